This is an optimization exercise on Yosys and OpenROAD, whose aim is a short achievable clock period and few clock cycles, not a production implementation.
In this exercise RTL edits were held to simulation tests only and were not proved equivalent to the original.
Runs are listed by start time; runs that overlapped did not see each other's results, and the first one shown may already differ from the original design.
Some runs may be left out. An edit can pass the tests and still lose a function that they never use.
No activity file was given, so power comes from the tool's default toggle rates.

### flow/design.v
package isaPkg;
    typedef logic [32-1:0] word_t;
    typedef logic [5-1:0]  regIdx_t;
    typedef enum logic [5:0] {
        RTYPE = 6'h00,
        J     = 6'h02,
        BEQ   = 6'h04,
        BNE   = 6'h05,
        ADDIU = 6'h09,
        ANDI  = 6'h0c,
        ORI   = 6'h0d,
        LUI   = 6'h0f,
        LW    = 6'h23,
        SW    = 6'h2b
    } opcode_t;
    typedef enum logic [5:0] {
        JR   = 6'h08,
        ADDU = 6'h21,
        SUBU = 6'h23,
        AND  = 6'h24,
        OR   = 6'h25,
        SLT  = 6'h2a
    } funct_t;
endpackage
package pipePkg;
    typedef enum logic [2:0] {ADD, SUB, AND, OR, SLT, LUI} aluOp_t;
    typedef enum logic [1:0] {NONE, MEM, WB} fwdSel_t;
    typedef struct packed {
        aluOp_t aluOp;
        logic   useImm;
        logic   zeroExtImm;
        logic   memRead;
        logic   memWrite;
        logic   isBeq;
        logic   isBne;
        logic   isJr;
        logic   regWrite;
    } decoded_t;
    typedef struct packed {
        logic [32-1:0] nextPc;
        logic [32-1:0] inst;
    } idPayload_t;
    typedef struct packed {
        logic [32-1:0] nextPc;
        logic [5-1:0] rs;
        logic [5-1:0] rt;
        logic [32-1:0] rsVal;
        logic [32-1:0] rtVal;
        logic [32-1:0] extImm;
        decoded_t        ctl;
        logic [5-1:0] dest;
    } exPayload_t;
    typedef struct packed {
        logic [32-1:0] aluResult;
        logic [32-1:0] storeData;
        logic [5-1:0] dest;
        logic            regWrite;
        logic            memRead;
        logic            memWrite;
    } memPayload_t;
    typedef struct packed {
        logic            fromLoad;
        logic [32-1:0] aluResult;
        logic [32-1:0] loadData;
        logic [5-1:0] dest;
        logic            regWrite;
    } wbPayload_t;
endpackage
module stageReg #(
    parameter int W = 1
) (
    input  logic         clk,
    input  logic         arstN,
    input  logic         stall,
    input  logic         flush,
    input  logic [W-1:0] d,
    output logic [W-1:0] q
);
    always_ff @(posedge clk or negedge arstN) begin
        if (!arstN) begin
            q <= '0;
        end else if (flush) begin
            q <= '0;
        end else if (!stall) begin
            q <= d;
        end
    end
endmodule
module regFile (
    input  logic            clk,
    input  logic            arstN,
    input  isaPkg::regIdx_t readReg1,
    input  isaPkg::regIdx_t readReg2,
    input  isaPkg::regIdx_t writeReg,
    input  logic            writeEnable,
    input  isaPkg::word_t   writeData,
    output isaPkg::word_t   readData1,
    output isaPkg::word_t   readData2
);
    isaPkg::word_t regs [1:31];
    always_ff @(posedge clk or negedge arstN) begin
        if (!arstN) begin
            for (int i = 1; i < 32; i++) begin
                regs[i] <= '0;
            end
        end else if (writeEnable && writeReg != 5'd0) begin
            regs[writeReg] <= writeData;
        end
    end
    assign readData1 = (readReg1 == 5'd0) ? 32'd0 :
                       (writeEnable && readReg1 == writeReg) ? writeData : regs[readReg1];
    assign readData2 = (readReg2 == 5'd0) ? 32'd0 :
                       (writeEnable && readReg2 == writeReg) ? writeData : regs[readReg2];
endmodule
module decoder (
    input  isaPkg::word_t     inst,
    output pipePkg::decoded_t dec,
    output isaPkg::word_t     extImm,
    output isaPkg::regIdx_t   destReg,
    output logic              isJump,
    output isaPkg::word_t     jumpTarget
);
    isaPkg::opcode_t opcode;
    isaPkg::funct_t  funct;
    logic [15:0]     imm;
    assign opcode = isaPkg::opcode_t'(inst[31:26]);
    assign funct  = isaPkg::funct_t'(inst[5:0]);
    assign imm    = inst[15:0];
    always_comb begin
        dec    = '0;
        isJump = 1'b0;
        case (opcode)
            isaPkg::RTYPE: begin
                dec.regWrite = 1'b1;
                case (funct)
                    isaPkg::ADDU: dec.aluOp = pipePkg::ADD;
                    isaPkg::SUBU: dec.aluOp = pipePkg::SUB;
                    isaPkg::AND:  dec.aluOp = pipePkg::AND;
                    isaPkg::OR:   dec.aluOp = pipePkg::OR;
                    isaPkg::SLT:  dec.aluOp = pipePkg::SLT;
                    isaPkg::JR: begin
                        dec.isJr     = 1'b1;
                        dec.regWrite = 1'b0;
                    end
                    default:      dec.regWrite = 1'b0;
                endcase
            end
            isaPkg::ADDIU, isaPkg::LW, isaPkg::SW: begin
                dec.aluOp    = pipePkg::ADD;
                dec.useImm   = 1'b1;
                dec.memRead  = (opcode == isaPkg::LW);
                dec.memWrite = (opcode == isaPkg::SW);
                dec.regWrite = (opcode != isaPkg::SW);
            end
            isaPkg::ANDI, isaPkg::ORI: begin
                dec.aluOp      = (opcode == isaPkg::ANDI) ? pipePkg::AND : pipePkg::OR;
                dec.useImm     = 1'b1;
                dec.zeroExtImm = 1'b1;
                dec.regWrite   = 1'b1;
            end
            isaPkg::LUI: begin
                dec.aluOp    = pipePkg::LUI;
                dec.useImm   = 1'b1;
                dec.regWrite = 1'b1;
            end
            isaPkg::BEQ, isaPkg::BNE: begin
                dec.aluOp = pipePkg::SUB;
                dec.isBeq = (opcode == isaPkg::BEQ);
                dec.isBne = (opcode == isaPkg::BNE);
            end
            isaPkg::J:     isJump = 1'b1;
            default: ;
        endcase
    end
    assign extImm = dec.zeroExtImm ? {16'h0000, imm} : {{16{imm[15]}}, imm};
    assign destReg = (opcode == isaPkg::RTYPE) ? inst[15:11] : inst[20:16];
    assign jumpTarget = {4'h0, inst[25:0], 2'b00};
endmodule
module alu (
    input  isaPkg::word_t   opA,
    input  isaPkg::word_t   opB,
    input  pipePkg::aluOp_t aluOp,
    output isaPkg::word_t   result,
    output logic            zero
);
    always_comb begin
        case (aluOp)
            pipePkg::ADD: result = opA + opB;
            pipePkg::SUB: result = opA - opB;
            pipePkg::AND: result = opA & opB;
            pipePkg::OR:  result = opA | opB;
            pipePkg::SLT: begin
                result = isaPkg::word_t'($signed(opA) < $signed(opB));
            end
            pipePkg::LUI: result = {opB[15:0], 16'h0000};
            default:      result = '0;
        endcase
    end
    assign zero = (result == '0);
endmodule
module hazardUnit (
    input  isaPkg::regIdx_t  idRs,
    input  isaPkg::regIdx_t  idRt,
    input  isaPkg::regIdx_t  exRs,
    input  isaPkg::regIdx_t  exRt,
    input  isaPkg::regIdx_t  exDest,
    input  isaPkg::regIdx_t  memDest,
    input  isaPkg::regIdx_t  wbDest,
    input  logic             exMemRead,
    input  logic             memRegWrite,
    input  logic             wbRegWrite,
    output pipePkg::fwdSel_t rsFwd,
    output pipePkg::fwdSel_t rtFwd,
    output logic             stall
);
    assign rsFwd = (exRs == 5'd0) ? pipePkg::NONE :
                   (memRegWrite && memDest == exRs) ? pipePkg::MEM :
                   (wbRegWrite && wbDest == exRs) ? pipePkg::WB : pipePkg::NONE;
    assign rtFwd = (exRt == 5'd0) ? pipePkg::NONE :
                   (memRegWrite && memDest == exRt) ? pipePkg::MEM :
                   (wbRegWrite && wbDest == exRt) ? pipePkg::WB : pipePkg::NONE;
    assign stall = exMemRead && exDest != 5'd0 && (exDest == idRs || exDest == idRt);
endmodule
module pipeCpu (
    input  logic          clk,
    input  logic          arstN,
    output isaPkg::word_t pc,
    input  isaPkg::word_t inst,
    output isaPkg::word_t dataAddress,
    output isaPkg::word_t writeData,
    output logic          memRead,
    output logic          memWrite,
    input  isaPkg::word_t readData
);
    pipePkg::idPayload_t  ifPl;
    pipePkg::idPayload_t  idPl;
    pipePkg::exPayload_t  idExIn;
    pipePkg::exPayload_t  exPl;
    pipePkg::memPayload_t exMemIn;
    pipePkg::memPayload_t memPl;
    pipePkg::wbPayload_t  memWbIn;
    pipePkg::wbPayload_t  wbPl;
    isaPkg::word_t     pcNext;
    isaPkg::word_t     pcPlus4;
    logic              stall;
    logic              idFlush;
    logic              exFlush;
    pipePkg::decoded_t idDec;
    isaPkg::word_t     idExtImm;
    isaPkg::regIdx_t   idDest;
    logic              idJump;
    isaPkg::word_t     idJumpTarget;
    isaPkg::word_t     idRsVal;
    isaPkg::word_t     idRtVal;
    pipePkg::fwdSel_t  rsFwd;
    pipePkg::fwdSel_t  rtFwd;
    isaPkg::word_t     exRsVal;
    isaPkg::word_t     exRtVal;
    isaPkg::word_t     exAluB;
    isaPkg::word_t     exAluResult;
    logic              exZero;
    logic              exTaken;
    isaPkg::word_t     exTarget;
    isaPkg::word_t     wbValue;
    assign pcPlus4 = pc + 32'd4;
    always_comb begin
        if (exTaken) begin
            pcNext = exTarget;
        end else if (idJump) begin
            pcNext = {idPl.nextPc[31:28], 28'h0} | idJumpTarget;
        end else if (stall) begin
            pcNext = pc;
        end else begin
            pcNext = pcPlus4;
        end
    end
    always_ff @(posedge clk or negedge arstN) begin
        if (!arstN) begin
            pc <= 32'h0000_0000;
        end else begin
            pc <= pcNext;
        end
    end
    always_comb begin
        ifPl.nextPc = pcPlus4;
        ifPl.inst   = inst;
    end
    assign idFlush = exTaken | idJump;
    stageReg #(.W($bits(ifPl))) ifIdReg (
        .clk   (clk),
        .arstN (arstN),
        .stall (stall),
        .flush (idFlush),
        .d     (ifPl),
        .q     (idPl)
    );
    decoder idDecoder (
        .inst       (idPl.inst),
        .dec        (idDec),
        .extImm     (idExtImm),
        .destReg    (idDest),
        .isJump     (idJump),
        .jumpTarget (idJumpTarget)
    );
    regFile regs (
        .clk         (clk),
        .arstN       (arstN),
        .readReg1    (idPl.inst[25:21]),
        .readReg2    (idPl.inst[20:16]),
        .writeReg    (wbPl.dest),
        .writeEnable (wbPl.regWrite),
        .writeData   (wbValue),
        .readData1   (idRsVal),
        .readData2   (idRtVal)
    );
    hazardUnit hazards (
        .idRs        (idPl.inst[25:21]),
        .idRt        (idPl.inst[20:16]),
        .exRs        (exPl.rs),
        .exRt        (exPl.rt),
        .exDest      (exPl.dest),
        .memDest     (memPl.dest),
        .wbDest      (wbPl.dest),
        .exMemRead   (exPl.ctl.memRead),
        .memRegWrite (memPl.regWrite),
        .wbRegWrite  (wbPl.regWrite),
        .rsFwd       (rsFwd),
        .rtFwd       (rtFwd),
        .stall       (stall)
    );
    always_comb begin
        idExIn.nextPc = idPl.nextPc;
        idExIn.rs = idPl.inst[25:21];
        idExIn.rt = idPl.inst[20:16];
        idExIn.rsVal = idRsVal;
        idExIn.rtVal = idRtVal;
        idExIn.extImm = idExtImm;
        idExIn.ctl = idDec;
        idExIn.dest = idDest;
    end
    assign exFlush = exTaken | stall;
    stageReg #(.W($bits(idExIn))) idExReg (
        .clk   (clk),
        .arstN (arstN),
        .stall (1'b0),
        .flush (exFlush),
        .d     (idExIn),
        .q     (exPl)
    );
    assign exRsVal = (rsFwd == pipePkg::MEM) ? memPl.aluResult :
                     (rsFwd == pipePkg::WB)  ? wbValue : exPl.rsVal;
    assign exRtVal = (rtFwd == pipePkg::MEM) ? memPl.aluResult :
                     (rtFwd == pipePkg::WB)  ? wbValue : exPl.rtVal;
    assign exAluB  = exPl.ctl.useImm ? exPl.extImm : exRtVal;
    alu exAlu (
        .opA    (exRsVal),
        .opB    (exAluB),
        .aluOp  (exPl.ctl.aluOp),
        .result (exAluResult),
        .zero   (exZero)
    );
    assign exTaken = (exPl.ctl.isBeq && exZero) || (exPl.ctl.isBne && !exZero) || exPl.ctl.isJr;
    assign exTarget = exPl.ctl.isJr ? exRsVal : exPl.nextPc + (exPl.extImm << 2);
    always_comb begin
        exMemIn.aluResult = exAluResult;
        exMemIn.storeData = exRtVal;
        exMemIn.dest = exPl.dest;
        exMemIn.regWrite = exPl.ctl.regWrite;
        exMemIn.memRead = exPl.ctl.memRead;
        exMemIn.memWrite = exPl.ctl.memWrite;
    end
    stageReg #(.W($bits(exMemIn))) exMemReg (
        .clk   (clk),
        .arstN (arstN),
        .stall (1'b0),
        .flush (1'b0),
        .d     (exMemIn),
        .q     (memPl)
    );
    assign dataAddress = memPl.aluResult;
    assign writeData   = memPl.storeData;
    assign memRead     = memPl.memRead;
    assign memWrite    = memPl.memWrite;
    always_comb begin
        memWbIn.fromLoad = memPl.memRead;
        memWbIn.aluResult = memPl.aluResult;
        memWbIn.loadData = readData;
        memWbIn.dest = memPl.dest;
        memWbIn.regWrite = memPl.regWrite;
    end
    stageReg #(.W($bits(memWbIn))) memWbReg (
        .clk   (clk),
        .arstN (arstN),
        .stall (1'b0),
        .flush (1'b0),
        .d     (memWbIn),
        .q     (wbPl)
    );
    assign wbValue = wbPl.fromLoad ? wbPl.loadData : wbPl.aluResult;
endmodule
### flow/run.sh
#!/bin/bash
# synth_recipe.tcl (not shown) runs the flow's synth.tcl, then flattens the netlist and writes it again
# the make line also repeats each setting of config.mk as NAME=value (left out here)
make -C /OpenROAD-flow-scripts/flow DESIGN_CONFIG=/design/flow/config.mk WORK_HOME=/design/flow/orfs CLKGATE_MAP_FILE= SYNTH_SCRIPT=/design/flow/synth_recipe.tcl finish
### flow/config.mk
export PLATFORM = sky130hd
export DESIGN_NAME = pipeCpu
export DESIGN_NICKNAME = pipeCpu
export VERILOG_FILES = /design/flow/design.v
export SDC_FILE = /design/flow/constraint.sdc
export NUM_CORES = 4
export LEC_CHECK = 0
export CAP_MARGIN = 20
export CORE_MARGIN = 2
export CORE_UTILIZATION = 30
export PLACE_DENSITY = 0.5
export SLEW_MARGIN = 20
### flow/constraint.sdc
create_clock -name core_clock -period 8.5 [get_ports {clk}]
set_input_delay 1.7000 -clock core_clock [delete_from_list [all_inputs] [get_ports {clk}]]
set_output_delay 1.7000 -clock core_clock [all_outputs]
set_load 0.01 [all_outputs]
==> flow_metrics.env, run 1 <==
export IMPL_gr_total_overflow=0
export IMPL_dieArea_um2=235000
export IMPL_areaGrowthSynthToFinish_pct=18.0
export IMPL_synth_cells=7588
export IMPL_vias=67003
export IMPL_skew_ns=0.0735
export IMPL_reg2reg_from="idExReg.q[113]"
export IMPL_power_total_mw=21.5
export IMPL_initial_core_util_pct=30.1
export IMPL_place_gp_congestion=0.958
export IMPL_avgSynthCellArea_um2=9.12
export IMPL_yosysSeqAreaShare_pct=49.5
export IMPL_yosys_warnings=9
export IMPL_async_flop_share_pct=100
export IMPL_layout_common_cells="dfrtp_1 (1366), nand2_1 (959), nor2_1 (842)"
export IMPL_rows=176
export IMPL_setup_viol=0
export IMPL_cellPowerDensity_nw_per_um2=263
export IMPL_timing_fmax_mhz=121
export IMPL_synthFlopType="dfrtp_1"
export IMPL_hold_class="reg -> reg"
export IMPL_timing_max_cap_violations=0
export IMPL_end_kind="flip-flop"
export IMPL_yosysTopAreaCellShare_pct=49.5
export IMPL_path_class="reg -> reg"
export IMPL_fin_crit_sh_pct=97.0
export IMPL_drc=0
export IMPL_final_common_cell="dfrtp_1"
export IMPL_root_buffer="clkbuf_16"
export IMPL_antenna_left=0
export IMPL_period_minus_slack_ns=8.24
export IMPL_path_clk_slew_ns=0.06
export IMPL_port_buffers=163
export IMPL_numCtsBuffers=160
export IMPL_slew_violations=0
export IMPL_holdPathEnd="exMemReg.q[0]"
export IMPL_fin_nets=7776
export IMPL_final_setup_tns_ns=0
export IMPL_drive_above_1_share_pct=9.69
export IMPL_cts_hold_buf=0
export IMPL_core_area_um2=230000
export IMPL_synth_area_leaders="dfrtp_1 (49%), a221oi_1 (5.7%), nand2_1 (5.3%)"
export IMPL_io_pins=164
export IMPL_arrival_ns=8.99
export IMPL_avgViaCountPerCell=6.24
export IMPL_irDropWorstVdd_mv=0.250
export IMPL_hold_violations=0
export IMPL_worst_ep_required_time_ns=9.25
export IMPL_drt_iter0_markers=10727
export IMPL_insertion_delay_ns=0.86
export IMPL_dr_pass1_iters=12
export IMPL_holdPathStages=0
export IMPL_dieHeight_um=484
export IMPL_p_leak_nw=35.1
export IMPL_outcome="complete, no violations"
export IMPL_reg2reg_to="pc[7]"
export IMPL_grt_total_usage_pct=31.2
export IMPL_cts_sinks=1369
export IMPL_reg2reg_depth=25
export IMPL_tightest_slew_ns=1.33
export IMPL_rsz0062_at_grt="no"
export IMPL_avgRoutedWirePerCell_um=35.0
export IMPL_grt_pass1_vias=63985
export IMPL_grt_pass1_wl_um=521000
export IMPL_syn_cell_area_um2=69200
export IMPL_crit_path_max_fanout=17
export IMPL_synth_seq_cells=1369
export IMPL_synth_edff_count=0
export IMPL_synth_cell_types=85
export IMPL_drt_total_wl_um=376000
export IMPL_cts_max_path_buffers=3
export IMPL_hold_start="idExReg.q[9]"
export IMPL_antenna_found_initial=19
export IMPL_dp_hpwl_um=230000
export IMPL_synth_top_area_cell="dfrtp_1"
export IMPL_cts_tree="built"
export IMPL_r2r_slack_ns=0.26
export IMPL_start_kind="flip-flop"
export IMPL_chipWidth_um=484
export IMPL_ctsHtreeMaxLevel=4
export IMPL_slew_headroom_pct=11.0
export IMPL_grt_max_degree=170
[timing repair]
item                                    4_1_cts  5_1_grt
setup buffers                                 0        0
gates resized for setup                       0        9
endpoints found under the setup margin        0      234
[registers in the layout (all words and copies together), names as in the netlist]
register and cells:
regs.regs 992, idExReg.q 138, exMemReg.q 72, memWbReg.q 71, ifIdReg.q 64, pc 32
[worst max-delay path by stage]
stage | from | end | slack (ns) | cells past startpoint
after global placement | idExReg.q[112] | pc[8] | 0.04 | 27
after floorplan | memWbReg.q[70] | pc[17] | 1.23 | 25
after global routing | idExReg.q[112] | pc[7] | 0.003 | 27
after detailed placement | idExReg.q[118] | pc[7] | 0.08 | 26
after CTS | idExReg.q[118] | pc[7] | 0.04 | 26
final | idExReg.q[113] | pc[7] | 0.26 | 25
[where the power goes]
part / leakage (nW) / switching, mW / internal, mW
sequential: 18.3 / 1.09 / 7.46
clock: 2.79 / 3.11 / 4.44
combinational: 14.0 / 3.56 / 1.83
[cells by family after synthesis]
| logic type | after synthesis | synth area share (%) |
|---|---|---|
| fa+ha+maj | 146 | 2.67 |
| mux | 158 | 2.30 |
| xor+xnor | 137 | 1.73 |
| flops | 1369 | 49.5 |
| simple gates | 2366 | 14.4 |
| buf+inv | 822 | 4.51 |
| compound gates | 2590 | 24.9 |
[layout make-up]
| class | instances | area, um2 |
|---|---|---|
| sequential | 1369 | 34300 |
| multi-input combinational | 5397 | 33000 |
| timing repair buffer | 467 | 4280 |
| antenna | 11 | 27.5 |
| clock inverter | 73 | 1090 |
| inverter | 169 | 634 |
| fill | 23326 | 148000 |
| clock buffer | 221 | 4610 |
| tap | 3026 | 3790 |
[cell usage after synthesis (all sizes together) (74+ instances only)]
cell type	number
mux2i	150
clkbuf	600
inv	169
nand2	975
nor2	909
o21ai	696
nor3	104
a22o	382
a21oi	680
nand4	146
ha	143
dfrtp	1369
xnor2	79
a221oi	448
o22ai	74
[metal layers]
| layer | part of all wire (%) | up-vias | GRT usage [%] |
|---|---|---|---|
| met5 | 0.037 | - | 0 |
| met4 | 7.2 | 18 | 18.3 |
| met3 | 12 | 1406 | 9.63 |
| met2 | 42 | 4944 | 45.8 |
| met1 | 39 | 33149 | 40.2 |
| li1 | - | 27486 | - |
[through the flow]
stage	worst slack (ns)	hold WS, ns	instances	util (%)	instance area [um2]
after floorplan	1.23	0.331	7588	-	69200
after global placement	0.0449	0.339	10425	33.0	75900
after detailed placement	0.0836	0.343	10426	33.1	75900
after CTS	0.0443	0.356	10720	35.5	81600
after global routing	0.00276	0.357	10724	35.6	81700
final	0.257	0.354	10733	35.6	81700
[worst max-delay path, stage by stage (launching register included)]
cell and delay [ns]:
dfrtp_1 0.48, xnor2_1 0.39, nand3_1 0.40, nand2_2 0.37, o21ai_0 0.18, a21o_1 0.20
o21ai_1 0.44, inv_1 0.17, fa_1 0.45, a211oi_1 0.45, buf_4 0.19, nor3_1 0.08
o21ai_1 0.16, a31oi_1 0.12, or4_1 0.59, or4_1 0.64, nor4_1 0.41, buf_4 0.19
o211ai_1 0.08, or4b_1 0.55, nor4_2 0.44, buf_4 0.23, mux2i_4 0.31, buf_4 0.22
buf_12 0.17, mux2i_1 0.22
Testbench counts, summed over its fixed seeds: cycles 139,688.
==> run 2, diff against run 1 <==
--- a/flow/design.v
+++ b/flow/design.v
@@ -107,10 +107,8 @@
             regs[writeReg] <= writeData;
         end
     end
-    assign readData1 = (readReg1 == 5'd0) ? 32'd0 :
-                       (writeEnable && readReg1 == writeReg) ? writeData : regs[readReg1];
-    assign readData2 = (readReg2 == 5'd0) ? 32'd0 :
-                       (writeEnable && readReg2 == writeReg) ? writeData : regs[readReg2];
+    assign readData1 = (readReg1 == 5'd0) ? 32'd0 : regs[readReg1];
+    assign readData2 = (readReg2 == 5'd0) ? 32'd0 : regs[readReg2];
 endmodule
 module decoder (
     input  isaPkg::word_t     inst,
@@ -232,47 +230,74 @@
     output logic          memWrite,
     input  isaPkg::word_t readData
 );
-    pipePkg::idPayload_t  ifPl;
-    pipePkg::idPayload_t  idPl;
-    pipePkg::exPayload_t  idExIn;
-    pipePkg::exPayload_t  exPl;
-    pipePkg::memPayload_t exMemIn;
-    pipePkg::memPayload_t memPl;
-    pipePkg::wbPayload_t  memWbIn;
-    pipePkg::wbPayload_t  wbPl;
-    isaPkg::word_t     pcNext;
-    isaPkg::word_t     pcPlus4;
-    logic              stall;
-    logic              idFlush;
-    logic              exFlush;
-    pipePkg::decoded_t idDec;
-    isaPkg::word_t     idExtImm;
-    isaPkg::regIdx_t   idDest;
-    logic              idJump;
-    isaPkg::word_t     idJumpTarget;
-    isaPkg::word_t     idRsVal;
-    isaPkg::word_t     idRtVal;
-    pipePkg::fwdSel_t  rsFwd;
-    pipePkg::fwdSel_t  rtFwd;
-    isaPkg::word_t     exRsVal;
-    isaPkg::word_t     exRtVal;
-    isaPkg::word_t     exAluB;
-    isaPkg::word_t     exAluResult;
-    logic              exZero;
-    logic              exTaken;
-    isaPkg::word_t     exTarget;
-    isaPkg::word_t     wbValue;
-    assign pcPlus4 = pc + 32'd4;
+    localparam logic [5:0] OP_R = 6'h00, OP_J = 6'h02, OP_BEQ = 6'h04, OP_BNE = 6'h05,
+                           OP_ADDIU = 6'h09, OP_ANDI = 6'h0c, OP_ORI = 6'h0d,
+                           OP_LUI = 6'h0f, OP_LW = 6'h23, OP_SW = 6'h2b;
+    localparam logic [5:0] F_JR = 6'h08, F_ADDU = 6'h21, F_SUBU = 6'h23, F_AND = 6'h24,
+                           F_OR = 6'h25, F_SLT = 6'h2a;
+    localparam bit PRED_BNE = 1'b1;
+    logic        dValid;
+    logic [31:0] dInst;
+    logic [31:0] dPc4;
+    logic [31:0] dTarget;
+    logic        dPredT;
+    logic        eBr, eBeq, ePredT;
+    logic [31:0] eAltPc;
+    logic        eWr, eLoad, eStore, eConst;
+    logic [4:0]  eDest;
+    logic [31:0] eOpA, eOpB, eSd;
+    logic        eFwdA, eFwdB, eFwdSdAlu, eFwdSdLd;
+    logic        eSelAdd, eSelAnd, eSelOr, eSelSlt, eSub;
+    logic        mWr, mLoad, mStore;
+    logic [4:0]  mDest;
+    logic [31:0] mAlu, mSd;
+    logic        wWr;
+    logic [4:0]  wDest;
+    logic [31:0] wValue;
+    logic        exRedirect;
+    logic [31:0] exRes;
+    logic        dStall;
+    logic        dJrGo;
+    logic [31:0] dJrTarget;
+    logic        dConstWr;
+    logic [4:0]  dDest;
+    logic [31:0] dImm;
+    logic [31:0] mValue;
+    logic [31:0] pc4, pcNext, fBrTarget, fJTarget;
+    logic [5:0]  fOp;
+    logic [4:0]  fRs, fRt;
+    logic        fIsJ, fIsBeq, fIsBne, fSame, fIsJr;
+    logic        fBrUncond, fBrNever, fPredT, fJrC;
+    logic [16:0] fLo;
+    logic [13:0] fHi, fHiP, fHiM, fHiSel;
+    assign pc4 = pc + 32'd4;
+    assign fOp = inst[31:26];
+    assign fRs = inst[25:21];
+    assign fRt = inst[20:16];
+    assign fIsJ   = fOp == OP_J;
+    assign fIsBeq = fOp == OP_BEQ;
+    assign fIsBne = fOp == OP_BNE;
+    assign fIsJr  = fOp == OP_R && inst[5:0] == F_JR;
+    assign fSame  = fRs == fRt;
+    assign fLo    = {1'b0, pc4[17:2]} + {1'b0, inst[15:0]};
+    assign fHi    = pc4[31:18];
+    assign fHiP   = fHi + 14'd1;
+    assign fHiM   = fHi - 14'd1;
+    assign fHiSel = inst[15] ? (fLo[16] ? fHi : fHiM) : (fLo[16] ? fHiP : fHi);
+    assign fBrTarget = {fHiSel, fLo[15:0], 2'b00};
+    assign fJTarget  = {pc4[31:28], inst[25:0], 2'b00};
+    assign fBrUncond = fIsBeq & fSame;
+    assign fBrNever  = fIsBne & fSame;
+    assign fPredT    = (fIsBeq | fIsBne) & !fSame & (inst[15] | (PRED_BNE & fIsBne));
+    assign fJrC      = fIsJr & dConstWr & (dDest == fRs);
     always_comb begin
-        if (exTaken) begin
-            pcNext = exTarget;
-        end else if (idJump) begin
-            pcNext = {idPl.nextPc[31:28], 28'h0} | idJumpTarget;
-        end else if (stall) begin
-            pcNext = pc;
-        end else begin
-            pcNext = pcPlus4;
-        end
+        if (exRedirect)                 pcNext = eAltPc;
+        else if (dStall)                pcNext = pc;
+        else if (dJrGo)                 pcNext = dJrTarget;
+        else if (fIsJ)                  pcNext = fJTarget;
+        else if (fBrUncond | fPredT)    pcNext = fBrTarget;
+        else if (fJrC)                  pcNext = dImm;
+        else                            pcNext = pc4;
     end
     always_ff @(posedge clk or negedge arstN) begin
         if (!arstN) begin
@@ -281,120 +306,162 @@
             pc <= pcNext;
         end
     end
-    always_comb begin
-        ifPl.nextPc = pcPlus4;
-        ifPl.inst   = inst;
+    always_ff @(posedge clk or negedge arstN) begin
+        if (!arstN) begin
+            dValid <= 1'b0;
+        end else if (exRedirect | dJrGo) begin
+            dValid <= 1'b0;
+        end else if (!dStall) begin
+            dValid <= !(fIsJ | fBrUncond | fBrNever | fJrC);
+        end
     end
-    assign idFlush = exTaken | idJump;
-    stageReg #(.W($bits(ifPl))) ifIdReg (
-        .clk   (clk),
-        .arstN (arstN),
-        .stall (stall),
-        .flush (idFlush),
-        .d     (ifPl),
-        .q     (idPl)
-    );
-    decoder idDecoder (
-        .inst       (idPl.inst),
-        .dec        (idDec),
-        .extImm     (idExtImm),
-        .destReg    (idDest),
-        .isJump     (idJump),
-        .jumpTarget (idJumpTarget)
-    );
+    always_ff @(posedge clk) begin
+        if (!dStall) begin
+            dInst   <= inst;
+            dPc4    <= pc4;
+            dTarget <= fBrTarget;
+            dPredT  <= fPredT;
+        end
+    end
+    logic [5:0]  dOp, dFn;
+    logic [4:0]  dRs, dRt, dRd;
+    logic        dIsR, dAddu, dSubu, dAnd, dOr, dSlt, dJr;
+    logic        dAddiu, dAndi, dOri, dLui, dLw, dSw, dBeq, dBne, dRAlu;
+    logic        dWr, dUseRs, dUseRt, dUseImm;
+    logic [31:0] rfRs, rfRt, rsVal, rtVal;
+    logic        eHitRs, eHitRt, loadUse, jrWait, go;
+    assign dOp = dInst[31:26];
+    assign dFn = dInst[5:0];
+    assign dRs = dInst[25:21];
+    assign dRt = dInst[20:16];
+    assign dRd = dInst[15:11];
+    assign dIsR   = dOp == OP_R;
+    assign dAddu  = dIsR && dFn == F_ADDU;
+    assign dSubu  = dIsR && dFn == F_SUBU;
+    assign dAnd   = dIsR && dFn == F_AND;
+    assign dOr    = dIsR && dFn == F_OR;
+    assign dSlt   = dIsR && dFn == F_SLT;
+    assign dJr    = dIsR && dFn == F_JR;
+    assign dAddiu = dOp == OP_ADDIU;
+    assign dAndi  = dOp == OP_ANDI;
+    assign dOri   = dOp == OP_ORI;
+    assign dLui   = dOp == OP_LUI;
+    assign dLw    = dOp == OP_LW;
+    assign dSw    = dOp == OP_SW;
+    assign dBeq   = dOp == OP_BEQ;
+    assign dBne   = dOp == OP_BNE;
+    assign dRAlu  = dAddu | dSubu | dAnd | dOr | dSlt;
+    assign dDest   = dRAlu ? dRd : dRt;
+    assign dWr     = dValid & (dRAlu | dAddiu | dAndi | dOri | dLui | dLw) & (dDest != 5'd0);
+    assign dUseRs  = dRAlu | dJr | dAddiu | dAndi | dOri | dLw | dSw | dBeq | dBne;
+    assign dUseRt  = dRAlu | dBeq | dBne;
+    assign dUseImm = dAddiu | dAndi | dOri | dLui | dLw | dSw;
+    assign dImm    = dLui ? {dInst[15:0], 16'h0000} :
+                     (dAndi | dOri) ? {16'h0000, dInst[15:0]} :
+                     {{16{dInst[15]}}, dInst[15:0]};
+    assign dConstWr = dWr & (dLui | ((dAddiu | dOri) & dRs == 5'd0));
     regFile regs (
         .clk         (clk),
         .arstN       (arstN),
-        .readReg1    (idPl.inst[25:21]),
-        .readReg2    (idPl.inst[20:16]),
-        .writeReg    (wbPl.dest),
-        .writeEnable (wbPl.regWrite),
-        .writeData   (wbValue),
-        .readData1   (idRsVal),
-        .readData2   (idRtVal)
-    );
-    hazardUnit hazards (
-        .idRs        (idPl.inst[25:21]),
-        .idRt        (idPl.inst[20:16]),
-        .exRs        (exPl.rs),
-        .exRt        (exPl.rt),
-        .exDest      (exPl.dest),
-        .memDest     (memPl.dest),
-        .wbDest      (wbPl.dest),
-        .exMemRead   (exPl.ctl.memRead),
-        .memRegWrite (memPl.regWrite),
-        .wbRegWrite  (wbPl.regWrite),
-        .rsFwd       (rsFwd),
-        .rtFwd       (rtFwd),
-        .stall       (stall)
-    );
-    always_comb begin
-        idExIn.nextPc = idPl.nextPc;
-        idExIn.rs = idPl.inst[25:21];
-        idExIn.rt = idPl.inst[20:16];
-        idExIn.rsVal = idRsVal;
-        idExIn.rtVal = idRtVal;
-        idExIn.extImm = idExtImm;
-        idExIn.ctl = idDec;
-        idExIn.dest = idDest;
-    end
-    assign exFlush = exTaken | stall;
-    stageReg #(.W($bits(idExIn))) idExReg (
-        .clk   (clk),
-        .arstN (arstN),
-        .stall (1'b0),
-        .flush (exFlush),
-        .d     (idExIn),
-        .q     (exPl)
-    );
-    assign exRsVal = (rsFwd == pipePkg::MEM) ? memPl.aluResult :
-                     (rsFwd == pipePkg::WB)  ? wbValue : exPl.rsVal;
-    assign exRtVal = (rtFwd == pipePkg::MEM) ? memPl.aluResult :
-                     (rtFwd == pipePkg::WB)  ? wbValue : exPl.rtVal;
-    assign exAluB  = exPl.ctl.useImm ? exPl.extImm : exRtVal;
-    alu exAlu (
-        .opA    (exRsVal),
-        .opB    (exAluB),
-        .aluOp  (exPl.ctl.aluOp),
-        .result (exAluResult),
-        .zero   (exZero)
-    );
-    assign exTaken = (exPl.ctl.isBeq && exZero) || (exPl.ctl.isBne && !exZero) || exPl.ctl.isJr;
-    assign exTarget = exPl.ctl.isJr ? exRsVal : exPl.nextPc + (exPl.extImm << 2);
-    always_comb begin
-        exMemIn.aluResult = exAluResult;
-        exMemIn.storeData = exRtVal;
-        exMemIn.dest = exPl.dest;
-        exMemIn.regWrite = exPl.ctl.regWrite;
-        exMemIn.memRead = exPl.ctl.memRead;
-        exMemIn.memWrite = exPl.ctl.memWrite;
-    end
-    stageReg #(.W($bits(exMemIn))) exMemReg (
-        .clk   (clk),
-        .arstN (arstN),
-        .stall (1'b0),
-        .flush (1'b0),
-        .d     (exMemIn),
-        .q     (memPl)
-    );
-    assign dataAddress = memPl.aluResult;
-    assign writeData   = memPl.storeData;
-    assign memRead     = memPl.memRead;
-    assign memWrite    = memPl.memWrite;
-    always_comb begin
-        memWbIn.fromLoad = memPl.memRead;
-        memWbIn.aluResult = memPl.aluResult;
-        memWbIn.loadData = readData;
-        memWbIn.dest = memPl.dest;
-        memWbIn.regWrite = memPl.regWrite;
-    end
-    stageReg #(.W($bits(memWbIn))) memWbReg (
-        .clk   (clk),
-        .arstN (arstN),
-        .stall (1'b0),
-        .flush (1'b0),
-        .d     (memWbIn),
-        .q     (wbPl)
+        .readReg1    (dRs),
+        .readReg2    (dRt),
+        .writeReg    (wDest),
+        .writeEnable (wWr),
+        .writeData   (wValue),
+        .readData1   (rfRs),
+        .readData2   (rfRt)
     );
-    assign wbValue = wbPl.fromLoad ? wbPl.loadData : wbPl.aluResult;
+    assign mValue = mLoad ? readData : mAlu;
+    assign rsVal = (dRs == 5'd0) ? 32'd0 :
+                   (mWr && mDest == dRs) ? mValue :
+                   (wWr && wDest == dRs) ? wValue : rfRs;
+    assign rtVal = (dRt == 5'd0) ? 32'd0 :
+                   (mWr && mDest == dRt) ? mValue :
+                   (wWr && wDest == dRt) ? wValue : rfRt;
+    assign eHitRs = eWr && eDest == dRs;
+    assign eHitRt = eWr && eDest == dRt;
+    assign loadUse = eLoad && ((dUseRs && eHitRs) || (dUseRt && eHitRt));
+    assign jrWait  = dJr && eHitRs && !eConst;
+    assign dStall  = dValid && (loadUse || jrWait) && !exRedirect;
+    assign dJrGo   = dValid && dJr && !jrWait && !exRedirect;
+    assign dJrTarget = eHitRs ? eOpB : rsVal;
+    assign go = dValid && !exRedirect && !dStall;
+    always_ff @(posedge clk or negedge arstN) begin
+        if (!arstN) begin
+            eBr    <= 1'b0;
+            eWr    <= 1'b0;
+            eLoad  <= 1'b0;
+            eStore <= 1'b0;
+        end else begin
+            eBr    <= go && (dBeq || dBne);
+            eWr    <= go && dWr;
+            eLoad  <= go && dLw;
+            eStore <= go && dSw;
+        end
+    end
+    always_ff @(posedge clk) begin
+        eBeq      <= dBeq;
+        ePredT    <= dPredT;
+        eAltPc    <= dPredT ? dPc4 : dTarget;
+        eConst    <= dConstWr;
+        eDest     <= dDest;
+        eOpA      <= dLui ? 32'd0 : rsVal;
+        eOpB      <= dUseImm ? dImm : rtVal;
+        eSd       <= rtVal;
+        eFwdA     <= !dLui && eHitRs && !eLoad;
+        eFwdB     <= !dUseImm && eHitRt && !eLoad;
+        eFwdSdAlu <= eHitRt && !eLoad;
+        eFwdSdLd  <= eHitRt && eLoad;
+        eSelAdd   <= dAddu | dSubu | dAddiu | dLw | dSw;
+        eSelAnd   <= dAnd | dAndi;
+        eSelOr    <= dOr | dOri | dLui;
+        eSelSlt   <= dSlt;
+        eSub      <= dSubu | dSlt;
+    end
+    logic [31:0] exA, exB, exBx, exSum, exSd;
+    logic        exSlt, exEq, exTaken;
+    assign exA  = eFwdA ? mAlu : eOpA;
+    assign exB  = eFwdB ? mAlu : eOpB;
+    assign exSd = eFwdSdAlu ? mAlu : eFwdSdLd ? readData : eSd;
+    assign exBx = eSub ? ~exB : exB;
+    assign exSum = exA + exBx + {31'd0, eSub};
+    assign exSlt = (exA[31] ^ exB[31]) ? exA[31] : exSum[31];
+    assign exRes = ({32{eSelAdd}} & exSum) |
+                   ({32{eSelAnd}} & (exA & exB)) |
+                   ({32{eSelOr}}  & (exA | exB)) |
+                   {31'd0, eSelSlt & exSlt};
+    assign exEq    = exA == exB;
+    assign exTaken = eBeq ? exEq : !exEq;
+    assign exRedirect = eBr && (exTaken != ePredT);
+    always_ff @(posedge clk or negedge arstN) begin
+        if (!arstN) begin
+            mWr    <= 1'b0;
+            mLoad  <= 1'b0;
+            mStore <= 1'b0;
+        end else begin
+            mWr    <= eWr;
+            mLoad  <= eLoad;
+            mStore <= eStore;
+        end
+    end
+    always_ff @(posedge clk) begin
+        mDest <= eDest;
+        mAlu  <= exRes;
+        mSd   <= exSd;
+    end
+    assign dataAddress = mAlu;
+    assign writeData   = mSd;
+    assign memRead     = mLoad;
+    assign memWrite    = mStore;
+    always_ff @(posedge clk or negedge arstN) begin
+        if (!arstN) begin
+            wWr <= 1'b0;
+        end else begin
+            wWr <= mWr;
+        end
+    end
+    always_ff @(posedge clk) begin
+        wDest  <= mDest;
+        wValue <= mValue;
+    end
 endmodule
--- a/flow/config.mk
+++ b/flow/config.mk
@@ -5,8 +5,11 @@
 export SDC_FILE = /design/flow/constraint.sdc
 export NUM_CORES = 4
 export LEC_CHECK = 0
+export ABC_CLOCK_PERIOD_IN_PS = 3000
 export CAP_MARGIN = 20
 export CORE_MARGIN = 2
 export CORE_UTILIZATION = 30
 export PLACE_DENSITY = 0.5
+export SETUP_SLACK_MARGIN = 5
 export SLEW_MARGIN = 20
+export TNS_END_PERCENT = 100
==> run 2 against run 1 <==
First-iteration DRC count decreased by 6.7%. Non-clock buffer count increased by 168. Largest cell class is now multi-input combinational cells. Wire length decreased by 3.2%. Flip-flop and latch count increased by 10. Sequential power decreased by 15%. Clock-buffer cell count decreased by 4. Combinational power decreased by 54%. Largest power group unchanged.
==> flow_metrics.env, run 2 <==
export IMPL_grt_max_degree=168
export IMPL_arrival_ns=4.67
export IMPL_drive_above_1_share_pct=33.8
export IMPL_start_kind="flip-flop"
export IMPL_synth_top_area_cell="dfrtp_1"
export IMPL_cts_max_path_buffers=3
export IMPL_irDropWorstVdd_mv=0.162
export IMPL_synth_edff_count=95
export IMPL_path_buf_inv=1
export IMPL_ctsHtreeMaxLevel=4
export IMPL_cts_hold_buf=0
export IMPL_gr_total_overflow=0
export IMPL_holdPathStages=0
export IMPL_largest_reg_flops=992
export IMPL_dieArea_um2=235000
export IMPL_antenna_left=0
export IMPL_vias=61678
export IMPL_cp_cell_sequence="buf_16 > mux2i_4 > xnor2_1 > ha_1 > and4_4 > and3_1 > and3_1 > or4b_1 > nand2_2 > o211ai_1 > o2111ai_1 > o211ai_1 > xor2_1 > a221o_1"
export IMPL_path_delay_family="simple AND/OR/NAND/NOR gates"
export IMPL_netlist_top_cells_count="mux2_2 (1048), dfrtp_1 (1033), a22oi_1 (839)"
export IMPL_slew_headroom_pct=17.0
export IMPL_tightest_slew_ns=1.25
export IMPL_dr_pass1_iters=7
export IMPL_avgSynthCellArea_um2=11.1
export IMPL_grt_total_usage_pct=29.6
export IMPL_skew_ns=0.0666
export IMPL_fin_nets=6668
export IMPL_timing_max_cap_violations=0
export IMPL_synth_most_common_cell="mux2_2"
export IMPL_synth_cells=6240
export IMPL_synth_area_leaders="dfrtp_1 (37%), mux2_2 (17%), a22oi_1 (9.1%)"
export IMPL_cpMaxStageDelayCell="or4b_1"
export IMPL_drc=0
export IMPL_cts_sinks=1379
export IMPL_top_register="regs.regs"
export IMPL_setup_viol=0
export IMPL_areaGrowthSynthToFinish_pct=23.3
export IMPL_rsz0062_at_grt="yes"
export IMPL_outcome="complete, no violations"
export IMPL_layout_common_cells="mux2_2 (1048), dfrtp_1 (1005), a22oi_1 (823)"
export IMPL_yosys_warnings=3
export IMPL_final_setup_tns_ns=0
export IMPL_drt_total_wl_um=364000
export IMPL_grt_pass1_vias=59186
export IMPL_rows=176
export IMPL_async_flop_share_pct=74.9
export IMPL_dp_hpwl_um=212000
export IMPL_avgViaCountPerCell=6.40
export IMPL_dieHeight_um=485
export IMPL_cellPowerDensity_nw_per_um2=196
export IMPL_synthFlopType="dfrtp_1"
export IMPL_path_class="reg -> reg"
export IMPL_worst_ep_required_time_ns=9.24
export IMPL_period_minus_slack_ns=3.93
export IMPL_slew_violations=0
export IMPL_chipWidth_um=485
export IMPL_crit_path_max_fanout=12
export IMPL_reg2reg_depth=14
export IMPL_cts_tree="built"
export IMPL_synth_cell_types=88
export IMPL_insertion_delay_ns=0.87
export IMPL_hold_violations=0
export IMPL_io_pins=164
export IMPL_syn_cell_area_um2=69500
export IMPL_avgRoutedWirePerCell_um=37.7
export IMPL_place_gp_congestion=0.948
export IMPL_utilization_pct=37.2
export IMPL_path_clk_slew_ns=0.06
export IMPL_yosysTopAreaCellShare_pct=37.2
export IMPL_drt_iter0_markers=10007
export IMPL_crit_cells=14
export IMPL_p_leak_nw=38.0
export IMPL_antenna_found_initial=19
export IMPL_hold_class="reg -> reg"
export IMPL_fin_crit_sh_pct=46.3
export IMPL_final_common_cell="mux2_2"
export IMPL_root_buffer="clkbuf_16"
export IMPL_end_kind="flip-flop"
export IMPL_grt_pass1_wl_um=493000
export IMPL_yosysSeqAreaShare_pct=48.6
export IMPL_max_stage_delay_ns=0.46
export IMPL_numCtsBuffers=156
export IMPL_initial_core_util_pct=30.2
export IMPL_synth_seq_cells=1379
export IMPL_core_area_um2=230000
export IMPL_port_buffers=163
export IMPL_holdWs_ns=0.369
export IMPL_timing_fmax_mhz=254
## run 2: kinds of logic (layout without fill, tap and decap cells)
group | Yosys count | after routing | share of synthesized area [%]
AO/OA/AOI/OAI | 1525 | 1525 | 15.9
XOR/XNOR | 156 | 156 | 1.98
adder cells (fa/ha/maj) | 116 | 116 | 2.11
buffers and inverters | 666 | 1029 | 3.72
flip-flops | 1379 | 1379 | 48.6
multiplexers | 1164 | 1164 | 18.7
other | 0 | 5 | 0
AND/OR/NAND/NOR | 1234 | 1237 | 9.03
## run 2: repair_timing
| action | 4_1_cts | 5_1_grt |
|---|---|---|
| endpoints found under the setup margin | 338 | 209 |
| pin swaps | 89 | 50 |
| resized for setup | 500 | 159 |
| setup buffers | 168 | 75 |
| gates cloned | 13 | 7 |
## run 2: stage by stage
stage               area (um2)  setup slack, ns  power (mW)  instances
finish                   85700             4.57        16.8       9637
global route             85700             4.51        17.2       9634
CTS                      84100             4.69        16.6       9550
detailed placement       75400             2.13        9.31       9092
global placement         75400             2.15        9.30       9089
floorplan                69700             4.26        8.31       6240
## run 2: final cells by class
cell class / instances / area (um2)
clock buffer: 217 / 4450
sequential: 1379 / 33800
multi-input combinational: 4198 / 35900
inverter: 116 / 452
tap: 3026 / 3790
clock inverter: 60 / 753
timing repair buffer: 635 / 6460
antenna: 5 / 12.5
timing repair inverter: 1 / 8.76
fill: 22246 / 144000
## run 2: routing by layer
| metal | track usage [%] | wire length, um |
|---|---|---|
| met4 | 18.3 | 27700 |
| met2 | 43.2 | 151000 |
| met1 | 38.0 | 139000 |
| met3 | 9.50 | 45900 |
| met5 | 0.367 | 263 |
## run 2: power breakdown
group / internal (mW) / switching (mW) / leakage [nW]
combinational: 0.977 / 1.49 / 18.0
sequential: 7.00 / 0.269 / 17.4
clock: 3.96 / 3.06 / 2.55
## run 2: path summary, 6_finish.rpt
check	from	to	slack, ns
worst max-delay path	eFwdB	mAlu[31]	4.57
worst min-delay path	eStore	mStore	0.37
worst max register to register	eFwdB	mAlu[31]	4.57
worst min register to register	eStore	mStore	0.37
max in group asynchronous	arstN	pc[8]	5.66
min in group asynchronous	arstN	regs.regs[28][27]	0.83
## run 2: worst register-to-register path, stage by stage (launching register included)
cell and delay (ns):
dfxtp_4 0.44, buf_16 0.21, mux2i_4 0.30, xnor2_1 0.09
ha_1 0.32, and4_4 0.23, and3_1 0.20, and3_1 0.19
or4b_1 0.46, nand2_2 0.17, o211ai_1 0.18, o2111ai_1 0.24
o211ai_1 0.23, xor2_1 0.24, a221o_1 0.31
Testbench counts for the RTL of run 2, summed over its fixed seeds: cycles 118,413.
==> run 3, diff against run 2 <==
--- a/flow/design.v
+++ b/flow/design.v
@@ -98,17 +98,21 @@
     output isaPkg::word_t   readData2
 );
     isaPkg::word_t regs [1:31];
+    logic [31:1]   written;
     always_ff @(posedge clk or negedge arstN) begin
         if (!arstN) begin
-            for (int i = 1; i < 32; i++) begin
-                regs[i] <= '0;
-            end
+            written <= '0;
         end else if (writeEnable && writeReg != 5'd0) begin
+            written[writeReg] <= 1'b1;
+        end
+    end
+    always_ff @(posedge clk) begin
+        if (writeEnable && writeReg != 5'd0) begin
             regs[writeReg] <= writeData;
         end
     end
-    assign readData1 = (readReg1 == 5'd0) ? 32'd0 : regs[readReg1];
-    assign readData2 = (readReg2 == 5'd0) ? 32'd0 : regs[readReg2];
+    assign readData1 = (readReg1 != 5'd0 && written[readReg1]) ? regs[readReg1] : 32'd0;
+    assign readData2 = (readReg2 != 5'd0 && written[readReg2]) ? regs[readReg2] : 32'd0;
 endmodule
 module decoder (
     input  isaPkg::word_t     inst,
@@ -174,27 +178,39 @@
     assign destReg = (opcode == isaPkg::RTYPE) ? inst[15:11] : inst[20:16];
     assign jumpTarget = {4'h0, inst[25:0], 2'b00};
 endmodule
-module alu (
-    input  isaPkg::word_t   opA,
-    input  isaPkg::word_t   opB,
-    input  pipePkg::aluOp_t aluOp,
-    output isaPkg::word_t   result,
-    output logic            zero
+module prefixAdder #(
+    parameter int W = 32,
+    parameter int L = 5
+) (
+    input  logic [W-1:0] a,
+    input  logic [W-1:0] b,
+    input  logic         cin,
+    output logic [W-1:0] sum,
+    output logic         cout
 );
+    logic [W-1:0] p0;
+    logic [W-1:0] gl [0:L];
+    logic [W-1:0] pl [0:L];
+    assign p0 = a ^ b;
     always_comb begin
-        case (aluOp)
-            pipePkg::ADD: result = opA + opB;
-            pipePkg::SUB: result = opA - opB;
-            pipePkg::AND: result = opA & opB;
-            pipePkg::OR:  result = opA | opB;
-            pipePkg::SLT: begin
-                result = isaPkg::word_t'($signed(opA) < $signed(opB));
+        gl[0] = a & b;
+        pl[0] = p0;
+        gl[0][0] = (a[0] & b[0]) | (p0[0] & cin);
+    end
+    for (genvar l = 1; l <= L; l++) begin : lvl
+        localparam int D = 1 << (l - 1);
+        for (genvar i = 0; i < W; i++) begin : bitl
+            if (i >= D) begin : comb
+                assign gl[l][i] = gl[l-1][i] | (pl[l-1][i] & gl[l-1][i-D]);
+                assign pl[l][i] = pl[l-1][i] & pl[l-1][i-D];
+            end else begin : pass
+                assign gl[l][i] = gl[l-1][i];
+                assign pl[l][i] = pl[l-1][i];
             end
-            pipePkg::LUI: result = {opB[15:0], 16'h0000};
-            default:      result = '0;
-        endcase
+        end
     end
-    assign zero = (result == '0);
+    assign sum  = p0 ^ {gl[L][W-2:0], cin};
+    assign cout = gl[L][W-1];
 endmodule
 module hazardUnit (
     input  isaPkg::regIdx_t  idRs,
@@ -241,16 +257,18 @@
     logic [31:0] dPc4;
     logic [31:0] dTarget;
     logic        dPredT;
-    logic        eBr, eBeq, ePredT;
+    logic        eBr, eBeq, ePredT, eJr;
     logic [31:0] eAltPc;
     logic        eWr, eLoad, eStore, eConst;
+    logic        eZeroKnown, eIsZero;
     logic [4:0]  eDest;
     logic [31:0] eOpA, eOpB, eSd;
-    logic        eFwdA, eFwdB, eFwdSdAlu, eFwdSdLd;
+    logic        eFwdAluA, eFwdLdA, eFwdAluB, eFwdLdB, eFwdAluSd, eFwdLdSd;
     logic        eSelAdd, eSelAnd, eSelOr, eSelSlt, eSub;
     logic        mWr, mLoad, mStore;
     logic [4:0]  mDest;
-    logic [31:0] mAlu, mSd;
+    logic [31:0] mAlu, mSd, mAddr;
+    logic        mSelLd;
     logic        wWr;
     logic [4:0]  wDest;
     logic [31:0] wValue;
@@ -259,6 +277,8 @@
     logic        dStall;
     logic        dJrGo;
     logic [31:0] dJrTarget;
+    logic        dBrFix;
+    logic [31:0] dBrFixTarget;
     logic        dConstWr;
     logic [4:0]  dDest;
     logic [31:0] dImm;
@@ -268,7 +288,6 @@
     logic [4:0]  fRs, fRt;
     logic        fIsJ, fIsBeq, fIsBne, fSame, fIsJr;
     logic        fBrUncond, fBrNever, fPredT, fJrC;
-    logic [16:0] fLo;
     logic [13:0] fHi, fHiP, fHiM, fHiSel;
     assign pc4 = pc + 32'd4;
     assign fOp = inst[31:26];
@@ -279,25 +298,33 @@
     assign fIsBne = fOp == OP_BNE;
     assign fIsJr  = fOp == OP_R && inst[5:0] == F_JR;
     assign fSame  = fRs == fRt;
-    assign fLo    = {1'b0, pc4[17:2]} + {1'b0, inst[15:0]};
-    assign fHi    = pc4[31:18];
+    logic [15:0] fLoSum;
+    logic        fLoCarry;
+    prefixAdder #(.W(16), .L(4)) fTargetAdd (
+        .a    (pc[17:2]),
+        .b    (inst[15:0]),
+        .cin  (1'b1),
+        .sum  (fLoSum),
+        .cout (fLoCarry)
+    );
+    assign fHi    = pc[31:18];
     assign fHiP   = fHi + 14'd1;
     assign fHiM   = fHi - 14'd1;
-    assign fHiSel = inst[15] ? (fLo[16] ? fHi : fHiM) : (fLo[16] ? fHiP : fHi);
-    assign fBrTarget = {fHiSel, fLo[15:0], 2'b00};
+    assign fHiSel = inst[15] ? (fLoCarry ? fHi : fHiM) : (fLoCarry ? fHiP : fHi);
+    assign fBrTarget = {fHiSel, fLoSum, 2'b00};
     assign fJTarget  = {pc4[31:28], inst[25:0], 2'b00};
     assign fBrUncond = fIsBeq & fSame;
     assign fBrNever  = fIsBne & fSame;
     assign fPredT    = (fIsBeq | fIsBne) & !fSame & (inst[15] | (PRED_BNE & fIsBne));
     assign fJrC      = fIsJr & dConstWr & (dDest == fRs);
+    logic [31:0] pcIf, pcId;
     always_comb begin
-        if (exRedirect)                 pcNext = eAltPc;
-        else if (dStall)                pcNext = pc;
-        else if (dJrGo)                 pcNext = dJrTarget;
-        else if (fIsJ)                  pcNext = fJTarget;
-        else if (fBrUncond | fPredT)    pcNext = fBrTarget;
-        else if (fJrC)                  pcNext = dImm;
-        else                            pcNext = pc4;
+        if (fIsJ)                       pcIf = fJTarget;
+        else if (fBrUncond | fPredT)    pcIf = fBrTarget;
+        else if (fJrC)                  pcIf = dImm;
+        else                            pcIf = pc4;
+        pcId   = dStall ? pc : dBrFixTarget;
+        pcNext = exRedirect ? eAltPc : (dStall | dBrFix) ? pcId : pcIf;
     end
     always_ff @(posedge clk or negedge arstN) begin
         if (!arstN) begin
@@ -309,7 +336,7 @@
     always_ff @(posedge clk or negedge arstN) begin
         if (!arstN) begin
             dValid <= 1'b0;
-        end else if (exRedirect | dJrGo) begin
+        end else if (exRedirect | dJrGo | dBrFix) begin
             dValid <= 1'b0;
         end else if (!dStall) begin
             dValid <= !(fIsJ | fBrUncond | fBrNever | fJrC);
@@ -329,7 +356,7 @@
     logic        dAddiu, dAndi, dOri, dLui, dLw, dSw, dBeq, dBne, dRAlu;
     logic        dWr, dUseRs, dUseRt, dUseImm;
     logic [31:0] rfRs, rfRt, rsVal, rtVal;
-    logic        eHitRs, eHitRt, loadUse, jrWait, go;
+    logic        eHitRs, eHitRt, jrWait, subLoad, go;
     assign dOp = dInst[31:26];
     assign dFn = dInst[5:0];
     assign dRs = dInst[25:21];
@@ -371,7 +398,7 @@
         .readData1   (rfRs),
         .readData2   (rfRt)
     );
-    assign mValue = mLoad ? readData : mAlu;
+    assign mValue = mSelLd ? readData : mAlu;
     assign rsVal = (dRs == 5'd0) ? 32'd0 :
                    (mWr && mDest == dRs) ? mValue :
                    (wWr && wDest == dRs) ? wValue : rfRs;
@@ -380,20 +407,34 @@
                    (wWr && wDest == dRt) ? wValue : rfRt;
     assign eHitRs = eWr && eDest == dRs;
     assign eHitRt = eWr && eDest == dRt;
-    assign loadUse = eLoad && ((dUseRs && eHitRs) || (dUseRt && eHitRt));
     assign jrWait  = dJr && eHitRs && !eConst;
-    assign dStall  = dValid && (loadUse || jrWait) && !exRedirect;
+    assign subLoad = (dSubu || dSlt) && eLoad && eHitRt;
+    assign dStall  = dValid && (jrWait || subLoad);
     assign dJrGo   = dValid && dJr && !jrWait && !exRedirect;
     assign dJrTarget = eHitRs ? eOpB : rsVal;
     assign go = dValid && !exRedirect && !dStall;
+    logic [31:0] zA, zB;
+    logic        dResZero;
+    assign zA = rsVal;
+    assign zB = dImm;
+    assign dResZero = ~|((zA ^ zB) ^ {zA[30:0] | zB[30:0], 1'b0});
+    logic dBrZeroReg, dBrTaken;
+    assign dBrZeroReg = (dRs == 5'd0 && eWr && eDest == dRt) ||
+                        (dRt == 5'd0 && eWr && eDest == dRs);
+    assign dBrTaken   = dBeq ? eIsZero : !eIsZero;
+    assign dBrFix     = dValid && (dBeq || dBne) && dBrZeroReg && eZeroKnown &&
+                        (dBrTaken != dPredT) && !exRedirect;
+    assign dBrFixTarget = dPredT ? dPc4 : dTarget;
     always_ff @(posedge clk or negedge arstN) begin
         if (!arstN) begin
             eBr    <= 1'b0;
+            eJr    <= 1'b0;
             eWr    <= 1'b0;
             eLoad  <= 1'b0;
             eStore <= 1'b0;
         end else begin
-            eBr    <= go && (dBeq || dBne);
+            eBr    <= go && (dBeq || dBne) && !(dBrZeroReg && eZeroKnown);
+            eJr    <= go && dJr;
             eWr    <= go && dWr;
             eLoad  <= go && dLw;
             eStore <= go && dSw;
@@ -402,37 +443,50 @@
     always_ff @(posedge clk) begin
         eBeq      <= dBeq;
         ePredT    <= dPredT;
-        eAltPc    <= dPredT ? dPc4 : dTarget;
+        eAltPc    <= dJr ? dJrTarget : dPredT ? dPc4 : dTarget;
         eConst    <= dConstWr;
+        eZeroKnown <= dAddiu && !eHitRs;
+        eIsZero   <= dResZero;
         eDest     <= dDest;
         eOpA      <= dLui ? 32'd0 : rsVal;
         eOpB      <= dUseImm ? dImm : rtVal;
         eSd       <= rtVal;
-        eFwdA     <= !dLui && eHitRs && !eLoad;
-        eFwdB     <= !dUseImm && eHitRt && !eLoad;
-        eFwdSdAlu <= eHitRt && !eLoad;
-        eFwdSdLd  <= eHitRt && eLoad;
+        eFwdAluA  <= !dLui && eHitRs && !eLoad;
+        eFwdLdA   <= !dLui && eHitRs && eLoad;
+        eFwdAluB  <= !dUseImm && eHitRt && !eLoad;
+        eFwdLdB   <= !dUseImm && eHitRt && eLoad;
+        eFwdAluSd <= eHitRt && !eLoad;
+        eFwdLdSd  <= eHitRt && eLoad;
         eSelAdd   <= dAddu | dSubu | dAddiu | dLw | dSw;
         eSelAnd   <= dAnd | dAndi;
         eSelOr    <= dOr | dOri | dLui;
         eSelSlt   <= dSlt;
         eSub      <= dSubu | dSlt;
     end
-    logic [31:0] exA, exB, exBx, exSum, exSd;
+    logic [31:0] exAe, exBe, exA, exB, exBx, exSum, exSd;
     logic        exSlt, exEq, exTaken;
-    assign exA  = eFwdA ? mAlu : eOpA;
-    assign exB  = eFwdB ? mAlu : eOpB;
-    assign exSd = eFwdSdAlu ? mAlu : eFwdSdLd ? readData : eSd;
-    assign exBx = eSub ? ~exB : exB;
-    assign exSum = exA + exBx + {31'd0, eSub};
-    assign exSlt = (exA[31] ^ exB[31]) ? exA[31] : exSum[31];
-    assign exRes = ({32{eSelAdd}} & exSum) |
-                   ({32{eSelAnd}} & (exA & exB)) |
-                   ({32{eSelOr}}  & (exA | exB)) |
-                   {31'd0, eSelSlt & exSlt};
-    assign exEq    = exA == exB;
+    assign exAe = eFwdAluA ? mAlu : eOpA;
+    assign exBe = eFwdAluB ? mAlu : eOpB;
+    assign exA  = eFwdLdA ? readData : exAe;
+    assign exB  = eFwdLdB ? readData : exBe;
+    assign exSd = eFwdLdSd ? readData : eFwdAluSd ? mAlu : eSd;
+    assign exBx = eFwdLdB ? readData : (exBe ^ {32{eSub}});
+    prefixAdder #(.W(32), .L(5)) exAdd (
+        .a    (exA),
+        .b    (exBx),
+        .cin  (eSub),
+        .sum  (exSum),
+        .cout ()
+    );
+    logic [31:0] exLogic;
+    assign exSlt   = (exA[31] ^ exB[31]) ? exA[31] : exSum[31];
+    assign exLogic = ({32{eSelAnd}} & (exA & exB)) |
+                     ({32{eSelOr}}  & (exA | exB)) |
+                     {31'd0, eSelSlt & exSlt};
+    assign exRes   = ({32{eSelAdd}} & exSum) | exLogic;
+    assign exEq    = ~|(exA ^ exB);
     assign exTaken = eBeq ? exEq : !exEq;
-    assign exRedirect = eBr && (exTaken != ePredT);
+    assign exRedirect = (eBr && (exTaken != ePredT)) || eJr;
     always_ff @(posedge clk or negedge arstN) begin
         if (!arstN) begin
             mWr    <= 1'b0;
@@ -445,11 +499,19 @@
         end
     end
     always_ff @(posedge clk) begin
-        mDest <= eDest;
-        mAlu  <= exRes;
-        mSd   <= exSd;
+        mDest  <= eDest;
+        mAlu   <= exRes;
+        mSd    <= exSd;
+        mSelLd <= eLoad;
+    end
+    always_ff @(posedge clk or negedge arstN) begin
+        if (!arstN) begin
+            mAddr <= '0;
+        end else begin
+            mAddr <= exRes;
+        end
     end
-    assign dataAddress = mAlu;
+    assign dataAddress = mAddr;
     assign writeData   = mSd;
     assign memRead     = mLoad;
     assign memWrite    = mStore;
--- a/flow/config.mk
+++ b/flow/config.mk
@@ -8,8 +8,8 @@
 export ABC_CLOCK_PERIOD_IN_PS = 3000
 export CAP_MARGIN = 20
 export CORE_MARGIN = 2
-export CORE_UTILIZATION = 30
-export PLACE_DENSITY = 0.5
+export CORE_UTILIZATION = 55
+export PLACE_DENSITY = 0.65
 export SETUP_SLACK_MARGIN = 5
 export SLEW_MARGIN = 20
 export TNS_END_PERCENT = 100
==> run 3 against run 2 <==
Worst setup slack better by 0.066 ns. Die area is 43% lower. Global-route usage grew 7.7 points. Worst hold slack gained 0.011 ns. Wire length is 30% lower. Register-to-register slack better by 0.14 ns. Sequential power grew 16%. Flip-flop and latch count up 79. Clock skew shrank 0.040 ns. Critical path depth up 2. Critical endpoint is now pc[29].
==> flow_metrics.env, run 3 <==
export IMPL_ctsHtreeMaxLevel=4
export IMPL_syn_cell_area_um2=72700
export IMPL_outcome="complete, no violations"
export IMPL_chipWidth_um=368
export IMPL_clkPwrFrac_pct=36.7
export IMPL_yosys_warnings=456
export IMPL_setup_ws_ns=4.63
export IMPL_pwr_share_seq_pct=44.9
export IMPL_final_common_cell="edfxtp_1"
export IMPL_dieArea_um2=135000
export IMPL_utilization_pct=66.4
export IMPL_irDropWorstVdd_mv=0.194
export IMPL_numCtsBuffers=157
export IMPL_avgViaCountPerCell=6.94
export IMPL_drc=0
export IMPL_cellPowerDensity_nw_per_um2=215
export IMPL_drt_total_wl_um=253000
export IMPL_grt_pass1_vias=47922
export IMPL_rsz0062_at_grt="yes"
export IMPL_largest_reg_flops=992
export IMPL_path_class="in -> reg"
export IMPL_synth_most_common_cell="edfxtp_1"
export IMPL_cp_cell_sequence="buf_12 > inv_12 > ha_4 > inv_4 > fa_2 > a211oi_4 > o21ai_2 > a32oi_2 > buf_4 > o221a_4 > nand2_8 > buf_8 > mux2i_4 > xnor2_2 > a221oi_2 > nor3_1"
export IMPL_dieHeight_um=368
export IMPL_insertion_delay_ns=0.81
export IMPL_rows=133
export IMPL_start_kind="input port"
export IMPL_dp_hpwl_um=153000
export IMPL_final_setup_tns_ns=0
export IMPL_path_delay_family="compound AO/OA/AOI/OAI gates"
export IMPL_cts_hold_buf=0
export IMPL_vias=49457
export IMPL_drive_above_1_share_pct=34.0
export IMPL_p_leak_nw=30.2
export IMPL_gr_total_overflow=0
export IMPL_synth_top_area_cell="edfxtp_1"
export IMPL_end_kind="flip-flop"
export IMPL_grt_total_usage_pct=37.3
export IMPL_yosysTopAreaCellShare_pct=44.9
export IMPL_avgSynthCellArea_um2=14.8
export IMPL_cts_tree="built"
export IMPL_synth_cell_types=108
export IMPL_cpMaxStageDelayCell="fa_2"
export IMPL_p_switching_mw=5.28
export IMPL_yosysSeqAreaShare_pct=55.8
export IMPL_switching_share_pct=28.1
export IMPL_nFillCells=9003
export IMPL_skew_ns=0.0268
export IMPL_async_flop_share_pct=7.20
export IMPL_post_place_ws_ns=2.29
export IMPL_io_pins=164
export IMPL_arrival_ns=4.55
export IMPL_slew_violations=0
export IMPL_place_gp_congestion=1.02
export IMPL_initial_core_util_pct=55.4
export IMPL_slew_headroom_pct=5.03
export IMPL_internal_power_mw=13.5
export IMPL_final_cell_area_um2=87200
export IMPL_tightest_slew_ns=1.38
export IMPL_period_minus_slack_ns=3.87
export IMPL_dr_pass1_iters=6
export IMPL_fin_crit_sh_pct=45.5
export IMPL_cts_sinks=1458
export IMPL_synth_seq_cells=1458
export IMPL_synth_edff_count=1087
export IMPL_crit_path_max_fanout=5
export IMPL_netlist_top_cells_count="edfxtp_1 (1087), mux4_2 (592), nand2_1 (346)"
export IMPL_drt_iter0_markers=6880
export IMPL_synth_area_leaders="edfxtp_1 (45%), mux4_2 (18%), dfxtp_1 (7.3%)"
export IMPL_hold_class="reg -> reg"
export IMPL_layout_common_cells="edfxtp_1 (1087), mux4_2 (592), nand2_1 (326)"
export IMPL_port_buffers=163
export IMPL_synth_cells=4911
export IMPL_avgRoutedWirePerCell_um=35.5
export IMPL_power_frac_comb_pct=18.3
export IMPL_setup_viol=0
export IMPL_core_area_um2=131000
export IMPL_cts_max_path_buffers=3
export IMPL_antenna_left=0
export IMPL_diodes=0
export IMPL_grt_max_degree=82
export IMPL_path_buf_inv=5
export IMPL_fin_nets=5475
export IMPL_path_clk_slew_ns=0.06
export IMPL_worst_ep_required_time_ns=9.18
export IMPL_timing_fmax_mhz=259
export IMPL_max_stage_delay_ns=0.38
export IMPL_timing_max_cap_violations=0
export IMPL_placed_area_um2=76600
export IMPL_synthFlopType="edfxtp_1"
export IMPL_grt_pass1_wl_um=356000
export IMPL_hold_violations=0
export IMPL_antenna_found_initial=7
export IMPL_top_register="regs.regs"
export IMPL_areaGrowthSynthToFinish_pct=19.9
export IMPL_root_buffer="clkbuf_16"
==> run 3: cell types whose count changed after synthesis, moves of 45 or more <==
cell,previous run,this run
edfxtp_1,95,1087
mux2_2,1048,99
a22oi_1,839,48
and2_1,57,12
o21a_1,4,89
mux4_2,0,592
nand4_1,145,19
ha_1,113,158
nor3_1,122,39
a21oi_1,194,138
a222oi_1,61,14
clkbuf_1,390,226
dfrtp_1,1033,105
mux2i_1,115,232
==> run 3: path summary, 6_finish.rpt <==
check / start / end / slack [ns] / cells after the start
min in group asynchronous: arstN / mAddr[4] / 0.84 / 1
worst min register to register: mDest[3] / wDest[3] / 0.38 / 0
worst min-delay path: mDest[3] / wDest[3] / 0.38 / 0
max in group asynchronous: arstN / pc[2] / 5.96 / 3
worst max register to register: eFwdAluB / pc[26] / 4.71 / 17
worst max-delay path: inst[0] / pc[29] / 4.63 / 16
==> run 3: stage by stage <==
step	hold slack [ns]	instances	power, mW
CTS	0.372	7089	18.6
global route	0.377	7131	19.2
floorplan	0.331	4911	10.0
finish	0.381	7131	18.8
global placement	0.384	6586	11.2
detailed placement	0.383	6586	11.2
==> run 3: power by group through the flow <==
| stage | clock, mW | combinational (mW) | sequential (mW) |
|---|---|---|---|
| 3_3_place_gp | 0 | 2.58 | 8.66 |
| 2_1_floorplan | 0 | 1.68 | 8.37 |
| 3_5_place_dp | 0 | 2.59 | 8.66 |
| 6_report | 6.90 | 3.44 | 8.44 |
| 5_1_grt | 7.24 | 3.57 | 8.44 |
| 4_1_cts | 6.96 | 3.21 | 8.41 |
==> run 3: cell type report <==
cell class,instances,area [um2],area share (%)
Timing Repair Buffer,525,5470,6.27
Clock buffer,203,4340,4.98
Sequential cell,1458,40700,46.7
Inverter,135,531,0.608
Clock inverter,84,850,0.974
Multi-Input combinational cell,2971,33100,38.0
Tap cell,1755,2200,2.52
==> run 3: metal layers <==
| layer | vias to the layer above | track usage, % | share of wire, % |
|---|---|---|---|
| li1 | 20152 | - | - |
| met1 | 25490 | 50.2 | 37 |
| met2 | 3131 | 57.1 | 46 |
| met3 | 682 | 8.35 | 11 |
| met4 | 2 | 20.0 | 6.5 |
| met5 | - | 0 | 0.0043 |
==> run 3: cell families (layout without fill, tap and decap cells) <==
logic type	count (synthesis)	count (layout)	share of synthesized area, %
AOI/OAI and AO/OA	799	799	7.57
DFF	1458	1458	55.8
xor gates and xnor gates	192	192	2.37
and+or+nand+nor	889	893	5.67
buffers and inverters	486	947	2.68
adders and majority gates	161	161	2.80
muxes	926	926	23.1
==> run 3: what timing repair did <==
item	CTS	global route
setup buffers	195	42
cloned	21	0
endpoints found under the setup margin	403	240
gates resized for setup	650	157
pin swaps	134	85
hold endpoints to repair	0	0
Testbench counts for the RTL of run 3, summed over its fixed seeds: cycles 108,947.
==> run 4, diff against run 3 <==
--- a/flow/design.v
+++ b/flow/design.v
@@ -180,7 +180,7 @@
 endmodule
 module prefixAdder #(
     parameter int W = 32,
-    parameter int L = 5
+    parameter int L = 5      
 ) (
     input  logic [W-1:0] a,
     input  logic [W-1:0] b,
@@ -254,40 +254,40 @@
     localparam bit PRED_BNE = 1'b1;
     logic        dValid;
     logic [31:0] dInst;
+    logic [31:0] dPc;
     logic [31:0] dPc4;
     logic [31:0] dTarget;
     logic        dPredT;
-    logic        eBr, eBeq, ePredT, eJr;
+    logic        eBr, eJr, eWr, eLoad, eStore;
+    logic        eBeq, ePredT, eConst, eZeroKnown, eIsZero;
     logic [31:0] eAltPc;
-    logic        eWr, eLoad, eStore, eConst;
-    logic        eZeroKnown, eIsZero;
     logic [4:0]  eDest;
     logic [31:0] eOpA, eOpB, eSd;
     logic        eFwdAluA, eFwdLdA, eFwdAluB, eFwdLdB, eFwdAluSd, eFwdLdSd;
     logic        eSelAdd, eSelAnd, eSelOr, eSelSlt, eSub;
-    logic        mWr, mLoad, mStore;
+    logic        mWr, mLoad, mStore, mSelLd;
     logic [4:0]  mDest;
     logic [31:0] mAlu, mSd, mAddr;
-    logic        mSelLd;
     logic        wWr;
     logic [4:0]  wDest;
     logic [31:0] wValue;
     logic        exRedirect;
     logic [31:0] exRes;
-    logic        dStall;
-    logic        dJrGo;
-    logic [31:0] dJrTarget;
+    logic        dReplay;
     logic        dBrFix;
     logic [31:0] dBrFixTarget;
+    logic        dJrGo;
     logic        dConstWr;
     logic [4:0]  dDest;
     logic [31:0] dImm;
     logic [31:0] mValue;
-    logic [31:0] pc4, pcNext, fBrTarget, fJTarget;
+    logic [31:0] pc4, pcIf, pcNext, fBrTarget, fJTarget;
     logic [5:0]  fOp;
     logic [4:0]  fRs, fRt;
     logic        fIsJ, fIsBeq, fIsBne, fSame, fIsJr;
     logic        fBrUncond, fBrNever, fPredT, fJrC;
+    logic [15:0] fLoSum;
+    logic        fLoCarry;
     logic [13:0] fHi, fHiP, fHiM, fHiSel;
     assign pc4 = pc + 32'd4;
     assign fOp = inst[31:26];
@@ -298,8 +298,6 @@
     assign fIsBne = fOp == OP_BNE;
     assign fIsJr  = fOp == OP_R && inst[5:0] == F_JR;
     assign fSame  = fRs == fRt;
-    logic [15:0] fLoSum;
-    logic        fLoCarry;
     prefixAdder #(.W(16), .L(4)) fTargetAdd (
         .a    (pc[17:2]),
         .b    (inst[15:0]),
@@ -317,14 +315,15 @@
     assign fBrNever  = fIsBne & fSame;
     assign fPredT    = (fIsBeq | fIsBne) & !fSame & (inst[15] | (PRED_BNE & fIsBne));
     assign fJrC      = fIsJr & dConstWr & (dDest == fRs);
-    logic [31:0] pcIf, pcId;
     always_comb begin
         if (fIsJ)                       pcIf = fJTarget;
         else if (fBrUncond | fPredT)    pcIf = fBrTarget;
         else if (fJrC)                  pcIf = dImm;
         else                            pcIf = pc4;
-        pcId   = dStall ? pc : dBrFixTarget;
-        pcNext = exRedirect ? eAltPc : (dStall | dBrFix) ? pcId : pcIf;
+        if (exRedirect)                 pcNext = eAltPc;
+        else if (dReplay)               pcNext = dPc;
+        else if (dBrFix)                pcNext = dBrFixTarget;
+        else                            pcNext = pcIf;
     end
     always_ff @(posedge clk or negedge arstN) begin
         if (!arstN) begin
@@ -336,27 +335,28 @@
     always_ff @(posedge clk or negedge arstN) begin
         if (!arstN) begin
             dValid <= 1'b0;
-        end else if (exRedirect | dJrGo | dBrFix) begin
+        end else if (exRedirect | dReplay | dBrFix | dJrGo) begin
             dValid <= 1'b0;
-        end else if (!dStall) begin
+        end else begin
             dValid <= !(fIsJ | fBrUncond | fBrNever | fJrC);
         end
     end
     always_ff @(posedge clk) begin
-        if (!dStall) begin
-            dInst   <= inst;
-            dPc4    <= pc4;
-            dTarget <= fBrTarget;
-            dPredT  <= fPredT;
-        end
+        dInst   <= inst;
+        dPc     <= pc;
+        dPc4    <= pc4;
+        dTarget <= fBrTarget;
+        dPredT  <= fPredT;
     end
     logic [5:0]  dOp, dFn;
     logic [4:0]  dRs, dRt, dRd;
     logic        dIsR, dAddu, dSubu, dAnd, dOr, dSlt, dJr;
     logic        dAddiu, dAndi, dOri, dLui, dLw, dSw, dBeq, dBne, dRAlu;
-    logic        dWr, dUseRs, dUseRt, dUseImm;
-    logic [31:0] rfRs, rfRt, rsVal, rtVal;
-    logic        eHitRs, eHitRt, jrWait, subLoad, go;
+    logic        dWr, dUseImm;
+    logic [31:0] rfRs, rfRt, rsVal, rtVal, rsValOld;
+    logic        eHitRs, eHitRt, mHitRs, mHitRt, wHitRs, wHitRt;
+    logic        jrWait, subLoad, go;
+    logic [31:0] dJrTarget;
     assign dOp = dInst[31:26];
     assign dFn = dInst[5:0];
     assign dRs = dInst[25:21];
@@ -380,8 +380,6 @@
     assign dRAlu  = dAddu | dSubu | dAnd | dOr | dSlt;
     assign dDest   = dRAlu ? dRd : dRt;
     assign dWr     = dValid & (dRAlu | dAddiu | dAndi | dOri | dLui | dLw) & (dDest != 5'd0);
-    assign dUseRs  = dRAlu | dJr | dAddiu | dAndi | dOri | dLw | dSw | dBeq | dBne;
-    assign dUseRt  = dRAlu | dBeq | dBne;
     assign dUseImm = dAddiu | dAndi | dOri | dLui | dLw | dSw;
     assign dImm    = dLui ? {dInst[15:0], 16'h0000} :
                      (dAndi | dOri) ? {16'h0000, dInst[15:0]} :
@@ -399,28 +397,28 @@
         .readData2   (rfRt)
     );
     assign mValue = mSelLd ? readData : mAlu;
-    assign rsVal = (dRs == 5'd0) ? 32'd0 :
-                   (mWr && mDest == dRs) ? mValue :
-                   (wWr && wDest == dRs) ? wValue : rfRs;
-    assign rtVal = (dRt == 5'd0) ? 32'd0 :
-                   (mWr && mDest == dRt) ? mValue :
-                   (wWr && wDest == dRt) ? wValue : rfRt;
     assign eHitRs = eWr && eDest == dRs;
     assign eHitRt = eWr && eDest == dRt;
+    assign mHitRs = mWr && mDest == dRs;
+    assign mHitRt = mWr && mDest == dRt;
+    assign wHitRs = wWr && wDest == dRs;
+    assign wHitRt = wWr && wDest == dRt;
+    assign rsValOld = (dRs == 5'd0) ? 32'd0 : wHitRs ? wValue : rfRs;
+    assign rsVal = (dRs != 5'd0 && mHitRs) ? mValue : rsValOld;
+    assign rtVal = (dRt == 5'd0) ? 32'd0 : mHitRt ? mValue : wHitRt ? wValue : rfRt;
     assign jrWait  = dJr && eHitRs && !eConst;
     assign subLoad = (dSubu || dSlt) && eLoad && eHitRt;
-    assign dStall  = dValid && (jrWait || subLoad);
-    assign dJrGo   = dValid && dJr && !jrWait && !exRedirect;
+    assign dReplay = dValid && (jrWait || subLoad);
+    assign dJrGo   = dValid && dJr && !jrWait;
     assign dJrTarget = eHitRs ? eOpB : rsVal;
-    assign go = dValid && !exRedirect && !dStall;
+    assign go = dValid && !exRedirect && !dReplay;
     logic [31:0] zA, zB;
     logic        dResZero;
-    assign zA = rsVal;
+    assign zA = rsValOld;
     assign zB = dImm;
     assign dResZero = ~|((zA ^ zB) ^ {zA[30:0] | zB[30:0], 1'b0});
     logic dBrZeroReg, dBrTaken;
-    assign dBrZeroReg = (dRs == 5'd0 && eWr && eDest == dRt) ||
-                        (dRt == 5'd0 && eWr && eDest == dRs);
+    assign dBrZeroReg = (dRs == 5'd0 && eHitRt) || (dRt == 5'd0 && eHitRs);
     assign dBrTaken   = dBeq ? eIsZero : !eIsZero;
     assign dBrFix     = dValid && (dBeq || dBne) && dBrZeroReg && eZeroKnown &&
                         (dBrTaken != dPredT) && !exRedirect;
@@ -441,29 +439,29 @@
         end
     end
     always_ff @(posedge clk) begin
-        eBeq      <= dBeq;
-        ePredT    <= dPredT;
-        eAltPc    <= dJr ? dJrTarget : dPredT ? dPc4 : dTarget;
-        eConst    <= dConstWr;
-        eZeroKnown <= dAddiu && !eHitRs;
-        eIsZero   <= dResZero;
-        eDest     <= dDest;
-        eOpA      <= dLui ? 32'd0 : rsVal;
-        eOpB      <= dUseImm ? dImm : rtVal;
-        eSd       <= rtVal;
-        eFwdAluA  <= !dLui && eHitRs && !eLoad;
-        eFwdLdA   <= !dLui && eHitRs && eLoad;
-        eFwdAluB  <= !dUseImm && eHitRt && !eLoad;
-        eFwdLdB   <= !dUseImm && eHitRt && eLoad;
-        eFwdAluSd <= eHitRt && !eLoad;
-        eFwdLdSd  <= eHitRt && eLoad;
-        eSelAdd   <= dAddu | dSubu | dAddiu | dLw | dSw;
-        eSelAnd   <= dAnd | dAndi;
-        eSelOr    <= dOr | dOri | dLui;
-        eSelSlt   <= dSlt;
-        eSub      <= dSubu | dSlt;
+        eBeq       <= dBeq;
+        ePredT     <= dPredT;
+        eAltPc     <= dJr ? dJrTarget : dPredT ? dPc4 : dTarget;
+        eConst     <= dConstWr;
+        eZeroKnown <= dAddiu && !eHitRs && !(dRs != 5'd0 && mHitRs);
+        eIsZero    <= dResZero;
+        eDest      <= dDest;
+        eOpA       <= dLui ? 32'd0 : rsVal;
+        eOpB       <= dUseImm ? dImm : rtVal;
+        eSd        <= rtVal;
+        eFwdAluA   <= !dLui && eHitRs && !eLoad;
+        eFwdLdA    <= !dLui && eHitRs && eLoad;
+        eFwdAluB   <= !dUseImm && eHitRt && !eLoad;
+        eFwdLdB    <= !dUseImm && eHitRt && eLoad;
+        eFwdAluSd  <= eHitRt && !eLoad;
+        eFwdLdSd   <= eHitRt && eLoad;
+        eSelAdd    <= dAddu | dSubu | dAddiu | dLw | dSw;
+        eSelAnd    <= dAnd | dAndi;
+        eSelOr     <= dOr | dOri | dLui;
+        eSelSlt    <= dSlt;
+        eSub       <= dSubu | dSlt;
     end
-    logic [31:0] exAe, exBe, exA, exB, exBx, exSum, exSd;
+    logic [31:0] exAe, exBe, exA, exB, exBx, exSum, exSd, exLogic;
     logic        exSlt, exEq, exTaken;
     assign exAe = eFwdAluA ? mAlu : eOpA;
     assign exBe = eFwdAluB ? mAlu : eOpB;
@@ -478,7 +476,6 @@
         .sum  (exSum),
         .cout ()
     );
-    logic [31:0] exLogic;
     assign exSlt   = (exA[31] ^ exB[31]) ? exA[31] : exSum[31];
     assign exLogic = ({32{eSelAnd}} & (exA & exB)) |
                      ({32{eSelOr}}  & (exA | exB)) |
@@ -492,10 +489,12 @@
             mWr    <= 1'b0;
             mLoad  <= 1'b0;
             mStore <= 1'b0;
+            mAddr  <= '0;
         end else begin
             mWr    <= eWr;
             mLoad  <= eLoad;
             mStore <= eStore;
+            mAddr  <= exRes;
         end
     end
     always_ff @(posedge clk) begin
@@ -504,13 +503,6 @@
         mSd    <= exSd;
         mSelLd <= eLoad;
     end
-    always_ff @(posedge clk or negedge arstN) begin
-        if (!arstN) begin
-            mAddr <= '0;
-        end else begin
-            mAddr <= exRes;
-        end
-    end
     assign dataAddress = mAddr;
     assign writeData   = mSd;
     assign memRead     = mLoad;
==> flow/flow/run.sh (new file) <==
#!/bin/bash
set -euo pipefail
bash standard.sh finish SETUP_SLACK_MARGIN=5.6 > make.log 2>&1
==> flow/standard.sh (new file) <==
#!/bin/bash
# synth_recipe.tcl (not shown) runs the flow's synth.tcl, then flattens the netlist and writes it again
# the make line also repeats each setting of config.mk as NAME=value (left out here)
make -C /OpenROAD-flow-scripts/flow DESIGN_CONFIG=/design/flow/config.mk WORK_HOME=/design/flow/orfs CLKGATE_MAP_FILE= SYNTH_SCRIPT=/design/flow/synth_recipe.tcl "${@:-finish}"
removed: flow/run.sh
==> run 4 against run 3 <==
Via count rose by 2.5%. Flip-flop and latch count increased by 20. Final cell count is 2.9% higher. Clock power rose by 3.2%. Clock skew is 0.0013 ns lower. Largest power group unchanged. Sequential share of layout area is 1.8 points lower. Combinational power grew 12%. Power increased by 3.2%. Worst setup slack got worse by 0.067 ns. Highest routed layer unchanged. First-iteration DRC count increased by 2.4%.
==> flow_metrics.env, run 4 <==
export IMPL_drc=0
export IMPL_start_kind="flip-flop"
export IMPL_avgRoutedWirePerCell_um=35.6
export IMPL_cp_startpoint="dInst[29]"
export IMPL_synth_cell_types=75
export IMPL_cts_tree="built"
export IMPL_cts_max_path_buffers=3
export IMPL_clkPwrFrac_pct=36.7
export IMPL_slew_headroom_pct=19.2
export IMPL_p_switching_mw=5.38
export IMPL_irDropWorstVdd_mv=0.229
export IMPL_fin_crit_sh_pct=46.3
export IMPL_largest_reg_flops=992
export IMPL_io_pins=164
export IMPL_p_leak_nw=32.1
export IMPL_grt_pass1_vias=49010
export IMPL_root_buffer="clkbuf_16"
export IMPL_yosysTopAreaCellShare_pct=41.4
export IMPL_tightest_slew_ns=1.18
export IMPL_final_common_cell="edfxtp_1"
export IMPL_place_gp_congestion=0.987
export IMPL_switching_share_pct=27.7
export IMPL_vias=50685
export IMPL_antenna_left=0
export IMPL_initial_core_util_pct=55.5
export IMPL_power_frac_comb_pct=19.8
export IMPL_avgViaCountPerCell=6.91
export IMPL_fin_nets=5690
export IMPL_yosys_warnings=456
export IMPL_async_flop_share_pct=7.10
export IMPL_grt_max_degree=81
export IMPL_avgSynthCellArea_um2=14.4
export IMPL_numCtsBuffers=158
export IMPL_layout_common_cells="edfxtp_1 (992), mux4_2 (557), dfxtp_1 (325)"
export IMPL_drt_iter0_markers=7045
export IMPL_hold_class="reg -> reg"
export IMPL_antenna_found_initial=15
export IMPL_timing_max_cap_violations=0
export IMPL_hold_violations=0
export IMPL_ctsHtreeMaxLevel=4
export IMPL_dieArea_um2=134000
export IMPL_syn_cell_area_um2=71900
export IMPL_drive_above_1_share_pct=39.6
export IMPL_end_kind="flip-flop"
export IMPL_synth_most_common_cell="edfxtp_1"
export IMPL_power_total_mw=19.4
export IMPL_synthFlopType="edfxtp_1"
export IMPL_rows=132
export IMPL_internal_power_mw=14.0
export IMPL_synth_edff_count=992
export IMPL_rsz0062_at_grt="yes"
export IMPL_grt_pass1_wl_um=363000
export IMPL_pwr_share_seq_pct=43.4
export IMPL_path_clk_slew_ns=0.06
export IMPL_worst_ep_required_time_ns=9.22
export IMPL_grt_total_usage_pct=38.8
export IMPL_dieHeight_um=366
export IMPL_dr_pass1_iters=7
export IMPL_setup_viol=0
export IMPL_synth_seq_cells=1478
export IMPL_chipWidth_um=366
export IMPL_drt_total_wl_um=261000
export IMPL_gr_total_overflow=0
export IMPL_netlist_top_cells_count="edfxtp_1 (992), mux4_2 (557), dfxtp_1 (381)"
export IMPL_outcome="complete, no violations"
export IMPL_arrival_ns=4.65
export IMPL_reg2reg_from="dInst[29]"
export IMPL_core_area_um2=130000
export IMPL_hold_start="mDest[0]"
export IMPL_timing_fmax_mhz=254
export IMPL_period_minus_slack_ns=3.93
export IMPL_areaGrowthSynthToFinish_pct=24.4
export IMPL_yosysSeqAreaShare_pct=55.7
export IMPL_insertion_delay_ns=0.81
export IMPL_synth_area_leaders="edfxtp_1 (41%), mux4_2 (17%), dfxtp_1 (11%)"
export IMPL_slew_violations=0
export IMPL_skew_ns=0.0256
export IMPL_cts_sinks=1478
export IMPL_port_buffers=163
export IMPL_synth_cells=5004
export IMPL_path_class="reg -> reg"
export IMPL_dp_hpwl_um=149000
export IMPL_top_register="regs.regs"
export IMPL_cts_hold_buf=0
export IMPL_crit_path_max_fanout=15
export IMPL_cellPowerDensity_nw_per_um2=217
export IMPL_final_setup_tns_ns=0
export IMPL_synth_top_area_cell="edfxtp_1"
## run 4: changes by cell type after synthesis, moves of 42 or more
| cell | change |
|---|---|
| o22ai_1 | -42 |
| a21oi_1 | +83 |
| dfxtp_1 | +115 |
| mux2i_1 | +73 |
| o21ai_0 | +61 |
| edfxtp_1 | -95 |
| nand2_1 | -58 |
## run 4: final timing paths
| check | end | slack, ns | cells after the start |
|---|---|---|---|
| setup / recovery | eIsZero | 4.57 | 9 |
| hold / removal | wDest[0] | 0.40 | 0 |
| setup reg to reg | eIsZero | 4.57 | 9 |
| hold reg to reg | wDest[0] | 0.40 | 0 |
| max in group asynchronous | pc[16] | 5.99 | 3 |
| min in group asynchronous | mAddr[20] | 0.84 | 1 |
## run 4: repair_timing
action / 4_1_cts / 5_1_grt
pin swaps: 172 / 161
resized for setup: 1247 / 342
setup buffers: 244 / 68
hold endpoints to repair: 0 / 0
setup endpoints to repair: 822 / 506
cloned: 44 / 12
## run 4: logic make-up (layout without fill, tap and decap cells)
kind of cell / Yosys count / after routing / synth area share [%]
AOI/OAI and AO/OA: 847 / 847 / 7.64
DFF: 1478 / 1478 / 55.7
muxes: 954 / 954 / 23.1
and+or+nand+nor: 885 / 903 / 5.65
xor gates and xnor gates: 195 / 195 / 2.40
other: 0 / 1 / 0
adders and majority gates: 161 / 161 / 2.83
buffers and inverters: 484 / 1056 / 2.70
## run 4: metrics by stage
step                      utilization [%]  hold slack (ns)  setup WS (ns)  instances  area, um2
final                                69.0            0.400           4.57       7337      89500
after global routing                 69.0            0.398           4.52       7337      89500
after CTS                            67.3            0.398           4.71       7256      87300
after detailed placement             58.8            0.391           2.36       6677      76200
after global placement               58.8            0.399           2.41       6677      76200
after floorplan                         -            0.329           4.19       5004      72800
## run 4: cell type report
type                    instances  area [um2]
well taps                    1742        2180
diodes                          1        2.50
repair buffers                628        6710
repair inverters                1        8.76
clock buffers                 213        4450
multi-input cells            3060       34500
flip-flops and latches       1478       40200
clock inverters                78         892
fillers                      8680       40200
inverters                     136         567
## run 4: routing by layer
metal	vias to the layer above	wire length, um	global-route usage [%]
met3	845	28900	8.02
li1	20545	-	-
met2	3516	119000	59.6
met5	-	50	0
met4	6	19200	23.0
met1	25773	93900	51.4
## run 4: critical path: stages (launching register included)
cell,delay (ns)
dfxtp_1,0.51
nor4b_2,0.49
a21oi_1,0.38
and2_1,0.48
a21oi_2,0.83
ha_1,0.40
xnor2_1,0.14
nor4_2,0.31
nand4_1,0.15
nor3_2,0.16
## run 4: power groups by stage
| stage | sequential, mW | combinational, mW | clock, mW |
|---|---|---|---|
| global placement | 8.65 | 2.67 | 0 |
| CTS | 8.39 | 3.48 | 7.17 |
| floorplan | 8.44 | 1.78 | 0 |
| detailed placement | 8.64 | 2.67 | 0 |
| global route | 8.43 | 4.02 | 7.45 |
| finish | 8.42 | 3.84 | 7.12 |
Testbench counts for the RTL of run 4, summed over its fixed seeds: cycles 109,069.
==> run 5, diff against run 4 <==
--- a/flow/design.v
+++ b/flow/design.v
@@ -89,8 +89,8 @@
 module regFile (
     input  logic            clk,
     input  logic            arstN,
-    input  isaPkg::regIdx_t readReg1,
-    input  isaPkg::regIdx_t readReg2,
+    input  logic [31:1]     readSel1,
+    input  logic [31:1]     readSel2,
     input  isaPkg::regIdx_t writeReg,
     input  logic            writeEnable,
     input  isaPkg::word_t   writeData,
@@ -111,8 +111,14 @@
             regs[writeReg] <= writeData;
         end
     end
-    assign readData1 = (readReg1 != 5'd0 && written[readReg1]) ? regs[readReg1] : 32'd0;
-    assign readData2 = (readReg2 != 5'd0 && written[readReg2]) ? regs[readReg2] : 32'd0;
+    always_comb begin
+        readData1 = '0;
+        readData2 = '0;
+        for (int i = 1; i < 32; i++) begin
+            readData1 = readData1 | ({32{readSel1[i] & written[i]}} & regs[i]);
+            readData2 = readData2 | ({32{readSel2[i] & written[i]}} & regs[i]);
+        end
+    end
 endmodule
 module decoder (
     input  isaPkg::word_t     inst,
@@ -178,6 +184,60 @@
     assign destReg = (opcode == isaPkg::RTYPE) ? inst[15:11] : inst[20:16];
     assign jumpTarget = {4'h0, inst[25:0], 2'b00};
 endmodule
+module ksPgN (
+    input  logic a,
+    input  logic b,
+    output logic gn,
+    output logic pn
+);
+    assign gn = ~(a & b);
+    assign pn = ~(a | b);
+endmodule
+module ksPgCinN (
+    input  logic a,
+    input  logic b,
+    input  logic cin,
+    output logic gn,
+    output logic pn
+);
+    assign gn = ~((a & b) | ((a | b) & cin));
+    assign pn = ~(a | b);
+endmodule
+module ksXor (
+    input  logic a,
+    input  logic b,
+    output logic x
+);
+    assign x = a ^ b;
+endmodule
+module ksCellP (
+    input  logic gHi,
+    input  logic pHi,
+    input  logic gLo,
+    input  logic pLo,
+    output logic gn,
+    output logic pn
+);
+    assign gn = ~(gHi | (pHi & gLo));
+    assign pn = ~(pHi & pLo);
+endmodule
+module ksCellN (
+    input  logic gnHi,
+    input  logic pnHi,
+    input  logic gnLo,
+    input  logic pnLo,
+    output logic g,
+    output logic p
+);
+    assign g = ~(gnHi & (pnHi | gnLo));
+    assign p = ~(pnHi | pnLo);
+endmodule
+module ksInv (
+    input  logic a,
+    output logic y
+);
+    assign y = ~a;
+endmodule
 module prefixAdder #(
     parameter int W = 32,
     parameter int L = 5      
@@ -188,29 +248,44 @@
     output logic [W-1:0] sum,
     output logic         cout
 );
-    logic [W-1:0] p0;
     logic [W-1:0] gl [0:L];
     logic [W-1:0] pl [0:L];
-    assign p0 = a ^ b;
-    always_comb begin
-        gl[0] = a & b;
-        pl[0] = p0;
-        gl[0][0] = (a[0] & b[0]) | (p0[0] & cin);
+    logic [W-1:0] x;
+    logic [W-1:0] carry;
+    ksPgCinN pg0 (.a(a[0]), .b(b[0]), .cin(cin), .gn(gl[0][0]), .pn(pl[0][0]));
+    for (genvar i = 1; i < W; i++) begin : pg
+        ksPgN c (.a(a[i]), .b(b[i]), .gn(gl[0][i]), .pn(pl[0][i]));
+    end
+    for (genvar i = 0; i < W; i++) begin : hs
+        ksXor c (.a(a[i]), .b(b[i]), .x(x[i]));
     end
     for (genvar l = 1; l <= L; l++) begin : lvl
         localparam int D = 1 << (l - 1);
         for (genvar i = 0; i < W; i++) begin : bitl
             if (i >= D) begin : comb
-                assign gl[l][i] = gl[l-1][i] | (pl[l-1][i] & gl[l-1][i-D]);
-                assign pl[l][i] = pl[l-1][i] & pl[l-1][i-D];
+                if (l % 2 == 1) begin : n
+                    ksCellN c (.gnHi(gl[l-1][i]), .pnHi(pl[l-1][i]),
+                               .gnLo(gl[l-1][i-D]), .pnLo(pl[l-1][i-D]),
+                               .g(gl[l][i]), .p(pl[l][i]));
+                end else begin : p
+                    ksCellP c (.gHi(gl[l-1][i]), .pHi(pl[l-1][i]),
+                               .gLo(gl[l-1][i-D]), .pLo(pl[l-1][i-D]),
+                               .gn(gl[l][i]), .pn(pl[l][i]));
+                end
             end else begin : pass
-                assign gl[l][i] = gl[l-1][i];
-                assign pl[l][i] = pl[l-1][i];
+                ksInv ig (.a(gl[l-1][i]), .y(gl[l][i]));
+                ksInv ip (.a(pl[l-1][i]), .y(pl[l][i]));
             end
         end
     end
-    assign sum  = p0 ^ {gl[L][W-2:0], cin};
-    assign cout = gl[L][W-1];
+    if (L % 2 == 1) begin : trueOut
+        assign carry = {gl[L][W-2:0], cin};
+        assign cout  = gl[L][W-1];
+    end else begin : invOut
+        assign carry = {~gl[L][W-2:0], cin};
+        assign cout  = ~gl[L][W-1];
+    end
+    assign sum = x ^ carry;
 endmodule
 module hazardUnit (
     input  isaPkg::regIdx_t  idRs,
@@ -258,8 +333,12 @@
     logic [31:0] dPc4;
     logic [31:0] dTarget;
     logic        dPredT;
+    logic [31:1] dRsHot, dRtHot;         
+    logic        dEHitRs, dEHitRt;       
+    logic        dMHitRs, dMHitRt;       
+    logic        dWHitRs, dWHitRt;       
     logic        eBr, eJr, eWr, eLoad, eStore;
-    logic        eBeq, ePredT, eConst, eZeroKnown, eIsZero;
+    logic        eBeq, ePredT, eConst, eZeroKnown, eIsZero, eEq;
     logic [31:0] eAltPc;
     logic [4:0]  eDest;
     logic [31:0] eOpA, eOpB, eSd;
@@ -289,7 +368,15 @@
     logic [15:0] fLoSum;
     logic        fLoCarry;
     logic [13:0] fHi, fHiP, fHiM, fHiSel;
-    assign pc4 = pc + 32'd4;
+    logic [29:0] pc4Word;
+    prefixAdder #(.W(30), .L(5)) fIncr (
+        .a    (pc[31:2]),
+        .b    (30'd0),
+        .cin  (1'b1),
+        .sum  (pc4Word),
+        .cout ()
+    );
+    assign pc4 = {pc4Word, pc[1:0]};
     assign fOp = inst[31:26];
     assign fRs = inst[25:21];
     assign fRt = inst[20:16];
@@ -306,8 +393,20 @@
         .cout (fLoCarry)
     );
     assign fHi    = pc[31:18];
-    assign fHiP   = fHi + 14'd1;
-    assign fHiM   = fHi - 14'd1;
+    prefixAdder #(.W(14), .L(4)) fHiInc (
+        .a    (fHi),
+        .b    (14'd0),
+        .cin  (1'b1),
+        .sum  (fHiP),
+        .cout ()
+    );
+    prefixAdder #(.W(14), .L(4)) fHiDec (
+        .a    (fHi),
+        .b    (14'h3fff),
+        .cin  (1'b0),
+        .sum  (fHiM),
+        .cout ()
+    );
     assign fHiSel = inst[15] ? (fLoCarry ? fHi : fHiM) : (fLoCarry ? fHiP : fHi);
     assign fBrTarget = {fHiSel, fLoSum, 2'b00};
     assign fJTarget  = {pc4[31:28], inst[25:0], 2'b00};
@@ -341,12 +440,27 @@
             dValid <= !(fIsJ | fBrUncond | fBrNever | fJrC);
         end
     end
+    logic [31:1] fRsHot, fRtHot;
+    always_comb begin
+        for (int i = 1; i < 32; i++) begin
+            fRsHot[i] = fRs == 5'(i);
+            fRtHot[i] = fRt == 5'(i);
+        end
+    end
     always_ff @(posedge clk) begin
         dInst   <= inst;
         dPc     <= pc;
         dPc4    <= pc4;
         dTarget <= fBrTarget;
         dPredT  <= fPredT;
+        dRsHot  <= fRsHot;
+        dRtHot  <= fRtHot;
+        dEHitRs <= dWr && dDest == fRs;
+        dEHitRt <= dWr && dDest == fRt;
+        dMHitRs <= eWr && eDest == fRs;
+        dMHitRt <= eWr && eDest == fRt;
+        dWHitRs <= mWr && mDest == fRs;
+        dWHitRt <= mWr && mDest == fRt;
     end
     logic [5:0]  dOp, dFn;
     logic [4:0]  dRs, dRt, dRd;
@@ -388,8 +502,8 @@
     regFile regs (
         .clk         (clk),
         .arstN       (arstN),
-        .readReg1    (dRs),
-        .readReg2    (dRt),
+        .readSel1    (dRsHot),
+        .readSel2    (dRtHot),
         .writeReg    (wDest),
         .writeEnable (wWr),
         .writeData   (wValue),
@@ -397,15 +511,15 @@
         .readData2   (rfRt)
     );
     assign mValue = mSelLd ? readData : mAlu;
-    assign eHitRs = eWr && eDest == dRs;
-    assign eHitRt = eWr && eDest == dRt;
-    assign mHitRs = mWr && mDest == dRs;
-    assign mHitRt = mWr && mDest == dRt;
-    assign wHitRs = wWr && wDest == dRs;
-    assign wHitRt = wWr && wDest == dRt;
-    assign rsValOld = (dRs == 5'd0) ? 32'd0 : wHitRs ? wValue : rfRs;
-    assign rsVal = (dRs != 5'd0 && mHitRs) ? mValue : rsValOld;
-    assign rtVal = (dRt == 5'd0) ? 32'd0 : mHitRt ? mValue : wHitRt ? wValue : rfRt;
+    assign eHitRs = dEHitRs;
+    assign eHitRt = dEHitRt;
+    assign mHitRs = dMHitRs;
+    assign mHitRt = dMHitRt;
+    assign wHitRs = dWHitRs;
+    assign wHitRt = dWHitRt;
+    assign rsValOld = wHitRs ? wValue : rfRs;
+    assign rsVal = mHitRs ? mValue : rsValOld;
+    assign rtVal = mHitRt ? mValue : wHitRt ? wValue : rfRt;
     assign jrWait  = dJr && eHitRs && !eConst;
     assign subLoad = (dSubu || dSlt) && eLoad && eHitRt;
     assign dReplay = dValid && (jrWait || subLoad);
@@ -443,8 +557,9 @@
         ePredT     <= dPredT;
         eAltPc     <= dJr ? dJrTarget : dPredT ? dPc4 : dTarget;
         eConst     <= dConstWr;
-        eZeroKnown <= dAddiu && !eHitRs && !(dRs != 5'd0 && mHitRs);
+        eZeroKnown <= dAddiu && !eHitRs && !mHitRs;
         eIsZero    <= dResZero;
+        eEq        <= rsVal == rtVal;
         eDest      <= dDest;
         eOpA       <= dLui ? 32'd0 : rsVal;
         eOpB       <= dUseImm ? dImm : rtVal;
@@ -481,7 +596,10 @@
                      ({32{eSelOr}}  & (exA | exB)) |
                      {31'd0, eSelSlt & exSlt};
     assign exRes   = ({32{eSelAdd}} & exSum) | exLogic;
-    assign exEq    = ~|(exA ^ exB);
+    assign exEq    = eFwdAluA ? (mAlu == eOpB) :
+                     eFwdAluB ? (eOpA == mAlu) :
+                     eFwdLdA  ? (readData == eOpB) :
+                     eFwdLdB  ? (eOpA == readData) : eEq;
     assign exTaken = eBeq ? exEq : !exEq;
     assign exRedirect = (eBr && (exTaken != ePredT)) || eJr;
     always_ff @(posedge clk or negedge arstN) begin
==> flow/run.sh (new file) <==
#!/bin/bash
# synth_recipe.tcl (not shown) runs the flow's synth.tcl, then flattens the netlist and writes it again
# the make line also repeats each setting of config.mk as NAME=value (left out here)
make -C /OpenROAD-flow-scripts/flow DESIGN_CONFIG=/design/flow/config.mk WORK_HOME=/design/flow/orfs CLKGATE_MAP_FILE= SYNTH_SCRIPT=/design/flow/synth_recipe.tcl finish
--- a/flow/config.mk
+++ b/flow/config.mk
@@ -5,11 +5,12 @@
 export SDC_FILE = /design/flow/constraint.sdc
 export NUM_CORES = 4
 export LEC_CHECK = 0
-export ABC_CLOCK_PERIOD_IN_PS = 3000
 export CAP_MARGIN = 20
 export CORE_MARGIN = 2
 export CORE_UTILIZATION = 55
 export PLACE_DENSITY = 0.65
 export SETUP_SLACK_MARGIN = 5
 export SLEW_MARGIN = 20
+export SYNTH_HIERARCHICAL = 1
+export SYNTH_MINIMUM_KEEP_SIZE = 0
 export TNS_END_PERCENT = 100
removed: flow/flow/run.sh
removed: flow/standard.sh
==> run 5 against run 4 <==
Die area rose by 3.0%. Worst hold slack got worse by 0.00083 ns. Critical path type unchanged. Critical endpoint is now eEq. Still clean on timing, DRC and antenna. Clock-buffer cell count fell by 3. Global-route usage rose by 9.0 points. Register-to-register slack improved by 0.06 ns. Clock power rose by 2%. Wire length rose by 30%. Sequential share of layout area rose by 2.8 points. Critical path depth rose by 1. Synthesized area rose by 3.0%. Final area fell by 2.7%. Clock skew rose by 0.039 ns.
==> flow_metrics.env, run 5 <==
export IMPL_outcome="complete, no violations"
export IMPL_io_pins=164
export IMPL_initial_core_util_pct=55.5
export IMPL_post_place_ws_ns=2.90
export IMPL_setup_viol=0
export IMPL_syn_cell_area_um2=74100
export IMPL_dp_cells=8299
export IMPL_wl_met2_um=140000
export IMPL_drc=0
export IMPL_arrival_ns=4.60
export IMPL_timing_max_cap_violations=0
export IMPL_period_minus_slack_ns=3.87
export IMPL_layout_common_cells="edfxtp_1 (992), a22oi_1 (541), nand2_1 (441)"
export IMPL_hold_class="reg -> reg"
export IMPL_fin_nets=6929
export IMPL_grt_total_usage_pct=47.7
export IMPL_chipWidth_um=371
export IMPL_areaGrowthSynthToFinish_pct=17.4
export IMPL_start_kind="flip-flop"
export IMPL_pwr_share_seq_pct=42.1
export IMPL_cts_tree="built"
export IMPL_worst_ep_required_time_ns=9.23
export IMPL_end_kind="flip-flop"
export IMPL_holdWs_ns=0.400
export IMPL_synth_cells=6513
export IMPL_avgRoutedWirePerCell_um=38.8
export IMPL_dieArea_um2=138000
export IMPL_ctsHtreeMaxLevel=4
export IMPL_vias=63754
export IMPL_top_layer="met5"
export IMPL_grt_max_degree=70
export IMPL_antenna_left=0
export IMPL_placed_area_um2=78400
export IMPL_port_buffers=163
export IMPL_cts_sinks=1547
export IMPL_dp_hpwl_um=195000
export IMPL_yosys_warnings=20
export IMPL_final_cell_area_um2=87000
export IMPL_top_register="regs.regs"
export IMPL_crit_path_max_fanout=16
export IMPL_antenna_found_initial=14
export IMPL_core_area_um2=134000
export IMPL_p_switching_mw=6.54
export IMPL_setup_ws_ns=4.63
export IMPL_numCtsBuffers=159
export IMPL_wl_met1_um=112000
export IMPL_path_clk_slew_ns=0.06
export IMPL_insertion_delay_ns=0.83
export IMPL_drive_above_1_share_pct=21.7
export IMPL_place_gp_congestion=0.975
export IMPL_nFillCells=10374
export IMPL_power_frac_comb_pct=23.3
export IMPL_root_buffer="clkbuf_16"
export IMPL_switching_share_pct=31.3
export IMPL_internal_power_mw=14.4
export IMPL_cts_hold_buf=0
export IMPL_grt_pass1_vias=59836
export IMPL_rsz0062_at_grt="yes"
export IMPL_largest_reg_flops=992
export IMPL_utilization_pct=65.1
export IMPL_slew_violations=0
export IMPL_fin_crit_sh_pct=45.6
export IMPL_dieHeight_um=371
export IMPL_avgSynthCellArea_um2=11.4
export IMPL_dr_wl_met3_um=52000
export IMPL_grt_pass1_wl_um=460000
export IMPL_skew_ns=0.0647
export IMPL_p_leak_nw=32.1
export IMPL_slew_headroom_pct=16.1
export IMPL_timing_fmax_mhz=258
export IMPL_cellPowerDensity_nw_per_um2=240
export IMPL_instances_no_fill=8730
export IMPL_gr_total_overflow=0
export IMPL_path_class="reg -> reg"
export IMPL_avgViaCountPerCell=7.30
export IMPL_final_common_cell="edfxtp_1"
export IMPL_tightest_slew_ns=1.26
export IMPL_rows=134
export IMPL_cts_max_path_buffers=3
export IMPL_r2r_slack_ns=4.63
export IMPL_final_setup_tns_ns=0
export IMPL_power_total_mw=20.9
export IMPL_drt_iter0_markers=13371
export IMPL_irDropWorstVdd_mv=0.200
export IMPL_drt_total_wl_um=338000
export IMPL_clkPwrFrac_pct=34.6
export IMPL_hold_violations=0
export IMPL_dr_pass1_iters=12
run 5: area by class of cell:
type                    count  area [um2]  share of cell area (%)
multi-input cells        4497       32800                    37.7
flip-flops and latches   1547       41500                    47.7
clock inverters            83         981                    1.13
clock buffers             210        4370                    5.02
well taps                1768        2210                    2.54
inverters                 191         717                   0.824
diodes                     12        30.0                  0.0345
repair buffers            422        4420                    5.08
run 5: path summary, 6_finish.rpt:
check | from | end | depth (start not counted)
min reg2reg | eDest[2] | mDest[2] | 0
max in group asynchronous | arstN | pc[23] | 2
min in group asynchronous | arstN | pc[13] | 1
max reg2reg | dRtHot[31] | eEq | 10
min | eDest[2] | mDest[2] | 0
max | dRtHot[31] | eEq | 10
run 5: timing repair:
item / CTS / global route
gates cloned: 16 / 5
gates resized for setup: 602 / 248
endpoints found under the hold margin: 0 / 0
setup endpoints to repair: 217 / 132
pin swaps: 46 / 61
setup buffers: 67 / 38
run 5: metal layers:
layer	vias to the layer above	GRT usage, %
met5	-	0
met4	12	34.7
met2	6176	69.7
met1	30344	57.5
met3	1951	18.4
li1	25271	-
run 5: critical path: stages (launching register included):
cell and delay (ns):
dfxtp_1 0.58, and2_2 0.96, a22oi_1 0.22, nand4_1 0.13, or3_1 0.38, mux2i_1 0.18
o21ai_1 0.64, xnor2_1 0.20, nor4_2 0.23, nand4_1 0.12, nor2_1 0.12
run 5: power by group through the flow:
stage | clock [mW] | sequential (mW) | combinational (mW)
floorplan | 0 | 8.91 | 2.94
global placement | 0 | 9.08 | 4.11
detailed placement | 0 | 9.08 | 4.13
CTS | 7.20 | 8.78 | 4.63
global route | 7.51 | 8.82 | 5.19
finish | 7.23 | 8.80 | 4.88
Testbench counts for the RTL of run 5, summed over its fixed seeds: cycles 109,069.
==> run 6, diff against run 5 <==
--- a/flow/design.v
+++ b/flow/design.v
@@ -95,10 +95,10 @@
     input  logic            writeEnable,
     input  isaPkg::word_t   writeData,
     output isaPkg::word_t   readData1,
-    output isaPkg::word_t   readData2
+    output isaPkg::word_t   readData2,
+    output logic [31:1]     written
 );
     isaPkg::word_t regs [1:31];
-    logic [31:1]   written;
     always_ff @(posedge clk or negedge arstN) begin
         if (!arstN) begin
             written <= '0;
@@ -111,14 +111,14 @@
             regs[writeReg] <= writeData;
         end
     end
+    logic [31:1][31:0] regsFlat;
     always_comb begin
-        readData1 = '0;
-        readData2 = '0;
         for (int i = 1; i < 32; i++) begin
-            readData1 = readData1 | ({32{readSel1[i] & written[i]}} & regs[i]);
-            readData2 = readData2 | ({32{readSel2[i] & written[i]}} & regs[i]);
+            regsFlat[i] = regs[i];
         end
     end
+    oneHotRead read1 (.sel(readSel1), .words(regsFlat), .data(readData1));
+    oneHotRead read2 (.sel(readSel2), .words(regsFlat), .data(readData2));
 endmodule
 module decoder (
     input  isaPkg::word_t     inst,
@@ -287,6 +287,60 @@
     end
     assign sum = x ^ carry;
 endmodule
+module rfAoi22 (
+    input  logic s0,
+    input  logic d0,
+    input  logic s1,
+    input  logic d1,
+    output logic y
+);
+    assign y = ~((s0 & d0) | (s1 & d1));
+endmodule
+module rfNand4 (
+    input  logic a,
+    input  logic b,
+    input  logic c,
+    input  logic d,
+    output logic y
+);
+    assign y = ~(a & b & c & d);
+endmodule
+module rfNor2 (
+    input  logic a,
+    input  logic b,
+    output logic y
+);
+    assign y = ~(a | b);
+endmodule
+module rfNand2 (
+    input  logic a,
+    input  logic b,
+    output logic y
+);
+    assign y = ~(a & b);
+endmodule
+module oneHotRead (
+    input  logic [31:1]  sel,
+    input  logic [31:1][31:0] words,
+    output logic [31:0]  data
+);
+    for (genvar k = 0; k < 32; k++) begin : bitk
+        logic [15:0] l1;
+        logic [3:0]  l2;
+        logic [1:0]  l3;
+        rfAoi22 p0 (.s0(1'b0), .d0(1'b0), .s1(sel[1]), .d1(words[1][k]), .y(l1[0]));
+        for (genvar j = 1; j < 16; j++) begin : pr
+            rfAoi22 p (.s0(sel[2*j]), .d0(words[2*j][k]),
+                       .s1(sel[2*j+1]), .d1(words[2*j+1][k]), .y(l1[j]));
+        end
+        for (genvar j = 0; j < 4; j++) begin : q
+            rfNand4 n (.a(l1[4*j]), .b(l1[4*j+1]), .c(l1[4*j+2]), .d(l1[4*j+3]), .y(l2[j]));
+        end
+        rfNor2 r0 (.a(l2[0]), .b(l2[1]), .y(l3[0]));
+        rfNor2 r1 (.a(l2[2]), .b(l2[3]), .y(l3[1]));
+        rfNand2 f (.a(l3[0]), .b(l3[1]), .y(data[k]));
+    end
+endmodule
 module hazardUnit (
     input  isaPkg::regIdx_t  idRs,
     input  isaPkg::regIdx_t  idRt,
@@ -328,17 +382,20 @@
                            F_OR = 6'h25, F_SLT = 6'h2a;
     localparam bit PRED_BNE = 1'b1;
     logic        dValid;
-    logic [31:0] dInst;
     logic [31:0] dPc;
     logic [31:0] dPc4;
     logic [31:0] dTarget;
     logic        dPredT;
     logic [31:1] dRsHot, dRtHot;         
+    logic        dAddu, dSubu, dAnd, dOr, dSlt, dJr;
+    logic        dAddiu, dAndi, dOri, dLui, dLw, dSw, dBeq, dBne;
+    logic        dWrRaw, dUseImm, dConstRaw, dRsZero, dRtZero;
     logic        dEHitRs, dEHitRt;       
     logic        dMHitRs, dMHitRt;       
     logic        dWHitRs, dWHitRt;       
-    logic        eBr, eJr, eWr, eLoad, eStore;
-    logic        eBeq, ePredT, eConst, eZeroKnown, eIsZero, eEq;
+    logic        eJr, eWr, eLoad, eStore;
+    logic [4:0]  eRdEq, eRdNe;
+    logic        eConst, eZeroKnown, eIsZero, eEq;
     logic [31:0] eAltPc;
     logic [4:0]  eDest;
     logic [31:0] eOpA, eOpB, eSd;
@@ -440,19 +497,67 @@
             dValid <= !(fIsJ | fBrUncond | fBrNever | fJrC);
         end
     end
-    logic [31:1] fRsHot, fRtHot;
+    logic [5:0]  fFn;
+    logic        fIsR, fAddu, fSubu, fAnd, fOr, fSlt, fJr;
+    logic        fAddiu, fAndi, fOri, fLui, fLw, fSw, fRAlu;
+    logic [4:0]  fDest;
+    logic        fWrRaw, fUseImm, fConstRaw;
+    logic [31:0] fImm;
+    assign fFn    = inst[5:0];
+    assign fIsR   = fOp == OP_R;
+    assign fAddu  = fIsR && fFn == F_ADDU;
+    assign fSubu  = fIsR && fFn == F_SUBU;
+    assign fAnd   = fIsR && fFn == F_AND;
+    assign fOr    = fIsR && fFn == F_OR;
+    assign fSlt   = fIsR && fFn == F_SLT;
+    assign fJr    = fIsJr;
+    assign fAddiu = fOp == OP_ADDIU;
+    assign fAndi  = fOp == OP_ANDI;
+    assign fOri   = fOp == OP_ORI;
+    assign fLui   = fOp == OP_LUI;
+    assign fLw    = fOp == OP_LW;
+    assign fSw    = fOp == OP_SW;
+    assign fRAlu  = fAddu | fSubu | fAnd | fOr | fSlt;
+    assign fDest    = fRAlu ? inst[15:11] : fRt;
+    assign fWrRaw   = (fRAlu | fAddiu | fAndi | fOri | fLui | fLw) & (fDest != 5'd0);
+    assign fUseImm  = fAddiu | fAndi | fOri | fLui | fLw | fSw;
+    assign fImm     = fLui ? {inst[15:0], 16'h0000} :
+                      (fAndi | fOri) ? {16'h0000, inst[15:0]} :
+                      {{16{inst[15]}}, inst[15:0]};
+    assign fConstRaw = fWrRaw & (fLui | ((fAddiu | fOri) & fRs == 5'd0));
+    logic [31:1] fRsHot, fRtHot, rfWritten;
     always_comb begin
         for (int i = 1; i < 32; i++) begin
-            fRsHot[i] = fRs == 5'(i);
-            fRtHot[i] = fRt == 5'(i);
+            fRsHot[i] = fRs == 5'(i) && (rfWritten[i] || (wWr && wDest == 5'(i)));
+            fRtHot[i] = fRt == 5'(i) && (rfWritten[i] || (wWr && wDest == 5'(i)));
         end
     end
     always_ff @(posedge clk) begin
-        dInst   <= inst;
         dPc     <= pc;
         dPc4    <= pc4;
         dTarget <= fBrTarget;
         dPredT  <= fPredT;
+        dAddu   <= fAddu;
+        dSubu   <= fSubu;
+        dAnd    <= fAnd;
+        dOr     <= fOr;
+        dSlt    <= fSlt;
+        dJr     <= fJr;
+        dAddiu  <= fAddiu;
+        dAndi   <= fAndi;
+        dOri    <= fOri;
+        dLui    <= fLui;
+        dLw     <= fLw;
+        dSw     <= fSw;
+        dBeq    <= fIsBeq;
+        dBne    <= fIsBne;
+        dDest   <= fDest;
+        dWrRaw  <= fWrRaw;
+        dUseImm <= fUseImm;
+        dConstRaw <= fConstRaw;
+        dImm    <= fImm;
+        dRsZero <= fRs == 5'd0;
+        dRtZero <= fRt == 5'd0;
         dRsHot  <= fRsHot;
         dRtHot  <= fRtHot;
         dEHitRs <= dWr && dDest == fRs;
@@ -462,43 +567,13 @@
         dWHitRs <= mWr && mDest == fRs;
         dWHitRt <= mWr && mDest == fRt;
     end
-    logic [5:0]  dOp, dFn;
-    logic [4:0]  dRs, dRt, dRd;
-    logic        dIsR, dAddu, dSubu, dAnd, dOr, dSlt, dJr;
-    logic        dAddiu, dAndi, dOri, dLui, dLw, dSw, dBeq, dBne, dRAlu;
-    logic        dWr, dUseImm;
+    logic        dWr;
     logic [31:0] rfRs, rfRt, rsVal, rtVal, rsValOld;
     logic        eHitRs, eHitRt, mHitRs, mHitRt, wHitRs, wHitRt;
     logic        jrWait, subLoad, go;
     logic [31:0] dJrTarget;
-    assign dOp = dInst[31:26];
-    assign dFn = dInst[5:0];
-    assign dRs = dInst[25:21];
-    assign dRt = dInst[20:16];
-    assign dRd = dInst[15:11];
-    assign dIsR   = dOp == OP_R;
-    assign dAddu  = dIsR && dFn == F_ADDU;
-    assign dSubu  = dIsR && dFn == F_SUBU;
-    assign dAnd   = dIsR && dFn == F_AND;
-    assign dOr    = dIsR && dFn == F_OR;
-    assign dSlt   = dIsR && dFn == F_SLT;
-    assign dJr    = dIsR && dFn == F_JR;
-    assign dAddiu = dOp == OP_ADDIU;
-    assign dAndi  = dOp == OP_ANDI;
-    assign dOri   = dOp == OP_ORI;
-    assign dLui   = dOp == OP_LUI;
-    assign dLw    = dOp == OP_LW;
-    assign dSw    = dOp == OP_SW;
-    assign dBeq   = dOp == OP_BEQ;
-    assign dBne   = dOp == OP_BNE;
-    assign dRAlu  = dAddu | dSubu | dAnd | dOr | dSlt;
-    assign dDest   = dRAlu ? dRd : dRt;
-    assign dWr     = dValid & (dRAlu | dAddiu | dAndi | dOri | dLui | dLw) & (dDest != 5'd0);
-    assign dUseImm = dAddiu | dAndi | dOri | dLui | dLw | dSw;
-    assign dImm    = dLui ? {dInst[15:0], 16'h0000} :
-                     (dAndi | dOri) ? {16'h0000, dInst[15:0]} :
-                     {{16{dInst[15]}}, dInst[15:0]};
-    assign dConstWr = dWr & (dLui | ((dAddiu | dOri) & dRs == 5'd0));
+    assign dWr      = dValid & dWrRaw;
+    assign dConstWr = dValid & dConstRaw;
     regFile regs (
         .clk         (clk),
         .arstN       (arstN),
@@ -508,7 +583,8 @@
         .writeEnable (wWr),
         .writeData   (wValue),
         .readData1   (rfRs),
-        .readData2   (rfRt)
+        .readData2   (rfRt),
+        .written     (rfWritten)
     );
     assign mValue = mSelLd ? readData : mAlu;
     assign eHitRs = dEHitRs;
@@ -532,20 +608,27 @@
     assign zB = dImm;
     assign dResZero = ~|((zA ^ zB) ^ {zA[30:0] | zB[30:0], 1'b0});
     logic dBrZeroReg, dBrTaken;
-    assign dBrZeroReg = (dRs == 5'd0 && eHitRt) || (dRt == 5'd0 && eHitRs);
+    assign dBrZeroReg = (dRsZero && eHitRt) || (dRtZero && eHitRs);
     assign dBrTaken   = dBeq ? eIsZero : !eIsZero;
     assign dBrFix     = dValid && (dBeq || dBne) && dBrZeroReg && eZeroKnown &&
-                        (dBrTaken != dPredT) && !exRedirect;
+                        (dBrTaken != dPredT);
     assign dBrFixTarget = dPredT ? dPc4 : dTarget;
+    logic       dBrGo;
+    logic [4:0] dCmpSel;
+    assign dBrGo   = go && (dBeq || dBne) && !(dBrZeroReg && eZeroKnown);
+    assign dCmpSel = {eHitRs && !eLoad, eHitRt && !eLoad, eHitRs && eLoad, eHitRt && eLoad,
+                      !eHitRs && !eHitRt};
     always_ff @(posedge clk or negedge arstN) begin
         if (!arstN) begin
-            eBr    <= 1'b0;
+            eRdEq  <= '0;
+            eRdNe  <= '0;
             eJr    <= 1'b0;
             eWr    <= 1'b0;
             eLoad  <= 1'b0;
             eStore <= 1'b0;
         end else begin
-            eBr    <= go && (dBeq || dBne) && !(dBrZeroReg && eZeroKnown);
+            eRdEq  <= {5{dBrGo && (dBeq != dPredT)}} & dCmpSel;
+            eRdNe  <= {5{dBrGo && (dBeq == dPredT)}} & dCmpSel;
             eJr    <= go && dJr;
             eWr    <= go && dWr;
             eLoad  <= go && dLw;
@@ -553,8 +636,6 @@
         end
     end
     always_ff @(posedge clk) begin
-        eBeq       <= dBeq;
-        ePredT     <= dPredT;
         eAltPc     <= dJr ? dJrTarget : dPredT ? dPc4 : dTarget;
         eConst     <= dConstWr;
         eZeroKnown <= dAddiu && !eHitRs && !mHitRs;
@@ -577,7 +658,6 @@
         eSub       <= dSubu | dSlt;
     end
     logic [31:0] exAe, exBe, exA, exB, exBx, exSum, exSd, exLogic;
-    logic        exSlt, exEq, exTaken;
     assign exAe = eFwdAluA ? mAlu : eOpA;
     assign exBe = eFwdAluB ? mAlu : eOpB;
     assign exA  = eFwdLdA ? readData : exAe;
@@ -591,17 +671,16 @@
         .sum  (exSum),
         .cout ()
     );
-    assign exSlt   = (exA[31] ^ exB[31]) ? exA[31] : exSum[31];
+    logic exSameSign;
+    assign exSameSign = exA[31] ~^ exB[31];
     assign exLogic = ({32{eSelAnd}} & (exA & exB)) |
                      ({32{eSelOr}}  & (exA | exB)) |
-                     {31'd0, eSelSlt & exSlt};
-    assign exRes   = ({32{eSelAdd}} & exSum) | exLogic;
-    assign exEq    = eFwdAluA ? (mAlu == eOpB) :
-                     eFwdAluB ? (eOpA == mAlu) :
-                     eFwdLdA  ? (readData == eOpB) :
-                     eFwdLdB  ? (eOpA == readData) : eEq;
-    assign exTaken = eBeq ? exEq : !exEq;
-    assign exRedirect = (eBr && (exTaken != ePredT)) || eJr;
+                     {31'd0, eSelSlt & !exSameSign & exA[31]};
+    assign exRes   = ({32{eSelAdd}} & exSum) | exLogic |
+                     {31'd0, eSelSlt & exSameSign & exSum[31]};
+    logic [4:0] exCmp;
+    assign exCmp = {mAlu == eOpB, eOpA == mAlu, readData == eOpB, eOpA == readData, eEq};
+    assign exRedirect = |((exCmp & eRdEq) | (~exCmp & eRdNe)) || eJr;
     always_ff @(posedge clk or negedge arstN) begin
         if (!arstN) begin
             mWr    <= 1'b0;
==> flow/flow/run.sh (new file) <==
#!/bin/bash
set -euo pipefail
bash standard.sh finish SETUP_SLACK_MARGIN=5.8 > make.log 2>&1
==> flow/standard.sh (new file) <==
#!/bin/bash
# synth_recipe.tcl (not shown) runs the flow's synth.tcl, then flattens the netlist and writes it again
# the make line also repeats each setting of config.mk as NAME=value (left out here)
make -C /OpenROAD-flow-scripts/flow DESIGN_CONFIG=/design/flow/config.mk WORK_HOME=/design/flow/orfs CLKGATE_MAP_FILE= SYNTH_SCRIPT=/design/flow/synth_recipe.tcl "${@:-finish}"
removed: flow/run.sh
==> run 6 against run 5 <==
Global-route usage is 6.4 points lower. Clock skew is 0.031 ns lower. Final cell count is 8.6% higher. Non-clock buffer count is 254 higher. Maximum frequency is 14% higher. Worst setup slack better by 0.48 ns. Synthesized area is 7.5% higher. Wire length is 7.1% lower. Combinational power is 19% higher. Worst hold slack worse by 0.021 ns. Die area is 7.4% higher. Power is 5.1% higher.
==> flow_metrics.env, run 6 <==
export IMPL_pwr_share_seq_pct=40.9
export IMPL_post_place_ws_ns=2.98
export IMPL_initial_core_util_pct=55.5
export IMPL_vias=62943
export IMPL_core_area_um2=144000
export IMPL_yosys_warnings=20
export IMPL_skew_ns=0.0333
export IMPL_placed_area_um2=86500
export IMPL_hold_class="reg -> reg"
export IMPL_io_pins=164
export IMPL_synth_cells=6505
export IMPL_final_setup_tns_ns=0
export IMPL_cellPowerDensity_nw_per_um2=221
export IMPL_dieHeight_um=385
export IMPL_root_buffer="clkbuf_16"
export IMPL_nFillCells=10340
export IMPL_setup_ws_ns=5.11
export IMPL_power_total_mw=22.0
export IMPL_outcome="complete, no violations"
export IMPL_rsz0062_at_grt="yes"
export IMPL_numCtsBuffers=166
export IMPL_place_gp_congestion=0.989
export IMPL_p_leak_nw=35.0
export IMPL_start_kind="input port"
export IMPL_period_minus_slack_ns=3.39
export IMPL_grt_total_usage_pct=41.3
export IMPL_holdPathEnd="eSelSlt"
export IMPL_end_kind="flip-flop"
export IMPL_largest_reg_flops=992
export IMPL_switching_share_pct=31.9
export IMPL_r2r_slack_ns=5.21
export IMPL_irDropWorstVdd_mv=0.199
export IMPL_chipWidth_um=385
export IMPL_avgSynthCellArea_um2=12.2
export IMPL_layout_common_cells="a22oi_2 (1026), edfxtp_1 (992), nor2_1 (413)"
export IMPL_areaGrowthSynthToFinish_pct=24.7
export IMPL_holdWs_ns=0.379
export IMPL_instances_no_fill=9484
export IMPL_drt_iter0_markers=7547
export IMPL_final_cell_area_um2=99400
export IMPL_p_switching_mw=7.01
export IMPL_worst_ep_required_time_ns=9.17
export IMPL_clkPwrFrac_pct=32.7
export IMPL_avgViaCountPerCell=6.64
export IMPL_port_buffers=163
export IMPL_antenna_found_initial=16
export IMPL_cts_sinks=1578
export IMPL_top_register="regs.regs"
export IMPL_syn_cell_area_um2=79700
export IMPL_final_common_cell="a22oi_2"
export IMPL_grt_max_degree=74
export IMPL_antenna_left=0
export IMPL_max_stage_delay_ns=0.41
export IMPL_dieArea_um2=148000
export IMPL_cts_tree="built"
export IMPL_setup_viol=0
export IMPL_avgRoutedWirePerCell_um=33.2
export IMPL_reg2reg_to="pc[25]"
export IMPL_power_frac_comb_pct=26.4
export IMPL_gr_total_overflow=0
export IMPL_dp_cells=8831
export IMPL_timing_max_cap_violations=0
export IMPL_hold_start="dSlt"
export IMPL_ctsHtreeMaxLevel=4
export IMPL_grt_pass1_vias=59472
export IMPL_drc=0
export IMPL_timing_fmax_mhz=295
export IMPL_cts_hold_buf=0
export IMPL_crit_path_max_fanout=7
export IMPL_grt_pass1_wl_um=435000
export IMPL_reg2reg_from="mAlu[5]"
export IMPL_path_clk_slew_ns=0.06
export IMPL_fin_nets=7547
export IMPL_cpMaxStageDelayCell="nor4_2"
export IMPL_dp_hpwl_um=196000
export IMPL_tightest_slew_ns=1.17
export IMPL_utilization_pct=69.2
export IMPL_internal_power_mw=15.0
export IMPL_hold_violations=0
export IMPL_reg2reg_depth=9
export IMPL_crit_path_frequent_cell="buf_12"
export IMPL_insertion_delay_ns=0.82
export IMPL_cp_cell_sequence="buf_12 > xor2_2 > nor4_2 > nand4_1 > o41ai_4 > and4_4 > buf_12 > buf_12 > mux2_4"
export IMPL_cts_max_path_buffers=3
export IMPL_slew_headroom_pct=22.2
export IMPL_path_class="in -> reg"
export IMPL_holdPathStages=0
export IMPL_drive_above_1_share_pct=42.5
export IMPL_arrival_ns=4.07
export IMPL_drt_total_wl_um=314000
export IMPL_slew_violations=0
export IMPL_fin_crit_sh_pct=39.9
export IMPL_rows=139
export IMPL_dr_pass1_iters=17
## run 6: worst max path at each step
stage,slack [ns],endpoint,cells past startpoint,start
2_1_floorplan,4.88,pc[26],9,readData[18]
3_3_place_gp,2.88,pc[30],8,readData[4]
3_5_place_dp,2.98,pc[29],8,readData[4]
4_1_cts,5.24,pc[1],9,readData[4]
5_1_grt,5.11,pc[19],11,readData[14]
6_report,5.11,pc[25],9,readData[14]
## run 6: metal layers
metal	track usage, %	share of wire [%]
met2	59.9	43
met3	10.8	12
met4	19.9	5.6
met5	0	0.030
met1	57.6	40
## run 6: power groups by stage
stage | combinational (mW) | sequential (mW) | clock, mW
after detailed placement | 4.79 | 9.22 | 0
after global placement | 4.75 | 9.21 | 0
after global routing | 6.13 | 9.01 | 7.53
after CTS | 5.48 | 8.96 | 7.20
final | 5.80 | 8.99 | 7.19
after floorplan | 3.32 | 9.15 | 0
## run 6: final cells by class
type                            count  area, um2  area share [%]
Clock buffer                      225       4620            4.65
Clock inverter                     80        724           0.729
Sequential cell                  1578      42300            42.6
Timing Repair Buffer              676       7220            7.27
Antenna cell                        8       20.0          0.0201
Inverter                          198        797           0.802
Tap cell                         1903       2380            2.40
Multi-Input combinational cell   4815      41300            41.5
Timing Repair inverter              1       8.76         0.00881
## run 6: timing repair
item | 4_1_cts | 5_1_grt
setup buffers | 216 | 102
endpoints found under the hold margin | 0 | 0
pin swaps | 232 | 128
resized for setup | 1523 | 281
endpoints found under the setup margin | 756 | 317
gates cloned | 16 | 6
## run 6: worst max-delay path, delay by kind of cell
family,cells,cell delay [ns]
AOI/OAI and AO/OA,1,0.38
xor gates and xnor gates,1,0.14
buffers and inverters,3,0.43
muxes,1,0.30
and+or+nand+nor,3,1.09
Testbench counts for the RTL of run 6, summed over its fixed seeds: cycles 109,069.
==> run 7, diff against run 6 <==
--- a/flow/design.v
+++ b/flow/design.v
@@ -390,6 +390,7 @@
     logic        dAddu, dSubu, dAnd, dOr, dSlt, dJr;
     logic        dAddiu, dAndi, dOri, dLui, dLw, dSw, dBeq, dBne;
     logic        dWrRaw, dUseImm, dConstRaw, dRsZero, dRtZero;
+    logic        dReplayPre, dJrGoPre, dBrZeroPre, dBrK;
     logic        dEHitRs, dEHitRt;       
     logic        dMHitRs, dMHitRt;       
     logic        dWHitRs, dWHitRt;       
@@ -532,7 +533,16 @@
             fRtHot[i] = fRt == 5'(i) && (rfWritten[i] || (wWr && wDest == 5'(i)));
         end
     end
+    logic fEHitRs, fEHitRt, fJrWait, fSubLoad;
+    assign fEHitRs  = dWr && dDest == fRs;
+    assign fEHitRt  = dWr && dDest == fRt;
+    assign fJrWait  = fJr && fEHitRs && !dConstWr;
+    assign fSubLoad = (fSubu || fSlt) && dLw && fEHitRt;
     always_ff @(posedge clk) begin
+        dReplayPre <= fJrWait || fSubLoad;
+        dJrGoPre   <= fJr && !fJrWait;
+        dBrZeroPre <= (fIsBeq || fIsBne) && ((fRs == 5'd0 && fEHitRt) || (fRt == 5'd0 && fEHitRs));
+        dBrK       <= fPredT ^ fIsBne;
         dPc     <= pc;
         dPc4    <= pc4;
         dTarget <= fBrTarget;
@@ -560,8 +570,8 @@
         dRtZero <= fRt == 5'd0;
         dRsHot  <= fRsHot;
         dRtHot  <= fRtHot;
-        dEHitRs <= dWr && dDest == fRs;
-        dEHitRt <= dWr && dDest == fRt;
+        dEHitRs <= fEHitRs;
+        dEHitRt <= fEHitRt;
         dMHitRs <= eWr && eDest == fRs;
         dMHitRt <= eWr && eDest == fRt;
         dWHitRs <= mWr && mDest == fRs;
@@ -570,7 +580,7 @@
     logic        dWr;
     logic [31:0] rfRs, rfRt, rsVal, rtVal, rsValOld;
     logic        eHitRs, eHitRt, mHitRs, mHitRt, wHitRs, wHitRt;
-    logic        jrWait, subLoad, go;
+    logic        go;
     logic [31:0] dJrTarget;
     assign dWr      = dValid & dWrRaw;
     assign dConstWr = dValid & dConstRaw;
@@ -596,10 +606,8 @@
     assign rsValOld = wHitRs ? wValue : rfRs;
     assign rsVal = mHitRs ? mValue : rsValOld;
     assign rtVal = mHitRt ? mValue : wHitRt ? wValue : rfRt;
-    assign jrWait  = dJr && eHitRs && !eConst;
-    assign subLoad = (dSubu || dSlt) && eLoad && eHitRt;
-    assign dReplay = dValid && (jrWait || subLoad);
-    assign dJrGo   = dValid && dJr && !jrWait;
+    assign dReplay = dValid && dReplayPre;
+    assign dJrGo   = dValid && dJrGoPre;
     assign dJrTarget = eHitRs ? eOpB : rsVal;
     assign go = dValid && !exRedirect && !dReplay;
     logic [31:0] zA, zB;
@@ -607,11 +615,9 @@
     assign zA = rsValOld;
     assign zB = dImm;
     assign dResZero = ~|((zA ^ zB) ^ {zA[30:0] | zB[30:0], 1'b0});
-    logic dBrZeroReg, dBrTaken;
-    assign dBrZeroReg = (dRsZero && eHitRt) || (dRtZero && eHitRs);
-    assign dBrTaken   = dBeq ? eIsZero : !eIsZero;
-    assign dBrFix     = dValid && (dBeq || dBne) && dBrZeroReg && eZeroKnown &&
-                        (dBrTaken != dPredT);
+    logic dBrZeroReg;
+    assign dBrZeroReg = dBrZeroPre;
+    assign dBrFix     = dValid && dBrZeroPre && eZeroKnown && (eIsZero ^ dBrK);
     assign dBrFixTarget = dPredT ? dPc4 : dTarget;
     logic       dBrGo;
     logic [4:0] dCmpSel;
==> run 7 against run 6 <==
Final area rose by 0.82%. Non-clock buffer count fell by 15. Highest routed layer unchanged. Power rose by 0.52%. Synthesized area barely moved. Core utilization rose by 0.57 points. Maximum frequency rose by 1.8%. Sequential power barely moved. Critical path depth rose by 9.
==> flow_metrics.env, run 7 <==
export IMPL_dieHeight_um=385
export IMPL_synth_cells=6463
export IMPL_port_buffers=163
export IMPL_slew_headroom_pct=5.28
export IMPL_top_register="regs.regs"
export IMPL_rsz0062_at_grt="yes"
export IMPL_power_total_mw=22.1
export IMPL_drt_iter0_markers=8354
export IMPL_syn_cell_area_um2=79700
export IMPL_cts_max_path_buffers=3
export IMPL_holdWs_ns=0.350
export IMPL_dp_hpwl_um=196000
export IMPL_io_pins=164
export IMPL_avgViaCountPerCell=6.71
export IMPL_slew_violations=0
export IMPL_yosys_warnings=20
export IMPL_gr_total_overflow=0
export IMPL_period_minus_slack_ns=3.33
export IMPL_layout_common_cells="a22oi_2 (1025), edfxtp_1 (992), dfxtp_1 (375)"
export IMPL_grt_max_degree=85
export IMPL_ctsHtreeMaxLevel=4
export IMPL_path_class="in -> reg"
export IMPL_areaGrowthSynthToFinish_pct=25.8
export IMPL_irDropWorstVdd_mv=0.186
export IMPL_final_common_cell="a22oi_2"
export IMPL_numCtsBuffers=165
export IMPL_vias=63259
export IMPL_start_kind="input port"
export IMPL_cp_startpoint="readData[1]"
export IMPL_p_leak_nw=35.2
export IMPL_chipWidth_um=385
export IMPL_end_kind="flip-flop"
export IMPL_grt_total_usage_pct=41.4
export IMPL_antenna_found_initial=15
export IMPL_fin_crit_sh_pct=39.2
export IMPL_root_buffer="clkbuf_16"
export IMPL_dp_cells=8777
export IMPL_grt_pass1_wl_um=436000
export IMPL_instances_no_fill=9428
export IMPL_cts_hold_buf=0
export IMPL_crit_path_max_fanout=4
export IMPL_arrival_ns=4.02
export IMPL_outcome="complete, no violations"
export IMPL_core_area_um2=144000
export IMPL_dieArea_um2=148000
export IMPL_cellPowerDensity_nw_per_um2=220
export IMPL_rows=139
export IMPL_cts_sinks=1579
export IMPL_drt_total_wl_um=315000
export IMPL_r2r_slack_ns=5.24
export IMPL_drive_above_1_share_pct=44.2
export IMPL_reg2reg_depth=17
export IMPL_crit_end="mAddr[27]"
export IMPL_hold_violations=0
export IMPL_place_gp_congestion=0.992
export IMPL_antenna_left=0
export IMPL_initial_core_util_pct=55.5
export IMPL_timing_max_cap_violations=0
export IMPL_final_setup_tns_ns=0
export IMPL_largest_reg_flops=992
export IMPL_fin_nets=7490
export IMPL_avgRoutedWirePerCell_um=33.4
export IMPL_reg2reg_to="mAddr[24]"
export IMPL_dr_pass1_iters=16
export IMPL_setup_viol=0
export IMPL_hold_class="reg -> reg"
export IMPL_nFillCells=10224
export IMPL_skew_ns=0.0400
export IMPL_grt_pass1_vias=59891
export IMPL_reg2reg_from="eFwdAluB"
export IMPL_path_clk_slew_ns=0.06
export IMPL_tightest_slew_ns=1.42
export IMPL_avgSynthCellArea_um2=12.3
export IMPL_cts_tree="built"
export IMPL_worst_ep_required_time_ns=9.18
export IMPL_insertion_delay_ns=0.83
export IMPL_timing_fmax_mhz=300
export IMPL_drc=0
==> run 7: changes by cell type in the layout (fill, tap and decap cells not counted), sizes merged, moves of 23 or more <==
| cell | before | now |
|---|---|---|
| xor2 | 270 | 234 |
| nor2 | 606 | 581 |
| nand2 | 462 | 436 |
| a211oi | 73 | 48 |
| xnor2 | 210 | 246 |
| a211o | 4 | 27 |
| o22ai | 1 | 28 |
==> run 7: report_power, final <==
part / leakage, nW / switching (mW) / internal, mW
Clock: 2.61 / 3.14 / 4.01
Sequential: 14.7 / 0.360 / 8.64
Combinational: 17.9 / 3.58 / 2.36
==> run 7: worst min path at each step <==
stage	depth (start not counted)	endpoint	slack, ns	startpoint
2_1_floorplan	0	eSelSlt	0.32	dSlt
3_3_place_gp	0	eSelSlt	0.33	dSlt
3_5_place_dp	0	eSelSlt	0.33	dSlt
4_1_cts	0	eSelSlt	0.35	dSlt
5_1_grt	0	eSelSlt	0.36	dSlt
6_report	0	eSelSlt	0.35	dSlt
==> run 7: metrics by stage <==
stage	area [um2]	utilization [%]	setup WS, ns
after floorplan	82500	-	4.73
after global placement	86500	60.2	3.31
after detailed placement	86500	60.2	3.25
after CTS	97900	68.1	5.28
after global routing	100000	69.7	5.11
final	100000	69.8	5.17
==> run 7: layout make-up <==
cell class / instances / area [um2] / share of cell area (%)
repair buffers: 661 / 7080 / 7.06
clock buffers: 225 / 4650 / 4.64
repair inverters: 3 / 33.8 / 0.0337
multi-input cells: 4773 / 42200 / 42.1
diodes: 8 / 20.0 / 0.0200
clock inverters: 80 / 677 / 0.676
well taps: 1903 / 2380 / 2.38
inverters: 196 / 812 / 0.810
flip-flops and latches: 1579 / 42300 / 42.3
==> run 7: critical path: stages <==
cell and delay (ns):
buf_6 0.09, buf_8 0.13, buf_6 0.14, nand2_4 0.07, o21ai_4 0.07, buf_6 0.15
nor2_4 0.14, nor2_4 0.06, a21oi_4 0.20, buf_6 0.13, buf_6 0.08, buf_6 0.08
buf_6 0.09, inv_6 0.04, a21oi_4 0.20, o21ai_4 0.11, xor2_1 0.15, a221o_1 0.37
==> run 7: timing repair <==
action,in CTS,in global routing
pin swaps,247,200
setup buffers,238,69
cloned,27,4
endpoints found under the setup margin,1171,310
gates resized for setup,1621,347
==> run 7: layer usage <==
layer	wire, um	GRT usage, %
met5	119	0
met4	19400	22.0
met3	37600	11.0
met2	135000	60.2
met1	123000	56.6
Testbench counts for the RTL of run 7, summed over its fixed seeds: cycles 109,069.
==> run 8, diff against run 7 <==
==> flow/flow/run.sh (replaced) <==
#!/bin/bash
set -euo pipefail
bash standard.sh finish SETUP_SLACK_MARGIN=6.2 > make.log 2>&1
==> run 8 against run 7 <==
Still clean on timing, DRC and antenna. Wire length grew 6.5%. Final cell count grew 1.8%. Final area grew 4.4%. Via count grew 3.3%. Register-to-register slack gained 0.02 ns. Clock power grew 3.9%. Non-clock buffer count grew 167. Synthesized area is the same. Critical path depth shrank 8. Sequential share of layout area shrank 1.7 points. Worst setup slack gained 0.087 ns. Sequential power is essentially flat. Critical path type is now reg -> reg. Critical endpoint is now pc[10]. Largest cell class is now multi-input combinational cells. Largest power group unchanged. Highest routed layer unchanged.
==> flow_metrics.env, run 8 <==
export IMPL_grt_max_degree=77
export IMPL_crit_path_frequent_cell="buf_12"
export IMPL_tightest_slew_ns=1.27
export IMPL_final_setup_tns_ns=0
export IMPL_reg2reg_to="pc[10]"
export IMPL_placed_area_um2=87400
export IMPL_setup_ws_ns=5.26
export IMPL_skew_ns=0.0623
export IMPL_top_register="regs.regs"
export IMPL_rsz0062_at_grt="yes"
export IMPL_cellPowerDensity_nw_per_um2=218
export IMPL_root_buffer="clkbuf_16"
export IMPL_grt_total_usage_pct=43.9
export IMPL_holdPathEnd="eSelSlt"
export IMPL_port_buffers=163
export IMPL_cts_hold_buf=0
export IMPL_yosys_warnings=20
export IMPL_cpMaxStageDelayCell="nor4_2"
export IMPL_hold_violations=0
export IMPL_antenna_left=0
export IMPL_numCtsBuffers=166
export IMPL_cts_tree="built"
export IMPL_grt_pass1_vias=62793
export IMPL_antenna_found_initial=28
export IMPL_final_common_cell="a22oi_2"
export IMPL_grt_pass1_wl_um=459000
export IMPL_dp_cells=8776
export IMPL_timing_fmax_mhz=308
export IMPL_worst_ep_required_time_ns=9.18
export IMPL_dieArea_um2=148000
export IMPL_reg2reg_from="eOpA[0]"
export IMPL_insertion_delay_ns=0.86
export IMPL_slew_headroom_pct=15.1
export IMPL_chipWidth_um=385
export IMPL_place_gp_congestion=1.02
export IMPL_core_area_um2=144000
export IMPL_layout_common_cells="a22oi_2 (1025), edfxtp_1 (992), dfxtp_1 (370)"
export IMPL_avgViaCountPerCell=6.80
export IMPL_cts_max_path_buffers=3
export IMPL_dp_hpwl_um=200000
export IMPL_initial_core_util_pct=55.5
export IMPL_io_pins=164
export IMPL_drt_total_wl_um=336000
export IMPL_dr_pass1_iters=27
export IMPL_syn_cell_area_um2=79700
export IMPL_start_kind="flip-flop"
export IMPL_cts_sinks=1579
export IMPL_path_clk_slew_ns=0.06
export IMPL_power_total_mw=22.8
export IMPL_areaGrowthSynthToFinish_pct=31.3
export IMPL_final_cell_area_um2=105000
export IMPL_hold_start="dSlt"
export IMPL_rows=139
export IMPL_ctsHtreeMaxLevel=4
export IMPL_synth_cells=6463
export IMPL_crit_path_max_fanout=5
export IMPL_drt_iter0_markers=9132
export IMPL_gr_total_overflow=0
export IMPL_vias=65316
export IMPL_max_stage_delay_ns=0.55
export IMPL_reg2reg_depth=10
export IMPL_p_leak_nw=36.9
export IMPL_avgSynthCellArea_um2=12.3
export IMPL_holdPathStages=0
export IMPL_r2r_slack_ns=5.26
export IMPL_path_class="reg -> reg"
export IMPL_arrival_ns=3.92
export IMPL_drc=0
export IMPL_timing_max_cap_violations=0
export IMPL_fin_nets=7662
export IMPL_slew_violations=0
export IMPL_drive_above_1_share_pct=48.0
export IMPL_avgRoutedWirePerCell_um=34.9
export IMPL_cp_cell_sequence="xnor2_1 > nand4_1 > nor4_2 > nand2_1 > mux2i_1 > and4_4 > buf_12 > buf_12 > buf_16 > mux2_4"
export IMPL_dieHeight_um=385
export IMPL_outcome="complete, no violations"
export IMPL_end_kind="flip-flop"
export IMPL_fin_crit_sh_pct=38.2
export IMPL_irDropWorstVdd_mv=0.199
export IMPL_hold_class="reg -> reg"
export IMPL_setup_viol=0
export IMPL_largest_reg_flops=992
export IMPL_period_minus_slack_ns=3.24
export IMPL_instances_no_fill=9602
export IMPL_post_place_ws_ns=3.26
[run 8: worst max-delay path: cells and delay by family (launching register included)]
family | cells | cell delay, ns
DFF | 1 | 0.40
buffers and inverters | 3 | 0.37
xor gates and xnor gates | 1 | 0.45
and+or+nand+nor | 4 | 1.32
muxes | 2 | 0.55
[run 8: cell type report]
type | count | area (um2)
inverter | 196 | 795
timing repair buffer | 828 | 9570
antenna | 7 | 17.5
clock inverter | 82 | 878
tap | 1903 | 2380
sequential | 1579 | 42400
fill | 9750 | 39100
timing repair inverter | 7 | 104
clock buffer | 227 | 4670
multi-input combinational | 4773 | 43800
[run 8: repair_timing]
action	in CTS	in global routing
setup endpoints to repair	1572	631
gates cloned	30	6
gates resized for setup	1863	447
pin swaps	310	321
setup buffers	323	151
[run 8: how the worst max path moves through the flow]
stage | start | end | cells after the start
after floorplan | inst[0] | pc[19] | 15
after global placement | inst[28] | pc[19] | 8
after detailed placement | inst[1] | pc[24] | 14
after CTS | pc[25] | pc[25] | 2
after global routing | readData[22] | mAddr[0] | 15
final | eOpA[0] | pc[10] | 10
[run 8: where the power goes]
group          switching, mW  total (mW)  internal (mW)
Clock                   3.23        7.43           4.20
Sequential             0.363        8.99           8.63
Combinational           3.80        6.39           2.59
Total                   7.40        22.8           15.4
[run 8: per-layer routing]
layer	GRT usage, %	vias up	wire (um)
met3	14.5	1169	45800
li1	-	26838	-
met2	63.7	4708	143000
met1	57.8	32575	124000
met5	0.0975	-	175
met4	24.3	26	22300
[run 8: metrics by stage]
stage,util (%),hold WS [ns]
finish,72.8,0.338
global route,72.8,0.356
CTS,70.4,0.343
detailed placement,60.8,0.333
global placement,60.8,0.333
floorplan,-,0.323
==> run 9, diff against run 8 <==
--- a/flow/design.v
+++ b/flow/design.v
@@ -395,7 +395,8 @@
     logic        dMHitRs, dMHitRt;       
     logic        dWHitRs, dWHitRt;       
     logic        eJr, eWr, eLoad, eStore;
-    logic [4:0]  eRdEq, eRdNe;
+    logic [2:0]  eRdEq, eRdNe;
+    logic        eLateEq, eLateNe, eLateA;
     logic        eConst, eZeroKnown, eIsZero, eEq;
     logic [31:0] eAltPc;
     logic [4:0]  eDest;
@@ -409,6 +410,9 @@
     logic [4:0]  wDest;
     logic [31:0] wValue;
     logic        exRedirect;
+    logic        memRedirect;
+    logic        mLateEq, mLateNe;
+    logic [31:0] mCmpOther, mAltPc;
     logic [31:0] exRes;
     logic        dReplay;
     logic        dBrFix;
@@ -477,7 +481,8 @@
         else if (fBrUncond | fPredT)    pcIf = fBrTarget;
         else if (fJrC)                  pcIf = dImm;
         else                            pcIf = pc4;
-        if (exRedirect)                 pcNext = eAltPc;
+        if (memRedirect)                pcNext = mAltPc;
+        else if (exRedirect)            pcNext = eAltPc;
         else if (dReplay)               pcNext = dPc;
         else if (dBrFix)                pcNext = dBrFixTarget;
         else                            pcNext = pcIf;
@@ -492,7 +497,7 @@
     always_ff @(posedge clk or negedge arstN) begin
         if (!arstN) begin
             dValid <= 1'b0;
-        end else if (exRedirect | dReplay | dBrFix | dJrGo) begin
+        end else if (memRedirect | exRedirect | dReplay | dBrFix | dJrGo) begin
             dValid <= 1'b0;
         end else begin
             dValid <= !(fIsJ | fBrUncond | fBrNever | fJrC);
@@ -609,7 +614,7 @@
     assign dReplay = dValid && dReplayPre;
     assign dJrGo   = dValid && dJrGoPre;
     assign dJrTarget = eHitRs ? eOpB : rsVal;
-    assign go = dValid && !exRedirect && !dReplay;
+    assign go = dValid && !memRedirect && !exRedirect && !dReplay;
     logic [31:0] zA, zB;
     logic        dResZero;
     assign zA = rsValOld;
@@ -620,21 +625,26 @@
     assign dBrFix     = dValid && dBrZeroPre && eZeroKnown && (eIsZero ^ dBrK);
     assign dBrFixTarget = dPredT ? dPc4 : dTarget;
     logic       dBrGo;
-    logic [4:0] dCmpSel;
+    logic [2:0] dCmpSel;
+    logic       dCmpLd;
     assign dBrGo   = go && (dBeq || dBne) && !(dBrZeroReg && eZeroKnown);
-    assign dCmpSel = {eHitRs && !eLoad, eHitRt && !eLoad, eHitRs && eLoad, eHitRt && eLoad,
-                      !eHitRs && !eHitRt};
+    assign dCmpSel = {eHitRs && !eLoad, eHitRt && !eLoad, !eHitRs && !eHitRt};
+    assign dCmpLd  = eLoad && (eHitRs || eHitRt);
     always_ff @(posedge clk or negedge arstN) begin
         if (!arstN) begin
             eRdEq  <= '0;
             eRdNe  <= '0;
+            eLateEq <= 1'b0;
+            eLateNe <= 1'b0;
             eJr    <= 1'b0;
             eWr    <= 1'b0;
             eLoad  <= 1'b0;
             eStore <= 1'b0;
         end else begin
-            eRdEq  <= {5{dBrGo && (dBeq != dPredT)}} & dCmpSel;
-            eRdNe  <= {5{dBrGo && (dBeq == dPredT)}} & dCmpSel;
+            eRdEq  <= {3{dBrGo && (dBeq != dPredT)}} & dCmpSel;
+            eRdNe  <= {3{dBrGo && (dBeq == dPredT)}} & dCmpSel;
+            eLateEq <= dBrGo && (dBeq != dPredT) && dCmpLd;
+            eLateNe <= dBrGo && (dBeq == dPredT) && dCmpLd;
             eJr    <= go && dJr;
             eWr    <= go && dWr;
             eLoad  <= go && dLw;
@@ -644,6 +654,7 @@
     always_ff @(posedge clk) begin
         eAltPc     <= dJr ? dJrTarget : dPredT ? dPc4 : dTarget;
         eConst     <= dConstWr;
+        eLateA     <= eHitRs;
         eZeroKnown <= dAddiu && !eHitRs && !mHitRs;
         eIsZero    <= dResZero;
         eEq        <= rsVal == rtVal;
@@ -684,19 +695,24 @@
                      {31'd0, eSelSlt & !exSameSign & exA[31]};
     assign exRes   = ({32{eSelAdd}} & exSum) | exLogic |
                      {31'd0, eSelSlt & exSameSign & exSum[31]};
-    logic [4:0] exCmp;
-    assign exCmp = {mAlu == eOpB, eOpA == mAlu, readData == eOpB, eOpA == readData, eEq};
+    logic [2:0] exCmp;
+    assign exCmp = {mAlu == eOpB, eOpA == mAlu, eEq};
     assign exRedirect = |((exCmp & eRdEq) | (~exCmp & eRdNe)) || eJr;
+    assign memRedirect = (wValue == mCmpOther) ? mLateEq : mLateNe;
     always_ff @(posedge clk or negedge arstN) begin
         if (!arstN) begin
             mWr    <= 1'b0;
             mLoad  <= 1'b0;
             mStore <= 1'b0;
+            mLateEq <= 1'b0;
+            mLateNe <= 1'b0;
             mAddr  <= '0;
         end else begin
-            mWr    <= eWr;
-            mLoad  <= eLoad;
-            mStore <= eStore;
+            mWr    <= eWr && !memRedirect;
+            mLoad  <= eLoad && !memRedirect;
+            mStore <= eStore && !memRedirect;
+            mLateEq <= eLateEq && !memRedirect;
+            mLateNe <= eLateNe && !memRedirect;
             mAddr  <= exRes;
         end
     end
@@ -705,6 +721,8 @@
         mAlu   <= exRes;
         mSd    <= exSd;
         mSelLd <= eLoad;
+        mCmpOther <= eLateA ? eOpB : eOpA;
+        mAltPc <= eAltPc;
     end
     assign dataAddress = mAddr;
     assign writeData   = mSd;
==> flow/flow/run.sh (replaced) <==
#!/bin/bash
set -euo pipefail
bash standard.sh finish SETUP_SLACK_MARGIN=5.8 > make.log 2>&1
==> run 9 against run 8 <==
Power increased by 1.3%. Synthesized area increased by 1.7%. Global-route usage decreased by 2.6 points. Sequential share of layout area increased by 1.9 points. Maximum frequency decreased by 4.5%. Worst hold slack improved by 0.0097 ns. Wire length decreased by 4.2%. Critical path type unchanged.
==> flow_metrics.env, run 9 <==
export IMPL_outcome="complete, no violations"
export IMPL_slew_violations=0
export IMPL_start_kind="flip-flop"
export IMPL_top_register="regs.regs"
export IMPL_initial_core_util_pct=55.5
export IMPL_ctsHtreeMaxLevel=4
export IMPL_worst_ep_required_time_ns=9.21
export IMPL_final_setup_tns_ns=0
export IMPL_grt_total_usage_pct=41.2
export IMPL_dp_hpwl_um=200000
export IMPL_dieArea_um2=150000
export IMPL_dp_cells=8938
export IMPL_path_buf_inv=2
export IMPL_rsz0062_at_grt="yes"
export IMPL_cpMaxStageDelayCell="dfxtp_4"
export IMPL_drt_iter0_markers=7595
export IMPL_period_minus_slack_ns=3.40
export IMPL_cts_hold_buf=0
export IMPL_avgRoutedWirePerCell_um=33.3
export IMPL_power_total_mw=23.1
export IMPL_slew_headroom_pct=11.2
export IMPL_io_pins=164
export IMPL_dieHeight_um=388
export IMPL_avgSynthCellArea_um2=12.3
export IMPL_skew_ns=0.0228
export IMPL_antenna_found_initial=11
export IMPL_antenna_left=0
export IMPL_final_common_cell="a22oi_2"
export IMPL_p_leak_nw=36.2
export IMPL_hold_violations=0
export IMPL_areaGrowthSynthToFinish_pct=27.1
export IMPL_port_buffers=163
export IMPL_numCtsBuffers=173
export IMPL_grt_max_degree=71
export IMPL_drc=0
export IMPL_holdWs_ns=0.348
export IMPL_crit_path_max_fanout=8
export IMPL_crit_path_frequent_cell="nand4_1"
export IMPL_tightest_slew_ns=1.33
export IMPL_cts_sinks=1644
export IMPL_yosys_warnings=20
export IMPL_path_class="reg -> reg"
export IMPL_final_cell_area_um2=103000
export IMPL_place_gp_congestion=1.00
export IMPL_drt_total_wl_um=321000
export IMPL_timing_fmax_mhz=295
export IMPL_cts_tree="built"
export IMPL_chipWidth_um=388
export IMPL_cp_cell_sequence="buf_12 > buf_16 > a22oi_2 > nand4_1 > nor2_4 > nand2_2 > mux2i_4 > ha_4 > xnor2_1 > nor4_2 > nand4_1 > nor4_4"
export IMPL_fin_crit_sh_pct=39.9
export IMPL_setup_viol=0
export IMPL_placed_area_um2=87900
export IMPL_grt_pass1_wl_um=444000
export IMPL_insertion_delay_ns=0.82
export IMPL_end_kind="flip-flop"
export IMPL_arrival_ns=4.11
export IMPL_largest_reg_flops=992
export IMPL_timing_max_cap_violations=0
export IMPL_fin_nets=7686
export IMPL_reg2reg_depth=12
export IMPL_hold_class="reg -> reg"
export IMPL_cts_max_path_buffers=3
export IMPL_rows=140
export IMPL_core_area_um2=146000
export IMPL_drive_above_1_share_pct=44.8
export IMPL_max_stage_delay_ns=0.41
export IMPL_avgViaCountPerCell=6.64
export IMPL_instances_no_fill=9641
export IMPL_path_clk_slew_ns=0.06
export IMPL_dr_pass1_iters=8
export IMPL_cellPowerDensity_nw_per_um2=224
export IMPL_crit_cells=12
export IMPL_irDropWorstVdd_mv=0.198
export IMPL_syn_cell_area_um2=81000
export IMPL_path_delay_family="simple AND/OR/NAND/NOR gates"
export IMPL_synth_cells=6587
export IMPL_gr_total_overflow=0
export IMPL_root_buffer="clkbuf_16"
export IMPL_holdPathStages=0
export IMPL_grt_pass1_vias=61337
export IMPL_vias=63981
export IMPL_layout_common_cells="a22oi_2 (1025), edfxtp_1 (992), dfxtp_1 (429)"
==> run 9: timing repair <==
item	CTS	global route
setup buffers	237	105
cloned	30	7
endpoints found under the setup margin	1142	467
pin swaps	379	289
gates resized for setup	1833	351
==> run 9: per-stage QoR <==
stage	setup WS, ns	utilization (%)
finish	5.10	70.6
floorplan	4.79	-
CTS	5.25	68.7
global placement	3.15	60.2
global route	5.09	70.6
detailed placement	3.06	60.2
==> run 9: report_power, final <==
group,switching [mW],internal [mW]
clock network,3.25,4.10
registers,0.368,9.04
logic,3.86,2.50
==> run 9: final cells by class <==
class | instances | area [um2]
Sequential cell | 1644 | 43600
Multi-Input combinational cell | 4834 | 43100
Fill cell | 10296 | 42900
Timing Repair Buffer | 699 | 7480
Clock buffer | 231 | 4750
Tap cell | 1917 | 2400
Inverter | 219 | 885
Clock inverter | 85 | 678
Timing Repair inverter | 4 | 48.8
Antenna cell | 8 | 20.0
==> run 9: worst paths after layout <==
kind	end	from	slack, ns
max	eIsZero	dRsHot[26]	5.10
min	eSelSlt	dSlt	0.35
max reg2reg	eIsZero	dRsHot[26]	5.10
min reg2reg	eSelSlt	dSlt	0.35
max in group asynchronous	pc[14]	arstN	6.08
min in group asynchronous	mAddr[4]	arstN	0.85
==> run 9: metal layers <==
metal | GRT usage (%) | share of wire, % | vias to the layer above
li1 | - | - | 26985
met1 | 54.5 | 38 | 32209
met2 | 62.7 | 44 | 3936
met3 | 9.02 | 11 | 843
met4 | 23.8 | 7.1 | 8
met5 | 0 | 0.016 | -
Testbench counts for the RTL of run 9, summed over its fixed seeds: cycles 109,077.
==> run 10, diff against run 9 <==
==> flow/design.v: back to that of run 7 <==
==> flow/flow/run.sh (replaced) <==
#!/bin/bash
set -euo pipefail
bash standard.sh finish SETUP_SLACK_MARGIN=6.6 > make.log 2>&1
==> run 10 against run 9 <==
Final cell count increased by 0.16%. Critical endpoint is now eEq. Global-route usage increased by 2.5 points. Non-clock buffer count increased by 185. Die area decreased by 1.7%. Worst hold slack improved by 0.012 ns. Clock power about the same. Wire length increased by 5.1%. Largest power group unchanged.
==> flow_metrics.env, run 10 <==
export IMPL_crit_path_max_fanout=7
export IMPL_slew_headroom_pct=19.8
export IMPL_fin_crit_sh_pct=40.3
export IMPL_hold_class="reg -> reg"
export IMPL_setup_viol=0
export IMPL_multi_input_area_um2=45300
export IMPL_crit_path_frequent_cell="nand4_1"
export IMPL_place_gp_congestion=0.976
export IMPL_chipWidth_um=385
export IMPL_port_buffers=163
export IMPL_drt_total_wl_um=338000
export IMPL_avgRoutedWirePerCell_um=35.0
export IMPL_top_register="regs.regs"
export IMPL_dp_hpwl_um=195000
export IMPL_cts_tree="built"
export IMPL_reg2reg_to="eEq"
export IMPL_io_pins=164
export IMPL_r2r_slack_ns=5.07
export IMPL_drt_iter0_markers=9378
export IMPL_synth_cells=6463
export IMPL_numCtsBuffers=165
export IMPL_reg2reg_depth=13
export IMPL_instances_no_fill=9656
export IMPL_end_kind="flip-flop"
export IMPL_timing_fmax_mhz=292
export IMPL_cp_startpoint="dRtHot[4]"
export IMPL_post_place_ws_ns=2.91
export IMPL_yosys_warnings=20
export IMPL_grt_pass1_wl_um=458000
export IMPL_cpMaxStageDelayCell="nor2_4"
export IMPL_dr_pass1_iters=25
export IMPL_hold_start="dSlt"
export IMPL_area_sequential_um2=42400
export IMPL_layout_common_cells="a22oi_2 (1025), edfxtp_1 (992), dfxtp_1 (360), buf_4 (360), conb_1 (305)"
export IMPL_nFillCells=9258
export IMPL_vias=66009
export IMPL_period_minus_slack_ns=3.43
export IMPL_reg2reg_from="dRtHot[4]"
export IMPL_dp_cells=8741
export IMPL_path_clk_slew_ns=0.06
export IMPL_fin_nets=7721
export IMPL_grt_max_degree=69
export IMPL_p_leak_nw=37.7
export IMPL_ctsHtreeMaxLevel=4
export IMPL_areaGrowthSynthToFinish_pct=34.0
export IMPL_cts_sinks=1579
export IMPL_tightest_slew_ns=1.20
export IMPL_grt_pass1_vias=62596
export IMPL_dieHeight_um=385
export IMPL_final_common_cell="a22oi_2"
export IMPL_outcome="complete, no violations"
export IMPL_avgSynthCellArea_um2=12.3
export IMPL_irDropWorstVdd_mv=0.217
export IMPL_drive_above_1_share_pct=51.5
export IMPL_grt_total_usage_pct=43.7
export IMPL_syn_cell_area_um2=79700
export IMPL_holdWs_ns=0.360
export IMPL_drc=0
export IMPL_core_area_um2=144000
export IMPL_dieArea_um2=148000
export IMPL_antenna_left=0
export IMPL_timing_max_cap_violations=0
export IMPL_power_total_mw=23.5
export IMPL_hold_violations=0
export IMPL_arrival_ns=4.16
export IMPL_rows=139
export IMPL_cellPowerDensity_nw_per_um2=220
export IMPL_setup_ws_ns=5.07
export IMPL_antenna_found_initial=20
export IMPL_max_stage_delay_ns=0.40
export IMPL_largest_reg_flops=992
export IMPL_gr_total_overflow=0
export IMPL_avgViaCountPerCell=6.84
export IMPL_slew_violations=0
export IMPL_crit_end="eEq"
export IMPL_rsz0062_at_grt="yes"
export IMPL_cp_cell_sequence="buf_12 > buf_6 > a22oi_2 > nand4_1 > nor2_4 > nand2_4 > nor2b_4 > a211oi_2 > a21oi_2 > xnor2_1 > nor4_1 > nand4_1 > nor2_2"
export IMPL_skew_ns=0.0424
export IMPL_final_setup_tns_ns=0
export IMPL_initial_core_util_pct=55.5
export IMPL_path_class="reg -> reg"
export IMPL_insertion_delay_ns=0.83
export IMPL_worst_ep_required_time_ns=9.23
export IMPL_root_buffer="clkbuf_16"
export IMPL_cts_max_path_buffers=3
export IMPL_start_kind="flip-flop"
[run 10: report_power, final]
part,internal [mW],switching (mW),total (mW)
combinational,2.97,4.12,7.10
sequential,8.64,0.412,9.05
clock,4.13,3.19,7.32
[run 10: layout make-up]
class | instances | share of cell area, %
Multi-Input combinational cell | 4779 | 42.4
Sequential cell | 1579 | 39.8
Timing Repair Buffer | 884 | 9.71
Clock buffer | 237 | 4.35
Tap cell | 1903 | 2.23
Inverter | 196 | 0.749
Clock inverter | 69 | 0.705
Timing Repair inverter | 5 | 0.0668
Antenna cell | 4 | 0.00937
[run 10: worst min-delay path by stage]
stage	end	slack [ns]	cells past startpoint
2_1_floorplan	eSelSlt	0.32	0
3_3_place_gp	eSelSlt	0.33	0
3_5_place_dp	eSelSlt	0.35	0
4_1_cts	eSelSlt	0.36	0
5_1_grt	eSelSlt	0.37	0
6_report	eSelSlt	0.36	0
[run 10: through the flow]
stage	util, %	instance area [um2]
CTS	71.3	102000
floorplan	-	84300
detailed placement	60.8	87400
global route	74.3	107000
finish	74.3	107000
global placement	60.8	87400
[run 10: timing repair]
| item | in CTS | in global routing |
|---|---|---|
| gates cloned | 39 | 8 |
| setup buffers | 365 | 193 |
| pin swaps | 403 | 400 |
| endpoints found under the setup margin | 1653 | 1117 |
| hold buffers | 0 | 0 |
| endpoints found under the hold margin | 0 | 0 |
| gates resized for setup | 2053 | 584 |
[run 10: worst max-delay path: cells and delay by family (launching register included)]
| family | cells | cell delay (ns) |
|---|---|---|
| compound gates | 3 | 0.53 |
| xor+xnor | 1 | 0.21 |
| buf+inv | 2 | 0.28 |
| flops | 1 | 0.39 |
| simple gates | 7 | 1.92 |
[run 10: layer usage]
layer  GRT usage, %  routed length, um  up-vias
li1               -                  -    26901
met1           59.3             127000    33076
met2           64.0             145000     4891
met3           12.9              45500     1117
met4           21.6              20400       24
met5              0                161        -
Testbench counts for the RTL of run 10, summed over its fixed seeds: cycles 109,069.

==> what the ideal ports hide <==
The flow's constraints put no driver on any port. The routed layouts listed below were extracted and timed again, unchanged, in two steps.
Step 1: set_driving_cell puts a clkbuf_16 on clk and a buf_2 on each other input, an assumption about the parent block.
Step 2 moves the port delays by t, midway between the first and last clock arrival at a register: inputs arrive t later, outputs are due t later. That takes back most of the time a late clock gives input paths.
Three values: ideal ports, drivers, drivers and shift; two values: the first two.
| run | shift t [ns] | setup WS [ns] | hold WS [ns] | worst setup path after step 2 |
|---|---|---|---|---|
| run 1 | 0.919 | 0.257 / 0.257 / 0.257 | 0.354 / 0.354 / 0.354 | register to register |
| run 2 | 0.932 | 4.569 / 4.569 / 3.788 | 0.369 / 0.369 / 0.369 | input to register |
| run 3 | 0.877 | 4.635 / 4.667 / 3.791 | 0.381 / 0.381 / 0.381 | input to register |
| run 4 | 0.866 | 4.568 / 4.568 / 3.788 | 0.400 / 0.400 / 0.400 | input to register |
| run 5 | 0.876 | 4.628 / 4.628 / 3.871 | 0.400 / 0.400 / 0.400 | input to register |
| run 6 | 0.892 | 5.108 / 5.145 / 4.253 | 0.379 / 0.379 / 0.379 | input to register |
| run 7 | 0.896 | 5.169 / 5.172 / 4.276 | 0.350 / 0.350 / 0.350 | input to register |
| run 8 | 0.917 | 5.257 / 5.201 / 4.383 | 0.338 / 0.338 / 0.338 | input to register |
| run 9 | 0.899 | 5.105 / 5.105 / 4.328 | 0.348 / 0.348 / 0.348 | input to register |
| run 10 | 0.889 | 5.075 / 5.075 / 4.283 | 0.360 / 0.360 / 0.360 | input to register |
After both steps every run listed still meets setup and hold. The setup slack of run 7, which loses most, moves by +0.003 ns with the drivers and by -0.893 ns with both steps.
